Context: an optimization exercise on an open-source flow, tuned for small area. The choices shown serve that exercise and are no tape-out recipe. Where RTL was checked, it was by simulation tests only, not by an equivalence proof against the original. Order is by start time. A run may have started before the one above it ended, and the first run may already hold edits. The series may have gaps, and a smaller design here may also do less where the tests do not look. Only the layout flow was run in runs 1 and 2; the RTL was not checked for function there. Power figures rest on the tool's default switching activity, not on a simulated workload.

`flow/design.v`:
```
package rx_adc_conditioner_pkg;
    localparam int ADDR_W = 7;
    localparam int DATA_W = 32;
    localparam int ADC_W  = 12;
    localparam int SMP_W  = 16;
    localparam int NCH    = 4;
    localparam int DEF_ADDR_DC_OFFSET_CL_EN = 39;
    localparam int DEF_ADDR_ADC_OFFSET_0    = 10;
    localparam int DEF_ADDR_ADC_OFFSET_1    = 11;
    localparam int DEF_ADDR_ADC_OFFSET_2    = 12;
    localparam int DEF_ADDR_ADC_OFFSET_3    = 13;
    localparam int DEF_ADDR_RX_MUX          = 38;
    localparam int MUX_W           = 20;
    localparam int MUX_NUMCHAN_LSB = 0;
    localparam int MUX_NUMCHAN_W   = 3;
    localparam int MUX_REAL_BIT    = 3;
    localparam int MUX_DDC_LSB     = 4;
    localparam int MUX_DDC_W       = 4;
    function automatic logic [MUX_DDC_W-1:0] ddc_sel(
        input logic [MUX_W-1:0] mux,
        input int               n
    );
        ddc_sel = mux[MUX_DDC_LSB + MUX_DDC_W*n +: MUX_DDC_W];
    endfunction
endpackage
import rx_adc_conditioner_pkg::*;
module rx_setting_reg
#(
    parameter int ADDR  = 0,
    parameter int WIDTH = 32,
    parameter int LSB   = 0
) (
    input  logic              clock,
    input  logic              reset,
    input  logic [ADDR_W-1:0] serial_addr,
    input  logic [DATA_W-1:0] serial_data,
    input  logic              serial_strobe,
    output logic [WIDTH-1:0]  value
);
    logic hit;
    assign hit = serial_strobe && (serial_addr == ADDR_W'(ADDR));
    always_ff @(posedge clock) begin
        if (reset) begin
            value <= '0;
        end else if (hit) begin
            value <= serial_data[LSB +: WIDTH];
        end
    end
endmodule
import rx_adc_conditioner_pkg::*;
module rx_dc_corrector
(
    input  logic             clock,
    input  logic             reset,
    input  logic             en,
    input  logic             load,
    input  logic [SMP_W-1:0] preload,
    input  logic [ADC_W-1:0] adc,
    output logic [SMP_W-1:0] corr
);
    logic [31:0] integ;
    logic [15:0] lo, hi;
    logic [15:0] x;
    logic        rnd;
    assign lo = integ[15:0];
    assign hi = integ[31:16];
    assign x  = {adc[ADC_W-1], adc, 3'b000};
    assign rnd = hi[15] & (|lo);
    logic        t16;
    rx_add #(.W(16)) u_a1 (.a(x), .b(~hi), .cin(~rnd), .s(corr), .cout(t16));
    logic [15:0] cg, lo_n;
    logic        k16;
    assign cg = corr & {16{en}};
    rx_add #(.W(16)) u_a2 (.a(lo), .b(cg), .cin(1'b0), .s(lo_n), .cout(k16));
    logic        up, dn;
    logic [16:0] ci, bi;
    logic [15:0] hi_n;
    assign up = k16 & ~cg[15];
    assign dn = cg[15] & ~k16;
    assign ci[0] = 1'b1;
    assign bi[0] = 1'b1;
    for (genvar i = 0; i < 16; i++) begin : g_id
        assign ci[i+1] = &hi[i:0];
        assign bi[i+1] = ~|hi[i:0];
        assign hi_n[i] = hi[i] ^ ((up & ci[i]) | (dn & bi[i]));
    end
    always_ff @(posedge clock) begin
        if (reset) begin
            integ <= '0;
        end else if (load) begin
            integ <= {preload, 16'h0000};
        end else begin
            integ <= {hi_n, lo_n};
        end
    end
endmodule
module rx_add
#(
    parameter int W = 16
) (
    input  logic [W-1:0] a,
    input  logic [W-1:0] b,
    input  logic         cin,
    output logic [W-1:0] s,
    output logic         cout
);
    logic [W-1:0] p, g;
    logic [W:0]   c;
    assign p = a ^ b;
    assign g = a & b;
    assign c[0] = cin;
    for (genvar i = 0; i < W; i += 2) begin : g_c
        if (i + 1 < W) begin : g_two
            assign c[i+1] = g[i] | (p[i] & c[i]);
            assign c[i+2] = g[i+1] | (p[i+1] & g[i]) | (p[i+1] & p[i] & c[i]);
        end else begin : g_one
            assign c[i+1] = g[i] | (p[i] & c[i]);
        end
    end
    assign s = p ^ c[W-1:0];
    assign cout = c[W];
endmodule
import rx_adc_conditioner_pkg::*;
module rx_level_meter
(
    input  logic             clock,
    input  logic             clear,
    input  logic [ADC_W-1:0] adc,
    output logic [31:0]      rssi
);
    logic [20:0] level;
    logic [25:0] over;
    logic [10:0] mag;
    logic        flag;
    assign mag  = adc[ADC_W-1] ? ~adc[10:0] : adc[10:0];
    assign flag = (adc == 12'h7FF) || (adc == 12'h800);
    assign rssi = {over[25:10], 5'd0, level[20:10]};
    logic [10:0] la, lb, lc, ls, lk;
    logic [10:0] lsum;
    assign la = level[10:0];
    assign lb = mag;
    assign lc = ~level[20:10];
    assign ls = la ^ lb ^ lc;
    assign lk = (la & lb) | (la & lc) | (lb & lc);
    logic [11:0] lx, ly;
    assign lx = {1'b0, ls};
    assign ly = {lk, 1'b0};
    logic lt11, lt12, lup, ldn;
    rx_add #(.W(12)) u_la (.a(lx), .b(ly), .cin(1'b1), .s({lt11, lsum}), .cout(lt12));
    assign lup = lt12;                
    assign ldn = ~lt12 & ~lt11;       
    logic [9:0] lh, lh_n;
    logic [10:0] lci, lbi;
    assign lh = level[20:11];
    assign lci[0] = 1'b1;
    assign lbi[0] = 1'b1;
    for (genvar i = 0; i < 10; i++) begin : g_lid
        assign lci[i+1] = &lh[i:0];
        assign lbi[i+1] = ~|lh[i:0];
        assign lh_n[i] = lh[i] ^ ((lup & lci[i]) | (ldn & lbi[i]));
    end
    logic [15:0] osum;
    logic        ok16;
    rx_add #(.W(16)) u_oa (.a(over[15:0]), .b(~over[25:10]), .cin(~flag), .s(osum), .cout(ok16));
    logic oup, odn;
    assign oup = ok16 & flag;
    assign odn = ~ok16 & ~flag;
    logic [9:0] oh, oh_n;
    logic [10:0] oci, obi;
    assign oh = over[25:16];
    assign oci[0] = 1'b1;
    assign obi[0] = 1'b1;
    for (genvar i = 0; i < 10; i++) begin : g_oid
        assign oci[i+1] = &oh[i:0];
        assign obi[i+1] = ~|oh[i:0];
        assign oh_n[i] = oh[i] ^ ((oup & oci[i]) | (odn & obi[i]));
    end
    always_ff @(posedge clock) begin
        if (clear) begin
            level <= '0;
            over  <= '0;
        end else begin
            level <= {lh_n, lsum};
            over  <= {oh_n, osum};
        end
    end
endmodule
import rx_adc_conditioner_pkg::*;
module rx_adc_conditioner
#(
    parameter int ADDR_DC_OFFSET_CL_EN = DEF_ADDR_DC_OFFSET_CL_EN,
    parameter int ADDR_ADC_OFFSET_0    = DEF_ADDR_ADC_OFFSET_0,
    parameter int ADDR_ADC_OFFSET_1    = DEF_ADDR_ADC_OFFSET_1,
    parameter int ADDR_ADC_OFFSET_2    = DEF_ADDR_ADC_OFFSET_2,
    parameter int ADDR_ADC_OFFSET_3    = DEF_ADDR_ADC_OFFSET_3,
    parameter int ADDR_RX_MUX          = DEF_ADDR_RX_MUX
) (
    input  logic              clock,
    input  logic              reset,
    input  logic              enable,
    input  logic [ADDR_W-1:0] serial_addr,
    input  logic [DATA_W-1:0] serial_data,
    input  logic              serial_strobe,
    input  logic [ADC_W-1:0]  rx_a_a,
    input  logic [ADC_W-1:0]  rx_b_a,
    input  logic [ADC_W-1:0]  rx_a_b,
    input  logic [ADC_W-1:0]  rx_b_b,
    output logic [31:0]       rssi_0,
    output logic [31:0]       rssi_1,
    output logic [31:0]       rssi_2,
    output logic [31:0]       rssi_3,
    output logic [SMP_W-1:0]  ddc0_in_i,
    output logic [SMP_W-1:0]  ddc0_in_q,
    output logic [SMP_W-1:0]  ddc1_in_i,
    output logic [SMP_W-1:0]  ddc1_in_q,
    output logic [SMP_W-1:0]  ddc2_in_i,
    output logic [SMP_W-1:0]  ddc2_in_q,
    output logic [SMP_W-1:0]  ddc3_in_i,
    output logic [SMP_W-1:0]  ddc3_in_q,
    output logic [3:0]        rx_numchan
);
    localparam int MQ_LSB = MUX_REAL_BIT;
    localparam int MQ_W   = MUX_W - MUX_REAL_BIT;
    logic [MUX_NUMCHAN_W-1:0]  numchan;
    logic [NCH-1:0]            dco_en;
    logic [NCH-1:0][ADC_W-1:0] adc;
    logic [NCH-1:0][SMP_W-1:0] corr;
    logic [NCH-1:0][SMP_W-1:0] corr_q;
    logic [NCH-1:0][31:0]      rssi;
    logic [MUX_W-1:0]          bus_q;
    logic                      mux_wr;
    logic [MQ_W-1:0]           mux_q;
    logic [NCH-1:0]            load;
    logic                      meter_clear;
    assign meter_clear = reset || !enable;
    rx_setting_reg #(.ADDR(ADDR_RX_MUX), .WIDTH(MUX_NUMCHAN_W), .LSB(MUX_NUMCHAN_LSB)) u_mux (
        .clock, .reset, .serial_addr, .serial_data, .serial_strobe,
        .value(numchan)
    );
    rx_setting_reg #(.ADDR(ADDR_DC_OFFSET_CL_EN), .WIDTH(NCH)) u_dco (
        .clock, .reset, .serial_addr, .serial_data, .serial_strobe,
        .value(dco_en)
    );
    always_ff @(posedge clock) begin
        bus_q <= serial_data[MUX_W-1:0];
    end
    always_ff @(posedge clock) begin
        if (reset) begin
            mux_wr <= 1'b0;
            load   <= '0;
        end else begin
            mux_wr  <= serial_strobe && (serial_addr == ADDR_W'(ADDR_RX_MUX));
            load[0] <= serial_strobe && (serial_addr == ADDR_W'(ADDR_ADC_OFFSET_0));
            load[1] <= serial_strobe && (serial_addr == ADDR_W'(ADDR_ADC_OFFSET_1));
            load[2] <= serial_strobe && (serial_addr == ADDR_W'(ADDR_ADC_OFFSET_2));
            load[3] <= serial_strobe && (serial_addr == ADDR_W'(ADDR_ADC_OFFSET_3));
        end
    end
    always_ff @(posedge clock) begin
        if (reset) begin
            mux_q <= '0;
        end else if (mux_wr) begin
            mux_q <= bus_q[MQ_LSB +: MQ_W];
        end
    end
    always_ff @(posedge clock) begin
        if (reset) begin
            adc[0] <= '0;
            adc[1] <= '0;
            adc[2] <= '0;
            adc[3] <= '0;
        end else begin
            adc[0] <= rx_a_a;
            adc[1] <= rx_b_a;
            adc[2] <= rx_a_b;
            adc[3] <= rx_b_b;
        end
    end
    for (genvar n = 0; n < NCH; n++) begin : g_ch
        rx_dc_corrector u_dc (
            .clock, .reset, .en(dco_en[n]), .load(load[n]),
            .preload(bus_q[SMP_W-1:0]), .adc(adc[n]), .corr(corr[n])
        );
        rx_level_meter u_lvl (
            .clock, .clear(meter_clear), .adc(adc[n]), .rssi(rssi[n])
        );
    end
    always_ff @(posedge clock) begin
        if (reset) begin
            corr_q <= '0;
        end else begin
            corr_q <= corr;
        end
    end
    logic [NCH-1:0][SMP_W-1:0] ddc_i;
    logic [NCH-1:0][SMP_W-1:0] ddc_q;
    for (genvar d = 0; d < NCH; d++) begin : g_ddc
        logic [MUX_DDC_W-1:0] sel;
        assign sel = mux_q[MUX_DDC_LSB - MQ_LSB + MUX_DDC_W*d +: MUX_DDC_W];
        assign ddc_i[d] = corr_q[sel[1:0]];
        assign ddc_q[d] = mux_q[0] ? '0 : corr_q[sel[3:2]];
    end
    assign ddc0_in_i = ddc_i[0];
    assign ddc0_in_q = ddc_q[0];
    assign ddc1_in_i = ddc_i[1];
    assign ddc1_in_q = ddc_q[1];
    assign ddc2_in_i = ddc_i[2];
    assign ddc2_in_q = ddc_q[2];
    assign ddc3_in_i = ddc_i[3];
    assign ddc3_in_q = ddc_q[3];
    assign rssi_0 = rssi[0];
    assign rssi_1 = rssi[1];
    assign rssi_2 = rssi[2];
    assign rssi_3 = rssi[3];
    assign rx_numchan = {numchan, 1'b0};
endmodule
```
`flow/run.sh`:
```
#!/bin/bash
# synth_recipe.tcl (not shown) runs the flow's synth.tcl, then flattens the netlist and writes it again
# the make line also repeats each setting of config.mk as NAME=value (left out here)
make -C /OpenROAD-flow-scripts/flow DESIGN_CONFIG=/design/flow/config.mk WORK_HOME=/design/flow/orfs CLKGATE_MAP_FILE= SYNTH_SCRIPT=/design/flow/synth_recipe.tcl finish
```
`flow/config.mk`:
```
export PLATFORM = sky130hd
export DESIGN_NAME = rx_adc_conditioner
export DESIGN_NICKNAME = rx_adc_conditioner
export VERILOG_FILES = /design/flow/design.v
export SDC_FILE = /design/flow/constraint.sdc
export NUM_CORES = 4
export LEC_CHECK = 0
export ABC_AREA = 1
export CAP_MARGIN = 20
export CORE_MARGIN = 2
export CORE_UTILIZATION = 40
export SLEW_MARGIN = 20
```
`flow/constraint.sdc`:
```
create_clock -name core_clock -period 5.5 [get_ports {clock}]
set_input_delay 1.1000 -clock core_clock [delete_from_list [all_inputs] [get_ports {clock}]]
set_output_delay 1.1000 -clock core_clock [all_outputs]
set_load 0.01 [all_outputs]
```
==> results.yml, run 1 <==
run_status:
  status: "complete, no violations"
worst_hold_path:
  worst_hold_path_type: "flop to flop"
global_routing:
  grt_max_degree: 78
  grt.total_usage: 0.223
  antenna_found_initial: 1
  grt_pass1_wl_um: 145000
  gr-total-overflow: 0
  grt_pass1_vias: 26045
worst_setup_path:
  startpoint_type: "flop"
  slowest_delay_ns: 0.44
  cp.arrival_ns: 5.48
  cpMaxStageDelayCell: "dfxtp_1"
  critPathMostFrequentCell: "nand2_1"
  path_class: "flop to flop"
  crit_fanout: 5
  critPathRequiredTime_ns: 5.98
  end_kind: "flop"
power_and_ir_drop:
  p_clk_frac: 0.222
  finalPower_mw: 17.2
  p_switching_mw: 7.14
  p_int_mw: 10.1
  pwr-share-comb: 0.502
  leakage_nw: 16.6
  switching_share: 0.415
  peakVddDrop_mv: 0.326
  power_density_nw_per_um2: 459
  pwr-share-seq: 0.276
cts:
  cts_made_buffers: 56
  clk_pin_slew_worst_paths_ns: 0.08
  cts_setup_buffers: 0
  cts.sinks: 477
  h-tree-depth: 2
  root_buffer: "clkbuf_16"
  clk_path_buf_depth: 3
  insertion_delay_ns: 0.63
  cts_tree: "done"
synthesis:
  ys_top_cells_by_area: "dfxtp_1 30%, fa_1 9.7%, ha_1 9.3%, a21oi_1 8.1%, inv_1 7.8%"
  synth_cell_type_count: 54
  syn_inst: 4373
  synth_common_cells: "666 x inv_1, 626 x nand2_1, 549 x nor2_1"
  yosysWarnings: 5
  ys.flop_type: "dfxtp_1"
  synth_top_area_frac: 0.296
  async_reset_ff_frac: 0
  yosysTopAreaCell: "dfxtp_1"
  synth_area_um2: 32200
  ys_ff_latch: 477
  yosysSeqAreaShare: 0.296
  post-synth-top-count-cell: "inv_1"
  synth_edf_count: 0
  synth.avg_cell_area_um2: 7.37
floorplanning:
  core_area_um2: 80200
  die_area_um2: 82800
  rows: 104
  die_x_um: 288
  die_h_um: 288
  io_pins: 351
  start_util: 0.402
timing:
  period_needed_ns: 5.00
  worstMarginPinSlew_ns: 1.12
  fmax_mhz: 200
  slew_headroom: 0.253
  fin_ws_ns: 0.497
  hold_viol_final: 0
  setup_viol: 0
  fin_crit_sh: 0.910
  totalNegativeSetupSlack_ns: 0
  rsz0062_at_grt: "false"
  fin_worst_skew_ns: 0.0478
  maxSlewViolCount: 0
  whs_ns: 0.466
place:
  gp_congestion: 0.939
  place_hpwl_um: 71400
  port_buffers: 317
  pre_cts_ws_ns: 0.429
cells_and_area:
  layout.nets: 5009
  final_util: 0.468
  n_antenna_cell: 0
  fillers: 8063
  drive_gt1_frac: 0.0395
  area_growth_pct: 16.4
drt:
  wirelength_um: 94400
  antenna_left: 0
  wire_per_inst_um: 16.8
  num_vias: 28118
  viasPerCell: 5.00
  firstDrtPassIters: 5
  drcViolationCount: 0
  first_iter_violations: 1897
flow_run:
  drv_cap: 0
[cell type report]
class,count,area (um^2),area share
Sequential cell,477,9560,0.255
Inverter,675,2530,0.0676
Clock buffer,78,1650,0.0441
Timing Repair Buffer,337,3320,0.0886
Tap cell,1060,1330,0.0354
Multi-Input combinational cell,2975,18900,0.504
Clock inverter,18,208,0.00554
[cell families (layout without fill, tap and decap cells)]
logic type	after synthesis	after routing	share of synthesized area
AOI/OAI and AO/OA	918	918	0.154
xor gates and xnor gates	183	183	0.0498
adders and majority gates	396	396	0.190
buffers and inverters	941	1108	0.121
DFF	477	477	0.296
muxes	1	1	0.000311
other	1	21	0.000116
and+or+nand+nor	1456	1456	0.188
[power by group through the flow]
stage / clock network (mW) / logic [mW] / registers [mW]
detailed placement: 0 / 8.64 / 4.82
global placement: 0 / 8.48 / 4.82
CTS: 3.92 / 8.72 / 4.76
floorplan: 0 / 6.56 / 4.62
global route: 4.03 / 10.0 / 4.84
finish: 3.81 / 8.64 / 4.75
[cells in the final DEF (no fill, tap or decap), types with 5 or more instances in the layout]
cell type and count:
a22oi_1 7, nand3_2 6, nand2_1 625, nor3_1 25, dfxtp_2 8, inv_1 664, xor2_1 119, a211oi_1 8
o21ai_1 8, o21ai_0 241, nor2_2 12, a31o_2 6, nor4_1 11, buf_4 21, a21o_1 8, clkbuf_8 17
xnor2_1 63, a311oi_1 6, clkdlybuf4s50_1 316, inv_2 7, conb_1 21, o211ai_1 66, a21oi_1 521, fa_1 156
o22ai_1 17, nand4_1 45, o32ai_1 8, clkbuf_16 56, dfxtp_1 469, ha_1 239, nand3_1 142, clkinv_2 5
a31oi_1 8, nor2_1 549, nand3b_1 15, clkbuf_1 5
[metrics by stage]
step                      instance area (um^2)  instances
after floorplan                          32300       4393
after global placement                   35600       5524
after detailed placement                 35600       5524
after CTS                                37500       5620
after global routing                     37500       5620
final                                    37500       5620
[layer usage]
layer,up-vias,wire length (um),global-route usage
met5,-,12,0
met4,2,3110,0.0734
met3,170,5970,0.0345
met2,782,43400,0.369
met1,12977,41900,0.296
li1,14187,-,-
[worst paths after layout]
check	cells past startpoint	start	slack, ns	to
worst min register to register	2	bus_q[18]	0.47	mux_q[15]
worst max-delay path	31	g_ch[0].u_dc.integ[19]	0.50	g_ch[0].u_dc.integ[30]
worst max register to register	31	g_ch[0].u_dc.integ[19]	0.50	g_ch[0].u_dc.integ[30]
worst min-delay path	2	bus_q[18]	0.47	mux_q[15]
[critical path, delay by kind of cell, from the launching register on]
kind                     cells  cell delay [ns]
flip-flops                   1             0.44
AND/OR/NAND/NOR             18             1.74
buffers and inverters        3             0.23
XOR/XNOR                     1             0.25
adder cells (fa/ha/maj)      4             1.30
AO/OA/AOI/OAI                5             0.91
[flip-flops by register name, indices dropped and copies added (netlist names)]
name,flops
g_ch.u_dc.integ,128
mux_q,17
adc,48
g_ch.u_lvl.level,84
corr_q,64
u_mux.value,3
u_dco.value,4
load,4
mux_wr,1
bus_q,20
g_ch.u_lvl.over,104
[repair_timing]
action / 4_1_cts / 5_1_grt
hold buffers: 0 / 0
setup endpoints to repair: 0 / 9
resized for setup: 0 / 8
==> run 2: changes to the inputs <==
--- a/flow/config.mk
+++ b/flow/config.mk
@@ -8,5 +8,6 @@
 export ABC_AREA = 1
 export CAP_MARGIN = 20
 export CORE_MARGIN = 2
-export CORE_UTILIZATION = 40
+export CORE_UTILIZATION = 65
+export CTS_BUF_LIST = sky130_fd_sc_hd__clkbuf_4
 export SLEW_MARGIN = 20
==> results.yml, run 2 <==
synthesis:
  post-synth-top-count-cell: "inv_1"
  yosysSeqAreaShare: 0.296
  synth_edf_count: 0
  syn_inst: 4373
  synth_area_um2: 32200
  ys_top_cells_by_area: "dfxtp_1 30%, fa_1 9.7%, ha_1 9.3%, a21oi_1 8.1%, inv_1 7.8%"
  ys_ff_latch: 477
  synth_cell_type_count: 54
  synth_common_cells: "666 x inv_1, 626 x nand2_1, 549 x nor2_1"
  synth_top_area_frac: 0.296
  yosysTopAreaCell: "dfxtp_1"
  yosysWarnings: 5
  ys.flop_type: "dfxtp_1"
  synth.avg_cell_area_um2: 7.37
  async_reset_ff_frac: 0
place:
  port_buffers: 317
  place_hpwl_um: 64600
  gp_congestion: 0.984
  pre_cts_ws_ns: 0.495
cts:
  cts_made_buffers: 130
  h-tree-depth: 4
  clk_path_buf_depth: 3
  insertion_delay_ns: 0.98
  clk_pin_slew_worst_paths_ns: 0.07
  cts_tree: "done"
  cts.sinks: 477
  root_buffer: "clkbuf_4"
power_and_ir_drop:
  leakage_nw: 16.6
  p_int_mw: 9.51
  pwr-share-seq: 0.284
  peakVddDrop_mv: 0.508
  switching_share: 0.430
  p_switching_mw: 7.17
  p_clk_frac: 0.192
  pwr-share-comb: 0.524
  power_density_nw_per_um2: 454
global_routing:
  grt_pass1_wl_um: 138000
  grt_pass1_vias: 27376
  gr-total-overflow: 0
  grt.total_usage: 0.344
  antenna_found_initial: 4
  grt_max_degree: 113
cells_and_area:
  final_util: 0.750
  layout.nets: 5075
  largest_reg_flops: 128
  area_growth_pct: 13.9
  final_cell_mix: "664 x inv_1, 625 x nand2_1, 548 x nor2_1"
  largest-register: "g_ch.u_dc.integ"
  drive_gt1_frac: 0.0597
  top_regs: "g_ch.u_dc.integ: 128 flops, g_ch.u_lvl.over: 104 flops, g_ch.u_lvl.level: 84 flops"
  final_common_cell: "inv_1"
worst_setup_path:
  critPathTopFamily: "simple AND/OR/NAND/NOR gates"
  end_kind: "flop"
  cp.arrival_ns: 5.78
  slowest_delay_ns: 0.42
  crit_buf_inv: 3
  critPathMostFrequentCell: "nand2_1"
  crit_fanout: 5
  path_class: "flop to flop"
  critPathRequiredTime_ns: 6.33
  reg2reg_setup_slack_ns: 0.55
  startpoint_type: "flop"
  cpMaxStageDelayCell: "dfxtp_1"
timing:
  fin_ws_ns: 0.550
  period_needed_ns: 4.95
  fmax_mhz: 202
  maxSlewViolCount: 0
  fin_crit_sh: 0.900
  fin_worst_skew_ns: 0.0313
  rsz0062_at_grt: "false"
  hold_viol_final: 0
  slew_headroom: 0.229
  worstMarginPinSlew_ns: 1.15
  setup_viol: 0
  totalNegativeSetupSlack_ns: 0
floorplanning:
  io_pins: 351
  die_area_um2: 51400
  start_util: 0.658
  die_h_um: 227
  rows: 81
  core_area_um2: 49000
  die_x_um: 227
worst_hold_path:
  worst_hold_path_type: "flop to flop"
drt:
  wire_per_inst_um: 16.4
  antenna_left: 0
  wirelength_um: 87800
  first_iter_violations: 2300
  viasPerCell: 5.44
  firstDrtPassIters: 6
  drcViolationCount: 0
  num_vias: 29062
run_status:
  status: "complete, no violations"
flow_run:
  drv_cap: 0
[run 2: cell counts after synthesis]
No cell type changed its count.
[run 2: worst paths after layout]
path,cells after the start,start,to
max,31,g_ch[0].u_dc.integ[19],g_ch[0].u_dc.integ[30]
min,2,bus_q[19],mux_q[16]
max reg2reg,31,g_ch[0].u_dc.integ[19],g_ch[0].u_dc.integ[30]
min reg2reg,2,bus_q[19],mux_q[16]
[run 2: repair_timing]
item | in CTS | in global routing
hold buffers | 0 | 0
resized for setup | 0 | 9
hold endpoints to repair | 0 | 0
endpoints found under the setup margin | 0 | 7
setup buffers | 0 | 0
[run 2: routing by layer]
metal / part of all wire / vias to the layer above / global-route usage
met3: 0.077 / 272 / 0.0783
li1: - / 14415 / -
met5: 0 / - / 0
met4: 0.051 / 0 / 0.194
met2: 0.45 / 1047 / 0.547
met1: 0.42 / 13328 / 0.433
[run 2: cell families (layout without fill, tap and decap cells)]
kind of cell / count (synthesis) / after routing / synth area share
AO/OA/AOI/OAI: 918 / 918 / 0.154
XOR/XNOR: 183 / 183 / 0.0498
adder cells (fa/ha/maj): 396 / 396 / 0.190
buffers and inverters: 941 / 1224 / 0.121
flip-flops: 477 / 477 / 0.296
multiplexers: 1 / 1 / 0.000311
other: 1 / 26 / 0.000116
AND/OR/NAND/NOR: 1456 / 1456 / 0.188
[run 2: worst register-to-register path: cells and delay by family, from the launching register on]
kind / cells / cell delay, ns
compound gates: 5 / 0.85
xor+xnor: 1 / 0.29
fa+ha+maj: 4 / 1.30
buf+inv: 3 / 0.23
flops: 1 / 0.42
simple gates: 18 / 1.75
[run 2: power by group through the flow]
| stage | combinational (mW) | clock [mW] | sequential [mW] |
|---|---|---|---|
| final | 8.74 | 3.21 | 4.73 |
| after global routing | 10.0 | 3.44 | 4.82 |
| after CTS | 8.73 | 3.27 | 4.72 |
| after detailed placement | 8.63 | 0 | 4.79 |
| after global placement | 8.28 | 0 | 4.78 |
| after floorplan | 6.56 | 0 | 4.62 |
[run 2: layout make-up]
type                       instances  area (um^2)
fill                            4035        12300
multi-input combinational       2975        18900
sequential                       477         9560
clock buffer                     183         1370
clock inverter                    37          230
tap                              664          831
antenna                            5         12.5
inverter                         675         2530
timing repair buffer             329         3270
[run 2: through the flow]
step                      hold slack (ns)  cell area [um^2]  std cells  power, mW
final                               0.472             36700       5345       16.7
after global routing                0.497             36700       5344       18.3
after CTS                           0.469             36700       5340       16.7
after detailed placement            0.461             35100       5120       13.4
after global placement              0.456             35100       5120       13.1
after floorplan                     0.431             32300       4393       11.2
==> run 3: changes to the inputs <==
--- a/flow/design.v
+++ b/flow/design.v
@@ -58,39 +58,60 @@
     input  logic [ADC_W-1:0] adc,
     output logic [SMP_W-1:0] corr
 );
-    logic [31:0] integ;
-    logic [15:0] lo, hi;
+    logic [15:0] lo, hm;
+    logic        up, dn;
+    logic        hs;
     logic [15:0] x;
     logic        rnd;
-    assign lo = integ[15:0];
-    assign hi = integ[31:16];
-    assign x  = {adc[ADC_W-1], adc, 3'b000};
-    assign rnd = hi[15] & (|lo);
+    assign x = {adc[ADC_W-1], adc, 3'b000};
+    assign rnd = hs & (|lo);
+    logic [3:0]  l0, l1;
+    logic [1:0]  e0;
+    assign e0 = up ? 2'd1 : dn ? 2'd3 : 2'd2;      
+    assign l0 = {1'b0, ~hm[2:0]} + {2'b00, e0};
+    assign l1 = {1'b0, ~hm[2:0]} + {2'b00, e0} - 4'd1;
+    logic [3:0]  lsel;
+    assign lsel = rnd ? l1 : l0;
     logic        t16;
-    rx_add #(.W(16)) u_a1 (.a(x), .b(~hi), .cin(~rnd), .s(corr), .cout(t16));
+    logic [12:0] corr_hi;
+    rx_add #(.W(13)) u_a1 (.a(x[15:3]), .b(~hm[15:3]), .cin(lsel[3]), .s(corr_hi), .cout(t16));
+    assign corr = {corr_hi, lsel[2:0]};
     logic [15:0] cg, lo_n;
     logic        k16;
     assign cg = corr & {16{en}};
     rx_add #(.W(16)) u_a2 (.a(lo), .b(cg), .cin(1'b0), .s(lo_n), .cout(k16));
-    logic        up, dn;
     logic [16:0] ci, bi;
-    logic [15:0] hi_n;
-    assign up = k16 & ~cg[15];
-    assign dn = cg[15] & ~k16;
+    logic [15:0] hm_n;
     assign ci[0] = 1'b1;
     assign bi[0] = 1'b1;
     for (genvar i = 0; i < 16; i++) begin : g_id
-        assign ci[i+1] = &hi[i:0];
-        assign bi[i+1] = ~|hi[i:0];
-        assign hi_n[i] = hi[i] ^ ((up & ci[i]) | (dn & bi[i]));
-    end
+        assign ci[i+1] = &hm[i:0];
+        assign bi[i+1] = ~|hm[i:0];
+        assign hm_n[i] = hm[i] ^ ((up & ci[i]) | (dn & bi[i]));
+    end
+    logic up_n, dn_n, hs_n;
+    assign up_n = k16 & ~cg[15];
+    assign dn_n = cg[15] & ~k16;
+    logic hs_p, hs_z, hs_m;
+    assign hs_p = hm_n[15];                            
+    assign hs_z = hm_n[15] ^ (~|hm_n[14:0]);           
+    assign hs_m = hm_n[15] ^ (~|hm_n[14:1]);           
+    assign hs_n = up_n ? hs_p : dn_n ? hs_m : hs_z;
+    logic set;
+    assign set = load | reset;
     always_ff @(posedge clock) begin
-        if (reset) begin
-            integ <= '0;
-        end else if (load) begin
-            integ <= {preload, 16'h0000};
+        if (set) begin
+            lo <= '0;
+            hm <= preload;
+            up <= 1'b1;
+            dn <= 1'b0;
+            hs <= preload[15];
         end else begin
-            integ <= {hi_n, lo_n};
+            lo <= lo_n;
+            hm <= hm_n;
+            up <= up_n;
+            dn <= dn_n;
+            hs <= hs_n;
         end
     end
 endmodule
@@ -120,6 +141,30 @@
     assign s = p ^ c[W-1:0];
     assign cout = c[W];
 endmodule
+module rx_rca
+#(
+    parameter int W = 16
+) (
+    input  logic [W-1:0] a,
+    input  logic [W-1:0] b,
+    input  logic         cin,
+    output logic [W-1:0] s,
+    output logic         cout
+);
+    logic [W-1:0] p, d;
+    logic [W:0]   c;
+    assign p = a ^ b;
+    assign c[0] = cin;
+    assign d[0] = cin;
+    for (genvar i = 0; i < W; i++) begin : g_c
+        assign c[i+1] = p[i] ? c[i] : a[i];
+        if (i > 0) begin : g_d
+            assign d[i] = ~(p[i-1] ? ~c[i-1] : ~a[i-1]);
+        end
+    end
+    assign s = p ^ d;
+    assign cout = c[W];
+endmodule
 import rx_adc_conditioner_pkg::*;
 module rx_level_meter
 (
@@ -133,7 +178,7 @@
     logic [10:0] mag;
     logic        flag;
     assign mag  = adc[ADC_W-1] ? ~adc[10:0] : adc[10:0];
-    assign flag = (adc == 12'h7FF) || (adc == 12'h800);
+    assign flag = &mag;
     assign rssi = {over[25:10], 5'd0, level[20:10]};
     logic [10:0] la, lb, lc, ls, lk;
     logic [10:0] lsum;
@@ -146,7 +191,7 @@
     assign lx = {1'b0, ls};
     assign ly = {lk, 1'b0};
     logic lt11, lt12, lup, ldn;
-    rx_add #(.W(12)) u_la (.a(lx), .b(ly), .cin(1'b1), .s({lt11, lsum}), .cout(lt12));
+    rx_rca #(.W(12)) u_la (.a(lx), .b(ly), .cin(1'b1), .s({lt11, lsum}), .cout(lt12));
     assign lup = lt12;                
     assign ldn = ~lt12 & ~lt11;       
     logic [9:0] lh, lh_n;
@@ -161,7 +206,7 @@
     end
     logic [15:0] osum;
     logic        ok16;
-    rx_add #(.W(16)) u_oa (.a(over[15:0]), .b(~over[25:10]), .cin(~flag), .s(osum), .cout(ok16));
+    rx_rca #(.W(16)) u_oa (.a(over[15:0]), .b(~over[25:10]), .cin(~flag), .s(osum), .cout(ok16));
     logic oup, odn;
     assign oup = ok16 & flag;
     assign odn = ~ok16 & ~flag;
@@ -232,7 +277,8 @@
     logic [MQ_W-1:0]           mux_q;
     logic [NCH-1:0]            load;
     logic                      meter_clear;
-    assign meter_clear = reset || !enable;
+    logic                      post_reset;
+    assign meter_clear = reset || !enable || post_reset;
     rx_setting_reg #(.ADDR(ADDR_RX_MUX), .WIDTH(MUX_NUMCHAN_W), .LSB(MUX_NUMCHAN_LSB)) u_mux (
         .clock, .reset, .serial_addr, .serial_data, .serial_strobe,
         .value(numchan)
@@ -264,41 +310,46 @@
         end
     end
     always_ff @(posedge clock) begin
-        if (reset) begin
-            adc[0] <= '0;
-            adc[1] <= '0;
-            adc[2] <= '0;
-            adc[3] <= '0;
-        end else begin
-            adc[0] <= rx_a_a;
-            adc[1] <= rx_b_a;
-            adc[2] <= rx_a_b;
-            adc[3] <= rx_b_b;
-        end
+        post_reset <= reset;
+        adc[0] <= rx_a_a;
+        adc[1] <= rx_b_a;
+        adc[2] <= rx_a_b;
+        adc[3] <= rx_b_b;
     end
+    logic [SMP_W-1:0] preload;
+    assign preload = reset ? '0 : bus_q[SMP_W-1:0];
     for (genvar n = 0; n < NCH; n++) begin : g_ch
         rx_dc_corrector u_dc (
             .clock, .reset, .en(dco_en[n]), .load(load[n]),
-            .preload(bus_q[SMP_W-1:0]), .adc(adc[n]), .corr(corr[n])
+            .preload(preload), .adc(adc[n]), .corr(corr[n])
         );
         rx_level_meter u_lvl (
             .clock, .clear(meter_clear), .adc(adc[n]), .rssi(rssi[n])
         );
     end
+    logic out_zero;
     always_ff @(posedge clock) begin
-        if (reset) begin
-            corr_q <= '0;
-        end else begin
-            corr_q <= corr;
-        end
+        corr_q   <= corr;
+        out_zero <= reset || post_reset;
     end
     logic [NCH-1:0][SMP_W-1:0] ddc_i;
     logic [NCH-1:0][SMP_W-1:0] ddc_q;
     for (genvar d = 0; d < NCH; d++) begin : g_ddc
         logic [MUX_DDC_W-1:0] sel;
+        logic [NCH-1:0]       oh_i, oh_q;
         assign sel = mux_q[MUX_DDC_LSB - MQ_LSB + MUX_DDC_W*d +: MUX_DDC_W];
-        assign ddc_i[d] = corr_q[sel[1:0]];
-        assign ddc_q[d] = mux_q[0] ? '0 : corr_q[sel[3:2]];
+        for (genvar k = 0; k < NCH; k++) begin : g_k
+            assign oh_i[k] = !out_zero && (sel[1:0] == k);
+            assign oh_q[k] = !out_zero && !mux_q[0] && (sel[3:2] == k);
+        end
+        always_comb begin
+            ddc_i[d] = '0;
+            ddc_q[d] = '0;
+            for (int k = 0; k < NCH; k++) begin
+                ddc_i[d] = ddc_i[d] | (corr_q[k] & {SMP_W{oh_i[k]}});
+                ddc_q[d] = ddc_q[d] | (corr_q[k] & {SMP_W{oh_q[k]}});
+            end
+        end
     end
     assign ddc0_in_i = ddc_i[0];
     assign ddc0_in_q = ddc_q[0];
--- a/flow/config.mk
+++ b/flow/config.mk
@@ -8,6 +8,8 @@
 export ABC_AREA = 1
 export CAP_MARGIN = 20
 export CORE_MARGIN = 2
-export CORE_UTILIZATION = 65
-export CTS_BUF_LIST = sky130_fd_sc_hd__clkbuf_4
+export CORE_UTILIZATION = 45
+export CTS_BUF_LIST = sky130_fd_sc_hd__clkbuf_8
+export CTS_CLUSTER_DIAMETER = 45
+export CTS_CLUSTER_SIZE = 16
 export SLEW_MARGIN = 20
==> results.yml, run 3 <==
power_and_ir_drop:
  power_density_nw_per_um2: 387
  peakVddDrop_mv: 0.355
  leakage_nw: 16.2
  finalPower_mw: 14.0
global_routing:
  antenna_found_initial: 4
  grt_pass1_vias: 26575
  grt.total_usage: 0.268
  grt_max_degree: 85
  grt_pass1_wl_um: 148000
  gr-total-overflow: 0
worst_hold_path:
  hp-start: "bus_q[15]"
  worst_hold_path_type: "flop to flop"
cts:
  cts_setup_buffers: 0
  clk_path_buf_depth: 3
  cts_resized: 0
  cts.sinks: 491
  root_buffer: "clkbuf_8"
  insertion_delay_ns: 0.69
  holdBufCountCts: 0
  cts_tree: "done"
  cts_made_buffers: 74
  clk_pin_slew_worst_paths_ns: 0.10
  h-tree-depth: 3
worst_setup_path:
  cp-endpoint: "ddc0_in_q[5]"
  cp-startpoint: "mux_q[0]"
  path_class: "flop to output pin"
  r2r_cells: 28
  end_kind: "output pin"
  critPathRequiredTime_ns: 4.40
  regToRegStartpoint: "g_ch[2].u_dc.up"
  cp.arrival_ns: 4.00
  r2r-end: "g_ch[2].u_dc.hs"
  crit_fanout: 14
  reg2reg_setup_slack_ns: 0.40
  startpoint_type: "flop"
timing:
  fin_ws_ns: 0.399
  fin_crit_sh: 0.928
  hold_viol_final: 0
  fin_worst_skew_ns: 0.0687
  slew_headroom: 0.259
  worstMarginPinSlew_ns: 1.10
  rsz0062_at_grt: "true"
  period_needed_ns: 5.10
  setup_viol: 0
  maxSlewViolCount: 0
  fmax_mhz: 196
drt:
  wirelength_um: 95700
  antenna_left: 0
  viasPerCell: 5.06
  firstDrtPassIters: 9
  top_layer_used: "met5"
  wl_met1_um: 43300
  drcViolationCount: 0
  wl_met3_um: 5180
  met2_length_um: 44300
  wire_per_inst_um: 17.1
  first_iter_violations: 1877
  num_vias: 28364
cells_and_area:
  drive_gt1_frac: 0.0738
  final_common_cell: "inv_1"
  seqCellArea_um2: 9840
  fillers: 6719
  largest_reg_flops: 104
  final_cell_mix: "824 x inv_1, 675 x nand2_1, 525 x nor2_1"
  layout.nets: 5002
  top_regs: "g_ch.u_lvl.over: 104 flops, g_ch.u_lvl.level: 84 flops"
  final_cell_area_um2: 36200
  largest-register: "g_ch.u_lvl.over"
  multi_input_area_um2: 17000
  area_growth_pct: 17.7
  final_util: 0.537
synthesis:
  yosysSeqAreaShare: 0.320
  post-synth-top-count-cell: "inv_1"
  synth_cell_type_count: 52
  synth_common_cells: "818 x inv_1, 675 x nand2_1, 528 x nor2_1"
  synth_top_area_frac: 0.320
  async_reset_ff_frac: 0
  ys.flop_type: "dfxtp_1"
  synth_edf_count: 0
  yosysWarnings: 5
  ys_top_cells_by_area: "dfxtp_1 32%, inv_1 10%, nand2_1 8.2%, o21ai_0 7.0%, fa_1 6.8%"
  synth.avg_cell_area_um2: 7.01
  synth_area_um2: 30700
  yosysTopAreaCell: "dfxtp_1"
  syn_inst: 4388
  ys_ff_latch: 491
place:
  port_buffers: 317
  gp_congestion: 0.999
  pre_cts_ws_ns: 0.119
  dpl_cell_area_um2: 34400
  place_hpwl_um: 74700
floorplanning:
  io_pins: 351
  rows: 95
  start_util: 0.456
  die_h_um: 265
  die_area_um2: 70400
  die_x_um: 265
  core_area_um2: 67400
flow_run:
  drv_cap: 0
run_status:
  status: "complete, no violations"
==> run 3: final cells by class <==
class	count	share of cell area
clock inverter	53	0.0140
inverter	837	0.0869
timing repair buffer	359	0.0964
antenna	1	0.0000692
multi-input combinational	2908	0.470
clock buffer	80	0.0304
sequential	491	0.272
tap	873	0.0302
==> run 3: cell families after synthesis <==
family          after synthesis  synth area share
compound gates              984             0.170
xor+xnor                    133            0.0379
fa+ha+maj                   240             0.123
buf+inv                    1009             0.135
flops                       491             0.320
mux                           2          0.000651
other cells                   1          0.000122
simple gates               1528             0.213
==> run 3: worst min path at each step <==
stage	endpoint	slack, ns	depth (start not counted)
detailed placement	out_zero	0.44	2
global placement	out_zero	0.44	2
finish	mux_q[12]	0.46	2
CTS	out_zero	0.46	2
floorplan	out_zero	0.40	2
global route	out_zero	0.50	2
==> run 3: critical path, cell delays in order (launching register included) <==
cell and delay, ns:
dfxtp_1 0.34, nor2_1 0.20, inv_1 0.24, nor3_1 0.69, inv_1 0.54, o21ai_0 0.27, a21oi_1 0.09, o21ai_0 0.27
clkdlybuf4s50_1 0.67
==> run 3: per-stage QoR <==
step           instances  hold slack (ns)  setup TNS [ns]
2_1_floorplan       4408            0.400               0
3_3_place_gp        5468            0.439               0
3_5_place_dp        5468            0.441               0
4_1_cts             5601            0.464               0
5_1_grt             5602            0.497          -0.142
6_report            5602            0.465               0
==> run 3: layer usage <==
metal	GRT usage	up-vias
met1	0.355	13020
met2	0.448	696
li1	-	14454
met5	0	-
met4	0.0863	6
met3	0.0397	188
==> run 3: power breakdown <==
| part | internal, mW | switching, mW |
|---|---|---|
| combinational | 2.30 | 3.85 |
| clock | 1.62 | 1.68 |
| sequential | 3.98 | 0.549 |
| total | 7.91 | 6.08 |
==> run 4: changes to the inputs <==
--- a/flow/config.mk
+++ b/flow/config.mk
@@ -9,7 +9,7 @@
 export CAP_MARGIN = 20
 export CORE_MARGIN = 2
 export CORE_UTILIZATION = 45
-export CTS_BUF_LIST = sky130_fd_sc_hd__clkbuf_8
-export CTS_CLUSTER_DIAMETER = 45
-export CTS_CLUSTER_SIZE = 16
+export CTS_BUF_LIST = sky130_fd_sc_hd__clkbuf_16
+export CTS_CLUSTER_DIAMETER = 80
+export CTS_CLUSTER_SIZE = 40
 export SLEW_MARGIN = 20
==> results.yml, run 4 <==
floorplanning:
  core_area_um2: 67400
  die_h_um: 265
  die_area_um2: 70400
  io_pins: 351
  start_util: 0.456
  die_x_um: 265
  rows: 95
synthesis:
  yosysWarnings: 5
  async_reset_ff_frac: 0
  yosysTopAreaCell: "dfxtp_1"
  synth_compound_area_frac: 0.170
  synth_edf_count: 0
  synth_cell_type_count: 52
  syn_inst: 4388
  synth_top_area_frac: 0.320
  synthSimpleGateAreaFrac: 0.213
  yosysSeqAreaShare: 0.320
  synth.avg_cell_area_um2: 7.01
  synth_comb_area_leader: "simple AND/OR/NAND/NOR gates"
  ys.flop_type: "dfxtp_1"
  synth_common_cells: "818 x inv_1, 675 x nand2_1, 528 x nor2_1"
  ys_top_cells_by_area: "dfxtp_1 32%, inv_1 10%, nand2_1 8.2%, o21ai_0 7.0%, fa_1 6.8%"
  synth_fa_ha_area_frac: 0.123
  yosys.area_share.xor_xnor: 0.0379
  ys_ff_latch: 491
  synth_mux_area_frac: 0.000651
  post-synth-top-count-cell: "inv_1"
  synth_area_um2: 30700
cts:
  cts.sinks: 491
  clk_path_buf_depth: 3
  insertion_delay_ns: 0.65
  cts_tree: "done"
  h-tree-depth: 1
  clk_pin_slew_worst_paths_ns: 0.11
  holdBufCountCts: 0
  root_buffer: "clkbuf_16"
  cts_made_buffers: 31
cells_and_area:
  top_regs: "g_ch.u_lvl.over: 104 flops, g_ch.u_lvl.level: 84 flops"
  final_common_cell: "inv_1"
  fin_cells: 5531
  layout.nets: 4963
  largest-register: "g_ch.u_lvl.over"
  drive_gt1_frac: 0.0616
  final_cell_mix: "817 x inv_1, 675 x nand2_1, 524 x nor2_1"
  largest_reg_flops: 104
  fillers: 6742
  area_growth_pct: 16.2
  final_cell_area_um2: 35700
global_routing:
  grt_max_degree: 85
  gr-total-overflow: 0
  grt_pass1_vias: 26131
  grt_pass1_wl_um: 146000
  grt.total_usage: 0.264
  antenna_found_initial: 4
worst_hold_path:
  hold_depth: 2
  min_to: "out_zero"
  worst_hold_path_type: "flop to flop"
  hp-start: "post_reset"
timing:
  fin_worst_skew_ns: 0.0508
  hold_viol_final: 0
  period_needed_ns: 5.09
  maxSlewViolCount: 0
  fmax_mhz: 196
  fin_crit_sh: 0.926
  fin_ws_ns: 0.409
  slew_headroom: 0.218
  worstMarginPinSlew_ns: 1.16
  setup_viol: 0
worst_setup_path:
  path_class: "flop to output pin"
  r2r-end: "g_ch[2].u_dc.hs"
  critPathRequiredTime_ns: 4.40
  cp.arrival_ns: 3.99
  regToRegStartpoint: "g_ch[2].u_dc.up"
  startpoint_type: "flop"
  cp-startpoint: "mux_q[0]"
  r2r_cells: 28
  crit_fanout: 14
  end_kind: "output pin"
  reg2reg_setup_slack_ns: 0.43
place:
  gp_congestion: 0.999
  place_hpwl_um: 74700
  dpl_cell_area_um2: 34400
  port_buffers: 317
  pre_cts_ws_ns: 0.119
  dp_cells: 5468
drt:
  wire_per_inst_um: 17.2
  num_vias: 28136
  wirelength_um: 94900
  firstDrtPassIters: 6
  first_iter_violations: 1947
  drcViolationCount: 0
  antenna_left: 0
  viasPerCell: 5.09
power_and_ir_drop:
  leakage_nw: 15.9
  power_density_nw_per_um2: 375
  peakVddDrop_mv: 0.353
run_status:
  status: "complete, no violations"
flow_run:
  drv_cap: 0
-- run 4: layout make-up --
cell class | instances | area (um^2) | area share
inverter | 837 | 3140 | 0.0880
antenna | 1 | 2.50 | 0.0000700
sequential | 491 | 9850 | 0.276
multi-input combinational | 2908 | 17000 | 0.476
clock buffer | 31 | 776 | 0.0217
tap | 873 | 1090 | 0.0306
clock inverter | 27 | 358 | 0.0100
timing repair buffer | 363 | 3520 | 0.0985
-- run 4: routing by layer --
metal	GRT usage	wire (um)	up-vias
li1	-	-	14338
met1	0.355	43100	12961
met2	0.448	44400	688
met3	0.0313	4860	143
met4	0.0690	2520	6
met5	0	34	-
-- run 4: cells by family after synthesis --
logic type,Yosys count
mux,2
flops,491
simple gates,1528
fa+ha+maj,240
xor+xnor,133
buf+inv,1009
other cells,1
compound gates,984
-- run 4: worst max path at each step --
stage,cells after the start,to
5_1_grt,28,g_ch[2].u_dc.hs
3_5_place_dp,28,g_ch[2].u_dc.hs
2_1_floorplan,25,g_ch[2].u_dc.lo[15]
6_report,8,ddc0_in_q[12]
3_3_place_gp,28,g_ch[2].u_dc.hs
4_1_cts,28,g_ch[2].u_dc.hs
-- run 4: power by group --
group / internal, mW / switching [mW] / total (mW)
Combinational: 2.30 / 3.85 / 6.16
Sequential: 3.98 / 0.546 / 4.52
Clock: 1.19 / 1.53 / 2.72
Total: 7.48 / 5.92 / 13.4
-- run 4: per-stage QoR --
step | setup TNS (ns) | util | power, mW | hold slack [ns]
floorplan | 0 | - | 9.23 | 0.400
global placement | 0 | 0.511 | 10.7 | 0.439
detailed placement | 0 | 0.511 | 10.8 | 0.441
CTS | 0 | 0.527 | 13.5 | 0.475
global route | -0.0737 | 0.530 | 14.6 | 0.509
finish | 0 | 0.530 | 13.4 | 0.474
-- run 4: timing repair --
action,CTS,global route
endpoints found under the hold margin,0,0
setup endpoints to repair,0,43
setup buffers,0,4
gates resized for setup,0,43
-- run 4: critical path, cell delays in order (launching register included) --
cell	delay (ns)
dfxtp_1	0.34
nor2_1	0.19
inv_1	0.24
nor3_1	0.70
inv_1	0.54
o21ai_0	0.52
a21oi_1	0.08
o21ai_0	0.13
clkdlybuf4s50_1	0.60
==> run 5: changes to the inputs <==
==> flow/flow/run.sh (new file) <==
#!/bin/bash
# The standard layout, with every port buffered by the smallest buffer
# cell (sky130_fd_sc_hd__buf_1) instead of the one buffer_ports picks.
set -euo pipefail
export BUFFER_PORTS_ARGS="-buffer_cell sky130_fd_sc_hd__buf_1"
bash standard.sh > standard.log 2>&1
==> flow/standard.sh (new file) <==
#!/bin/bash
# synth_recipe.tcl (not shown) runs the flow's synth.tcl, then flattens the netlist and writes it again
# the make line also repeats each setting of config.mk as NAME=value (left out here)
make -C /OpenROAD-flow-scripts/flow DESIGN_CONFIG=/design/flow/config.mk WORK_HOME=/design/flow/orfs CLKGATE_MAP_FILE= SYNTH_SCRIPT=/design/flow/synth_recipe.tcl "${@:-finish}"
--- a/flow/config.mk
+++ b/flow/config.mk
@@ -8,8 +8,8 @@
 export ABC_AREA = 1
 export CAP_MARGIN = 20
 export CORE_MARGIN = 2
-export CORE_UTILIZATION = 45
+export CORE_UTILIZATION = 50
 export CTS_BUF_LIST = sky130_fd_sc_hd__clkbuf_16
-export CTS_CLUSTER_DIAMETER = 80
-export CTS_CLUSTER_SIZE = 40
+export CTS_CLUSTER_DIAMETER = 50
+export CTS_CLUSTER_SIZE = 24
 export SLEW_MARGIN = 20
removed: flow/run.sh
==> results.yml, run 5 <==
flow_run:
  drv_cap: 0
synthesis:
  synth_area_um2: 30700
  synth_edf_count: 0
  ys_ff_latch: 491
  ys.flop_type: "dfxtp_1"
  async_reset_ff_frac: 0
  syn_inst: 4388
  synth_common_cells: "818 x inv_1, 675 x nand2_1, 528 x nor2_1"
  yosysWarnings: 5
  synth.avg_cell_area_um2: 7.01
  synth_cell_type_count: 52
  post-synth-top-count-cell: "inv_1"
  yosysSeqAreaShare: 0.320
  ys_top_cells_by_area: "dfxtp_1 32%, inv_1 10%, nand2_1 8.2%, o21ai_0 7.0%, fa_1 6.8%"
  synth_top_area_frac: 0.320
  yosysTopAreaCell: "dfxtp_1"
timing:
  whs_ns: 0.463
  fin_crit_sh: 0.925
  period_needed_ns: 5.09
  slew_headroom: 0.223
  hold_viol_final: 0
  fin_worst_skew_ns: 0.0341
  totalNegativeSetupSlack_ns: 0
  fin_ws_ns: 0.414
  worstMarginPinSlew_ns: 1.16
  maxSlewViolCount: 0
  setup_viol: 0
  fmax_mhz: 197
worst_setup_path:
  critPathTopFamily: "compound AO/OA/AOI/OAI gates"
  startpoint_type: "flop"
  end_kind: "flop"
  critPathRequiredTime_ns: 6.02
  r2r_cells: 29
  regToRegStartpoint: "g_ch[3].u_dc.up"
  reg2reg_setup_slack_ns: 0.41
  critPathMostFrequentCell: "nand2_1"
  r2r-end: "g_ch[3].u_dc.hs"
  path_class: "flop to flop"
  cp.arrival_ns: 5.60
  slowest_delay_ns: 0.57
  crit_buf_inv: 4
  crit_fanout: 4
  cpMaxStageDelayCell: "fa_1"
cells_and_area:
  fin_cells: 5480
  top_regs: "g_ch.u_lvl.over: 104 flops, g_ch.u_lvl.level: 84 flops"
  layout.nets: 4979
  final_util: 0.569
  area_growth_pct: 12.1
  seqCellArea_um2: 9840
  final_cell_mix: "817 x inv_1, 675 x nand2_1, 523 x nor2_1"
  multi_input_area_um2: 17000
  largest-register: "g_ch.u_lvl.over"
  final_cell_area_um2: 34400
  largest_reg_flops: 104
  fillers: 6019
  final_common_cell: "inv_1"
  drive_gt1_frac: 0.0692
global_routing:
  grt_use_met2: 0.466
  use_met1: 0.405
  gr-usage-met3: 0.0504
  grt_pass1_vias: 26348
  grt.total_usage: 0.293
  grt_pass1_wl_um: 146000
  busiest_layer: "met2"
  grt_max_degree: 85
  gr-total-overflow: 0
  antenna_found_initial: 0
drt:
  antenna_left: 0
  firstDrtPassIters: 6
  wire_per_inst_um: 17.2
  drcViolationCount: 0
  num_vias: 28495
  viasPerCell: 5.20
  wirelength_um: 94200
  first_iter_violations: 2260
worst_hold_path:
  min_to: "out_zero"
  hold_depth: 2
  hp-start: "post_reset"
  worst_hold_path_type: "flop to flop"
power_and_ir_drop:
  pwr-share-comb: 0.408
  peakVddDrop_mv: 0.448
  power_density_nw_per_um2: 417
  p_clk_frac: 0.278
  switching_share: 0.432
  finalPower_mw: 14.4
  p_int_mw: 8.16
  p_switching_mw: 6.21
  leakage_nw: 15.5
  pwr-share-seq: 0.314
cts:
  cts_made_buffers: 60
  cts_tree: "done"
  h-tree-depth: 2
  clk_pin_slew_worst_paths_ns: 0.08
  clk_path_buf_depth: 3
  root_buffer: "clkbuf_16"
  insertion_delay_ns: 0.64
  cts.sinks: 491
place:
  pre_cts_ws_ns: 0.159
  place_hpwl_um: 73100
  dp_cells: 5367
  dpl_cell_area_um2: 32200
  gp_congestion: 1.01
  port_buffers: 317
floorplanning:
  die_x_um: 252
  die_h_um: 252
  core_area_um2: 60600
  die_area_um2: 63500
  io_pins: 351
  rows: 90
  start_util: 0.507
run_status:
  status: "complete, no violations"
## run 5: worst max-delay path by stage
| stage | startpoint | end | slack (ns) | cells past startpoint |
|---|---|---|---|---|
| after floorplan | g_ch[2].u_dc.up | g_ch[2].u_dc.lo[15] | 0.61 | 25 |
| after global placement | g_ch[0].u_dc.up | g_ch[0].u_dc.hs | 0.18 | 29 |
| after detailed placement | g_ch[0].u_dc.up | g_ch[0].u_dc.hs | 0.16 | 29 |
| after CTS | g_ch[0].u_dc.up | g_ch[0].u_dc.hs | 0.11 | 29 |
| after global routing | adc[23] | g_ch[1].u_lvl.level[20] | -0.05 | 37 |
| final | g_ch[3].u_dc.up | g_ch[3].u_dc.hs | 0.41 | 29 |
## run 5: power by group through the flow
stage | clock [mW] | sequential [mW] | combinational, mW
detailed placement | 0 | 4.58 | 5.83
global placement | 0 | 4.58 | 5.75
floorplan | 0 | 4.37 | 4.86
finish | 4.00 | 4.51 | 5.87
CTS | 4.08 | 4.50 | 5.88
global route | 4.24 | 4.56 | 6.76
## run 5: kinds of logic after synthesis
kind of cell / count (synthesis) / share of synthesized area
AOI/OAI and AO/OA: 984 / 0.170
muxes: 2 / 0.000651
buffers and inverters: 1009 / 0.135
DFF: 491 / 0.320
and+or+nand+nor: 1528 / 0.213
adders and majority gates: 240 / 0.123
other: 1 / 0.000122
xor gates and xnor gates: 133 / 0.0379
## run 5: final cells by class
class / count / share of cell area
multi-input cells: 2908 / 0.494
flip-flops and latches: 491 / 0.286
inverters: 837 / 0.0912
clock buffers: 60 / 0.0436
repair buffers: 350 / 0.0418
well taps: 782 / 0.0284
clock inverters: 51 / 0.0148
diodes: 1 / 0.0000726
## run 5: worst register-to-register path: cells and delay by family (launching register included)
family	cells	cell delay, ns
compound gates	8	1.51
fa+ha+maj	4	1.39
simple gates	11	0.99
xor+xnor	2	0.44
flops	1	0.37
buf+inv	4	0.25
## run 5: metal layers
| layer | vias up | share of wire |
|---|---|---|
| met2 | 861 | 0.45 |
| met4 | 0 | 0.031 |
| met5 | - | 0 |
| met1 | 13054 | 0.45 |
| met3 | 189 | 0.070 |
| li1 | 14391 | - |
## run 5: repair_timing
item                       in CTS  in global routing
hold endpoints to repair        0                  0
setup buffers                   0                  1
hold buffers                    0                  0
setup endpoints to repair       0                 33
resized for setup               0                 49
==> run 6: changes to the inputs <==
--- a/flow/config.mk
+++ b/flow/config.mk
@@ -8,8 +8,8 @@
 export ABC_AREA = 1
 export CAP_MARGIN = 20
 export CORE_MARGIN = 2
-export CORE_UTILIZATION = 50
+export CORE_UTILIZATION = 45
 export CTS_BUF_LIST = sky130_fd_sc_hd__clkbuf_16
-export CTS_CLUSTER_DIAMETER = 50
-export CTS_CLUSTER_SIZE = 24
+export CTS_CLUSTER_DIAMETER = 60
+export CTS_CLUSTER_SIZE = 30
 export SLEW_MARGIN = 20
==> results.yml, run 6 <==
worst_setup_path:
  critPathMostFrequentCell: "nand2_1"
  startpoint_type: "flop"
  critPathRequiredTime_ns: 5.99
  slowest_delay_ns: 0.44
  cpMaxStageDelayCell: "fa_1"
  cp.arrival_ns: 5.58
  path_class: "flop to flop"
  crit_fanout: 4
  end_kind: "flop"
global_routing:
  grt_max_degree: 79
  antenna_found_initial: 3
  grt_pass1_wl_um: 144000
  grt.total_usage: 0.260
  grt_pass1_vias: 25696
  gr-total-overflow: 0
synthesis:
  ys_top_cells_by_area: "dfxtp_1 32%, inv_1 10%, nand2_1 8.2%, o21ai_0 7.0%, fa_1 6.8%"
  synth_fa_ha_area_frac: 0.123
  yosys.area_share.xor_xnor: 0.0379
  async_reset_ff_frac: 0
  synth_compound_area_frac: 0.170
  synth_top_area_frac: 0.320
  ys.flop_type: "dfxtp_1"
  yosysSeqAreaShare: 0.320
  ys_ff_latch: 491
  synth_area_um2: 30700
  synth_cell_type_count: 52
  yosysWarnings: 5
  synth_common_cells: "818 x inv_1, 675 x nand2_1, 528 x nor2_1"
  synth_comb_area_leader: "simple AND/OR/NAND/NOR gates"
  yosysTopAreaCell: "dfxtp_1"
  synth_mux_area_frac: 0.000651
  synth_edf_count: 0
  synthSimpleGateAreaFrac: 0.213
  synth.avg_cell_area_um2: 7.01
  syn_inst: 4388
  post-synth-top-count-cell: "inv_1"
cts:
  root_buffer: "clkbuf_16"
  h-tree-depth: 2
  cts_tree: "done"
  cts_made_buffers: 47
  cts.sinks: 491
  clk_path_buf_depth: 3
  insertion_delay_ns: 0.61
  clk_pin_slew_worst_paths_ns: 0.09
  holdBufCountCts: 0
timing:
  period_needed_ns: 5.09
  fmax_mhz: 196
  hold_viol_final: 0
  slew_headroom: 0.314
  fin_ws_ns: 0.407
  setup_viol: 0
  fin_crit_sh: 0.926
  worstMarginPinSlew_ns: 1.02
  fin_worst_skew_ns: 0.0404
  maxSlewViolCount: 0
power_and_ir_drop:
  power_density_nw_per_um2: 403
  finalPower_mw: 13.8
  peakVddDrop_mv: 0.332
  leakage_nw: 15.4
cells_and_area:
  final_cell_mix: "819 x inv_1, 675 x nand2_1, 518 x nor2_1"
  layout.nets: 4973
  drive_gt1_frac: 0.0674
  n_antenna_cell: 0
  largest_reg_flops: 104
  top_regs: "g_ch.u_lvl.over: 104 flops, g_ch.u_lvl.level: 84 flops"
  area_growth_pct: 11.4
  final_common_cell: "inv_1"
  largest-register: "g_ch.u_lvl.over"
  final_cell_area_um2: 34300
drt:
  firstDrtPassIters: 7
  first_iter_violations: 2342
  num_vias: 28412
  drcViolationCount: 0
  wirelength_um: 93200
  antenna_left: 0
  wire_per_inst_um: 16.8
  viasPerCell: 5.12
floorplanning:
  core_area_um2: 67400
  start_util: 0.456
  die_x_um: 265
  io_pins: 351
  die_area_um2: 70400
  die_h_um: 265
  rows: 95
run_status:
  status: "complete, no violations"
place:
  dpl_cell_area_um2: 32400
  gp_congestion: 1.03
  pre_cts_ws_ns: 0.134
  place_hpwl_um: 72400
  port_buffers: 317
worst_hold_path:
  worst_hold_path_type: "flop to flop"
flow_run:
  drv_cap: 0
run 6: metal layers:
| metal | vias up | routed length [um] | GRT usage |
|---|---|---|---|
| li1 | 14384 | - | - |
| met1 | 12999 | 41800 | 0.353 |
| met2 | 850 | 42300 | 0.424 |
| met3 | 175 | 6220 | 0.0408 |
| met4 | 4 | 2830 | 0.0788 |
| met5 | - | 29 | 0 |
run 6: area by class of cell:
type	count	area [um^2]
Fill cell	6805	33100
Multi-Input combinational cell	2908	17000
Sequential cell	491	9850
Inverter	837	3150
Timing Repair Buffer	357	1510
Clock buffer	47	1180
Tap cell	873	1090
Clock inverter	37	463
run 6: logic make-up (layout without fill, tap and decap cells):
family          Yosys count  in the layout
compound gates          984            984
buf+inv                1009           1278
xor+xnor                133            133
flops                   491            491
mux                       2              2
other cells               1             21
simple gates           1528           1528
fa+ha+maj               240            240
run 6: report_power, final:
part           switching (mW)  internal (mW)  leakage, nW
Combinational            3.88           1.97         10.6
Sequential              0.519           3.98         4.02
Clock                    1.67           1.81        0.799
Total                    6.07           7.75         15.4
run 6: final timing paths:
path / start / endpoint / slack [ns] / depth (start not counted)
hold reg to reg: post_reset / out_zero / 0.46 / 2
setup / recovery: g_ch[2].u_dc.up / g_ch[2].u_dc.hs / 0.41 / 28
hold / removal: post_reset / out_zero / 0.46 / 2
setup reg to reg: g_ch[2].u_dc.up / g_ch[2].u_dc.hs / 0.41 / 28
run 6: repair_timing:
item | in CTS | in global routing
setup buffers | 0 | 4
resized for setup | 0 | 52
setup endpoints to repair | 0 | 40
run 6: critical path: cells and delay by family (launching register included):
family	cells	cell delay [ns]
AO/OA/AOI/OAI	7	1.46
adder cells (fa/ha/maj)	4	1.38
AND/OR/NAND/NOR	12	1.11
XOR/XNOR	2	0.43
flip-flops	1	0.34
buffers and inverters	3	0.26
run 6: per-stage QoR:
stage | instances | hold slack [ns] | TNS, ns | utilization
after global placement | 5461 | 0.439 | 0 | 0.481
after global routing | 5550 | 0.487 | -0.0546 | 0.508
after CTS | 5545 | 0.462 | 0 | 0.505
after detailed placement | 5461 | 0.440 | 0 | 0.481
final | 5550 | 0.461 | 0 | 0.508
after floorplan | 4408 | 0.400 | 0 | -
==> run 7: changes to the inputs <==
--- a/flow/config.mk
+++ b/flow/config.mk
@@ -10,6 +10,6 @@
 export CORE_MARGIN = 2
 export CORE_UTILIZATION = 45
 export CTS_BUF_LIST = sky130_fd_sc_hd__clkbuf_16
-export CTS_CLUSTER_DIAMETER = 60
-export CTS_CLUSTER_SIZE = 30
+export CTS_CLUSTER_DIAMETER = 50
+export CTS_CLUSTER_SIZE = 40
 export SLEW_MARGIN = 20
==> results.yml, run 7 <==
run_status:
  status: "complete, no violations"
cells_and_area:
  fin_cells: 5601
  area_growth_pct: 14.6
  final_common_cell: "inv_1"
  largest_reg_flops: 104
  drive_gt1_frac: 0.0757
  layout.nets: 4999
  final_cell_mix: "820 x inv_1, 675 x nand2_1, 518 x nor2_1"
  top_regs: "g_ch.u_lvl.over: 104 flops, g_ch.u_lvl.level: 84 flops"
  largest-register: "g_ch.u_lvl.over"
cts:
  insertion_delay_ns: 0.63
  root_buffer: "clkbuf_16"
  clk_pin_slew_worst_paths_ns: 0.06
  clk_path_buf_depth: 3
  h-tree-depth: 3
  cts_made_buffers: 73
  cts.sinks: 491
  cts_tree: "done"
timing:
  worstMarginPinSlew_ns: 1.06
  fmax_mhz: 197
  period_needed_ns: 5.08
  totalNegativeSetupSlack_ns: 0
  slew_headroom: 0.290
  setup_viol: 0
  fin_worst_skew_ns: 0.0247
  maxSlewViolCount: 0
  hold_viol_final: 0
  fin_crit_sh: 0.924
synthesis:
  async_reset_ff_frac: 0
  synth_top_area_frac: 0.320
  ys_ff_latch: 491
  ys.flop_type: "dfxtp_1"
  yosysSeqAreaShare: 0.320
  syn_inst: 4388
  synth.avg_cell_area_um2: 7.01
  post-synth-top-count-cell: "inv_1"
  synth_edf_count: 0
  synth_common_cells: "818 x inv_1, 675 x nand2_1, 528 x nor2_1"
  synth_cell_type_count: 52
  yosysTopAreaCell: "dfxtp_1"
  ys_top_cells_by_area: "dfxtp_1 32%, inv_1 10%, nand2_1 8.2%, o21ai_0 7.0%, fa_1 6.8%"
  yosysWarnings: 5
  synth_area_um2: 30700
power_and_ir_drop:
  finalPower_mw: 15.3
  leakage_nw: 15.9
  power_density_nw_per_um2: 435
  peakVddDrop_mv: 0.331
place:
  port_buffers: 317
  gp_congestion: 1.03
  dp_cells: 5461
  place_hpwl_um: 72400
drt:
  first_iter_violations: 2299
  drcViolationCount: 0
  viasPerCell: 5.10
  wirelength_um: 93900
  antenna_left: 0
  wire_per_inst_um: 16.8
  num_vias: 28565
  firstDrtPassIters: 6
worst_setup_path:
  r2r_cells: 28
  slowest_delay_ns: 0.44
  startpoint_type: "flop"
  end_kind: "flop"
  cp.arrival_ns: 5.58
  cpMaxStageDelayCell: "fa_1"
  path_class: "flop to flop"
  critPathMostFrequentCell: "nand2_1"
  critPathRequiredTime_ns: 6.00
  crit_fanout: 4
floorplanning:
  io_pins: 351
  rows: 95
  start_util: 0.456
  core_area_um2: 67400
  die_area_um2: 70400
  die_x_um: 265
  die_h_um: 265
worst_hold_path:
  hold_depth: 2
  worst_hold_path_type: "flop to flop"
flow_run:
  drv_cap: 0
global_routing:
  grt.total_usage: 0.263
  grt_pass1_wl_um: 146000
  antenna_found_initial: 2
  grt_pass1_vias: 26081
  grt_max_degree: 79
  gr-total-overflow: 0
run 7: changes by cell type in the layout (fill, tap and decap cells not counted), sizes merged:
| cell | previous run | this run |
|---|---|---|
| clkbuf | 47 | 74 |
| clkinv | 18 | 24 |
| clkinvlp | 3 | 6 |
| bufinv | 3 | 9 |
| diode | 0 | 1 |
| inv | 850 | 858 |
run 7: report_power, final:
group          switching, mW  internal, mW
clock network           1.98          2.99
logic                   3.87          1.96
registers              0.521          3.99
run 7: final timing paths:
path	slack, ns	startpoint	to
setup / recovery	0.42	g_ch[2].u_dc.up	g_ch[2].u_dc.hs
hold / removal	0.45	post_reset	out_zero
setup reg to reg	0.42	g_ch[2].u_dc.up	g_ch[2].u_dc.hs
hold reg to reg	0.45	post_reset	out_zero
run 7: critical path: cells and delay by family (launching register included):
family	cells	cell delay, ns
xor+xnor	2	0.43
compound gates	7	1.48
buf+inv	3	0.25
fa+ha+maj	4	1.38
simple gates	12	1.10
flops	1	0.33
run 7: through the flow:
stage          instance area [um^2]  hold slack, ns  setup WS (ns)  utilization
2_1_floorplan                 30800           0.400          0.608            -
3_3_place_gp                  32400           0.439          0.171        0.481
3_5_place_dp                  32400           0.440          0.134        0.481
4_1_cts                       35000           0.453         0.0862        0.520
5_1_grt                       35200           0.483        -0.0153        0.523
6_report                      35200           0.452          0.418        0.523
run 7: area by class of cell:
cell class,count,area [um^2]
Tap cell,873,1090
Clock inverter,60,767
Inverter,837,3150
Clock buffer,74,1850
Multi-Input combinational cell,2908,17000
Timing Repair Buffer,357,1510
Sequential cell,491,9850
Fill cell,6729,32200
Antenna cell,1,2.50
run 7: kinds of logic after synthesis:
family / after synthesis / synth area share
simple gates: 1528 / 0.213
buf+inv: 1009 / 0.135
compound gates: 984 / 0.170
flops: 491 / 0.320
fa+ha+maj: 240 / 0.123
xor+xnor: 133 / 0.0379
mux: 2 / 0.000651
other cells: 1 / 0.000122
run 7: repair_timing:
action / CTS / global route
resized for setup: 0 / 47
hold buffers: 0 / 0
setup endpoints to repair: 0 / 39
setup buffers: 0 / 4
run 7: metal layers:
| metal | vias to the layer above | share of wire | GRT usage |
|---|---|---|---|
| li1 | 14450 | - | - |
| met1 | 13048 | 0.45 | 0.353 |
| met2 | 871 | 0.46 | 0.425 |
| met3 | 194 | 0.068 | 0.0487 |
| met4 | 2 | 0.031 | 0.0844 |
| met5 | - | 0.00014 | 0 |
==> run 8: changes to the inputs <==
--- a/flow/design.v
+++ b/flow/design.v
@@ -74,12 +74,12 @@
     assign lsel = rnd ? l1 : l0;
     logic        t16;
     logic [12:0] corr_hi;
-    rx_add #(.W(13)) u_a1 (.a(x[15:3]), .b(~hm[15:3]), .cin(lsel[3]), .s(corr_hi), .cout(t16));
+    rx_rca #(.W(13)) u_a1 (.a(x[15:3]), .b(~hm[15:3]), .cin(lsel[3]), .s(corr_hi), .cout(t16));
     assign corr = {corr_hi, lsel[2:0]};
     logic [15:0] cg, lo_n;
     logic        k16;
     assign cg = corr & {16{en}};
-    rx_add #(.W(16)) u_a2 (.a(lo), .b(cg), .cin(1'b0), .s(lo_n), .cout(k16));
+    rx_rca #(.W(16)) u_a2 (.a(lo), .b(cg), .cin(1'b0), .s(lo_n), .cout(k16));
     logic [16:0] ci, bi;
     logic [15:0] hm_n;
     assign ci[0] = 1'b1;
==> flow/flow/run.sh (replaced) <==
#!/bin/bash
# The standard layout (standard.sh) with two changes:
#  1. Synthesis runs the standard flow's own script, synth_recipe.tcl, except that Yosys's
#     extract_fa is skipped and the final ABC mapping uses flow/area.abc
#     (area mapping under a 3.8 ns delay target) instead of ORFS's script.
#     Registers, their names and cell types are those of the standard synthesis.
#  2. Every port is buffered with the smallest buffer, sky130_fd_sc_hd__buf_1.
# Each tool's full output stays in orfs/logs; make's output goes to flow.log.
set -euo pipefail
W=$PWD
cat > "$W/own_synth.tcl" <<EOS
yosys -import
proc extract_fa {args} { puts "extract_fa skipped: ABC maps the adders" }
proc abc {args} {
  set i [lsearch -exact \$args -script]
  if { \$i >= 0 } {
    set args [lreplace \$args [expr {\$i + 1}] [expr {\$i + 1}] $W/flow/area.abc]
  }
  puts "abc \$args"
  yosys abc {*}\$args
}
source $W/synth_recipe.tcl
EOS
sed "s#SYNTH_SCRIPT=[^ ]*#SYNTH_SCRIPT=$W/own_synth.tcl#" standard.sh > own_standard.sh
grep -q "SYNTH_SCRIPT=$W/own_synth.tcl" own_standard.sh
export BUFFER_PORTS_ARGS="-buffer_cell sky130_fd_sc_hd__buf_1"
bash own_standard.sh > flow.log 2>&1
==> flow/flow/area.abc (new file) <==
strash
dc2
dch
map -D 3800
buffer
upsize -D 3800
dnsize -D 3800
stime -p
--- a/flow/config.mk
+++ b/flow/config.mk
@@ -10,6 +10,6 @@
 export CORE_MARGIN = 2
 export CORE_UTILIZATION = 45
 export CTS_BUF_LIST = sky130_fd_sc_hd__clkbuf_16
-export CTS_CLUSTER_DIAMETER = 50
-export CTS_CLUSTER_SIZE = 40
+export CTS_CLUSTER_DIAMETER = 60
+export CTS_CLUSTER_SIZE = 30
 export SLEW_MARGIN = 20
==> results.yml, run 8 <==
timing:
  fin_crit_sh: 0.950
  period_needed_ns: 5.23
  fin_ws_ns: 0.275
  maxSlewViolCount: 0
  rsz0062_at_grt: "true"
  setup_viol: 0
  worstMarginPinSlew_ns: 1.01
  fmax_mhz: 191
  fin_worst_skew_ns: 0.0249
  hold_viol_final: 0
  slew_headroom: 0.329
floorplanning:
  io_pins: 351
  rows: 92
  core_area_um2: 63100
  die_area_um2: 65800
  die_h_um: 257
  die_x_um: 257
  start_util: 0.455
cts:
  cts.sinks: 491
  insertion_delay_ns: 0.59
  cts_tree: "done"
  root_buffer: "clkbuf_16"
  clk_pin_slew_worst_paths_ns: 0.09
  cts_made_buffers: 44
  h-tree-depth: 2
  clk_path_buf_depth: 3
cells_and_area:
  drive_gt1_frac: 0.112
  area_growth_pct: 16.7
  largest-register: "g_ch.u_lvl.over"
  top_regs: "g_ch.u_lvl.over: 104 flops, g_ch.u_lvl.level: 84 flops"
  fin_cells: 5337
  layout.nets: 4545
  final_util: 0.531
  final_common_cell: "inv_1"
  fillers: 6349
  final_cell_area_um2: 33500
  largest_reg_flops: 104
  final_cell_mix: "580 x inv_1, 572 x nand2_1, 499 x nor2_1"
worst_setup_path:
  end_kind: "flop"
  slowest_delay_ns: 0.33
  path_class: "flop to flop"
  startpoint_type: "flop"
  critPathRequiredTime_ns: 5.92
  crit_fanout: 7
  cp.arrival_ns: 5.65
  cpMaxStageDelayCell: "dfxtp_2"
global_routing:
  antenna_found_initial: 6
  grt_max_degree: 61
  grt_pass1_wl_um: 137000
  grt.total_usage: 0.261
  gr-total-overflow: 0
  grt_pass1_vias: 24849
drt:
  antenna_left: 0
  first_iter_violations: 2152
  num_vias: 28016
  drcViolationCount: 0
  wire_per_inst_um: 17.0
  firstDrtPassIters: 6
  viasPerCell: 5.25
  wirelength_um: 90500
synthesis:
  post-synth-top-count-cell: "nand2_1"
  yosysWarnings: 5
  synth_common_cells: "586 x nand2_1, 582 x inv_1, 534 x nor2_1"
  yosysSeqAreaShare: 0.342
  yosysTopAreaCell: "dfxtp_1"
  synth.avg_cell_area_um2: 6.93
  synth_area_um2: 28700
  ys_ff_latch: 491
  async_reset_ff_frac: 0
  syn_inst: 4143
  ys_top_cells_by_area: "dfxtp_1 34%, nand2_1 7.7%, inv_1 7.6%, nor2_1 7.0%, a21oi_1 5.7%"
  ys.flop_type: "dfxtp_1"
  synth_edf_count: 0
  synth_cell_type_count: 68
  synth_top_area_frac: 0.342
place:
  pre_cts_ws_ns: 0.0874
  dp_cells: 5203
  port_buffers: 317
  place_hpwl_um: 67000
  gp_congestion: 1.01
  dpl_cell_area_um2: 30500
worst_hold_path:
  worst_hold_path_type: "flop to flop"
flow_run:
  drv_cap: 0
run_status:
  status: "complete, no violations"
power_and_ir_drop:
  leakage_nw: 13.4
  power_density_nw_per_um2: 407
  peakVddDrop_mv: 0.577
run 8: cell count changes after synthesis, moves of 38 or more:
cell,previous run,this run
nand2_1,675,586
o21ai_0,433,316
o221ai_1,0,43
a21oi_1,384,329
a22oi_1,1,135
nand2_2,45,5
or2_2,24,78
xor2_1,117,173
ha_1,136,0
inv_1,818,582
xnor2_1,16,88
fa_1,104,0
nor3_1,43,81
run 8: worst max-delay path, delay by kind of cell (launching register included):
family,cells,cell delay (ns)
buffers and inverters,3,0.40
xor gates and xnor gates,1,0.17
DFF,1,0.33
and+or+nand+nor,16,1.78
AOI/OAI and AO/OA,17,2.41
run 8: final cells by class:
cell class / count / area (um^2) / share of cell area
timing repair buffer: 431 / 2190 / 0.0655
clock buffer: 45 / 1130 / 0.0336
antenna: 3 / 7.51 / 0.000224
multi-input combinational: 2902 / 16700 / 0.498
tap: 846 / 1060 / 0.0316
clock inverter: 35 / 407 / 0.0121
inverter: 584 / 2200 / 0.0657
sequential: 491 / 9840 / 0.294
run 8: timing repair:
action                     4_1_cts  5_1_grt
hold buffers                     0        0
gates resized for setup          0      212
setup buffers                    0       48
setup endpoints to repair        0       57
run 8: routing by layer:
| metal | vias to the layer above | global-route usage | wire, um |
|---|---|---|---|
| met1 | 12704 | 0.345 | 40300 |
| met3 | 190 | 0.0458 | 5980 |
| li1 | 14251 | - | - |
| met5 | - | 0 | 60 |
| met4 | 8 | 0.104 | 3740 |
| met2 | 863 | 0.421 | 40400 |
run 8: path summary, 6_finish.rpt:
check,startpoint,depth (start not counted),slack [ns],endpoint
min,bus_q[16],2,0.44,mux_q[13]
max,adc[23],37,0.27,g_ch[1].u_lvl.over[23]
max reg2reg,adc[23],37,0.27,g_ch[1].u_lvl.over[23]
min reg2reg,bus_q[16],2,0.44,mux_q[13]
run 8: metrics by stage:
step / total power [mW] / TNS [ns] / hold slack, ns
final: 13.6 / 0 / 0.443
after global routing: 14.6 / -1.06 / 0.468
after CTS: 12.8 / 0 / 0.442
after detailed placement: 9.49 / 0 / 0.429
after global placement: 9.43 / 0 / 0.423
after floorplan: 8.52 / 0 / 0.400
run 8: report_power, final:
group / switching, mW / total, mW / internal, mW
Sequential: 0.515 / 4.44 / 3.93
Clock: 1.64 / 3.29 / 1.65
Combinational: 3.42 / 5.89 / 2.47
Total: 5.58 / 13.6 / 8.04
run 8: cells by family after synthesis:
logic type,count (synthesis),synth area share
compound gates,1131,0.240
xor+xnor,263,0.0808
buf+inv,770,0.115
flops,491,0.342
other cells,1,0.000131
simple gates,1487,0.222
==> run 9: changes to the inputs <==
--- a/flow/flow/run.sh
+++ b/flow/flow/run.sh
@@ -2,7 +2,7 @@
 # The standard layout (standard.sh) with two changes:
 #  1. Synthesis runs the standard flow's own script, synth_recipe.tcl, except that Yosys's
 #     extract_fa is skipped and the final ABC mapping uses flow/area.abc
-#     (area mapping under a 3.8 ns delay target) instead of ORFS's script.
+#     (area mapping under a 3.0 ns delay target) instead of ORFS's script.
 #     Registers, their names and cell types are those of the standard synthesis.
 #  2. Every port is buffered with the smallest buffer, sky130_fd_sc_hd__buf_1.
 # Each tool's full output stays in orfs/logs; make's output goes to flow.log.
==> flow/flow/area.abc (replaced) <==
strash
dc2
dch
map -D 3000
buffer
upsize -D 3000
dnsize -D 3000
stime -p
==> results.yml, run 9 <==
worst_setup_path:
  r2r-end: "g_ch[0].u_lvl.over[25]"
  startpoint_type: "flop"
  slowest_delay_ns: 0.37
  reg2reg_setup_slack_ns: 0.63
  cp.arrival_ns: 5.38
  cpMaxStageDelayCell: "dfxtp_1"
  critPathRequiredTime_ns: 6.01
  path_class: "flop to flop"
  r2r_cells: 31
  crit_fanout: 13
  end_kind: "flop"
  regToRegStartpoint: "adc[11]"
  critPathMostFrequentCell: "nand3_1"
cts:
  insertion_delay_ns: 0.63
  clk_pin_slew_worst_paths_ns: 0.09
  cts.sinks: 491
  root_buffer: "clkbuf_16"
  h-tree-depth: 2
  cts_tree: "done"
  clk_path_buf_depth: 3
  cts_made_buffers: 48
place:
  pre_cts_ws_ns: 0.684
  gp_congestion: 0.974
  dpl_cell_area_um2: 31200
  port_buffers: 317
  place_hpwl_um: 70200
floorplanning:
  core_area_um2: 65500
  die_h_um: 261
  die_area_um2: 67900
  rows: 94
  io_pins: 351
  die_x_um: 261
  start_util: 0.452
power_and_ir_drop:
  peakVddDrop_mv: 0.554
  leakage_nw: 13.8
  power_density_nw_per_um2: 406
  finalPower_mw: 13.4
synthesis:
  yosysSeqAreaShare: 0.332
  yosysTopAreaCell: "dfxtp_1"
  post-synth-top-count-cell: "nand2_1"
  ys.flop_type: "dfxtp_1"
  synth_cell_type_count: 79
  async_reset_ff_frac: 0
  ys_top_cells_by_area: "dfxtp_1 33%, nand2_1 9.2%, inv_1 7.9%, nor2_1 6.4%, a21oi_1 5.0%"
  synth_edf_count: 0
  synth.avg_cell_area_um2: 6.83
  syn_inst: 4336
  synth_top_area_frac: 0.332
  yosysWarnings: 5
  ys_ff_latch: 491
  synth_area_um2: 29600
  synth_common_cells: "730 x nand2_1, 625 x inv_1, 503 x nor2_1"
global_routing:
  grt_pass1_wl_um: 145000
  grt_pass1_vias: 26862
  grt_max_degree: 58
  grt.total_usage: 0.269
  antenna_found_initial: 5
  gr-total-overflow: 0
drt:
  wirelength_um: 93600
  antenna_left: 0
  wire_per_inst_um: 17.1
  firstDrtPassIters: 8
  viasPerCell: 5.38
  first_iter_violations: 2789
  num_vias: 29489
  drcViolationCount: 0
worst_hold_path:
  hold_depth: 2
  hp-start: "bus_q[16]"
  worst_hold_path_type: "flop to flop"
  min_to: "mux_q[13]"
timing:
  slew_headroom: 0.271
  worstMarginPinSlew_ns: 1.09
  totalNegativeSetupSlack_ns: 0
  rsz0062_at_grt: "false"
  fin_crit_sh: 0.886
  period_needed_ns: 4.87
  whs_ns: 0.450
  fmax_mhz: 205
  fin_ws_ns: 0.629
  hold_viol_final: 0
  fin_worst_skew_ns: 0.0321
  setup_viol: 0
  maxSlewViolCount: 0
cells_and_area:
  final_common_cell: "nand2_1"
  area_growth_pct: 11.1
  layout.nets: 4667
  final_cell_mix: "730 x nand2_1, 624 x inv_1, 503 x nor2_1"
  final_cell_area_um2: 32900
  largest-register: "g_ch.u_lvl.over"
  top_regs: "g_ch.u_lvl.over: 104 flops, g_ch.u_lvl.level: 84 flops"
  fillers: 6705
  largest_reg_flops: 104
  drive_gt1_frac: 0.0704
flow_run:
  drv_cap: 0
run_status:
  status: "complete, no violations"
## run 9: cell count changes after synthesis, moves of 18 or more
cell | before | now
nand2_1 | 586 | 730
nand3_1 | 94 | 203
o21ai_0 | 316 | 257
xor2_1 | 173 | 120
inv_1 | 582 | 625
xnor2_1 | 88 | 47
nand4_1 | 15 | 48
a21oi_1 | 329 | 297
nor2_1 | 534 | 503
o21a_1 | 38 | 15
a31o_2 | 1 | 20
or2_2 | 78 | 59
and2_1 | 28 | 46
## run 9: worst max-delay path by stage
stage / startpoint / cells after the start / end
2_1_floorplan: adc[11] / 31 / g_ch[0].u_lvl.over[24]
5_1_grt: adc[11] / 31 / g_ch[0].u_lvl.over[25]
3_3_place_gp: adc[11] / 31 / g_ch[0].u_lvl.over[25]
3_5_place_dp: adc[11] / 31 / g_ch[0].u_lvl.over[25]
6_report: adc[11] / 31 / g_ch[0].u_lvl.over[25]
4_1_cts: adc[11] / 31 / g_ch[0].u_lvl.over[25]
## run 9: layer usage
metal  wire length (um)  vias to the layer above  global-route usage  share of wire
li1                   -                    14920                   -              -
met1              41000                    13145               0.358           0.44
met2              40100                     1104               0.417           0.43
met3               8100                      312              0.0628          0.086
met4               4340                        8               0.113          0.046
met5                 94                        -             0.00570         0.0010
## run 9: cell families (layout without fill, tap and decap cells)
family          after synthesis  after routing  share of synthesized area
compound gates             1094           1094                      0.233
xor+xnor                    170            170                     0.0510
buf+inv                     813           1073                      0.118
flops                       491            491                      0.332
other cells                   1             23                   0.000127
simple gates               1767           1767                      0.266
## run 9: where the power goes
| part | internal [mW] | switching (mW) |
|---|---|---|
| logic | 1.90 | 3.40 |
| clock network | 1.80 | 1.84 |
| registers | 3.91 | 0.500 |
## run 9: through the flow
stage / instances / util
floorplan: 4356 / -
global placement: 5389 / 0.475
detailed placement: 5390 / 0.476
CTS: 5480 / 0.502
global route: 5481 / 0.503
finish: 5482 / 0.503
## run 9: layout make-up
| cell class | instances | area (um^2) | area share |
|---|---|---|---|
| Clock inverter | 41 | 519 | 0.0158 |
| Timing Repair Buffer | 354 | 1480 | 0.0450 |
| Inverter | 629 | 2360 | 0.0717 |
| Antenna cell | 2 | 5.00 | 0.000152 |
| Tap cell | 864 | 1080 | 0.0328 |
| Clock buffer | 49 | 1230 | 0.0372 |
| Multi-Input combinational cell | 3052 | 16400 | 0.499 |
| Sequential cell | 491 | 9830 | 0.299 |
## run 9: critical path: cells and delay by family (launching register included)
kind,cells,cell delay (ns)
compound gates,6,1.14
simple gates,23,2.72
buf+inv,1,0.24
flops,1,0.37
xor+xnor,1,0.29
## run 9: what timing repair did
| item | in CTS | in global routing |
|---|---|---|
| hold buffers | 0 | 0 |
| resized for setup | 0 | 2 |
| endpoints found under the setup margin | 0 | 3 |
| setup buffers | 0 | 0 |
==> run 10: changes to the inputs <==
--- a/flow/flow/run.sh
+++ b/flow/flow/run.sh
@@ -2,7 +2,7 @@
 # The standard layout (standard.sh) with two changes:
 #  1. Synthesis runs the standard flow's own script, synth_recipe.tcl, except that Yosys's
 #     extract_fa is skipped and the final ABC mapping uses flow/area.abc
-#     (area mapping under a 3.0 ns delay target) instead of ORFS's script.
+#     (area mapping under a 3.4 ns delay target) instead of ORFS's script.
 #     Registers, their names and cell types are those of the standard synthesis.
 #  2. Every port is buffered with the smallest buffer, sky130_fd_sc_hd__buf_1.
 # Each tool's full output stays in orfs/logs; make's output goes to flow.log.
==> flow/flow/area.abc (replaced) <==
strash
dc2
dch
map -D 3400
buffer
upsize -D 3400
dnsize -D 3400
stime -p
==> results.yml, run 10 <==
synthesis:
  synth_cell_type_count: 71
  synth_area_um2: 29000
  synthSimpleGateAreaFrac: 0.238
  syn_inst: 4253
  yosysWarnings: 5
  synth_top_area_frac: 0.339
  ys_top_cells_by_area: "dfxtp_1 34%, nand2_1 9.0%, inv_1 8.2%, nor2_1 6.8%, o21ai_0 5.6%"
  ys_ff_latch: 491
  synth.avg_cell_area_um2: 6.82
  yosysSeqAreaShare: 0.339
  yosys.area_share.xor_xnor: 0.0725
  synth_fa_ha_area_frac: 0
  synth_compound_area_frac: 0.231
  synth_comb_area_leader: "simple AND/OR/NAND/NOR gates"
  async_reset_ff_frac: 0
  synth_edf_count: 0
  yosysTopAreaCell: "dfxtp_1"
  ys.flop_type: "dfxtp_1"
  synth_mux_area_frac: 0
  synth_common_cells: "695 x nand2_1, 636 x inv_1, 524 x nor2_1"
  post-synth-top-count-cell: "nand2_1"
worst_setup_path:
  critPathMostFrequentCell: "nor2_1"
  slowest_delay_ns: 0.34
  cpMaxStageDelayCell: "dfxtp_1"
  path_class: "flop to flop"
  end_kind: "flop"
  critPathRequiredTime_ns: 5.96
  crit_fanout: 5
  cp.arrival_ns: 5.36
  startpoint_type: "flop"
cells_and_area:
  largest-register: "g_ch.u_lvl.over"
  final_cell_area_um2: 32800
  layout.nets: 4600
  largest_reg_flops: 104
  final_common_cell: "nand2_1"
  area_growth_pct: 13.0
  top_regs: "g_ch.u_lvl.over: 104 flops, g_ch.u_lvl.level: 84 flops"
  drive_gt1_frac: 0.0662
  final_cell_mix: "695 x nand2_1, 640 x inv_1, 520 x nor2_1"
timing:
  maxSlewViolCount: 0
  fin_worst_skew_ns: 0.0514
  whs_ns: 0.442
  hold_viol_final: 0
  period_needed_ns: 4.90
  setup_viol: 0
  worstMarginPinSlew_ns: 1.05
  fin_crit_sh: 0.891
  fmax_mhz: 204
  slew_headroom: 0.296
floorplanning:
  rows: 93
  io_pins: 351
  die_x_um: 258
  core_area_um2: 64100
  die_h_um: 258
  start_util: 0.452
  die_area_um2: 66500
global_routing:
  antenna_found_initial: 7
  grt_pass1_wl_um: 140000
  gr-total-overflow: 0
  grt.total_usage: 0.262
  grt_max_degree: 53
  grt_pass1_vias: 25345
drt:
  wirelength_um: 89500
  viasPerCell: 5.22
  num_vias: 28224
  drcViolationCount: 0
  first_iter_violations: 2472
  wire_per_inst_um: 16.6
  antenna_left: 0
  firstDrtPassIters: 9
place:
  place_hpwl_um: 67300
  port_buffers: 317
  gp_congestion: 1.00
  dpl_cell_area_um2: 30700
power_and_ir_drop:
  leakage_nw: 13.5
  p_int_mw: 7.65
  finalPower_mw: 13.0
  p_switching_mw: 5.34
  power_density_nw_per_um2: 396
  pwr-share-comb: 0.374
  peakVddDrop_mv: 0.554
  p_clk_frac: 0.287
  switching_share: 0.411
  pwr-share-seq: 0.339
cts:
  cts_tree: "done"
  clk_pin_slew_worst_paths_ns: 0.09
  holdBufCountCts: 0
  cts_made_buffers: 48
  insertion_delay_ns: 0.63
  clk_path_buf_depth: 3
  root_buffer: "clkbuf_16"
  h-tree-depth: 2
  cts.sinks: 491
flow_run:
  drv_cap: 0
run_status:
  status: "complete, no violations"
worst_hold_path:
  worst_hold_path_type: "flop to flop"
==> run 10: cell count changes after synthesis, sizes merged, moves of 23 or more <==
cell and change:
nor2 +23, nand2 -33, nand3 -104, xor2 +38, xnor2 +31, and2 -36
o21ai +44
==> run 10: worst paths after layout <==
path	start	to	slack, ns	depth (start not counted)
worst max-delay path	g_ch[2].u_dc.lo[5]	g_ch[2].u_dc.hs	0.60	29
worst min-delay path	bus_q[16]	mux_q[13]	0.44	2
worst max register to register	g_ch[2].u_dc.lo[5]	g_ch[2].u_dc.hs	0.60	29
worst min register to register	bus_q[16]	mux_q[13]	0.44	2
==> run 10: kinds of logic after synthesis <==
| logic type | after synthesis |
|---|---|
| xor+xnor | 239 |
| buf+inv | 821 |
| compound gates | 1101 |
| flops | 491 |
| simple gates | 1600 |
| other cells | 1 |
==> run 10: area by class of cell <==
cell class | count | area [um^2]
Timing Repair Buffer | 367 | 1580
Antenna cell | 4 | 10.0
Sequential cell | 491 | 9840
Fill cell | 6505 | 31400
Tap cell | 855 | 1070
Multi-Input combinational cell | 2961 | 16000
Inverter | 640 | 2410
Clock buffer | 49 | 1230
Clock inverter | 41 | 606
==> run 10: per-stage QoR <==
step | instances | setup slack, ns | setup TNS, ns | util
after floorplan | 4273 | 1.39 | 0 | -
after global placement | 5311 | 0.504 | 0 | 0.478
after detailed placement | 5311 | 0.445 | 0 | 0.478
after CTS | 5401 | 0.424 | 0 | 0.507
after global routing | 5405 | -0.0386 | -0.0891 | 0.511
final | 5408 | 0.601 | 0 | 0.511
==> run 10: what timing repair did <==
item,in CTS,in global routing
setup buffers,0,3
gates resized for setup,0,47
endpoints found under the setup margin,0,30
==> run 10: critical path, delay by kind of cell (launching register included) <==
family / cells / cell delay, ns
AO/OA/AOI/OAI: 14 / 2.37
AND/OR/NAND/NOR: 14 / 1.83
flip-flops: 1 / 0.34
XOR/XNOR: 1 / 0.23
==> run 10: power groups by stage <==
stage          sequential, mW  combinational, mW  clock (mW)
2_1_floorplan            4.29               3.95           0
3_3_place_gp             4.47               4.73           0
3_5_place_dp             4.47               4.78           0
4_1_cts                  4.39               4.81        3.83
5_1_grt                  4.45               5.60        3.95
6_report                 4.40               4.86        3.72
==> run 10: routing by layer <==
metal | GRT usage | routed length (um) | vias to the layer above
met5 | 0 | 70 | -
met4 | 0.109 | 3870 | 10
met3 | 0.0587 | 6550 | 239
met2 | 0.414 | 39000 | 939
met1 | 0.345 | 40100 | 12540
li1 | - | - | 14496
==> run 11: changes to the inputs <==
==> flow/flow/area.abc (replaced) <==
strash
dc2
dch
map -D 3400
strash
dc2
dch
map -D 3400
buffer
upsize -D 3400
dnsize -D 3400
stime -p
==> results.yml, run 11 <==
cts:
  cts.sinks: 491
  root_buffer: "clkbuf_16"
  cts_made_buffers: 44
  h-tree-depth: 2
  cts_tree: "done"
  clk_pin_slew_worst_paths_ns: 0.09
  insertion_delay_ns: 0.60
  clk_path_buf_depth: 3
  holdBufCountCts: 0
drt:
  drcViolationCount: 0
  firstDrtPassIters: 6
  num_vias: 28095
  viasPerCell: 5.29
  antenna_left: 0
  wire_per_inst_um: 17.3
  wirelength_um: 92000
  first_iter_violations: 2552
cells_and_area:
  final_cell_mix: "651 x nand2_1, 629 x inv_1, 490 x dfxtp_1"
  largest_reg_flops: 104
  largest-register: "g_ch.u_lvl.over"
  top_regs: "g_ch.u_lvl.over: 104 flops, g_ch.u_lvl.level: 84 flops"
  area_growth_pct: 11.7
  final_cell_area_um2: 32200
  final_common_cell: "nand2_1"
  final_util: 0.509
  fillers: 6420
  layout.nets: 4517
  drive_gt1_frac: 0.0700
global_routing:
  busiest_layer: "met2"
  use_met1: 0.364
  grt_pass1_wl_um: 141000
  grt.total_usage: 0.268
  grt_use_met2: 0.424
  antenna_found_initial: 6
  grt_max_degree: 84
  gr-total-overflow: 0
  grt_pass1_vias: 25525
  gr-usage-met3: 0.0595
worst_setup_path:
  regToRegStartpoint: "g_ch[1].u_dc.lo[4]"
  r2r_cells: 29
  critPathMostFrequentCell: "nor2_1"
  critPathRequiredTime_ns: 5.98
  cp-startpoint: "g_ch[1].u_dc.lo[4]"
  crit_buf_inv: 1
  cpMaxStageDelayCell: "nor4_1"
  critPathTopFamily: "simple AND/OR/NAND/NOR gates"
  reg2reg_setup_slack_ns: 0.49
  end_kind: "flop"
  r2r-end: "g_ch[1].u_dc.hs"
  path_class: "flop to flop"
  cp.arrival_ns: 5.49
  slowest_delay_ns: 0.36
  crit_fanout: 6
  startpoint_type: "flop"
synthesis:
  synth_comb_area_leader: "compound AO/OA/AOI/OAI gates"
  synth_area_um2: 28800
  async_reset_ff_frac: 0
  ys_ff_latch: 491
  synth.avg_cell_area_um2: 6.91
  synth_top_area_frac: 0.341
  synth_common_cells: "652 x nand2_1, 628 x inv_1, 491 x dfxtp_1"
  post-synth-top-count-cell: "nand2_1"
  synth_edf_count: 0
  syn_inst: 4169
  yosysTopAreaCell: "dfxtp_1"
  yosysSeqAreaShare: 0.341
  ys.flop_type: "dfxtp_1"
  synth_fa_ha_area_frac: 0.000347
  yosysWarnings: 5
  synth_mux_area_frac: 0
  synthSimpleGateAreaFrac: 0.224
  synth_cell_type_count: 71
  synth_compound_area_frac: 0.239
  ys_top_cells_by_area: "dfxtp_1 34%, nand2_1 8.5%, inv_1 8.2%, o21ai_0 6.2%, nor2_1 5.7%"
  yosys.area_share.xor_xnor: 0.0744
power_and_ir_drop:
  p_int_mw: 7.31
  p_switching_mw: 5.19
  peakVddDrop_mv: 0.310
  pwr-share-comb: 0.380
  pwr-share-seq: 0.349
  power_density_nw_per_um2: 388
  p_clk_frac: 0.270
  switching_share: 0.415
  finalPower_mw: 12.5
  leakage_nw: 13.1
run_status:
  status: "complete, no violations"
timing:
  fin_worst_skew_ns: 0.0317
  fin_crit_sh: 0.911
  fmax_mhz: 200
  hold_viol_final: 0
  maxSlewViolCount: 0
  slew_headroom: 0.300
  whs_ns: 0.434
  period_needed_ns: 5.01
  worstMarginPinSlew_ns: 1.05
  setup_viol: 0
  totalNegativeSetupSlack_ns: 0
worst_hold_path:
  min_to: "mux_q[14]"
  hold_depth: 2
  hp-start: "bus_q[17]"
  worst_hold_path_type: "flop to flop"
floorplanning:
  die_h_um: 257
  core_area_um2: 63200
  die_area_um2: 66100
  io_pins: 351
  start_util: 0.456
  rows: 92
  die_x_um: 257
place:
  dpl_cell_area_um2: 30400
  port_buffers: 317
  place_hpwl_um: 69500
  gp_congestion: 0.986
flow_run:
  drv_cap: 0
[run 11: how the worst max path moves through the flow]
stage / to / cells past startpoint
floorplan: g_ch[3].u_lvl.over[25] / 33
global placement: g_ch[3].u_lvl.over[25] / 31
detailed placement: g_ch[3].u_lvl.over[25] / 31
CTS: g_ch[3].u_lvl.over[25] / 31
global route: g_ch[1].u_dc.hs / 30
finish: g_ch[1].u_dc.hs / 29
[run 11: final cells by class]
type / count / area (um^2) / area share
Sequential cell: 491 / 9830 / 0.306
Clock inverter: 35 / 464 / 0.0144
Inverter: 633 / 2380 / 0.0739
Tap cell: 846 / 1060 / 0.0329
Antenna cell: 1 / 2.50 / 0.0000778
Multi-Input combinational cell: 2885 / 15700 / 0.488
Clock buffer: 45 / 1130 / 0.0350
Timing Repair Buffer: 371 / 1610 / 0.0499
[run 11: kinds of logic (layout without fill, tap and decap cells)]
| kind of cell | count (synthesis) | after routing |
|---|---|---|
| flops | 491 | 491 |
| other cells | 1 | 22 |
| compound gates | 1141 | 1141 |
| simple gates | 1485 | 1485 |
| fa+ha+maj | 1 | 1 |
| buf+inv | 813 | 1084 |
| xor+xnor | 237 | 237 |
[run 11: power by group through the flow]
stage / clock, mW / sequential [mW] / combinational, mW
after floorplan: 0 / 4.25 / 3.97
after global placement: 0 / 4.43 / 4.64
after detailed placement: 0 / 4.43 / 4.71
after CTS: 3.47 / 4.35 / 4.73
after global routing: 3.60 / 4.41 / 5.46
final: 3.38 / 4.36 / 4.75
[run 11: worst min-delay path, cell delays in order, from the launching register on]
cell and delay, ns:
dfxtp_1 0.31, inv_1 0.04, a21oi_1 0.05
[run 11: routing by layer]
layer  wire length [um]  part of all wire  up-vias
met1              41500              0.45    12725
li1                   -                 -    14307
met4               2980             0.032        2
met5                 13           0.00014        -
met2              40400              0.44      858
met3               7090             0.077      203
[run 11: metrics by stage]
stage / instances / worst slack, ns
6_report: 5307 / 0.490
3_5_place_dp: 5222 / 0.357
5_1_grt: 5307 / -0.0105
2_1_floorplan: 4189 / 1.32
3_3_place_gp: 5222 / 0.394
4_1_cts: 5302 / 0.329
[run 11: what timing repair did]
| item | 4_1_cts | 5_1_grt |
|---|---|---|
| gates resized for setup | 0 | 27 |
| endpoints found under the setup margin | 0 | 23 |
| hold endpoints to repair | 0 | 0 |
| setup buffers | 0 | 4 |
==> run 12: changes to the inputs <==
--- a/flow/flow/run.sh
+++ b/flow/flow/run.sh
@@ -2,7 +2,7 @@
 # The standard layout (standard.sh) with two changes:
 #  1. Synthesis runs the standard flow's own script, synth_recipe.tcl, except that Yosys's
 #     extract_fa is skipped and the final ABC mapping uses flow/area.abc
-#     (area mapping under a 3.4 ns delay target) instead of ORFS's script.
+#     (area mapping under a 3.7 ns delay target) instead of ORFS's script.
 #     Registers, their names and cell types are those of the standard synthesis.
 #  2. Every port is buffered with the smallest buffer, sky130_fd_sc_hd__buf_1.
 # Each tool's full output stays in orfs/logs; make's output goes to flow.log.
==> flow/flow/area.abc (replaced) <==
strash
dc2
dch
map -D 3700
strash
dc2
dch
map -D 3700
buffer
upsize -D 3700
dnsize -D 3700
stime -p
==> results.yml, run 12 <==
floorplanning:
  start_util: 0.457
  die_h_um: 257
  die_x_um: 257
  die_area_um2: 66200
  io_pins: 351
  rows: 92
  core_area_um2: 63200
drt:
  first_iter_violations: 2522
  viasPerCell: 5.32
  drcViolationCount: 0
  wire_per_inst_um: 17.2
  firstDrtPassIters: 9
  num_vias: 27977
  wirelength_um: 90700
  antenna_left: 0
place:
  port_buffers: 317
  gp_congestion: 1.02
  place_hpwl_um: 68700
  pre_cts_ws_ns: 0.191
cts:
  holdBufCountCts: 0
  h-tree-depth: 2
  cts.sinks: 491
  insertion_delay_ns: 0.61
  root_buffer: "clkbuf_16"
  cts_tree: "done"
  clk_pin_slew_worst_paths_ns: 0.11
  cts_made_buffers: 45
  clk_path_buf_depth: 3
timing:
  fin_ws_ns: 0.558
  fin_crit_sh: 0.898
  fin_worst_skew_ns: 0.0237
  slew_headroom: 0.245
  period_needed_ns: 4.94
  maxSlewViolCount: 0
  hold_viol_final: 0
  setup_viol: 0
  fmax_mhz: 202
  worstMarginPinSlew_ns: 1.13
cells_and_area:
  final_common_cell: "nand2_1"
  top_regs: "g_ch.u_lvl.over: 104 flops, g_ch.u_lvl.level: 84 flops"
  drive_gt1_frac: 0.0872
  largest_reg_flops: 104
  area_growth_pct: 12.2
  final_cell_mix: "582 x nand2_1, 578 x inv_1, 488 x dfxtp_1"
  fillers: 6400
  largest-register: "g_ch.u_lvl.over"
  layout.nets: 4470
worst_hold_path:
  worst_hold_path_type: "flop to flop"
  hp-start: "bus_q[17]"
  min_to: "mux_q[14]"
  hold_depth: 2
global_routing:
  grt_pass1_vias: 25026
  grt.total_usage: 0.264
  gr-total-overflow: 0
  grt_max_degree: 104
  antenna_found_initial: 3
  grt_pass1_wl_um: 139000
synthesis:
  synth_cell_type_count: 75
  synth_common_cells: "582 x nand2_1, 580 x inv_1, 491 x dfxtp_1"
  ys.flop_type: "dfxtp_1"
  syn_inst: 4131
  ys_ff_latch: 491
  yosysTopAreaCell: "dfxtp_1"
  ys_top_cells_by_area: "dfxtp_1 34%, nand2_1 7.6%, inv_1 7.5%, nor2_1 5.9%, a21oi_1 5.8%"
  post-synth-top-count-cell: "nand2_1"
  yosysSeqAreaShare: 0.341
  yosysWarnings: 5
  synth.avg_cell_area_um2: 6.98
  synth_top_area_frac: 0.341
  async_reset_ff_frac: 0
  synth_edf_count: 0
  synth_area_um2: 28900
worst_setup_path:
  regToRegStartpoint: "g_ch[0].u_dc.lo[5]"
  path_class: "flop to flop"
  critPathRequiredTime_ns: 6.04
  cpMaxStageDelayCell: "dfxtp_1"
  critPathMostFrequentCell: "nand2_1"
  startpoint_type: "flop"
  reg2reg_setup_slack_ns: 0.56
  crit_fanout: 5
  cp.arrival_ns: 5.48
  r2r_cells: 32
  end_kind: "flop"
  r2r-end: "g_ch[0].u_dc.hs"
  slowest_delay_ns: 0.35
run_status:
  status: "complete, no violations"
power_and_ir_drop:
  peakVddDrop_mv: 0.375
  leakage_nw: 12.9
  power_density_nw_per_um2: 392
  finalPower_mw: 12.7
flow_run:
  drv_cap: 0
[run 12: cell count changes after synthesis, moves of 13 or more]
| cell | previous run | this run |
|---|---|---|
| o21ai_0 | 358 | 320 |
| inv_1 | 628 | 580 |
| nor2_1 | 435 | 452 |
| nand2_2 | 9 | 22 |
| nor2_2 | 3 | 22 |
| nand2_1 | 652 | 582 |
[run 12: worst max path at each step]
stage                             from                      to  slack (ns)  depth (start not counted)
global route                   adc[11]  g_ch[0].u_lvl.over[25]       -0.02                         38
CTS                            adc[23]  g_ch[1].u_lvl.over[25]        0.16                         37
detailed placement             adc[23]  g_ch[1].u_lvl.over[25]        0.19                         37
floorplan                      adc[35]  g_ch[2].u_lvl.over[24]        1.30                         36
global placement               adc[23]  g_ch[1].u_lvl.over[25]        0.28                         37
finish              g_ch[0].u_dc.lo[5]         g_ch[0].u_dc.hs        0.56                         32
[run 12: cell families after synthesis]
family / after synthesis / synth area share
buffers and inverters: 765 / 0.114
xor gates and xnor gates: 217 / 0.0669
DFF: 491 / 0.341
AOI/OAI and AO/OA: 1174 / 0.251
and+or+nand+nor: 1483 / 0.228
other: 1 / 0.000130
[run 12: timing repair]
action                                  4_1_cts  5_1_grt
gates resized for setup                       0       62
setup buffers                                 0        0
endpoints found under the setup margin        0       31
[run 12: metrics by stage]
stage / TNS (ns) / instances / hold slack (ns) / util / cell area (um^2)
final: 0 / 5263 / 0.440 / 0.512 / 32400
after global routing: -0.0794 / 5262 / 0.463 / 0.512 / 32400
after global placement: 0 / 5178 / 0.428 / 0.481 / 30400
after detailed placement: 0 / 5178 / 0.428 / 0.481 / 30400
after floorplan: 0 / 4151 / 0.400 / - / 28900
after CTS: 0 / 5260 / 0.443 / 0.507 / 32000
[run 12: metal layers]
| metal | vias to the layer above | share of wire | global-route usage |
|---|---|---|---|
| met5 | - | 0.00014 | 0 |
| met4 | 2 | 0.048 | 0.125 |
| met3 | 214 | 0.064 | 0.0367 |
| met2 | 959 | 0.43 | 0.411 |
| met1 | 12504 | 0.45 | 0.359 |
| li1 | 14298 | - | - |
[run 12: worst max-delay path, delay by kind of cell, from the launching register on]
| kind | cells | cell delay [ns] |
|---|---|---|
| AOI/OAI and AO/OA | 10 | 1.43 |
| and+or+nand+nor | 21 | 2.91 |
| xor gates and xnor gates | 1 | 0.17 |
| DFF | 1 | 0.35 |
[run 12: power by group]
part           switching (mW)  internal (mW)  total (mW)
combinational            3.18           1.71        4.90
sequential              0.489           3.90        4.39
clock                    1.70           1.69        3.40
[run 12: final cells by class]
class	count	area (um^2)	area share
clock inverters	36	457	0.0141
multi-input cells	2895	16100	0.499
inverters	588	2210	0.0683
diodes	3	7.51	0.000232
repair buffers	358	1510	0.0465
well taps	846	1060	0.0327
flip-flops and latches	491	9840	0.304
clock buffers	46	1150	0.0356
==> run 13: changes to the inputs <==
--- a/flow/design.v
+++ b/flow/design.v
@@ -115,32 +115,6 @@
         end
     end
 endmodule
-module rx_add
-#(
-    parameter int W = 16
-) (
-    input  logic [W-1:0] a,
-    input  logic [W-1:0] b,
-    input  logic         cin,
-    output logic [W-1:0] s,
-    output logic         cout
-);
-    logic [W-1:0] p, g;
-    logic [W:0]   c;
-    assign p = a ^ b;
-    assign g = a & b;
-    assign c[0] = cin;
-    for (genvar i = 0; i < W; i += 2) begin : g_c
-        if (i + 1 < W) begin : g_two
-            assign c[i+1] = g[i] | (p[i] & c[i]);
-            assign c[i+2] = g[i+1] | (p[i+1] & g[i]) | (p[i+1] & p[i] & c[i]);
-        end else begin : g_one
-            assign c[i+1] = g[i] | (p[i] & c[i]);
-        end
-    end
-    assign s = p ^ c[W-1:0];
-    assign cout = c[W];
-endmodule
 module rx_rca
 #(
     parameter int W = 16
@@ -342,14 +316,10 @@
             assign oh_i[k] = !out_zero && (sel[1:0] == k);
             assign oh_q[k] = !out_zero && !mux_q[0] && (sel[3:2] == k);
         end
-        always_comb begin
-            ddc_i[d] = '0;
-            ddc_q[d] = '0;
-            for (int k = 0; k < NCH; k++) begin
-                ddc_i[d] = ddc_i[d] | (corr_q[k] & {SMP_W{oh_i[k]}});
-                ddc_q[d] = ddc_q[d] | (corr_q[k] & {SMP_W{oh_q[k]}});
-            end
-        end
+        assign ddc_i[d] = (corr_q[0] & {SMP_W{oh_i[0]}}) | (corr_q[1] & {SMP_W{oh_i[1]}})
+                        | (corr_q[2] & {SMP_W{oh_i[2]}}) | (corr_q[3] & {SMP_W{oh_i[3]}});
+        assign ddc_q[d] = (corr_q[0] & {SMP_W{oh_q[0]}}) | (corr_q[1] & {SMP_W{oh_q[1]}})
+                        | (corr_q[2] & {SMP_W{oh_q[2]}}) | (corr_q[3] & {SMP_W{oh_q[3]}});
     end
     assign ddc0_in_i = ddc_i[0];
     assign ddc0_in_q = ddc_q[0];
--- a/flow/flow/run.sh
+++ b/flow/flow/run.sh
@@ -2,7 +2,7 @@
 # The standard layout (standard.sh) with two changes:
 #  1. Synthesis runs the standard flow's own script, synth_recipe.tcl, except that Yosys's
 #     extract_fa is skipped and the final ABC mapping uses flow/area.abc
-#     (area mapping under a 3.7 ns delay target) instead of ORFS's script.
+#     (area mapping under a 3.4 ns delay target) instead of ORFS's script.
 #     Registers, their names and cell types are those of the standard synthesis.
 #  2. Every port is buffered with the smallest buffer, sky130_fd_sc_hd__buf_1.
 # Each tool's full output stays in orfs/logs; make's output goes to flow.log.
==> flow/flow/area.abc (replaced) <==
strash
dc2
dch
map -D 3400
strash
dc2
dch
map -D 3400
buffer
upsize -D 3400
dnsize -D 3400
stime -p
==> results.yml, run 13 <==
global_routing:
  antenna_found_initial: 3
  gr-total-overflow: 0
  grt.total_usage: 0.266
  grt_pass1_vias: 25396
  grt_max_degree: 85
  grt_pass1_wl_um: 140000
cells_and_area:
  fin_cells: 5269
  final_util: 0.509
  final_cell_area_um2: 32200
  seqCellArea_um2: 9830
  fillers: 6433
  final_common_cell: "nand2_1"
  largest_reg_flops: 104
  multi_input_area_um2: 15900
  drive_gt1_frac: 0.0787
  final_cell_mix: "690 x nand2_1, 577 x inv_1, 490 x dfxtp_1"
  area_growth_pct: 11.6
  top_regs: "g_ch.u_lvl.over: 104 flops, g_ch.u_lvl.level: 84 flops"
  layout.nets: 4477
  largest-register: "g_ch.u_lvl.over"
synthesis:
  synth_cell_type_count: 76
  yosysTopAreaCell: "dfxtp_1"
  synth_edf_count: 0
  ys.flop_type: "dfxtp_1"
  async_reset_ff_frac: 0
  syn_inst: 4127
  synth_top_area_frac: 0.340
  synth_area_um2: 28900
  yosysSeqAreaShare: 0.340
  synth_common_cells: "690 x nand2_1, 578 x inv_1, 491 x dfxtp_1"
  synth.avg_cell_area_um2: 7.00
  ys_top_cells_by_area: "dfxtp_1 34%, nand2_1 9.0%, inv_1 7.5%, o21ai_0 5.4%, a21oi_1 5.3%"
  yosysWarnings: 5
  ys_ff_latch: 491
  post-synth-top-count-cell: "nand2_1"
cts:
  holdBufCountCts: 0
  clk_path_buf_depth: 3
  h-tree-depth: 2
  cts_tree: "done"
  cts.sinks: 491
  insertion_delay_ns: 0.61
  root_buffer: "clkbuf_16"
  cts_made_buffers: 45
  clk_pin_slew_worst_paths_ns: 0.08
timing:
  worstMarginPinSlew_ns: 1.15
  maxSlewViolCount: 0
  setup_viol: 0
  fin_crit_sh: 0.895
  hold_viol_final: 0
  fin_worst_skew_ns: 0.0378
  rsz0062_at_grt: "false"
  whs_ns: 0.437
  slew_headroom: 0.231
  period_needed_ns: 4.92
  totalNegativeSetupSlack_ns: 0
  fmax_mhz: 203
  fin_ws_ns: 0.578
floorplanning:
  core_area_um2: 63300
  die_area_um2: 66200
  io_pins: 351
  rows: 92
  start_util: 0.456
  die_h_um: 257
  die_x_um: 257
drt:
  firstDrtPassIters: 6
  num_vias: 27851
  drcViolationCount: 0
  wirelength_um: 91400
  viasPerCell: 5.29
  wire_per_inst_um: 17.4
  antenna_left: 0
  first_iter_violations: 2406
power_and_ir_drop:
  power_density_nw_per_um2: 402
  switching_share: 0.424
  leakage_nw: 13.1
  peakVddDrop_mv: 0.327
  pwr-share-seq: 0.340
  p_int_mw: 7.45
  p_clk_frac: 0.270
  p_switching_mw: 5.49
  pwr-share-comb: 0.390
  finalPower_mw: 12.9
worst_hold_path:
  hp-start: "bus_q[19]"
  worst_hold_path_type: "flop to flop"
place:
  place_hpwl_um: 69600
  pre_cts_ws_ns: 0.412
  dp_cells: 5185
  gp_congestion: 1.00
  dpl_cell_area_um2: 30500
  port_buffers: 317
run_status:
  status: "complete, no violations"
worst_setup_path:
  crit_buf_inv: 1
  path_class: "flop to flop"
  critPathRequiredTime_ns: 6.04
  crit_fanout: 10
  critPathTopFamily: "simple AND/OR/NAND/NOR gates"
  cpMaxStageDelayCell: "nor4_1"
  slowest_delay_ns: 0.38
  cp-startpoint: "adc[47]"
  startpoint_type: "flop"
  cp.arrival_ns: 5.46
  end_kind: "flop"
  critPathMostFrequentCell: "nand2_1"
  regToRegStartpoint: "adc[47]"
flow_run:
  drv_cap: 0
run 13: changes by cell type after synthesis, sizes merged, moves of 8 or more:
cell,change
nand3,-11
nor2,-67
o221ai,-14
xor2,+22
a221o,-8
a22oi,+26
nand2,+107
o21a,-10
a21oi,-27
run 13: metal layers:
layer / share of wire / up-vias / wire [um] / GRT usage
li1: - / 14245 / - / -
met1: 0.44 / 12509 / 40700 / 0.355
met2: 0.45 / 887 / 41000 / 0.433
met3: 0.070 / 206 / 6440 / 0.0494
met4: 0.036 / 4 / 3280 / 0.0856
met5: 0.00025 / - / 23 / 0
run 13: repair_timing:
action / 4_1_cts / 5_1_grt
setup endpoints to repair: 0 / 4
setup buffers: 0 / 0
endpoints found under the hold margin: 0 / 0
resized for setup: 0 / 2
run 13: layout make-up:
class	instances	area share
Antenna cell	1	0.0000777
Clock buffer	46	0.0357
Clock inverter	37	0.0162
Inverter	588	0.0685
Multi-Input combinational cell	2898	0.494
Sequential cell	491	0.305
Tap cell	846	0.0328
Timing Repair Buffer	362	0.0478
run 13: power groups by stage:
stage,logic [mW],registers [mW],clock network [mW]
after floorplan,4.21,4.30,0
after global placement,4.94,4.47,0
after detailed placement,5.02,4.47,0
after CTS,5.05,4.39,3.58
after global routing,5.76,4.45,3.72
final,5.05,4.40,3.49
run 13: path summary, 6_finish.rpt:
| check | endpoint | slack, ns | depth (start not counted) |
|---|---|---|---|
| setup reg to reg | g_ch[3].u_lvl.over[25] | 0.58 | 33 |
| setup / recovery | g_ch[3].u_lvl.over[25] | 0.58 | 33 |
| hold reg to reg | mux_q[16] | 0.44 | 2 |
| hold / removal | mux_q[16] | 0.44 | 2 |
run 13: kinds of logic (layout without fill, tap and decap cells):
logic type               count (synthesis)  in the layout  synth area share
AND/OR/NAND/NOR                       1509           1509             0.231
AO/OA/AOI/OAI                         1123           1123             0.240
buffers and inverters                  758           1033             0.112
flip-flops                             491            491             0.340
XOR/XNOR                               243            243            0.0758
adder cells (fa/ha/maj)                  1              1          0.000347
other                                    1             22          0.000130
multiplexers                             1              1          0.000390
run 13: tightest hold or removal path: stages, from the launching register on:
cell     delay, ns
dfxtp_1       0.30
inv_1         0.04
a21oi_1       0.05
==> run 14: changes to the inputs <==
==> flow/flow/run.sh (replaced) <==
#!/bin/bash
set -euo pipefail
W=$PWD
cat > "$W/own_synth.tcl" <<EOS
yosys -import
proc extract_fa {args} { puts "extract_fa skipped: ABC maps the adders" }
proc abc {args} {
  set i [lsearch -exact \$args -script]
  if { \$i >= 0 } {
    set args [lreplace \$args [expr {\$i + 1}] [expr {\$i + 1}] $W/flow/area.abc]
  }
  puts "abc \$args"
  yosys abc {*}\$args
}
source $W/synth_recipe.tcl
EOS
sed "s#SYNTH_SCRIPT=[^ ]*#SYNTH_SCRIPT=$W/own_synth.tcl#" standard.sh > own_standard.sh
grep -q "SYNTH_SCRIPT=$W/own_synth.tcl" own_standard.sh
export BUFFER_PORTS_ARGS="-buffer_cell sky130_fd_sc_hd__buf_1"
export CTS_ARGS="-sink_clustering_enable -repair_clock_nets -sink_clustering_size 30 -sink_clustering_max_diameter 60 -buf_list sky130_fd_sc_hd__clkbuf_16 -dont_use_dummy_load"
bash own_standard.sh > flow.log 2>&1
==> results.yml, run 14 <==
run_status:
  status: "complete, no violations"
worst_setup_path:
  critPathRequiredTime_ns: 5.98
  r2r_cells: 26
  cpMaxStageDelayCell: "nor2b_1"
  regToRegStartpoint: "g_ch[1].u_dc.lo[13]"
  path_class: "flop to flop"
  startpoint_type: "flop"
  crit_fanout: 6
  cp.arrival_ns: 5.35
  critPathMostFrequentCell: "nor2_1"
  r2r-end: "g_ch[1].u_dc.hs"
  end_kind: "flop"
  slowest_delay_ns: 0.51
  reg2reg_setup_slack_ns: 0.63
cells_and_area:
  top_regs: "g_ch.u_lvl.over: 104 flops, g_ch.u_lvl.level: 84 flops"
  drive_gt1_frac: 0.0709
  fillers: 6483
  layout.nets: 4477
  area_growth_pct: 9.69
  final_common_cell: "nand2_1"
  largest-register: "g_ch.u_lvl.over"
  largest_reg_flops: 104
  multi_input_area_um2: 15900
  final_cell_mix: "690 x nand2_1, 577 x inv_1, 490 x dfxtp_1"
  seqCellArea_um2: 9830
  fin_cells: 5231
global_routing:
  antenna_found_initial: 3
  grt_pass1_vias: 25360
  grt_pass1_wl_um: 140000
  grt_max_degree: 85
  gr-total-overflow: 0
  grt.total_usage: 0.266
timing:
  slew_headroom: 0.223
  fin_crit_sh: 0.886
  rsz0062_at_grt: "false"
  fmax_mhz: 205
  period_needed_ns: 4.87
  totalNegativeSetupSlack_ns: 0
  worstMarginPinSlew_ns: 1.16
  setup_viol: 0
  maxSlewViolCount: 0
  hold_viol_final: 0
  fin_worst_skew_ns: 0.106
synthesis:
  synth.avg_cell_area_um2: 7.00
  post-synth-top-count-cell: "nand2_1"
  ys.flop_type: "dfxtp_1"
  async_reset_ff_frac: 0
  yosysTopAreaCell: "dfxtp_1"
  synth_edf_count: 0
  ys_ff_latch: 491
  synth_area_um2: 28900
  yosysSeqAreaShare: 0.340
  synth_cell_type_count: 76
  ys_top_cells_by_area: "dfxtp_1 34%, nand2_1 9.0%, inv_1 7.5%, o21ai_0 5.4%, a21oi_1 5.3%"
  syn_inst: 4127
  synth_common_cells: "690 x nand2_1, 578 x inv_1, 491 x dfxtp_1"
  synth_top_area_frac: 0.340
  yosysWarnings: 5
power_and_ir_drop:
  switching_share: 0.416
  peakVddDrop_mv: 0.287
  p_switching_mw: 5.08
  pwr-share-comb: 0.413
  pwr-share-seq: 0.360
  finalPower_mw: 12.2
  leakage_nw: 12.9
  p_int_mw: 7.13
  p_clk_frac: 0.226
  power_density_nw_per_um2: 385
cts:
  clk_pin_slew_worst_paths_ns: 0.08
  holdBufCountCts: 0
  insertion_delay_ns: 0.62
  cts.sinks: 491
  root_buffer: "clkbuf_16"
  clk_path_buf_depth: 3
  h-tree-depth: 2
  cts_tree: "done"
  cts_made_buffers: 45
place:
  dp_cells: 5185
  port_buffers: 317
  place_hpwl_um: 69600
  gp_congestion: 1.00
drt:
  antenna_left: 0
  drcViolationCount: 0
  viasPerCell: 5.31
  first_iter_violations: 2432
  firstDrtPassIters: 9
  num_vias: 27776
  wire_per_inst_um: 17.5
  wirelength_um: 91500
floorplanning:
  die_h_um: 257
  core_area_um2: 63300
  io_pins: 351
  start_util: 0.456
  die_x_um: 257
  die_area_um2: 66200
  rows: 92
worst_hold_path:
  hp-start: "bus_q[19]"
  min_to: "mux_q[16]"
  hold_depth: 2
  worst_hold_path_type: "flop to flop"
flow_run:
  drv_cap: 0
run 14: power groups by stage:
stage / clock [mW] / combinational, mW / sequential (mW)
global placement: 0 / 4.94 / 4.47
floorplan: 0 / 4.21 / 4.30
detailed placement: 0 / 5.02 / 4.47
global route: 2.97 / 5.75 / 4.46
finish: 2.76 / 5.05 / 4.40
CTS: 2.84 / 5.05 / 4.39
run 14: cell families after synthesis:
group / after synthesis / synth area share
other cells: 1 / 0.000130
mux: 1 / 0.000390
buf+inv: 758 / 0.112
simple gates: 1509 / 0.231
xor+xnor: 243 / 0.0758
fa+ha+maj: 1 / 0.000347
compound gates: 1123 / 0.240
flops: 491 / 0.340
run 14: how the worst max path moves through the flow:
stage,from,endpoint,cells after the start
floorplan,adc[23],g_ch[1].u_lvl.over[24],33
global placement,adc[35],g_ch[2].u_lvl.over[25],34
detailed placement,adc[35],g_ch[2].u_lvl.over[25],34
CTS,adc[35],g_ch[2].u_lvl.over[25],34
global route,adc[47],g_ch[3].u_lvl.over[25],35
finish,g_ch[1].u_dc.lo[13],g_ch[1].u_dc.hs,26
run 14: through the flow:
stage | setup slack [ns] | util | hold slack (ns) | instance area [um^2]
4_1_cts | 0.385 | 0.500 | 0.437 | 31700
5_1_grt | 0.00921 | 0.500 | 0.466 | 31700
2_1_floorplan | 1.44 | - | 0.411 | 29000
3_3_place_gp | 0.536 | 0.482 | 0.424 | 30500
3_5_place_dp | 0.412 | 0.482 | 0.427 | 30500
6_report | 0.627 | 0.500 | 0.435 | 31700
run 14: final cells by class:
| class | count | share of cell area |
|---|---|---|
| multi-input cells | 2898 | 0.502 |
| flip-flops and latches | 491 | 0.310 |
| inverters | 588 | 0.0697 |
| repair buffers | 362 | 0.0486 |
| clock buffers | 45 | 0.0355 |
| well taps | 846 | 0.0334 |
| diodes | 1 | 0.0000790 |
run 14: worst max-delay path: cells and delay by family (launching register included):
family	cells	cell delay (ns)
compound gates	12	2.16
flops	1	0.32
simple gates	14	2.29
run 14: routing by layer:
metal | part of all wire | GRT usage | wire (um)
met5 | 0.00025 | 0 | 23
met4 | 0.035 | 0.0882 | 3210
met3 | 0.071 | 0.0518 | 6540
met2 | 0.45 | 0.432 | 41100
met1 | 0.44 | 0.353 | 40600
run 14: timing repair:
| item | 4_1_cts | 5_1_grt |
|---|---|---|
| setup endpoints to repair | 0 | 4 |
| setup buffers | 0 | 0 |
| resized for setup | 0 | 3 |
==> run 15: changes to the inputs <==
--- a/flow/design.v
+++ b/flow/design.v
@@ -80,14 +80,12 @@
     logic        k16;
     assign cg = corr & {16{en}};
     rx_rca #(.W(16)) u_a2 (.a(lo), .b(cg), .cin(1'b0), .s(lo_n), .cout(k16));
-    logic [16:0] ci, bi;
+    logic [16:0] m;
     logic [15:0] hm_n;
-    assign ci[0] = 1'b1;
-    assign bi[0] = 1'b1;
+    assign m[0] = up | dn;
     for (genvar i = 0; i < 16; i++) begin : g_id
-        assign ci[i+1] = &hm[i:0];
-        assign bi[i+1] = ~|hm[i:0];
-        assign hm_n[i] = hm[i] ^ ((up & ci[i]) | (dn & bi[i]));
+        assign m[i+1] = m[i] & (hm[i] ^ dn);
+        assign hm_n[i] = hm[i] ^ m[i];
     end
     logic up_n, dn_n, hs_n;
     assign up_n = k16 & ~cg[15];
--- a/flow/flow/run.sh
+++ b/flow/flow/run.sh
@@ -1,4 +1,13 @@
 #!/bin/bash
+# The standard layout (standard.sh) with these changes:
+#  1. Synthesis runs the standard flow's own script, synth_recipe.tcl, except that Yosys's
+#     extract_fa is skipped and the final ABC mapping uses flow/area.abc
+#     (area mapping under a 3.4 ns delay target) instead of ORFS's script.
+#     Registers, their names and cell types are those of the standard synthesis.
+#  2. Every port is buffered with the smallest buffer, sky130_fd_sc_hd__buf_1.
+#  3. After global routing, ORFS's power recovery (RECOVER_POWER) downsizes
+#     gates on paths with positive slack.
+# Each tool's full output stays in orfs/logs; make's output goes to flow.log.
 set -euo pipefail
 W=$PWD
 cat > "$W/own_synth.tcl" <<EOS
@@ -17,5 +26,5 @@
 sed "s#SYNTH_SCRIPT=[^ ]*#SYNTH_SCRIPT=$W/own_synth.tcl#" standard.sh > own_standard.sh
 grep -q "SYNTH_SCRIPT=$W/own_synth.tcl" own_standard.sh
 export BUFFER_PORTS_ARGS="-buffer_cell sky130_fd_sc_hd__buf_1"
-export CTS_ARGS="-sink_clustering_enable -repair_clock_nets -sink_clustering_size 30 -sink_clustering_max_diameter 60 -buf_list sky130_fd_sc_hd__clkbuf_16 -dont_use_dummy_load"
+export RECOVER_POWER=100
 bash own_standard.sh > flow.log 2>&1
==> results.yml, run 15 <==
cells_and_area:
  n_antenna_cell: 0
  final_cell_mix: "751 x nand2_1, 487 x dfxtp_1, 467 x inv_1"
  fillers: 6415
  top_regs: "g_ch.u_lvl.over: 104 flops, g_ch.u_lvl.level: 84 flops"
  layout.nets: 4420
  final_common_cell: "nand2_1"
  largest-register: "g_ch.u_lvl.over"
  fin_cells: 5208
  largest_reg_flops: 104
  drive_gt1_frac: 0.0685
  multi_input_area_um2: 16000
  area_growth_pct: 11.0
  seqCellArea_um2: 9840
synthesis:
  synth.avg_cell_area_um2: 7.02
  synth_top_area_frac: 0.344
  synth_area_um2: 28600
  yosysTopAreaCell: "dfxtp_1"
  ys.flop_type: "dfxtp_1"
  synth_cell_type_count: 73
  yosysSeqAreaShare: 0.344
  syn_inst: 4074
  async_reset_ff_frac: 0
  synth_edf_count: 0
  ys_ff_latch: 491
  post-synth-top-count-cell: "nand2_1"
  ys_top_cells_by_area: "dfxtp_1 34%, nand2_1 9.9%, inv_1 6.1%, xor2_1 6.0%, a21oi_1 5.8%"
  yosysWarnings: 5
  synth_common_cells: "751 x nand2_1, 491 x dfxtp_1, 467 x inv_1"
run_status:
  status: "finished with violations"
  violations: "capacitance limit, slew limit"
worst_setup_path:
  reg2reg_setup_slack_ns: 0.54
  path_class: "flop to flop"
  critPathRequiredTime_ns: 5.99
  critPathTopFamily: "compound AO/OA/AOI/OAI gates"
  cpMaxStageDelayCell: "nor4_1"
  crit_buf_inv: 0
  crit_fanout: 6
  end_kind: "flop"
  startpoint_type: "flop"
  slowest_delay_ns: 0.37
  cp.arrival_ns: 5.44
global_routing:
  gr-total-overflow: 0
  grt.total_usage: 0.262
  antenna_found_initial: 2
  grt_pass1_vias: 24919
  grt_pass1_wl_um: 138000
  grt_max_degree: 70
drt:
  drcViolationCount: 0
  wirelength_um: 88900
  num_vias: 27609
  first_iter_violations: 2099
  viasPerCell: 5.30
  antenna_left: 0
  firstDrtPassIters: 7
  wire_per_inst_um: 17.1
floorplanning:
  die_area_um2: 65600
  io_pins: 351
  die_h_um: 256
  core_area_um2: 63000
  start_util: 0.454
  rows: 92
  die_x_um: 256
place:
  pre_cts_ws_ns: 0.385
  gp_congestion: 0.978
  port_buffers: 317
  dp_cells: 5131
  place_hpwl_um: 67800
power_and_ir_drop:
  leakage_nw: 13.1
  peakVddDrop_mv: 0.446
  finalPower_mw: 12.7
  power_density_nw_per_um2: 399
cts:
  insertion_delay_ns: 0.62
  cts.sinks: 491
  root_buffer: "clkbuf_16"
  cts_tree: "done"
  cts_made_buffers: 42
  clk_path_buf_depth: 3
  h-tree-depth: 2
  clk_pin_slew_worst_paths_ns: 0.09
timing:
  fin_worst_skew_ns: 0.0428
  whs_ns: 0.439
  hold_viol_final: 0
  fin_crit_sh: 0.901
  worstMarginPinSlew_ns: 1.81
  fin_ws_ns: 0.542
  setup_viol: 0
  slew_headroom: -0.213
  maxSlewViolCount: 49
  period_needed_ns: 4.96
  totalNegativeSetupSlack_ns: 0
  fmax_mhz: 202
worst_hold_path:
  worst_hold_path_type: "flop to flop"
flow_run:
  drv_cap: 2
==> run 15: cell types whose count changed after synthesis, sizes merged, moves of 34 or more <==
cell    previous run  this run
inv              582       472
nand3            127       161
xor2             161       197
o21ai            380       326
nand2            711       771
o221ai            69        35
==> run 15: layout make-up <==
type,instances,share of cell area
multi-input cells,2949,0.504
flip-flops and latches,491,0.310
inverters,478,0.0565
repair buffers,367,0.0476
clock buffers,43,0.0339
well taps,846,0.0333
clock inverters,34,0.0147
==> run 15: metrics by stage <==
stage	cell area, um^2	utilization
floorplan	28700	-
global placement	30300	0.481
detailed placement	30300	0.481
CTS	31800	0.505
global route	31800	0.504
finish	31800	0.504
==> run 15: cell families (layout without fill, tap and decap cells) <==
logic type | Yosys count | after routing | synth area share
adders and majority gates | 1 | 1 | 0.000350
DFF | 491 | 491 | 0.344
AOI/OAI and AO/OA | 1068 | 1068 | 0.228
other | 1 | 21 | 0.000131
and+or+nand+nor | 1579 | 1579 | 0.242
muxes | 2 | 2 | 0.000787
buffers and inverters | 654 | 922 | 0.0994
xor gates and xnor gates | 278 | 278 | 0.0856
==> run 15: path summary, 6_finish.rpt <==
path                      startpoint              end  cells after the start
hold / removal             bus_q[17]        mux_q[14]                      2
hold reg to reg            bus_q[17]        mux_q[14]                      2
setup / recovery  g_ch[1].u_dc.lo[9]  g_ch[1].u_dc.hs                     29
setup reg to reg  g_ch[1].u_dc.lo[9]  g_ch[1].u_dc.hs                     29
==> run 15: power by group <==
group,total (mW),switching [mW],internal [mW]
registers,4.42,0.517,3.90
logic,4.90,3.19,1.71
clock network,3.36,1.61,1.75
total,12.7,5.32,7.37
==> run 15: what timing repair did <==
item                       in CTS  in global routing
setup buffers                   0                  0
setup endpoints to repair       0                 21
hold buffers                    0                  0
gates resized for setup         0                 12
==> run 15: per-layer routing <==
layer	part of all wire	wire length [um]	vias to the layer above	GRT usage
met4	0.037	3320	2	0.0945
met5	0.00015	13	-	0
met3	0.071	6280	197	0.0472
met1	0.44	39400	12400	0.350
met2	0.45	39900	906	0.422
li1	-	-	14104	-
==> run 15: worst register-to-register path: cells and delay by family (launching register included) <==
family                    cells  cell delay (ns)
DFF                           1             0.34
and+or+nand+nor              17             2.05
AOI/OAI and AO/OA            11             2.28
xor gates and xnor gates      1             0.21
==> run 16: changes to the inputs <==
==> flow/flow/run.sh (replaced) <==
#!/bin/bash
# The standard layout (standard.sh) with these changes:
#  1. Synthesis runs the standard flow's own script, synth_recipe.tcl, except that Yosys's
#     extract_fa is skipped and the final ABC mapping uses flow/area.abc
#     (area mapping under a 3.6 ns delay target) instead of ORFS's script.
#     Registers, their names and cell types are those of the standard synthesis.
#  2. Every port is buffered with the smallest buffer, sky130_fd_sc_hd__buf_1.
set -euo pipefail
W=$PWD
cat > "$W/own_synth.tcl" <<EOS
yosys -import
proc extract_fa {args} { puts "extract_fa skipped: ABC maps the adders" }
proc abc {args} {
  set i [lsearch -exact \$args -script]
  if { \$i >= 0 } {
    set args [lreplace \$args [expr {\$i + 1}] [expr {\$i + 1}] $W/flow/area.abc]
  }
  puts "abc \$args"
  yosys abc {*}\$args
}
source $W/synth_recipe.tcl
EOS
sed "s#SYNTH_SCRIPT=[^ ]*#SYNTH_SCRIPT=$W/own_synth.tcl#" standard.sh > own_standard.sh
grep -q "SYNTH_SCRIPT=$W/own_synth.tcl" own_standard.sh
export BUFFER_PORTS_ARGS="-buffer_cell sky130_fd_sc_hd__buf_1"
export CTS_ARGS="-sink_clustering_enable -repair_clock_nets -sink_clustering_size 30 -sink_clustering_max_diameter 60 -buf_list sky130_fd_sc_hd__clkbuf_16 -dont_use_dummy_load"
bash own_standard.sh > flow.log 2>&1
==> flow/flow/area.abc (replaced) <==
strash
dc2
dch
map -D 3600
strash
dc2
dch
map -D 3600
buffer
upsize -D 3600
dnsize -D 3600
stime -p
==> results.yml, run 16 <==
synthesis:
  yosysTopAreaCell: "dfxtp_1"
  syn_inst: 4032
  synth_common_cells: "726 x nand2_1, 491 x dfxtp_1, 464 x inv_1"
  yosysSeqAreaShare: 0.346
  ys_top_cells_by_area: "dfxtp_1 35%, nand2_1 9.6%, inv_1 6.1%, a21oi_1 6.1%, xor2_1 5.9%"
  synth_compound_area_frac: 0.238
  synth.avg_cell_area_um2: 7.05
  synth_fa_ha_area_frac: 0.000352
  synth_comb_area_leader: "compound AO/OA/AOI/OAI gates"
  synth_mux_area_frac: 0.00119
  synth_top_area_frac: 0.346
  post-synth-top-count-cell: "nand2_1"
  async_reset_ff_frac: 0
  yosys.area_share.xor_xnor: 0.0867
  synthSimpleGateAreaFrac: 0.229
  yosysWarnings: 5
  synth_cell_type_count: 66
  ys.flop_type: "dfxtp_1"
  ys_ff_latch: 491
  synth_area_um2: 28400
  synth_edf_count: 0
drt:
  first_iter_violations: 2474
  viasPerCell: 5.34
  wl_met3_um: 6080
  wire_per_inst_um: 16.9
  drcViolationCount: 0
  num_vias: 27416
  met2_length_um: 37500
  wirelength_um: 86900
  top_layer_used: "met4"
  firstDrtPassIters: 6
  wl_met1_um: 39400
  antenna_left: 0
place:
  port_buffers: 317
  place_hpwl_um: 65200
  dpl_cell_area_um2: 30100
  gp_congestion: 1.01
worst_setup_path:
  crit_buf_inv: 2
  cpMaxStageDelayCell: "dfxtp_1"
  end_kind: "flop"
  critPathMostFrequentCell: "nor2_1"
  critPathRequiredTime_ns: 6.05
  critPathTopFamily: "simple AND/OR/NAND/NOR gates"
  crit_fanout: 11
  path_class: "flop to flop"
  slowest_delay_ns: 0.32
  startpoint_type: "flop"
  cp.arrival_ns: 5.50
cells_and_area:
  top_regs: "g_ch.u_lvl.over: 104 flops, g_ch.u_lvl.level: 84 flops"
  drive_gt1_frac: 0.0739
  final_common_cell: "nand2_1"
  largest-register: "g_ch.u_lvl.over"
  final_cell_mix: "726 x nand2_1, 488 x dfxtp_1, 463 x inv_1"
  final_cell_area_um2: 31500
  final_util: 0.502
  area_growth_pct: 10.7
  layout.nets: 4381
  largest_reg_flops: 104
cts:
  insertion_delay_ns: 0.60
  cts.sinks: 491
  cts_tree: "done"
  holdBufCountCts: 0
  root_buffer: "clkbuf_16"
  h-tree-depth: 2
  clk_path_buf_depth: 3
  cts_made_buffers: 45
  clk_pin_slew_worst_paths_ns: 0.10
floorplanning:
  core_area_um2: 62700
  rows: 92
  die_h_um: 255
  die_x_um: 255
  die_area_um2: 65200
  io_pins: 351
  start_util: 0.453
global_routing:
  gr-total-overflow: 0
  grt_pass1_vias: 24681
  grt_max_degree: 112
  antenna_found_initial: 2
  grt_pass1_wl_um: 135000
  grt.total_usage: 0.256
power_and_ir_drop:
  peakVddDrop_mv: 0.339
  finalPower_mw: 12.2
  power_density_nw_per_um2: 386
  leakage_nw: 12.9
  switching_share: 0.416
  p_clk_frac: 0.227
  pwr-share-seq: 0.364
  p_switching_mw: 5.06
  pwr-share-comb: 0.409
  p_int_mw: 7.09
timing:
  fmax_mhz: 202
  hold_viol_final: 0
  worstMarginPinSlew_ns: 1.14
  fin_crit_sh: 0.900
  maxSlewViolCount: 0
  setup_viol: 0
  fin_worst_skew_ns: 0.0692
  period_needed_ns: 4.95
  slew_headroom: 0.238
run_status:
  status: "complete, no violations"
flow_run:
  drv_cap: 0
worst_hold_path:
  worst_hold_path_type: "flop to flop"
==> run 16: final timing paths <==
| check | start | to | slack [ns] | depth (start not counted) |
|---|---|---|---|---|
| hold reg to reg | bus_q[9] | mux_q[6] | 0.44 | 2 |
| setup reg to reg | g_ch[0].u_dc.dn | g_ch[0].u_dc.hs | 0.55 | 33 |
| hold / removal | bus_q[9] | mux_q[6] | 0.44 | 2 |
| setup / recovery | g_ch[0].u_dc.dn | g_ch[0].u_dc.hs | 0.55 | 33 |
==> run 16: cell type report <==
type	count	area [um^2]
repair buffers	372	1610
inverters	471	1770
fillers	6496	31300
well taps	846	1060
flip-flops and latches	491	9840
multi-input cells	2909	16100
diodes	4	10.0
clock buffers	45	1130
==> run 16: worst register-to-register path, delay by kind of cell, from the launching register on <==
family / cells / cell delay (ns)
compound gates: 10 / 2.04
flops: 1 / 0.32
buf+inv: 2 / 0.25
simple gates: 20 / 2.18
xor+xnor: 1 / 0.13
==> run 16: logic make-up (layout without fill, tap and decap cells) <==
kind of cell	Yosys count	in the layout
muxes	3	3
DFF	491	491
xor gates and xnor gates	277	277
AOI/OAI and AO/OA	1101	1101
and+or+nand+nor	1506	1506
adders and majority gates	1	1
buffers and inverters	652	888
other	1	25
==> run 16: what timing repair did <==
| item | CTS | global route |
|---|---|---|
| setup endpoints to repair | 0 | 30 |
| resized for setup | 0 | 34 |
| setup buffers | 0 | 5 |
==> run 16: power by group through the flow <==
stage / Clock, mW / Sequential [mW] / Combinational, mW
after detailed placement: 0 / 4.49 / 4.93
after floorplan: 0 / 4.31 / 4.18
after global routing: 2.98 / 4.48 / 5.69
final: 2.76 / 4.43 / 4.97
after global placement: 0 / 4.49 / 4.87
after CTS: 2.86 / 4.41 / 4.96
==> run 16: per-layer routing <==
layer / vias to the layer above / GRT usage
met2: 935 / 0.398
met3: 202 / 0.0416
li1: 13965 / -
met1: 12314 / 0.351
met5: - / 0
met4: 0 / 0.113
==> run 16: through the flow <==
stage,cells,hold slack [ns],setup WS (ns),TNS [ns]
after floorplan,4052,0.400,1.36,0
after global placement,5084,0.429,0.431,0
after global routing,5136,0.445,-0.0177,-0.0244
final,5138,0.438,0.549,0
after CTS,5129,0.437,0.289,0
after detailed placement,5084,0.433,0.350,0
==> run 17: changes to the inputs <==
--- a/flow/flow/run.sh
+++ b/flow/flow/run.sh
@@ -2,7 +2,7 @@
 # The standard layout (standard.sh) with these changes:
 #  1. Synthesis runs the standard flow's own script, synth_recipe.tcl, except that Yosys's
 #     extract_fa is skipped and the final ABC mapping uses flow/area.abc
-#     (area mapping under a 3.6 ns delay target) instead of ORFS's script.
+#     (area mapping under a 3.4 ns delay target) instead of ORFS's script.
 #     Registers, their names and cell types are those of the standard synthesis.
 #  2. Every port is buffered with the smallest buffer, sky130_fd_sc_hd__buf_1.
 set -euo pipefail
==> flow/flow/area.abc (replaced) <==
strash
dc2
dch
map -D 3400
strash
dc2
dch
map -D 3400
buffer
upsize -D 3400
dnsize -D 3400
stime -p
==> results.yml, run 17 <==
cells_and_area:
  largest_reg_flops: 104
  final_cell_mix: "751 x nand2_1, 487 x dfxtp_1, 466 x inv_1"
  n_antenna_cell: 0
  area_growth_pct: 9.63
  top_regs: "g_ch.u_lvl.over: 104 flops, g_ch.u_lvl.level: 84 flops"
  final_util: 0.498
  final_common_cell: "nand2_1"
  drive_gt1_frac: 0.0677
  layout.nets: 4420
  largest-register: "g_ch.u_lvl.over"
cts:
  insertion_delay_ns: 0.61
  h-tree-depth: 2
  cts_setup_buffers: 0
  clk_pin_slew_worst_paths_ns: 0.09
  cts_resized: 0
  cts.sinks: 491
  cts_made_buffers: 42
  clk_path_buf_depth: 3
  root_buffer: "clkbuf_16"
  holdBufCountCts: 0
  cts_tree: "done"
synthesis:
  yosysTopAreaCell: "dfxtp_1"
  post-synth-top-count-cell: "nand2_1"
  synth_area_um2: 28600
  synth_common_cells: "751 x nand2_1, 491 x dfxtp_1, 467 x inv_1"
  syn_inst: 4074
  synth.avg_cell_area_um2: 7.02
  synth_cell_type_count: 73
  yosysWarnings: 5
  ys.flop_type: "dfxtp_1"
  yosysSeqAreaShare: 0.344
  synth_top_area_frac: 0.344
  synth_edf_count: 0
  async_reset_ff_frac: 0
  ys_ff_latch: 491
  ys_top_cells_by_area: "dfxtp_1 34%, nand2_1 9.9%, inv_1 6.1%, xor2_1 6.0%, a21oi_1 5.8%"
worst_setup_path:
  startpoint_type: "flop"
  path_class: "flop to flop"
  crit_fanout: 6
  slowest_delay_ns: 0.36
  regToRegStartpoint: "g_ch[1].u_dc.lo[9]"
  reg2reg_setup_slack_ns: 0.57
  critPathRequiredTime_ns: 5.96
  cp.arrival_ns: 5.39
  crit_buf_inv: 0
  r2r-end: "g_ch[1].u_dc.hs"
  critPathTopFamily: "compound AO/OA/AOI/OAI gates"
  r2r_cells: 29
  end_kind: "flop"
  cpMaxStageDelayCell: "nor4_1"
timing:
  hold_viol_final: 0
  whs_ns: 0.412
  period_needed_ns: 4.93
  fin_ws_ns: 0.573
  setup_viol: 0
  maxSlewViolCount: 0
  fin_worst_skew_ns: 0.0795
  fmax_mhz: 203
  fin_crit_sh: 0.896
  worstMarginPinSlew_ns: 1.00
  slew_headroom: 0.327
drt:
  firstDrtPassIters: 7
  wirelength_um: 88900
  first_iter_violations: 2209
  antenna_left: 0
  num_vias: 27505
  viasPerCell: 5.32
  wire_per_inst_um: 17.2
  drcViolationCount: 0
place:
  gp_congestion: 0.978
  place_hpwl_um: 67800
  pre_cts_ws_ns: 0.385
  port_buffers: 317
power_and_ir_drop:
  p_int_mw: 6.98
  power_density_nw_per_um2: 383
  leakage_nw: 12.9
  p_switching_mw: 5.04
  pwr-share-comb: 0.412
  peakVddDrop_mv: 0.444
  pwr-share-seq: 0.368
  finalPower_mw: 12.0
  switching_share: 0.419
  p_clk_frac: 0.220
global_routing:
  grt_pass1_wl_um: 138000
  grt_pass1_vias: 24941
  antenna_found_initial: 2
  grt.total_usage: 0.262
  grt_max_degree: 70
  gr-total-overflow: 0
floorplanning:
  core_area_um2: 63000
  start_util: 0.454
  die_x_um: 256
  rows: 92
  io_pins: 351
  die_area_um2: 65600
  die_h_um: 256
worst_hold_path:
  hp-start: "bus_q[3]"
  worst_hold_path_type: "flop to flop"
  hold_depth: 2
  min_to: "mux_q[0]"
run_status:
  status: "complete, no violations"
flow_run:
  drv_cap: 0
run 17: changes by cell type after synthesis, moves of 7 or more:
cell      before  now
o21ai_0      282  253
nor2_1       368  377
nand2_1      726  751
a21oi_1      346  332
a22oi_1      192  185
clkbuf_1      82   74
or2_1          4   14
o21ai_1       22   50
run 17: kinds of logic (layout without fill, tap and decap cells):
kind of cell,count (synthesis),in the layout,synth area share
muxes,2,2,0.000787
DFF,491,491,0.344
and+or+nand+nor,1579,1579,0.242
xor gates and xnor gates,278,278,0.0856
AOI/OAI and AO/OA,1068,1068,0.228
buffers and inverters,654,887,0.0994
other,1,21,0.000131
adders and majority gates,1,1,0.000350
run 17: how the worst max path moves through the flow:
stage | startpoint | end | slack, ns | cells after the start
5_1_grt | g_ch[1].u_dc.lo[9] | g_ch[1].u_dc.hs | -0.04 | 29
3_3_place_gp | adc[11] | g_ch[0].u_lvl.over[25] | 0.44 | 33
3_5_place_dp | adc[11] | g_ch[0].u_lvl.over[25] | 0.39 | 33
6_report | g_ch[1].u_dc.lo[9] | g_ch[1].u_dc.hs | 0.57 | 29
2_1_floorplan | adc[23] | g_ch[1].u_lvl.over[24] | 1.41 | 36
4_1_cts | adc[11] | g_ch[0].u_lvl.over[25] | 0.33 | 33
run 17: layer usage:
metal / track usage / wire, um / up-vias
met3: 0.0489 / 6090 / 178
met1: 0.349 / 39600 / 12411
met2: 0.424 / 40200 / 834
met5: 0 / 13 / -
met4: 0.0900 / 3020 / 2
li1: - / - / 14080
run 17: through the flow:
step / TNS (ns) / instance area (um^2) / cells
after global placement: 0 / 30300 / 5131
final: 0 / 31400 / 5173
after detailed placement: 0 / 30300 / 5131
after floorplan: 0 / 28700 / 4094
after CTS: 0 / 31300 / 5173
after global routing: -0.0409 / 31400 / 5173
run 17: layout make-up:
cell class / instances / area, um^2
clock buffers: 42 / 1050
fillers: 6456 / 31600
inverters: 478 / 1800
multi-input cells: 2949 / 16100
flip-flops and latches: 491 / 9840
well taps: 846 / 1060
repair buffers: 367 / 1570
run 17: worst min-delay path, cell delays in order, from the launching register on:
cell     delay, ns
dfxtp_1       0.32
inv_1         0.05
a21oi_1       0.06
run 17: power groups by stage:
stage	clock (mW)	combinational, mW	sequential, mW
finish	2.65	4.95	4.42
global route	2.85	5.69	4.47
CTS	2.73	4.95	4.40
detailed placement	0	4.92	4.48
global placement	0	4.86	4.48
floorplan	0	4.15	4.28
==> run 18: changes to the inputs <==
--- a/flow/flow/run.sh
+++ b/flow/flow/run.sh
@@ -23,5 +23,5 @@
 sed "s#SYNTH_SCRIPT=[^ ]*#SYNTH_SCRIPT=$W/own_synth.tcl#" standard.sh > own_standard.sh
 grep -q "SYNTH_SCRIPT=$W/own_synth.tcl" own_standard.sh
 export BUFFER_PORTS_ARGS="-buffer_cell sky130_fd_sc_hd__buf_1"
-export CTS_ARGS="-sink_clustering_enable -repair_clock_nets -sink_clustering_size 30 -sink_clustering_max_diameter 60 -buf_list sky130_fd_sc_hd__clkbuf_16 -dont_use_dummy_load"
+export CTS_ARGS="-sink_clustering_enable -repair_clock_nets -sink_clustering_size 30 -sink_clustering_max_diameter 60 -buf_list {sky130_fd_sc_hd__clkbuf_8 sky130_fd_sc_hd__clkbuf_16} -dont_use_dummy_load"
 bash own_standard.sh > flow.log 2>&1
--- a/flow/config.mk
+++ b/flow/config.mk
@@ -9,7 +9,7 @@
 export CAP_MARGIN = 20
 export CORE_MARGIN = 2
 export CORE_UTILIZATION = 45
-export CTS_BUF_LIST = sky130_fd_sc_hd__clkbuf_16
+export CTS_BUF_LIST = sky130_fd_sc_hd__clkbuf_8 sky130_fd_sc_hd__clkbuf_16
 export CTS_CLUSTER_DIAMETER = 60
 export CTS_CLUSTER_SIZE = 30
 export SLEW_MARGIN = 20
==> results.yml, run 18 <==
timing:
  whs_ns: 0.412
  period_needed_ns: 4.93
  maxSlewViolCount: 0
  setup_viol: 0
  totalNegativeSetupSlack_ns: 0
  fin_worst_skew_ns: 0.0795
  worstMarginPinSlew_ns: 1.00
  fmax_mhz: 203
  slew_headroom: 0.327
  fin_ws_ns: 0.573
  fin_crit_sh: 0.896
  hold_viol_final: 0
cts:
  root_buffer: "clkbuf_16"
  cts.sinks: 491
  cts_setup_buffers: 0
  cts_made_buffers: 42
  h-tree-depth: 2
  clk_pin_slew_worst_paths_ns: 0.09
  cts_tree: "done"
  insertion_delay_ns: 0.61
  clk_path_buf_depth: 3
worst_setup_path:
  regToRegStartpoint: "g_ch[1].u_dc.lo[9]"
  slowest_delay_ns: 0.36
  crit_fanout: 6
  crit_buf_inv: 0
  r2r_cells: 29
  cp.depth: 29
  cpMaxStageDelayCell: "nor4_1"
  reg2reg_setup_slack_ns: 0.57
  critPathTopFamily: "compound AO/OA/AOI/OAI gates"
  critPathRequiredTime_ns: 5.96
  r2r-end: "g_ch[1].u_dc.hs"
  startpoint_type: "flop"
  end_kind: "flop"
  cp.arrival_ns: 5.39
  path_class: "flop to flop"
drt:
  firstDrtPassIters: 7
  num_vias: 27505
  wirelength_um: 88900
  viasPerCell: 5.32
  wire_per_inst_um: 17.2
  antenna_left: 0
  first_iter_violations: 2209
  drcViolationCount: 0
floorplanning:
  die_h_um: 256
  die_x_um: 256
  rows: 92
  io_pins: 351
  die_area_um2: 65600
  start_util: 0.454
  core_area_um2: 63000
synthesis:
  synth_mux_area_frac: 0.000787
  synth_top_area_frac: 0.344
  synth_area_um2: 28600
  synth_edf_count: 0
  ys.flop_type: "dfxtp_1"
  yosysWarnings: 5
  yosysSeqAreaShare: 0.344
  ys_ff_latch: 491
  synth_fa_ha_area_frac: 0.000350
  ys_top_cells_by_area: "dfxtp_1 34%, nand2_1 9.9%, inv_1 6.1%, xor2_1 6.0%, a21oi_1 5.8%"
  syn_inst: 4074
  yosysTopAreaCell: "dfxtp_1"
  synthSimpleGateAreaFrac: 0.242
  synth_compound_area_frac: 0.228
  synth_cell_type_count: 73
  async_reset_ff_frac: 0
  synth_comb_area_leader: "simple AND/OR/NAND/NOR gates"
  post-synth-top-count-cell: "nand2_1"
  synth_common_cells: "751 x nand2_1, 491 x dfxtp_1, 467 x inv_1"
  synth.avg_cell_area_um2: 7.02
  yosys.area_share.xor_xnor: 0.0856
cells_and_area:
  final_common_cell: "nand2_1"
  layout.nets: 4420
  area_growth_pct: 9.63
  final_cell_mix: "751 x nand2_1, 487 x dfxtp_1, 466 x inv_1"
  drive_gt1_frac: 0.0677
  top_regs: "g_ch.u_lvl.over: 104 flops, g_ch.u_lvl.level: 84 flops"
  fin_cells: 5173
  final_cell_area_um2: 31400
  n_antenna_cell: 0
  largest-register: "g_ch.u_lvl.over"
  largest_reg_flops: 104
  final_util: 0.498
power_and_ir_drop:
  leakage_nw: 12.9
  finalPower_mw: 12.0
  power_density_nw_per_um2: 383
  peakVddDrop_mv: 0.444
worst_hold_path:
  hold_depth: 2
  min_to: "mux_q[0]"
  worst_hold_path_type: "flop to flop"
  hp-start: "bus_q[3]"
place:
  place_hpwl_um: 67800
  dp_cells: 5131
  port_buffers: 317
  pre_cts_ws_ns: 0.385
  gp_congestion: 0.978
  dpl_cell_area_um2: 30300
global_routing:
  grt_pass1_wl_um: 138000
  grt_pass1_vias: 24941
  gr-total-overflow: 0
  grt_max_degree: 70
  antenna_found_initial: 2
  grt.total_usage: 0.262
run_status:
  status: "complete, no violations"
flow_run:
  drv_cap: 0
-- run 18: cell counts after synthesis --
No cell type changed its count.
-- run 18: cell type report --
class	instances	area, um^2
Tap cell	846	1060
Fill cell	6456	31600
Clock buffer	42	1050
Inverter	478	1800
Multi-Input combinational cell	2949	16100
Sequential cell	491	9840
Timing Repair Buffer	367	1570
-- run 18: repair_timing --
item,CTS,global route
gates resized for setup,0,11
endpoints found under the setup margin,0,20
hold buffers,0,0
-- run 18: kinds of logic (layout without fill, tap and decap cells) --
group	Yosys count	after routing
other	1	21
xor gates and xnor gates	278	278
DFF	491	491
adders and majority gates	1	1
and+or+nand+nor	1579	1579
AOI/OAI and AO/OA	1068	1068
muxes	2	2
buffers and inverters	654	887
-- run 18: worst reg2reg max path, delay by kind of cell (launching register included) --
| family | cells | cell delay, ns |
|---|---|---|
| compound gates | 11 | 2.29 |
| xor+xnor | 1 | 0.21 |
| flops | 1 | 0.34 |
| simple gates | 17 | 2.00 |
-- run 18: layer usage --
metal	global-route usage	routed length [um]	vias to the layer above	part of all wire
li1	-	-	14080	-
met1	0.349	39600	12411	0.45
met2	0.424	40200	834	0.45
met3	0.0489	6090	178	0.068
met4	0.0900	3020	2	0.034
met5	0	13	-	0.00015
-- run 18: worst max path at each step --
stage | from | slack [ns] | end
after floorplan | adc[23] | 1.41 | g_ch[1].u_lvl.over[24]
after global routing | g_ch[1].u_dc.lo[9] | -0.04 | g_ch[1].u_dc.hs
final | g_ch[1].u_dc.lo[9] | 0.57 | g_ch[1].u_dc.hs
after CTS | adc[11] | 0.33 | g_ch[0].u_lvl.over[25]
after global placement | adc[11] | 0.44 | g_ch[0].u_lvl.over[25]
after detailed placement | adc[11] | 0.39 | g_ch[0].u_lvl.over[25]
-- run 18: power breakdown --
part           internal (mW)  switching (mW)
logic                   1.73            3.22
clock network           1.34            1.30
registers               3.91           0.516
==> run 19: changes to the inputs <==
--- a/flow/flow/run.sh
+++ b/flow/flow/run.sh
@@ -23,5 +23,5 @@
 sed "s#SYNTH_SCRIPT=[^ ]*#SYNTH_SCRIPT=$W/own_synth.tcl#" standard.sh > own_standard.sh
 grep -q "SYNTH_SCRIPT=$W/own_synth.tcl" own_standard.sh
 export BUFFER_PORTS_ARGS="-buffer_cell sky130_fd_sc_hd__buf_1"
-export CTS_ARGS="-sink_clustering_enable -repair_clock_nets -sink_clustering_size 30 -sink_clustering_max_diameter 60 -buf_list {sky130_fd_sc_hd__clkbuf_8 sky130_fd_sc_hd__clkbuf_16} -dont_use_dummy_load"
+export CTS_ARGS="-sink_clustering_enable -repair_clock_nets -sink_clustering_size 30 -sink_clustering_max_diameter 60 -buf_list sky130_fd_sc_hd__clkbuf_16 -dont_use_dummy_load"
 bash own_standard.sh > flow.log 2>&1
--- a/flow/config.mk
+++ b/flow/config.mk
@@ -8,8 +8,8 @@
 export ABC_AREA = 1
 export CAP_MARGIN = 20
 export CORE_MARGIN = 2
-export CORE_UTILIZATION = 45
-export CTS_BUF_LIST = sky130_fd_sc_hd__clkbuf_8 sky130_fd_sc_hd__clkbuf_16
+export CORE_UTILIZATION = 55
+export CTS_BUF_LIST = sky130_fd_sc_hd__clkbuf_16
 export CTS_CLUSTER_DIAMETER = 60
 export CTS_CLUSTER_SIZE = 30
 export SLEW_MARGIN = 20
==> results.yml, run 19 <==
run_status:
  status: "complete, no violations"
drt:
  viasPerCell: 5.52
  wire_per_inst_um: 16.9
  first_iter_violations: 2491
  drcViolationCount: 0
  num_vias: 27595
  antenna_left: 0
  firstDrtPassIters: 6
  wirelength_um: 84500
synthesis:
  post-synth-top-count-cell: "nand2_1"
  ys_ff_latch: 491
  yosysTopAreaCell: "dfxtp_1"
  ys_top_cells_by_area: "dfxtp_1 34%, nand2_1 9.9%, inv_1 6.1%, xor2_1 6.0%, a21oi_1 5.8%"
  synth_edf_count: 0
  synth_cell_type_count: 73
  synth_top_area_frac: 0.344
  ys.flop_type: "dfxtp_1"
  yosysWarnings: 5
  synth.avg_cell_area_um2: 7.02
  yosysSeqAreaShare: 0.344
  synth_area_um2: 28600
  syn_inst: 4074
  synth_common_cells: "751 x nand2_1, 491 x dfxtp_1, 467 x inv_1"
  async_reset_ff_frac: 0
worst_setup_path:
  critPathRequiredTime_ns: 5.96
  end_kind: "flop"
  path_class: "flop to flop"
  critPathMostFrequentCell: "nand2_1"
  cpMaxStageDelayCell: "nor4_2"
  slowest_delay_ns: 0.36
  crit_fanout: 4
  startpoint_type: "flop"
  r2r-end: "g_ch[1].u_dc.hs"
  regToRegStartpoint: "g_ch[1].u_dc.lo[9]"
  cp.arrival_ns: 5.40
  cp-startpoint: "g_ch[1].u_dc.lo[9]"
  r2r_cells: 35
  cp-endpoint: "g_ch[1].u_dc.hs"
  reg2reg_setup_slack_ns: 0.57
place:
  place_hpwl_um: 64500
  port_buffers: 317
  pre_cts_ws_ns: 0.403
  gp_congestion: 0.990
floorplanning:
  rows: 83
  io_pins: 351
  die_x_um: 232
  core_area_um2: 51400
  start_util: 0.557
  die_area_um2: 53900
  die_h_um: 232
cells_and_area:
  layout.nets: 4415
  largest-register: "g_ch.u_lvl.over"
  area_growth_pct: 8.66
  largest_reg_flops: 104
  final_cell_mix: "751 x nand2_1, 488 x dfxtp_1, 466 x inv_1"
  top_regs: "g_ch.u_lvl.over: 104 flops, g_ch.u_lvl.level: 84 flops"
  final_common_cell: "nand2_1"
  drive_gt1_frac: 0.0664
worst_hold_path:
  worst_hold_path_type: "flop to flop"
  hold_depth: 2
timing:
  period_needed_ns: 4.93
  slew_headroom: 0.338
  fmax_mhz: 203
  fin_worst_skew_ns: 0.0578
  fin_crit_sh: 0.897
  hold_viol_final: 0
  maxSlewViolCount: 0
  worstMarginPinSlew_ns: 0.992
  setup_viol: 0
  fin_ws_ns: 0.566
power_and_ir_drop:
  power_density_nw_per_um2: 382
  peakVddDrop_mv: 0.508
  leakage_nw: 12.9
  finalPower_mw: 11.9
cts:
  cts.sinks: 491
  clk_pin_slew_worst_paths_ns: 0.09
  cts_setup_buffers: 0
  insertion_delay_ns: 0.59
  cts_made_buffers: 40
  cts_tree: "done"
  clk_path_buf_depth: 3
  root_buffer: "clkbuf_16"
  h-tree-depth: 2
global_routing:
  grt_pass1_wl_um: 132000
  grt.total_usage: 0.308
  grt_pass1_vias: 24785
  grt_max_degree: 60
  antenna_found_initial: 2
  gr-total-overflow: 0
flow_run:
  drv_cap: 0
-- run 19: cell counts after synthesis --
Identical to the previous run, type by type.
-- run 19: timing repair --
| item | 4_1_cts | 5_1_grt |
|---|---|---|
| hold buffers | 0 | 0 |
| resized for setup | 0 | 10 |
| endpoints found under the setup margin | 0 | 27 |
-- run 19: kinds of logic after synthesis --
group,count (synthesis),synth area share
buffers and inverters,654,0.0994
xor gates and xnor gates,278,0.0856
AOI/OAI and AO/OA,1068,0.228
DFF,491,0.344
other,1,0.000131
adders and majority gates,1,0.000350
muxes,2,0.000787
and+or+nand+nor,1579,0.242
-- run 19: cell type report --
cell class	instances	area, um^2
Antenna cell	1	2.50
Clock buffer	40	1000
Fill cell	5010	20300
Inverter	478	1800
Multi-Input combinational cell	2949	16100
Sequential cell	491	9840
Tap cell	680	851
Timing Repair Buffer	364	1540
-- run 19: report_power, final --
| group | switching, mW | internal [mW] |
|---|---|---|
| clock | 1.27 | 1.28 |
| sequential | 0.510 | 3.91 |
| combinational | 3.17 | 1.73 |
-- run 19: metal layers --
layer	global-route usage	wire [um]	up-vias
met1	0.422	38100	12398
met5	0	11	-
met2	0.491	37300	965
met3	0.0550	6270	178
li1	-	-	14052
met4	0.0968	2760	2
-- run 19: critical path, delay by kind of cell (launching register included) --
kind	cells	cell delay [ns]
flops	1	0.35
compound gates	11	1.60
simple gates	23	2.61
xor+xnor	1	0.27
-- run 19: per-stage QoR --
step / cell area (um^2) / setup TNS, ns / util / std cells / hold slack (ns)
after global placement: 30000 / 0 / 0.585 / 4962 / 0.421
after global routing: 31100 / -0.00182 / 0.605 / 5002 / 0.469
final: 31100 / 0 / 0.605 / 5003 / 0.441
after floorplan: 28700 / 0 / - / 4094 / 0.400
after CTS: 31000 / 0 / 0.604 / 5002 / 0.438
after detailed placement: 30000 / 0 / 0.585 / 4962 / 0.424
-- run 19: how the worst min path moves through the flow --
stage	start	endpoint	slack [ns]
2_1_floorplan	post_reset	out_zero	0.40
4_1_cts	bus_q[19]	mux_q[16]	0.44
3_5_place_dp	bus_q[19]	mux_q[16]	0.42
6_report	bus_q[19]	mux_q[16]	0.44
3_3_place_gp	bus_q[19]	mux_q[16]	0.42
5_1_grt	bus_q[17]	mux_q[14]	0.47
==> run 20: changes to the inputs <==
--- a/flow/flow/run.sh
+++ b/flow/flow/run.sh
@@ -23,5 +23,5 @@
 sed "s#SYNTH_SCRIPT=[^ ]*#SYNTH_SCRIPT=$W/own_synth.tcl#" standard.sh > own_standard.sh
 grep -q "SYNTH_SCRIPT=$W/own_synth.tcl" own_standard.sh
 export BUFFER_PORTS_ARGS="-buffer_cell sky130_fd_sc_hd__buf_1"
-export CTS_ARGS="-sink_clustering_enable -repair_clock_nets -sink_clustering_size 30 -sink_clustering_max_diameter 60 -buf_list sky130_fd_sc_hd__clkbuf_16 -dont_use_dummy_load"
+export CTS_ARGS="-sink_clustering_enable -repair_clock_nets -sink_clustering_size 20 -sink_clustering_max_diameter 45 -buf_list sky130_fd_sc_hd__clkbuf_8 -dont_use_dummy_load"
 bash own_standard.sh > flow.log 2>&1
--- a/flow/config.mk
+++ b/flow/config.mk
@@ -8,8 +8,8 @@
 export ABC_AREA = 1
 export CAP_MARGIN = 20
 export CORE_MARGIN = 2
-export CORE_UTILIZATION = 55
-export CTS_BUF_LIST = sky130_fd_sc_hd__clkbuf_16
-export CTS_CLUSTER_DIAMETER = 60
-export CTS_CLUSTER_SIZE = 30
+export CORE_UTILIZATION = 45
+export CTS_BUF_LIST = sky130_fd_sc_hd__clkbuf_8
+export CTS_CLUSTER_DIAMETER = 45
+export CTS_CLUSTER_SIZE = 20
 export SLEW_MARGIN = 20
==> results.yml, run 20 <==
cts:
  root_buffer: "clkbuf_8"
  clk_pin_slew_worst_paths_ns: 0.08
  insertion_delay_ns: 0.67
  cts_tree: "done"
  cts.sinks: 491
  clk_path_buf_depth: 3
  h-tree-depth: 3
  cts_made_buffers: 79
  holdBufCountCts: 0
cells_and_area:
  multi_input_area_um2: 16100
  largest_reg_flops: 104
  largest-register: "g_ch.u_lvl.over"
  layout.nets: 4457
  final_cell_area_um2: 31400
  final_common_cell: "nand2_1"
  top_regs: "g_ch.u_lvl.over: 104 flops, g_ch.u_lvl.level: 84 flops"
  area_growth_pct: 9.78
  drive_gt1_frac: 0.0756
  fillers: 6472
  final_cell_mix: "751 x nand2_1, 488 x dfxtp_1, 466 x inv_1"
  final_util: 0.499
  seqCellArea_um2: 9840
power_and_ir_drop:
  power_density_nw_per_um2: 381
  peakVddDrop_mv: 0.444
  finalPower_mw: 12.0
  leakage_nw: 13.0
synthesis:
  synth_top_area_frac: 0.344
  ys_top_cells_by_area: "dfxtp_1 34%, nand2_1 9.9%, inv_1 6.1%, xor2_1 6.0%, a21oi_1 5.8%"
  async_reset_ff_frac: 0
  syn_inst: 4074
  synth_edf_count: 0
  yosysWarnings: 5
  yosysSeqAreaShare: 0.344
  ys.flop_type: "dfxtp_1"
  synth.avg_cell_area_um2: 7.02
  post-synth-top-count-cell: "nand2_1"
  synth_cell_type_count: 73
  synth_common_cells: "751 x nand2_1, 491 x dfxtp_1, 467 x inv_1"
  yosysTopAreaCell: "dfxtp_1"
  synth_area_um2: 28600
  ys_ff_latch: 491
worst_setup_path:
  r2r_cells: 29
  crit_fanout: 6
  critPathRequiredTime_ns: 6.04
  end_kind: "flop"
  cp.arrival_ns: 5.44
  slowest_delay_ns: 0.36
  startpoint_type: "flop"
  cpMaxStageDelayCell: "nor4_1"
  path_class: "flop to flop"
drt:
  num_vias: 27739
  drcViolationCount: 0
  wirelength_um: 89300
  first_iter_violations: 2232
  viasPerCell: 5.32
  antenna_left: 0
  firstDrtPassIters: 6
  wire_per_inst_um: 17.1
floorplanning:
  rows: 92
  die_area_um2: 65600
  core_area_um2: 63000
  start_util: 0.454
  die_x_um: 256
  io_pins: 351
  die_h_um: 256
place:
  dpl_cell_area_um2: 30300
  port_buffers: 317
  gp_congestion: 0.978
  place_hpwl_um: 67800
  pre_cts_ws_ns: 0.385
timing:
  maxSlewViolCount: 0
  worstMarginPinSlew_ns: 1.04
  period_needed_ns: 4.90
  fin_crit_sh: 0.891
  slew_headroom: 0.301
  fin_worst_skew_ns: 0.0710
  fmax_mhz: 204
  fin_ws_ns: 0.597
  setup_viol: 0
  totalNegativeSetupSlack_ns: 0
  hold_viol_final: 0
global_routing:
  grt_pass1_vias: 25066
  grt_pass1_wl_um: 138000
  grt_max_degree: 70
  grt.total_usage: 0.263
  gr-total-overflow: 0
  antenna_found_initial: 2
run_status:
  status: "complete, no violations"
flow_run:
  drv_cap: 0
worst_hold_path:
  worst_hold_path_type: "flop to flop"
  hold_depth: 2
==> run 20: cell families after synthesis <==
kind of cell,synth area share
AOI/OAI and AO/OA,0.228
xor gates and xnor gates,0.0856
adders and majority gates,0.000350
buffers and inverters,0.0994
DFF,0.344
muxes,0.000787
other,0.000131
and+or+nand+nor,0.242
==> run 20: worst max-delay path: cells and delay by family (launching register included) <==
family	cells	cell delay, ns
and+or+nand+nor	17	2.00
AOI/OAI and AO/OA	11	2.28
xor gates and xnor gates	1	0.21
DFF	1	0.33
==> run 20: cell type report <==
type,instances,area share
Multi-Input combinational cell,2949,0.512
Timing Repair Buffer,367,0.0498
Inverter,478,0.0572
Sequential cell,491,0.313
Antenna cell,1,0.0000797
Tap cell,846,0.0337
Clock buffer,79,0.0346
==> run 20: timing repair <==
item	in CTS	in global routing
setup endpoints to repair	0	22
resized for setup	0	11
setup buffers	0	0
==> run 20: worst paths after layout <==
check	from	end	slack [ns]
worst min register to register	bus_q[19]	mux_q[16]	0.42
worst max register to register	g_ch[1].u_dc.lo[9]	g_ch[1].u_dc.hs	0.60
worst max-delay path	g_ch[1].u_dc.lo[9]	g_ch[1].u_dc.hs	0.60
worst min-delay path	bus_q[19]	mux_q[16]	0.42
==> run 20: through the flow <==
| step | hold slack (ns) | std cells |
|---|---|---|
| floorplan | 0.400 | 4094 |
| global placement | 0.418 | 5131 |
| detailed placement | 0.425 | 5131 |
| CTS | 0.417 | 5210 |
| global route | 0.420 | 5211 |
| finish | 0.418 | 5211 |
==> run 20: metal layers <==
metal	vias to the layer above	global-route usage	part of all wire
met5	-	0	0
met4	0	0.102	0.040
met1	12439	0.348	0.44
met2	943	0.421	0.45
met3	214	0.0539	0.071
li1	14143	-	-
==> run 20: where the power goes <==
group / internal (mW) / switching, mW / total (mW)
Clock: 1.26 / 1.34 / 2.60
Combinational: 1.73 / 3.21 / 4.94
Sequential: 3.91 / 0.518 / 4.43
==> run 21: changes to the inputs <==
--- a/flow/flow/run.sh
+++ b/flow/flow/run.sh
@@ -23,5 +23,5 @@
 sed "s#SYNTH_SCRIPT=[^ ]*#SYNTH_SCRIPT=$W/own_synth.tcl#" standard.sh > own_standard.sh
 grep -q "SYNTH_SCRIPT=$W/own_synth.tcl" own_standard.sh
 export BUFFER_PORTS_ARGS="-buffer_cell sky130_fd_sc_hd__buf_1"
-export CTS_ARGS="-sink_clustering_enable -repair_clock_nets -sink_clustering_size 20 -sink_clustering_max_diameter 45 -buf_list sky130_fd_sc_hd__clkbuf_8 -dont_use_dummy_load"
+export CTS_ARGS="-sink_clustering_enable -repair_clock_nets -sink_clustering_size 30 -sink_clustering_max_diameter 60 -buf_list sky130_fd_sc_hd__clkbuf_16 -dont_use_dummy_load"
 bash own_standard.sh > flow.log 2>&1
==> flow/flow/area.abc (replaced) <==
strash
&get -n
&fraig -x
&put
scorr
dc2
dch
map -D 3400
strash
dc2
dch
map -D 3400
buffer
upsize -D 3400
dnsize -D 3400
stime -p
--- a/flow/config.mk
+++ b/flow/config.mk
@@ -8,8 +8,8 @@
 export ABC_AREA = 1
 export CAP_MARGIN = 20
 export CORE_MARGIN = 2
-export CORE_UTILIZATION = 45
-export CTS_BUF_LIST = sky130_fd_sc_hd__clkbuf_8
-export CTS_CLUSTER_DIAMETER = 45
-export CTS_CLUSTER_SIZE = 20
+export CORE_UTILIZATION = 55
+export CTS_BUF_LIST = sky130_fd_sc_hd__clkbuf_16
+export CTS_CLUSTER_DIAMETER = 60
+export CTS_CLUSTER_SIZE = 30
 export SLEW_MARGIN = 20
==> results.yml, run 21 <==
timing:
  setup_viol: 0
  slew_headroom: 0.258
  fin_crit_sh: 0.903
  hold_viol_final: 0
  period_needed_ns: 4.96
  worstMarginPinSlew_ns: 1.10
  totalNegativeSetupSlack_ns: 0
  maxSlewViolCount: 0
  fmax_mhz: 201
  fin_worst_skew_ns: 0.0780
cells_and_area:
  final_util: 0.605
  final_common_cell: "nand2_1"
  fin_cells: 4939
  drive_gt1_frac: 0.0580
  final_cell_mix: "747 x nand2_1, 489 x dfxtp_1, 461 x inv_1"
  largest-register: "g_ch.u_lvl.over"
  top_regs: "g_ch.u_lvl.over: 104 flops, g_ch.u_lvl.level: 84 flops"
  layout.nets: 4350
  largest_reg_flops: 104
  fillers: 4941
  area_growth_pct: 8.91
cts:
  clk_pin_slew_worst_paths_ns: 0.08
  root_buffer: "clkbuf_16"
  cts.sinks: 491
  cts_tree: "done"
  insertion_delay_ns: 0.60
  clk_path_buf_depth: 3
  h-tree-depth: 2
  cts_made_buffers: 41
drt:
  firstDrtPassIters: 9
  drcViolationCount: 0
  antenna_left: 0
  first_iter_violations: 2199
  viasPerCell: 5.57
  wirelength_um: 87300
  wire_per_inst_um: 17.7
  num_vias: 27531
synthesis:
  yosysSeqAreaShare: 0.345
  async_reset_ff_frac: 0
  synthSimpleGateAreaFrac: 0.235
  synth_cell_type_count: 79
  ys_ff_latch: 491
  synth_common_cells: "747 x nand2_1, 491 x dfxtp_1, 462 x inv_1"
  synth_edf_count: 0
  ys_top_cells_by_area: "dfxtp_1 34%, nand2_1 9.8%, xor2_1 6.5%, inv_1 6.1%, a21oi_1 5.2%"
  synth_area_um2: 28500
  yosysWarnings: 5
  yosysTopAreaCell: "dfxtp_1"
  synth_compound_area_frac: 0.225
  yosys.area_share.xor_xnor: 0.0944
  synth_mux_area_frac: 0.000790
  synth_fa_ha_area_frac: 0
  ys.flop_type: "dfxtp_1"
  syn_inst: 4016
  synth_top_area_frac: 0.345
  synth_comb_area_leader: "simple AND/OR/NAND/NOR gates"
  synth.avg_cell_area_um2: 7.10
  post-synth-top-count-cell: "nand2_1"
worst_setup_path:
  cp.arrival_ns: 5.48
  cpMaxStageDelayCell: "xnor2_1"
  crit_buf_inv: 2
  regToRegStartpoint: "g_ch[0].u_dc.dn"
  critPathTopFamily: "simple AND/OR/NAND/NOR gates"
  path_class: "flop to flop"
  slowest_delay_ns: 0.34
  reg2reg_setup_slack_ns: 0.54
  critPathMostFrequentCell: "nor2_1"
  end_kind: "flop"
  startpoint_type: "flop"
  crit_fanout: 13
  critPathRequiredTime_ns: 6.02
  r2r_cells: 31
  r2r-end: "g_ch[0].u_dc.hs"
power_and_ir_drop:
  power_density_nw_per_um2: 442
  leakage_nw: 12.7
  peakVddDrop_mv: 0.874
  finalPower_mw: 13.7
place:
  place_hpwl_um: 65500
  gp_congestion: 1.03
  port_buffers: 317
  dp_cells: 4895
worst_hold_path:
  hold_depth: 2
  worst_hold_path_type: "flop to flop"
  hp-start: "bus_q[16]"
  min_to: "mux_q[13]"
run_status:
  status: "complete, no violations"
floorplanning:
  die_area_um2: 53700
  start_util: 0.556
  core_area_um2: 51300
  die_x_um: 232
  rows: 83
  die_h_um: 232
  io_pins: 351
global_routing:
  grt_pass1_vias: 24688
  antenna_found_initial: 2
  grt_pass1_wl_um: 133000
  grt_max_degree: 72
  gr-total-overflow: 0
  grt.total_usage: 0.313
flow_run:
  drv_cap: 0
run 21: cell count changes after synthesis, sizes merged, moves of 8 or more:
cell,delta
o21ai,-27
nand2,-20
a22oi,-57
a21boi,+8
a211oi,+9
clkbuf,+9
xor2,+19
o221ai,+39
or2,-20
nand3,-19
a21oi,-33
o22ai,+13
run 21: layout make-up:
| class | count | area [um^2] | area share |
|---|---|---|---|
| diodes | 2 | 5.00 | 0.000161 |
| well taps | 680 | 851 | 0.0274 |
| multi-input cells | 2892 | 16000 | 0.516 |
| clock buffers | 41 | 1030 | 0.0330 |
| repair buffers | 362 | 1540 | 0.0496 |
| flip-flops and latches | 491 | 9840 | 0.317 |
| inverters | 471 | 1770 | 0.0570 |
run 21: per-stage QoR:
step	cell area, um^2	hold WS [ns]	setup WS, ns
after global placement	29900	0.428	0.433
final	31100	0.437	0.535
after detailed placement	29900	0.435	0.364
after floorplan	28600	0.400	1.41
after CTS	30900	0.436	0.305
after global routing	31100	0.449	-0.0649
run 21: kinds of logic (layout without fill, tap and decap cells):
family          Yosys count  after routing
xor+xnor                304            304
other cells               1             23
flops                   491            491
buf+inv                 653            874
mux                       2              2
simple gates           1542           1542
compound gates         1023           1023
run 21: worst max-delay path by stage:
stage,end,start,cells past startpoint,slack [ns]
after floorplan,g_ch[1].u_lvl.over[25],adc[23],31,1.41
after CTS,g_ch[0].u_lvl.over[25],adc[11],36,0.30
final,g_ch[0].u_dc.hs,g_ch[0].u_dc.dn,31,0.54
after global routing,g_ch[0].u_dc.hs,g_ch[0].u_dc.lo[1],31,-0.06
after detailed placement,g_ch[0].u_lvl.over[25],adc[11],36,0.36
after global placement,g_ch[0].u_lvl.over[24],adc[11],36,0.43
run 21: worst register-to-register path, delay by kind of cell (launching register included):
kind	cells	cell delay, ns
AOI/OAI and AO/OA	7	1.32
buffers and inverters	2	0.32
DFF	1	0.32
and+or+nand+nor	20	2.35
xor gates and xnor gates	2	0.59
run 21: repair_timing:
action / in CTS / in global routing
gates resized for setup: 0 / 20
hold buffers: 0 / 0
setup endpoints to repair: 0 / 17
setup buffers: 0 / 1
run 21: where the power goes:
part | switching [mW] | internal [mW]
combinational | 4.22 | 2.28
clock | 1.26 | 1.31
sequential | 0.631 | 4.02
run 21: per-layer routing:
layer,up-vias,routed length (um),global-route usage
li1,13867,-,-
met1,12451,38200,0.425
met2,971,38100,0.484
met3,242,7170,0.0654
met4,0,3720,0.126
met5,-,0,0
==> run 22: changes to the inputs <==
--- a/flow/flow/run.sh
+++ b/flow/flow/run.sh
@@ -23,5 +23,5 @@
 sed "s#SYNTH_SCRIPT=[^ ]*#SYNTH_SCRIPT=$W/own_synth.tcl#" standard.sh > own_standard.sh
 grep -q "SYNTH_SCRIPT=$W/own_synth.tcl" own_standard.sh
 export BUFFER_PORTS_ARGS="-buffer_cell sky130_fd_sc_hd__buf_1"
-export CTS_ARGS="-sink_clustering_enable -repair_clock_nets -sink_clustering_size 30 -sink_clustering_max_diameter 60 -buf_list sky130_fd_sc_hd__clkbuf_16 -dont_use_dummy_load"
+export CTS_ARGS="-sink_clustering_enable -repair_clock_nets -sink_clustering_size 36 -sink_clustering_max_diameter 90 -buf_list sky130_fd_sc_hd__clkbuf_16 -dont_use_dummy_load"
 bash own_standard.sh > flow.log 2>&1
==> flow/flow/area.abc (replaced) <==
strash
dc2
dch
map -D 3400
strash
dc2
dch
map -D 3400
buffer
upsize -D 3400
dnsize -D 3400
stime -p
--- a/flow/config.mk
+++ b/flow/config.mk
@@ -10,6 +10,6 @@
 export CORE_MARGIN = 2
 export CORE_UTILIZATION = 55
 export CTS_BUF_LIST = sky130_fd_sc_hd__clkbuf_16
-export CTS_CLUSTER_DIAMETER = 60
-export CTS_CLUSTER_SIZE = 30
+export CTS_CLUSTER_DIAMETER = 90
+export CTS_CLUSTER_SIZE = 36
 export SLEW_MARGIN = 20
==> results.yml, run 22 <==
power_and_ir_drop:
  p_clk_frac: 0.183
  finalPower_mw: 11.4
  p_int_mw: 6.53
  p_switching_mw: 4.87
  leakage_nw: 12.8
  peakVddDrop_mv: 0.486
  power_density_nw_per_um2: 370
  switching_share: 0.427
  pwr-share-seq: 0.387
  pwr-share-comb: 0.430
worst_hold_path:
  hp-start: "bus_q[19]"
  worst_hold_path_type: "flop to flop"
synthesis:
  yosysTopAreaCell: "dfxtp_1"
  synth_top_area_frac: 0.344
  yosysSeqAreaShare: 0.344
  synth_edf_count: 0
  synth.avg_cell_area_um2: 7.02
  ys.flop_type: "dfxtp_1"
  ys_ff_latch: 491
  post-synth-top-count-cell: "nand2_1"
  async_reset_ff_frac: 0
  synth_common_cells: "751 x nand2_1, 491 x dfxtp_1, 467 x inv_1"
  synth_area_um2: 28600
  yosysWarnings: 5
  synth_cell_type_count: 73
  syn_inst: 4074
  ys_top_cells_by_area: "dfxtp_1 34%, nand2_1 9.9%, inv_1 6.1%, xor2_1 6.0%, a21oi_1 5.8%"
cts:
  cts_made_buffers: 28
  root_buffer: "clkbuf_16"
  clk_path_buf_depth: 3
  cts.sinks: 491
  cts_tree: "done"
  h-tree-depth: 1
  insertion_delay_ns: 0.62
  clk_pin_slew_worst_paths_ns: 0.12
flow_run:
  drv_cap: 0
floorplanning:
  start_util: 0.557
  io_pins: 351
  die_h_um: 232
  die_area_um2: 53900
  die_x_um: 232
  core_area_um2: 51400
  rows: 83
worst_setup_path:
  path_class: "flop to flop"
  slowest_delay_ns: 0.36
  cp.arrival_ns: 5.37
  cp-endpoint: "g_ch[1].u_dc.hs"
  cp-startpoint: "g_ch[1].u_dc.lo[9]"
  reg2reg_setup_slack_ns: 0.61
  r2r_cells: 33
  end_kind: "flop"
  regToRegStartpoint: "g_ch[1].u_dc.lo[9]"
  startpoint_type: "flop"
  crit_fanout: 6
  critPathMostFrequentCell: "nand2_1"
  r2r-end: "g_ch[1].u_dc.hs"
  cpMaxStageDelayCell: "nor4_2"
  critPathRequiredTime_ns: 5.98
cells_and_area:
  area_growth_pct: 7.78
  largest-register: "g_ch.u_lvl.over"
  largest_reg_flops: 104
  final_cell_mix: "751 x nand2_1, 487 x dfxtp_1, 466 x inv_1"
  layout.nets: 4404
  drive_gt1_frac: 0.0652
  top_regs: "g_ch.u_lvl.over: 104 flops, g_ch.u_lvl.level: 84 flops"
  final_util: 0.600
  final_common_cell: "nand2_1"
timing:
  fin_worst_skew_ns: 0.0754
  hold_viol_final: 0
  maxSlewViolCount: 0
  slew_headroom: 0.326
  period_needed_ns: 4.89
  rsz0062_at_grt: "false"
  setup_viol: 0
  totalNegativeSetupSlack_ns: 0
  worstMarginPinSlew_ns: 1.01
  fmax_mhz: 204
  fin_crit_sh: 0.889
global_routing:
  grt.total_usage: 0.304
  grt_max_degree: 60
  grt_pass1_vias: 24638
  gr-total-overflow: 0
  grt_pass1_wl_um: 132000
  antenna_found_initial: 2
drt:
  wirelength_um: 84200
  first_iter_violations: 2397
  firstDrtPassIters: 7
  viasPerCell: 5.51
  antenna_left: 0
  drcViolationCount: 0
  wire_per_inst_um: 16.9
  num_vias: 27500
place:
  gp_congestion: 0.990
  port_buffers: 317
  place_hpwl_um: 64500
run_status:
  status: "complete, no violations"
[run 22: how the worst min path moves through the flow]
stage                endpoint  slack, ns  depth (start not counted)
finish              mux_q[16]       0.43                          2
global route        mux_q[14]       0.46                          2
CTS                 mux_q[16]       0.43                          2
detailed placement  mux_q[16]       0.42                          2
global placement    mux_q[16]       0.42                          2
floorplan            out_zero       0.40                          2
[run 22: critical path, delay by kind of cell, from the launching register on]
family,cells,cell delay [ns]
flops,1,0.35
buf+inv,1,0.08
xor+xnor,1,0.32
simple gates,21,2.52
compound gates,10,1.52
[run 22: layout make-up]
cell class | instances | area (um^2)
Clock buffer | 28 | 701
Tap cell | 680 | 851
Inverter | 478 | 1800
Timing Repair Buffer | 365 | 1550
Multi-Input combinational cell | 2949 | 16100
Fill cell | 5040 | 20600
Sequential cell | 491 | 9840
Antenna cell | 3 | 7.51
[run 22: through the flow]
step / cells / setup slack, ns / instance area (um^2) / hold WS, ns
after floorplan: 4094 / 1.41 / 28700 / 0.400
after global placement: 4962 / 0.494 / 30000 / 0.421
after detailed placement: 4962 / 0.403 / 30000 / 0.424
after CTS: 4990 / 0.378 / 30700 / 0.433
after global routing: 4991 / 0.00155 / 30800 / 0.459
final: 4994 / 0.609 / 30800 / 0.428
[run 22: power by group through the flow]
stage               logic [mW]  registers (mW)  clock network [mW]
floorplan                 4.15            4.28                   0
global placement          4.82            4.47                   0
detailed placement        4.89            4.47                   0
CTS                       4.91            4.39                2.13
global route              5.63            4.45                2.24
finish                    4.90            4.42                2.09
[run 22: kinds of logic (layout without fill, tap and decap cells)]
family,Yosys count,count (layout),synth area share
buffers and inverters,654,871,0.0994
multiplexers,2,2,0.000787
flip-flops,491,491,0.344
XOR/XNOR,278,278,0.0856
other,1,24,0.000131
adder cells (fa/ha/maj),1,1,0.000350
AO/OA/AOI/OAI,1068,1068,0.228
AND/OR/NAND/NOR,1579,1579,0.242
[run 22: routing by layer]
layer  routed length, um  vias up  GRT usage  part of all wire
li1                    -    14022          -                 -
met1               38200    12378      0.423              0.45
met2               37300      941      0.489              0.44
met3                6030      157     0.0496             0.072
met4                2630        2     0.0815             0.031
met5                  16        -          0           0.00019
[run 22: repair_timing]
action / in CTS / in global routing
hold buffers: 0 / 0
resized for setup: 0 / 16
endpoints found under the setup margin: 0 / 24
setup buffers: 0 / 1
==> run 23: changes to the inputs <==
--- a/flow/flow/run.sh
+++ b/flow/flow/run.sh
@@ -23,5 +23,5 @@
 sed "s#SYNTH_SCRIPT=[^ ]*#SYNTH_SCRIPT=$W/own_synth.tcl#" standard.sh > own_standard.sh
 grep -q "SYNTH_SCRIPT=$W/own_synth.tcl" own_standard.sh
 export BUFFER_PORTS_ARGS="-buffer_cell sky130_fd_sc_hd__buf_1"
-export CTS_ARGS="-sink_clustering_enable -repair_clock_nets -sink_clustering_size 36 -sink_clustering_max_diameter 90 -buf_list sky130_fd_sc_hd__clkbuf_16 -dont_use_dummy_load"
+export CTS_ARGS="-sink_clustering_enable -repair_clock_nets -sink_clustering_size 30 -sink_clustering_max_diameter 80 -buf_list sky130_fd_sc_hd__clkbuf_16 -dont_use_dummy_load"
 bash own_standard.sh > flow.log 2>&1
--- a/flow/config.mk
+++ b/flow/config.mk
@@ -10,6 +10,6 @@
 export CORE_MARGIN = 2
 export CORE_UTILIZATION = 55
 export CTS_BUF_LIST = sky130_fd_sc_hd__clkbuf_16
-export CTS_CLUSTER_DIAMETER = 90
-export CTS_CLUSTER_SIZE = 36
+export CTS_CLUSTER_DIAMETER = 80
+export CTS_CLUSTER_SIZE = 30
 export SLEW_MARGIN = 20
==> results.yml, run 23 <==
global_routing:
  grt_pass1_vias: 24673
  grt_pass1_wl_um: 132000
  gr-total-overflow: 0
  grt_max_degree: 60
  antenna_found_initial: 2
  grt.total_usage: 0.304
power_and_ir_drop:
  power_density_nw_per_um2: 372
  finalPower_mw: 11.5
  peakVddDrop_mv: 0.479
  leakage_nw: 12.8
worst_setup_path:
  startpoint_type: "flop"
  crit_buf_inv: 0
  critPathRequiredTime_ns: 6.00
  critPathMostFrequentCell: "nand2_1"
  cpMaxStageDelayCell: "nor4_2"
  slowest_delay_ns: 0.40
  critPathTopFamily: "simple AND/OR/NAND/NOR gates"
  path_class: "flop to flop"
  end_kind: "flop"
  cp.arrival_ns: 5.42
  crit_fanout: 4
synthesis:
  async_reset_ff_frac: 0
  synth_comb_area_leader: "simple AND/OR/NAND/NOR gates"
  synth_area_um2: 28600
  synth_mux_area_frac: 0.000787
  synth_top_area_frac: 0.344
  yosys.area_share.xor_xnor: 0.0856
  synth_edf_count: 0
  synth_fa_ha_area_frac: 0.000350
  yosysWarnings: 5
  ys.flop_type: "dfxtp_1"
  synth_common_cells: "751 x nand2_1, 491 x dfxtp_1, 467 x inv_1"
  synth_compound_area_frac: 0.228
  synthSimpleGateAreaFrac: 0.242
  syn_inst: 4074
  yosysTopAreaCell: "dfxtp_1"
  synth_cell_type_count: 73
  yosysSeqAreaShare: 0.344
  ys_top_cells_by_area: "dfxtp_1 34%, nand2_1 9.9%, inv_1 6.1%, xor2_1 6.0%, a21oi_1 5.8%"
  ys_ff_latch: 491
  synth.avg_cell_area_um2: 7.02
  post-synth-top-count-cell: "nand2_1"
drt:
  firstDrtPassIters: 8
  wire_per_inst_um: 16.8
  num_vias: 27494
  wirelength_um: 84100
  top_layer_used: "met5"
  wl_met1_um: 38000
  met2_length_um: 37200
  antenna_left: 0
  viasPerCell: 5.51
  first_iter_violations: 2458
  drcViolationCount: 0
  wl_met3_um: 6280
timing:
  fmax_mhz: 204
  fin_worst_skew_ns: 0.0864
  setup_viol: 0
  worstMarginPinSlew_ns: 1.01
  hold_viol_final: 0
  period_needed_ns: 4.91
  fin_crit_sh: 0.893
  slew_headroom: 0.329
  maxSlewViolCount: 0
cts:
  cts.sinks: 491
  cts_made_buffers: 31
  cts_tree: "done"
  root_buffer: "clkbuf_16"
  clk_pin_slew_worst_paths_ns: 0.11
  clk_path_buf_depth: 3
  insertion_delay_ns: 0.64
  h-tree-depth: 1
cells_and_area:
  final_cell_area_um2: 30900
  top_regs: "g_ch.u_lvl.over: 104 flops, g_ch.u_lvl.level: 84 flops"
  drive_gt1_frac: 0.0649
  final_util: 0.601
  largest-register: "g_ch.u_lvl.over"
  final_common_cell: "nand2_1"
  area_growth_pct: 7.95
  largest_reg_flops: 104
  final_cell_mix: "751 x nand2_1, 488 x dfxtp_1, 466 x inv_1"
  layout.nets: 4406
floorplanning:
  io_pins: 351
  core_area_um2: 51400
  die_area_um2: 53900
  die_h_um: 232
  start_util: 0.557
  rows: 83
  die_x_um: 232
place:
  place_hpwl_um: 64500
  port_buffers: 317
  gp_congestion: 0.990
  dpl_cell_area_um2: 30000
worst_hold_path:
  worst_hold_path_type: "flop to flop"
run_status:
  status: "complete, no violations"
flow_run:
  drv_cap: 0
-- run 23: cell counts after synthesis --
Identical to the previous run, type by type.
-- run 23: layout make-up --
class                           count  area, um^2
Timing Repair Buffer              364        1540
Multi-Input combinational cell   2949       16100
Sequential cell                   491        9840
Tap cell                          680         851
Clock buffer                       31         776
Antenna cell                        1        2.50
Fill cell                        5043       20500
Inverter                          478        1800
-- run 23: power by group --
group          switching (mW)  internal [mW]
Combinational            3.17           1.73
Sequential              0.511           3.90
Clock                    1.20          0.992
-- run 23: metal layers --
metal,track usage,vias to the layer above
li1,-,14032
met1,0.421,12395
met2,0.489,915
met3,0.0522,150
met4,0.0807,2
met5,0,-
-- run 23: cell families after synthesis --
family          count (synthesis)
buf+inv                       654
fa+ha+maj                       1
flops                         491
other cells                     1
mux                             2
compound gates               1068
xor+xnor                      278
simple gates                 1579
-- run 23: path summary, 6_finish.rpt --
path	from	depth (start not counted)	end	slack, ns
setup / recovery	g_ch[1].u_dc.lo[9]	35	g_ch[1].u_dc.hs	0.59
setup reg to reg	g_ch[1].u_dc.lo[9]	35	g_ch[1].u_dc.hs	0.59
hold / removal	bus_q[16]	2	mux_q[13]	0.45
hold reg to reg	bus_q[16]	2	mux_q[13]	0.45
-- run 23: repair_timing --
item | 4_1_cts | 5_1_grt
resized for setup | 0 | 13
setup buffers | 0 | 0
hold buffers | 0 | 0
endpoints found under the setup margin | 0 | 27
-- run 23: stage by stage --
step / setup WS (ns) / hold WS [ns] / setup TNS, ns / instances
after CTS: 0.376 / 0.442 / 0 / 4993
after detailed placement: 0.403 / 0.424 / 0 / 4962
after global placement: 0.494 / 0.421 / 0 / 4962
after floorplan: 1.41 / 0.400 / 0 / 4094
after global routing: -0.00689 / 0.472 / -0.00865 / 4993
final: 0.587 / 0.446 / 0 / 4994
-- run 23: worst min-delay path, cell delays in order (launching register included) --
cell     delay [ns]
dfxtp_1        0.31
inv_1          0.04
a21oi_1        0.06
==> run 24: changes to the inputs <==
==> flow/flow/area.abc (replaced) <==
strash
&get -n
&fraig -x
&put
scorr
dc2
dch
map -D 3400
strash
dc2
dch
map -D 3400
buffer
upsize -D 3400
dnsize -D 3400
stime -p
==> results.yml, run 24 <==
place:
  port_buffers: 317
  place_hpwl_um: 65500
  gp_congestion: 1.03
worst_setup_path:
  reg2reg_setup_slack_ns: 0.56
  cp-endpoint: "g_ch[0].u_dc.hs"
  cp-startpoint: "g_ch[0].u_dc.dn"
  startpoint_type: "flop"
  critPathRequiredTime_ns: 6.06
  cpMaxStageDelayCell: "dfxtp_1"
  crit_fanout: 13
  r2r-end: "g_ch[0].u_dc.hs"
  slowest_delay_ns: 0.32
  path_class: "flop to flop"
  r2r_cells: 31
  end_kind: "flop"
  critPathMostFrequentCell: "nor2_1"
  cp.arrival_ns: 5.49
  regToRegStartpoint: "g_ch[0].u_dc.dn"
cts:
  cts.sinks: 491
  cts_tree: "done"
  insertion_delay_ns: 0.62
  cts_made_buffers: 31
  h-tree-depth: 1
  root_buffer: "clkbuf_16"
  clk_path_buf_depth: 3
  clk_pin_slew_worst_paths_ns: 0.10
synthesis:
  synth_area_um2: 28500
  synth_cell_type_count: 79
  synth_common_cells: "747 x nand2_1, 491 x dfxtp_1, 462 x inv_1"
  yosysWarnings: 5
  yosysTopAreaCell: "dfxtp_1"
  yosysSeqAreaShare: 0.345
  ys_ff_latch: 491
  synth_top_area_frac: 0.345
  ys_top_cells_by_area: "dfxtp_1 34%, nand2_1 9.8%, xor2_1 6.5%, inv_1 6.1%, a21oi_1 5.2%"
  syn_inst: 4016
  synth_edf_count: 0
  post-synth-top-count-cell: "nand2_1"
  ys.flop_type: "dfxtp_1"
  async_reset_ff_frac: 0
  synth.avg_cell_area_um2: 7.10
cells_and_area:
  area_growth_pct: 7.88
  top_regs: "g_ch.u_lvl.over: 104 flops, g_ch.u_lvl.level: 84 flops"
  final_util: 0.600
  final_common_cell: "nand2_1"
  largest-register: "g_ch.u_lvl.over"
  largest_reg_flops: 104
  drive_gt1_frac: 0.0546
  fillers: 4989
  layout.nets: 4340
  final_cell_mix: "747 x nand2_1, 489 x dfxtp_1, 461 x inv_1"
floorplanning:
  die_area_um2: 53700
  rows: 83
  start_util: 0.556
  die_h_um: 232
  core_area_um2: 51300
  io_pins: 351
  die_x_um: 232
timing:
  fin_worst_skew_ns: 0.0440
  slew_headroom: 0.211
  worstMarginPinSlew_ns: 1.17
  maxSlewViolCount: 0
  setup_viol: 0
  whs_ns: 0.409
  period_needed_ns: 4.94
  fmax_mhz: 203
  totalNegativeSetupSlack_ns: 0
  hold_viol_final: 0
  fin_crit_sh: 0.897
power_and_ir_drop:
  power_density_nw_per_um2: 433
  finalPower_mw: 13.3
  peakVddDrop_mv: 0.868
  leakage_nw: 12.6
global_routing:
  grt_pass1_vias: 24494
  antenna_found_initial: 1
  grt_pass1_wl_um: 132000
  gr-total-overflow: 0
  grt.total_usage: 0.310
  grt_max_degree: 72
drt:
  wire_per_inst_um: 17.6
  firstDrtPassIters: 7
  first_iter_violations: 2222
  num_vias: 27488
  antenna_left: 0
  wirelength_um: 86800
  drcViolationCount: 0
  viasPerCell: 5.58
flow_run:
  drv_cap: 0
worst_hold_path:
  worst_hold_path_type: "flop to flop"
run_status:
  status: "complete, no violations"
## run 24: cell count changes after synthesis, sizes merged, moves of 19 or more
cell,delta
a22oi,-57
o221ai,+39
a21oi,-33
o21ai,-27
nand2,-20
or2,-20
nand3,-19
xor2,+19
## run 24: report_power, final
group / internal (mW) / switching [mW] / total (mW)
Clock: 0.991 / 1.19 / 2.18
Combinational: 2.28 / 4.21 / 6.49
Sequential: 4.01 / 0.629 / 4.64
Total: 7.28 / 6.03 / 13.3
## run 24: cell type report
type	count	area [um^2]	area share
multi-input combinational	2892	16000	0.520
sequential	491	9840	0.320
inverter	471	1770	0.0575
timing repair buffer	362	1540	0.0501
tap	680	851	0.0277
clock buffer	31	776	0.0252
antenna	3	7.51	0.000244
## run 24: cell families (layout without fill, tap and decap cells)
family | Yosys count | in the layout | share of synthesized area
AOI/OAI and AO/OA | 1023 | 1023 | 0.225
xor gates and xnor gates | 304 | 304 | 0.0944
and+or+nand+nor | 1542 | 1542 | 0.235
other | 1 | 24 | 0.000131
buffers and inverters | 653 | 864 | 0.0999
muxes | 2 | 2 | 0.000790
DFF | 491 | 491 | 0.345
## run 24: metrics by stage
step / area [um^2] / setup slack, ns / cells
after detailed placement: 29900 / 0.364 / 4895
after floorplan: 28600 / 1.41 / 4036
after global routing: 30800 / -0.00859 / 4928
after global placement: 29900 / 0.433 / 4895
after CTS: 30700 / 0.344 / 4926
final: 30800 / 0.564 / 4930
## run 24: worst min-delay path by stage
stage	from	end	slack [ns]	cells after the start
2_1_floorplan	post_reset	out_zero	0.40	2
3_3_place_gp	bus_q[16]	mux_q[13]	0.43	2
3_5_place_dp	bus_q[16]	mux_q[13]	0.43	2
4_1_cts	bus_q[16]	mux_q[13]	0.40	2
5_1_grt	bus_q[16]	mux_q[13]	0.41	2
6_report	bus_q[16]	mux_q[13]	0.41	2
## run 24: what timing repair did
action,CTS,global route
setup buffers,0,1
resized for setup,0,14
setup endpoints to repair,0,16
hold buffers,0,0
hold endpoints to repair,0,0
## run 24: worst max-delay path: cells and delay by family, from the launching register on
family                    cells  cell delay (ns)
AOI/OAI and AO/OA             7             1.31
buffers and inverters         2             0.32
xor gates and xnor gates      2             0.58
DFF                           1             0.32
and+or+nand+nor              20             2.32
## run 24: routing by layer
layer,vias to the layer above,part of all wire,global-route usage,wire length (um)
met5,-,0,0,0
met4,0,0.039,0.108,3370
met3,242,0.077,0.0582,6730
met2,959,0.44,0.484,38000
met1,12428,0.45,0.428,38700
li1,13859,-,-,-

-- what the ideal ports hide --
How much do the figures lean on ideal ports? The routed layouts below were timed once more, with nothing changed but the port constraints.
Step 1: set_driving_cell puts a clkbuf_16 on clock and a buf_2 on each other input, an assumption about the parent block.
Step 2 moves the port delays by t, midway between the first and last clock arrival at a register: inputs arrive t later, outputs are due t later. That takes back most of the time a late clock gives input paths.
Slacks: ideal ports / drivers / drivers and shift; pairs: ideal ports / drivers.
| run | t (ns) | setup slack, ns | latest minus earliest clock arrival (ns) |
|---|---|---|---|
| run 1 | 0.674 | 0.497 / 0.497 / 0.497 | 0.056 / 0.056 |
| run 2 | 1.024 | 0.550 / 0.550 / 0.550 | 0.036 / 0.035 |
| run 3 | 0.715 | 0.399 / 0.339 / 0.401 | 0.076 / 0.077 |
| run 4 | 0.695 | 0.409 / 0.341 / 0.428 | 0.053 / 0.053 |
| run 5 | 0.680 | 0.414 / 0.414 / 0.414 | 0.034 / 0.034 |
| run 6 | 0.657 | 0.407 / 0.407 / 0.407 | 0.041 / 0.041 |
| run 7 | 0.679 | 0.418 / 0.418 / 0.418 | 0.025 / 0.025 |
| run 8 | 0.647 | 0.275 / 0.275 / 0.275 | 0.026 / 0.025 |
| run 9 | 0.678 | 0.629 / 0.629 / 0.629 | 0.036 / 0.036 |
| run 10 | 0.666 | 0.601 / 0.601 / 0.601 | 0.054 / 0.055 |
| run 11 | 0.651 | 0.490 / 0.490 / 0.490 | 0.033 / 0.033 |
| run 12 | 0.665 | 0.558 / 0.558 / 0.558 | 0.030 / 0.029 |
| run 13 | 0.652 | 0.578 / 0.578 / 0.578 | 0.038 / 0.038 |
| run 14 | 0.632 | 0.627 / 0.627 / 0.627 | 0.107 / 0.106 |
| run 15 | 0.665 | 0.542 / 0.542 / 0.481 | 0.044 / 0.044 |
| run 16 | 0.633 | 0.549 / 0.549 / 0.549 | 0.070 / 0.069 |
| run 17 | 0.625 | 0.573 / 0.573 / 0.573 | 0.103 / 0.103 |
| run 18 | 0.625 | 0.573 / 0.573 / 0.573 | 0.103 / 0.103 |
| run 19 | 0.613 | 0.566 / 0.566 / 0.566 | 0.084 / 0.083 |
| run 20 | 0.709 | 0.597 / 0.597 / 0.597 | 0.092 / 0.092 |
| run 21 | 0.625 | 0.535 / 0.535 / 0.535 | 0.079 / 0.079 |
| run 22 | 0.643 | 0.609 / 0.609 / 0.609 | 0.076 / 0.077 |
| run 23 | 0.649 | 0.587 / 0.587 / 0.587 | 0.097 / 0.097 |
| run 24 | 0.665 | 0.564 / 0.564 / 0.564 | 0.044 / 0.044 |
The setup slack of run 15, which loses most, moves by 0.000 ns with the drivers and by -0.061 ns with both steps.
